What follows belongs to an exercise in optimizing a design on an open flow for small area and a short achievable clock period; a production flow would make more cautious choices. RTL that was checked went through simulation tests only; none was proved equivalent to the original. Runs are listed by start time; runs that overlapped did not see each other's results, and the first one shown may already differ from the original design. Not every run is shown, and edits may drop behaviour that the tests do not exercise. The RTL of runs 5, 13 and 14 was laid out without a check of its function. Power is estimated from default activity; no workload was simulated.

<file path="flow/design.v">
package stream_bridge_pkg;
  localparam int APB_ADDR_W = 8;
  localparam int APB_DATA_W = 32;
  localparam int WIDE_W   = 32;
  localparam int NARROW_W = 8;
  localparam int OPEN_DELAY = 3;
  localparam int OPEN_RD32_BIT = 0;
  localparam int OPEN_RD8_BIT  = 1;
  localparam int OPEN_WR32_BIT = 2;
  localparam int OPEN_WR8_BIT  = 3;
  typedef enum logic [APB_ADDR_W-1:0] {
    REG_OPEN_CTRL = 8'h00,  
    REG_STATUS    = 8'h04,  
    REG_RD32      = 8'h08,  
    REG_RD8       = 8'h0C,
    REG_WR32      = 8'h10,  
    REG_WR8       = 8'h14
  } reg_addr_e;
endpackage
`timescale 1ns/1ps
module stream_fifo #(
  parameter int WIDTH = 32,
  parameter int DEPTH = 16,
  parameter int PTR_W = 4
) (
  input  logic             ap_clk,
  input  logic             wr_en,
  input  logic [PTR_W-1:0] wr_ptr,
  input  logic [WIDTH-1:0] wr_data,
  input  logic [PTR_W-1:0] rd_ptr,
  output logic [WIDTH-1:0] rd_data
);
  logic [WIDTH-1:0] mem [DEPTH];
  always_ff @(posedge ap_clk)
  begin
    for (int i = 0; i < DEPTH; i++)
      if (wr_en && wr_ptr == PTR_W'(i))
        mem[i] <= wr_data;
  end
  assign rd_data = mem[rd_ptr];
endmodule
`timescale 1ns/1ps
import stream_bridge_pkg::*;
module to_host_channel
#(
  parameter int WIDTH = 32,
  parameter int DEPTH = 16
) (
  input  logic             ap_clk,
  input  logic             rst_n,
  input  logic             open_ctrl,
  input  logic             open_nx,     
  input  logic [WIDTH-1:0] in_data,
  input  logic             in_valid,
  output logic             in_ready,
  input  logic             pop,         
  output logic             not_empty,
  output logic [WIDTH-1:0] pf_data,     
  output logic             pf_ne,       
  output logic             open
);
  logic [3:0]            wr_ptr, rd_ptr;
  logic [4:0]            count, count_nx;
  logic                  ready_q, ne_q;
  logic                  do_push, do_pop;
  logic [WIDTH-1:0]      rd_data;
  logic [OPEN_DELAY-1:0] open_pipe;
  assign in_ready  = ready_q;
  assign not_empty = ne_q;
  assign do_push   = in_valid && ready_q;
  assign do_pop    = pop && ne_q;
  stream_fifo #(.WIDTH(WIDTH), .DEPTH(16), .PTR_W(4)) u_mem (
    .ap_clk, .wr_en(!count[4]), .wr_ptr, .wr_data(in_data), .rd_ptr, .rd_data
  );
  always_comb
  begin
    count_nx = count;
    if (!open_ctrl)
      count_nx = '0;
    else if (do_push && !do_pop)
      count_nx = count + 1'b1;
    else if (!do_push && do_pop)
      count_nx = count - 1'b1;
  end
  always_ff @(posedge ap_clk)
  begin
    if (!rst_n || !open_ctrl)
    begin
      wr_ptr <= '0;
      rd_ptr <= '0;
    end
    else
    begin
      if (do_push) wr_ptr <= wr_ptr + 1'b1;
      if (do_pop)  rd_ptr <= rd_ptr + 1'b1;
    end
  end
  always_ff @(posedge ap_clk)
  begin
    if (!rst_n)
    begin
      count <= '0;
      ne_q  <= 1'b0;
    end
    else
    begin
      count <= count_nx;
      ne_q  <= (count_nx != '0);
    end
  end
  assign pf_ne   = open_ctrl && (ne_q || in_valid);
  assign pf_data = !open_ctrl ? '0 : ne_q ? rd_data : (in_valid ? in_data : '0);
  always_ff @(posedge ap_clk)
  begin
    if (!rst_n)
      open_pipe <= '0;
    else
      open_pipe <= {open_pipe[OPEN_DELAY-2:0], open_ctrl};
  end
  assign open = open_pipe[OPEN_DELAY-1];
  always_ff @(posedge ap_clk)
  begin
    if (!rst_n)
      ready_q <= 1'b0;
    else
      ready_q <= open_nx && (count_nx != 5'd16);
  end
endmodule
`timescale 1ns/1ps
import stream_bridge_pkg::*;
module from_host_channel
#(
  parameter int WIDTH = 32,
  parameter int DEPTH = 16
) (
  input  logic             ap_clk,
  input  logic             rst_n,
  input  logic             open_ctrl,
  input  logic             push,        
  input  logic [WIDTH-1:0] push_data,
  output logic             full,        
  output logic             pf_full,     
  output logic [WIDTH-1:0] out_data,
  output logic             out_valid,
  input  logic             out_ready,
  output logic             open
);
  logic [3:0]            wr_ptr, rd_ptr;
  logic [4:0]            count, count_nx;
  logic                  valid_q;
  logic                  do_push, do_pop, ring_push, ring_pop, head_in;
  logic [WIDTH-1:0]      head, ring_data;
  logic [OPEN_DELAY-1:0] open_pipe;
  function automatic logic [3:0] ring_next(input logic [3:0] p);
    ring_next = (p == 4'd14) ? 4'd0 : p + 1'b1;
  endfunction
  assign out_valid = valid_q;
  assign out_data  = head;
  assign full      = count[4] || !open_ctrl;
  assign pf_full   = !open_ctrl || (count[4] && !out_ready);
  assign do_push   = push && !full;
  assign do_pop    = valid_q && out_ready;
  assign ring_pop  = do_pop && (count > 5'd1);
  assign ring_push = do_push && ((count > 5'd1) || (count == 5'd1 && !do_pop));
  assign head_in   = (count == 5'd0) || (count == 5'd1 && do_pop);
  stream_fifo #(.WIDTH(WIDTH), .DEPTH(15), .PTR_W(4)) u_mem (
    .ap_clk, .wr_en(!count[4]), .wr_ptr, .wr_data(push_data), .rd_ptr, .rd_data(ring_data)
  );
  always_comb
  begin
    count_nx = count;
    if (!open_ctrl)
      count_nx = '0;
    else if (do_push && !do_pop)
      count_nx = count + 1'b1;
    else if (!do_push && do_pop)
      count_nx = count - 1'b1;
  end
  always_ff @(posedge ap_clk)
  begin
    if (!rst_n || !open_ctrl)
    begin
      wr_ptr <= '0;
      rd_ptr <= '0;
    end
    else
    begin
      if (ring_push) wr_ptr <= ring_next(wr_ptr);
      if (ring_pop)  rd_ptr <= ring_next(rd_ptr);
    end
  end
  always_ff @(posedge ap_clk)
  begin
    if (!rst_n)
    begin
      count   <= '0;
      valid_q <= 1'b0;
    end
    else
    begin
      count   <= count_nx;
      valid_q <= (count_nx != '0);
    end
  end
  always_ff @(posedge ap_clk)
  begin
    if (head_in)
      head <= push_data;
    else if (do_pop)
      head <= ring_data;
  end
  always_ff @(posedge ap_clk)
  begin
    if (!rst_n)
      open_pipe <= '0;
    else
      open_pipe <= {open_pipe[OPEN_DELAY-2:0], open_ctrl};
  end
  assign open = open_pipe[OPEN_DELAY-1];
endmodule
`timescale 1ns/1ps
import stream_bridge_pkg::*;
module apb_host_regs
(
  input  logic                  ap_clk,
  input  logic                  rst_n,
  input  logic                  psel,
  input  logic                  penable,
  input  logic                  pwrite,
  input  logic [stream_bridge_pkg::APB_ADDR_W-1:0] paddr,
  input  logic [stream_bridge_pkg::APB_DATA_W-1:0] pwdata,
  output logic [stream_bridge_pkg::APB_DATA_W-1:0] prdata,
  output logic                  pready,
  output logic                  pslverr,
  output logic [3:0]            open_ctrl,
  output logic [3:0]            open_nx,
  input  logic [stream_bridge_pkg::WIDE_W-1:0]     rd32_pf_data,
  input  logic [stream_bridge_pkg::NARROW_W-1:0]   rd8_pf_data,
  input  logic                  rd32_pf_ne,
  input  logic                  rd8_pf_ne,
  output logic                  rd32_pop,
  output logic                  rd8_pop,
  input  logic                  wr32_pf_full,
  input  logic                  wr8_pf_full,
  output logic                  wr32_push,
  output logic                  wr8_push
);
  logic                  apb_access;
  logic                  sel_ctrl, sel_status, sel_rd32, sel_rd8, sel_wr32, sel_wr8;
  logic [7:0]            status_nx;
  logic [APB_DATA_W-1:0] prdata_nx;
  logic                  pslverr_nx;
  assign apb_access = psel && penable;
  assign pready     = 1'b1;           
  assign sel_ctrl   = (paddr == REG_OPEN_CTRL);
  assign sel_status = (paddr == REG_STATUS);
  assign sel_rd32   = (paddr == REG_RD32);
  assign sel_rd8    = (paddr == REG_RD8);
  assign sel_wr32   = (paddr == REG_WR32);
  assign sel_wr8    = (paddr == REG_WR8);
  assign rd32_pop  = apb_access && !pwrite && sel_rd32;
  assign rd8_pop   = apb_access && !pwrite && sel_rd8;
  assign wr32_push = apb_access && pwrite && sel_wr32;
  assign wr8_push  = apb_access && pwrite && sel_wr8;
  assign open_nx = !rst_n ? 4'b0 : (apb_access && pwrite && sel_ctrl) ? pwdata[3:0] : open_ctrl;
  always_ff @(posedge ap_clk)
    open_ctrl <= open_nx;
  assign status_nx = {wr8_pf_full, wr32_pf_full, rd8_pf_ne, rd32_pf_ne, open_ctrl};
  always_comb
  begin
    prdata_nx = '0;
    if (sel_ctrl)   prdata_nx = APB_DATA_W'(open_ctrl);
    if (sel_status) prdata_nx = APB_DATA_W'(status_nx);
    if (sel_rd32)   prdata_nx = APB_DATA_W'(rd32_pf_data);
    if (sel_rd8)    prdata_nx = APB_DATA_W'(rd8_pf_data);
  end
  always_comb
  begin
    case (paddr)
      REG_OPEN_CTRL: pslverr_nx = 1'b0;
      REG_STATUS:    pslverr_nx = pwrite;
      REG_RD32:      pslverr_nx = !pwrite && !rd32_pf_ne;
      REG_RD8:       pslverr_nx = !pwrite && !rd8_pf_ne;
      REG_WR32:      pslverr_nx = pwrite && wr32_pf_full;
      REG_WR8:       pslverr_nx = pwrite && wr8_pf_full;
      default:       pslverr_nx = 1'b1;
    endcase
  end
  always_ff @(posedge ap_clk)
  begin
    prdata  <= prdata_nx;
    pslverr <= pslverr_nx;
  end
endmodule
`timescale 1ns/1ps
import stream_bridge_pkg::*;
module stream_bridge_top
#(
  parameter int DEPTH = 16
) (
  input  logic                  ap_clk,
  input  logic                  rst_n,
  input  logic                  psel,
  input  logic                  penable,
  input  logic                  pwrite,
  input  logic [stream_bridge_pkg::APB_ADDR_W-1:0] paddr,
  input  logic [stream_bridge_pkg::APB_DATA_W-1:0] pwdata,
  output logic [stream_bridge_pkg::APB_DATA_W-1:0] prdata,
  output logic                  pready,
  output logic                  pslverr,
  input  logic [stream_bridge_pkg::WIDE_W-1:0]     read_32_data,
  input  logic                  read_32_valid,
  output logic                  read_32_ready,
  input  logic [stream_bridge_pkg::NARROW_W-1:0]   read_8_data,
  input  logic                  read_8_valid,
  output logic                  read_8_ready,
  output logic [stream_bridge_pkg::WIDE_W-1:0]     write_32_data,
  output logic                  write_32_valid,
  input  logic                  write_32_ready,
  output logic [stream_bridge_pkg::NARROW_W-1:0]   write_8_data,
  output logic                  write_8_valid,
  input  logic                  write_8_ready,
  output logic                  to_host_read_32_open,
  output logic                  to_host_read_8_open,
  output logic                  from_host_write_32_open,
  output logic                  from_host_write_8_open
);
  logic [3:0]          open_ctrl, open_nx;
  logic [WIDE_W-1:0]   rd32_pf_data;
  logic [NARROW_W-1:0] rd8_pf_data;
  logic                rd32_pf_ne, rd8_pf_ne;
  logic                rd32_pop, rd8_pop;
  logic                wr32_pf_full, wr8_pf_full;
  logic                wr32_push, wr8_push;
  logic                rd32_ne, rd8_ne, wr32_full, wr8_full;
  apb_host_regs u_regs (
    .ap_clk, .rst_n, .psel, .penable, .pwrite, .paddr, .pwdata, .prdata, .pready, .pslverr,
    .open_ctrl, .open_nx, .rd32_pf_data, .rd8_pf_data, .rd32_pf_ne, .rd8_pf_ne,
    .rd32_pop, .rd8_pop, .wr32_pf_full, .wr8_pf_full, .wr32_push, .wr8_push
  );
  to_host_channel #(.WIDTH(WIDE_W), .DEPTH(DEPTH)) u_read_32 (
    .ap_clk, .rst_n,
    .open_ctrl (open_ctrl[OPEN_RD32_BIT]),
    .open_nx   (open_nx[OPEN_RD32_BIT]),
    .in_data   (read_32_data),
    .in_valid  (read_32_valid),
    .in_ready  (read_32_ready),
    .pop       (rd32_pop),
    .not_empty (rd32_ne),
    .pf_data   (rd32_pf_data),
    .pf_ne     (rd32_pf_ne),
    .open      (to_host_read_32_open)
  );
  to_host_channel #(.WIDTH(NARROW_W), .DEPTH(DEPTH)) u_read_8 (
    .ap_clk, .rst_n,
    .open_ctrl (open_ctrl[OPEN_RD8_BIT]),
    .open_nx   (open_nx[OPEN_RD8_BIT]),
    .in_data   (read_8_data),
    .in_valid  (read_8_valid),
    .in_ready  (read_8_ready),
    .pop       (rd8_pop),
    .not_empty (rd8_ne),
    .pf_data   (rd8_pf_data),
    .pf_ne     (rd8_pf_ne),
    .open      (to_host_read_8_open)
  );
  from_host_channel #(.WIDTH(WIDE_W), .DEPTH(DEPTH)) u_write_32 (
    .ap_clk, .rst_n,
    .open_ctrl (open_ctrl[OPEN_WR32_BIT]),
    .push      (wr32_push),
    .push_data (pwdata[WIDE_W-1:0]),
    .full      (wr32_full),
    .pf_full   (wr32_pf_full),
    .out_data  (write_32_data),
    .out_valid (write_32_valid),
    .out_ready (write_32_ready),
    .open      (from_host_write_32_open)
  );
  from_host_channel #(.WIDTH(NARROW_W), .DEPTH(DEPTH)) u_write_8 (
    .ap_clk, .rst_n,
    .open_ctrl (open_ctrl[OPEN_WR8_BIT]),
    .push      (wr8_push),
    .push_data (pwdata[NARROW_W-1:0]),
    .full      (wr8_full),
    .pf_full   (wr8_pf_full),
    .out_data  (write_8_data),
    .out_valid (write_8_valid),
    .out_ready (write_8_ready),
    .open      (from_host_write_8_open)
  );
endmodule
</file>
<file path="flow/run.sh">
#!/bin/bash
# synth_recipe.tcl (not shown) runs the flow's synth.tcl, then flattens the netlist and writes it again
# the make line also repeats each setting of config.mk as NAME=value (left out here)
make -C /OpenROAD-flow-scripts/flow DESIGN_CONFIG=/design/flow/config.mk WORK_HOME=/design/flow/orfs CLKGATE_MAP_FILE= SYNTH_SCRIPT=/design/flow/synth_recipe.tcl finish
</file>
<file path="flow/config.mk">
export PLATFORM = sky130hd
export DESIGN_NAME = stream_bridge_top
export DESIGN_NICKNAME = stream_bridge_top
export VERILOG_FILES = /design/flow/design.v
export SDC_FILE = /design/flow/constraint.sdc
export NUM_CORES = 4
export LEC_CHECK = 0
export CAP_MARGIN = 20
export CORE_MARGIN = 2
export CORE_UTILIZATION = 40
export SETUP_SLACK_MARGIN = 1.0
export SLEW_MARGIN = 20
</file>
<file path="flow/constraint.sdc">
create_clock -name core_clock -period 4.0 [get_ports {ap_clk}]
set_input_delay 0.8000 -clock core_clock [delete_from_list [all_inputs] [get_ports {ap_clk}]]
set_output_delay 0.8000 -clock core_clock [all_outputs]
set_load 0.01 [all_outputs]
</file>
==> metrics.csv, run 1 <==
metric,value,unit
dp_cells,5218,
place_ws,0.447,ns
fin_crit_sh,74.3,%
nFillCells,11100,
status,"complete, no violations",
crit_arrival,3.61,ns
setup-tns-final,0,ns
hold_slack,0.426,ns
grt_pass1_vias,31500,
slowest_stage,a2111oi_2,
drtIter0Drc,3895,
dieArea,136000,µm²
ant_nets,0,
synthCells,3368,
slew_headroom,26.2,%
p_leak,19.6,nW
critPathLaunchType,flop,
max_cap_violations,0,
min_path_type,flop to flop,
fin_util,47.5,%
remaining_drc_errors,0,
hp-start,u_write_8.open_pipe[0],
via_count,32500,
first_pass_iters,8,
cp.required,4.64,ns
grt_max_degree,62,
overflow,0,
ys_seq_area_share,76.3,%
cts_num_sinks,1387,
path_class,flop to flop,
nNetsFinal,3730,
finClkSkew,0.0446,ns
grt.total_usage,21.7,%
clkSlewWorstSetupHoldPaths,0.06,ns
clock_latency,0.78,ns
clockBufferDepth,3,
ys.flop_type,edfxtp_1,
syn-num-nets,3485,
synth_warnings,13,
die_x,369,µm
synthToLayoutAreaGrowth,17.6,%
grt_antenna_before_repair,4,
drv_slew,0,
gp_congestion,0.807,
hold_buffers,0,
rr_worst_depth,8,
htreeDepth,4,
endpoint_kind,flop,
grt_pass1_wl,217000,µm
min_path_cells,1,
pin_count,171,
path_cells,inv_1 > ha_4 > buf_4 > and3_1 > a2111oi_2 > o211ai_1 > o2111ai_1 > nand3_1,
r2r_start,u_read_32.rd_ptr[0],
worst_slack,1.03,ns
die_h,369,µm
drive_above_1_share,12.7,%
slowest_delay,0.50,ns
root_buffer,clkbuf_16,
tritoncts,built,
synth_area,53200,µm²
numCtsBuffers,146,
max_freq,337,MHz
reg2reg_to,u_regs.prdata[7],
wl_per_cell,27.4,µm
worst_pin_slew,1.10,ns
ys_async_sr_fraction,0,%
synth_seq_cells,1387,
core_area,132000,µm²
critPathBufInv,2,
hold_viol_final,0,
post-route-min-period,2.97,ns
start_util,40.4,%
whs_endpoint,u_write_8.open_pipe[1],
rsz0062_at_grt,no,
dpl.hpwl,85500,µm
drt-vias-per-instance,5.92,
cp_top_family,compound AO/OA/AOI/OAI gates,
port_buffers,169,
finalSetupViolations,0,
syn_area_per_cell,15.8,µm²
rows,133,
r2r_slack,1.03,ns
cp_max_fo,26,
peakVddDrop,0.000432,V
powerDensity,471,nW/µm²
final_cells,5488,
wl,150000,µm
synth_edf_count,1280,
ys_types,82,
==> synth_stat cells, types with 24 or more instances <==
| cell | n | area share, % |
|---|---|---|
| a21oi_1 | 105 | 0.99 |
| a221oi_1 | 77 | 1.3 |
| a222oi_1 | 64 | 1.2 |
| a22o_1 | 80 | 1.3 |
| a22oi_1 | 192 | 2.7 |
| a31oi_1 | 24 | 0.28 |
| a32oi_1 | 26 | 0.43 |
| and2_1 | 24 | 0.28 |
| buf_1 | 27 | 0.19 |
| clkbuf_1 | 175 | 1.2 |
| dfxtp_1 | 107 | 4.0 |
| edfxtp_1 | 1280 | 72 |
| ha_1 | 28 | 0.66 |
| inv_1 | 36 | 0.25 |
| mux2_2 | 30 | 0.64 |
| mux2i_1 | 58 | 1.1 |
| nand2_1 | 222 | 1.6 |
| nand2b_1 | 24 | 0.28 |
| nand3_1 | 71 | 0.67 |
| nand4_1 | 51 | 0.60 |
| nor2_1 | 143 | 1.0 |
| nor2b_1 | 33 | 0.39 |
| nor3_1 | 39 | 0.37 |
| o21ai_0 | 126 | 1.2 |
| o22ai_1 | 46 | 0.54 |
==> worst reg2reg max path, cell delays in order, from the launching register on <==
cell,delay [ns]
dfxtp_1,0.46
inv_1,0.14
ha_4,0.29
buf_4,0.31
and3_1,0.46
a2111oi_2,0.50
o211ai_1,0.33
o2111ai_1,0.25
nand3_1,0.11
==> layer usage <==
metal	track usage (%)	share of wire (%)
met5	0	0
met4	5.98	2.1
met3	3.87	7.9
met2	34.7	47
met1	30.5	43
==> worst max path at each step <==
stage / start / to / slack [ns] / depth (start not counted)
3_5_place_dp: paddr[4] / u_read_32.ready_q / 0.45 / 7
5_1_grt: u_read_32.rd_ptr[0] / u_regs.prdata[7] / 1.00 / 8
6_report: u_read_32.rd_ptr[0] / u_regs.prdata[7] / 1.03 / 8
2_1_floorplan: u_write_32.wr_ptr[1] / u_write_32.u_mem.mem[2][0] / 0.61 / 3
4_1_cts: u_write_32.rd_ptr[0] / u_write_32.head[22] / 1.00 / 6
3_3_place_gp: paddr[4] / u_read_32.ready_q / 0.49 / 7
==> flip-flops by register name, indices dropped and copies added, names as in the netlist, 4 cells and up <==
| name | count |
|---|---|
| u_read_32.u_mem.mem | 512 |
| u_write_32.u_mem.mem | 480 |
| u_read_8.u_mem.mem | 128 |
| u_write_8.u_mem.mem | 120 |
| u_regs.prdata | 32 |
| u_write_32.head | 32 |
| u_write_8.head | 8 |
| u_read_32.count | 5 |
| u_read_8.count | 5 |
| u_write_32.count | 5 |
| u_write_8.count | 5 |
| u_read_32.rd_ptr | 4 |
| u_read_32.wr_ptr | 4 |
| u_read_8.rd_ptr | 4 |
| u_read_8.wr_ptr | 4 |
| u_regs.open_ctrl | 4 |
| u_write_32.rd_ptr | 4 |
| u_write_32.wr_ptr | 4 |
| u_write_8.rd_ptr | 4 |
| u_write_8.wr_ptr | 4 |
==> report_power, final <==
part	total, mW	leakage (nW)	switching [mW]	internal, mW
clock	13.1	2.23	5.61	7.49
sequential	15.9	12.6	0.0193	15.9
combinational	0.425	4.81	0.280	0.145
total	29.4	19.6	5.91	23.5
==> final cells by class <==
type	instances	area (µm²)	area share [%]
flip-flops and latches	1387	40600	64.9
multi-input cells	1719	12100	19.3
clock buffers	198	3960	6.34
repair buffers	322	2960	4.73
well taps	1755	2200	3.51
clock inverters	65	612	0.978
inverters	37	139	0.222
diodes	5	12.5	0.0200
==> layout by cell type (no fill, tap or decap), drive strengths merged, types with 40 or more instances in the layout <==
| cell type | count |
|---|---|
| nor3 | 40 |
| dfxtp | 107 |
| mux2i | 58 |
| o22ai | 46 |
| a221oi | 77 |
| a22o | 80 |
| edfxtp | 1280 |
| nand3 | 71 |
| clkdlybuf4s50 | 168 |
| a21oi | 105 |
| o21ai | 126 |
| buf | 154 |
| clkbuf | 198 |
| a22oi | 192 |
| nand2 | 222 |
| inv | 42 |
| nand4 | 51 |
| clkinv | 49 |
| a222oi | 64 |
| nor2 | 143 |
==> cells by family after synthesis <==
family | Yosys count | share of synthesized area (%)
AO/OA/AOI/OAI | 876 | 12.1
XOR/XNOR | 26 | 0.428
adder cells (fa/ha/maj) | 28 | 0.659
buffers and inverters | 262 | 1.91
flip-flops | 1387 | 76.3
multiplexers | 96 | 2.07
other | 1 | 0.00705
AND/OR/NAND/NOR | 692 | 6.48
==> stage by stage <==
stage | cell area [µm²] | power (mW)
4_1_cts | 62500 | 29.6
6_report | 62500 | 29.4
5_1_grt | 62500 | 30.2
3_3_place_gp | 57900 | 16.6
2_1_floorplan | 53200 | 16.3
3_5_place_dp | 57900 | 16.6
==> timing repair <==
action | 4_1_cts | 5_1_grt
setup buffers | 0 | 0
setup endpoints to repair | 1 | 17
resized for setup | 1 | 6
==> run 2: changes to the inputs <==
--- a/flow/design.v
+++ b/flow/design.v
@@ -27,7 +27,7 @@
   input  logic             wr_en,
   input  logic [PTR_W-1:0] wr_ptr,
   input  logic [WIDTH-1:0] wr_data,
-  input  logic [PTR_W-1:0] rd_ptr,
+  input  logic [DEPTH-1:0] rd_sel,
   output logic [WIDTH-1:0] rd_data
 );
   logic [WIDTH-1:0] mem [DEPTH];
@@ -37,7 +37,12 @@
       if (wr_en && wr_ptr == PTR_W'(i))
         mem[i] <= wr_data;
   end
-  assign rd_data = mem[rd_ptr];
+  always_comb
+  begin
+    rd_data = '0;
+    for (int i = 0; i < DEPTH; i++)
+      rd_data = rd_data | (mem[i] & {WIDTH{rd_sel[i]}});
+  end
 endmodule
 `timescale 1ns/1ps
 import stream_bridge_pkg::*;
@@ -59,7 +64,8 @@
   output logic             pf_ne,       
   output logic             open
 );
-  logic [3:0]            wr_ptr, rd_ptr;
+  logic [3:0]            wr_ptr;
+  logic [15:0]           rd_sel;     
   logic [4:0]            count, count_nx;
   logic                  ready_q, ne_q;
   logic                  do_push, do_pop;
@@ -70,7 +76,7 @@
   assign do_push   = in_valid && ready_q;
   assign do_pop    = pop && ne_q;
   stream_fifo #(.WIDTH(WIDTH), .DEPTH(16), .PTR_W(4)) u_mem (
-    .ap_clk, .wr_en(!count[4]), .wr_ptr, .wr_data(in_data), .rd_ptr, .rd_data
+    .ap_clk, .wr_en(!count[4]), .wr_ptr, .wr_data(in_data), .rd_sel, .rd_data
   );
   always_comb
   begin
@@ -87,12 +93,12 @@
     if (!rst_n || !open_ctrl)
     begin
       wr_ptr <= '0;
-      rd_ptr <= '0;
+      rd_sel <= 16'd1;
     end
     else
     begin
       if (do_push) wr_ptr <= wr_ptr + 1'b1;
-      if (do_pop)  rd_ptr <= rd_ptr + 1'b1;
+      if (do_pop)  rd_sel <= {rd_sel[14:0], rd_sel[15]};
     end
   end
   always_ff @(posedge ap_clk)
@@ -145,7 +151,8 @@
   input  logic             out_ready,
   output logic             open
 );
-  logic [3:0]            wr_ptr, rd_ptr;
+  logic [3:0]            wr_ptr;
+  logic [14:0]           rd_sel;     
   logic [4:0]            count, count_nx;
   logic                  valid_q;
   logic                  do_push, do_pop, ring_push, ring_pop, head_in;
@@ -164,7 +171,7 @@
   assign ring_push = do_push && ((count > 5'd1) || (count == 5'd1 && !do_pop));
   assign head_in   = (count == 5'd0) || (count == 5'd1 && do_pop);
   stream_fifo #(.WIDTH(WIDTH), .DEPTH(15), .PTR_W(4)) u_mem (
-    .ap_clk, .wr_en(!count[4]), .wr_ptr, .wr_data(push_data), .rd_ptr, .rd_data(ring_data)
+    .ap_clk, .wr_en(!count[4]), .wr_ptr, .wr_data(push_data), .rd_sel, .rd_data(ring_data)
   );
   always_comb
   begin
@@ -181,12 +188,12 @@
     if (!rst_n || !open_ctrl)
     begin
       wr_ptr <= '0;
-      rd_ptr <= '0;
+      rd_sel <= 15'd1;
     end
     else
     begin
       if (ring_push) wr_ptr <= ring_next(wr_ptr);
-      if (ring_pop)  rd_ptr <= ring_next(rd_ptr);
+      if (ring_pop)  rd_sel <= {rd_sel[13:0], rd_sel[14]};
     end
   end
   always_ff @(posedge ap_clk)
--- a/flow/config.mk
+++ b/flow/config.mk
@@ -8,5 +8,5 @@
 export CAP_MARGIN = 20
 export CORE_MARGIN = 2
 export CORE_UTILIZATION = 40
-export SETUP_SLACK_MARGIN = 1.0
+export SETUP_SLACK_MARGIN = 2.5
 export SLEW_MARGIN = 20
==> run 2 against run 1 <==
Still clean. Sequential share of layout area down 6.5 points. Combinational power grew 17%. Non-clock buffer count rose by 414. Fmax increased by 33%. First-iteration DRC count grew 31%. Core utilization rose by 7.7 points. Setup slack improved by 0.74 ns. Die area decreased by 1.8%. Area after synthesis decreased by 1.8%. Synthesized cell count decreased by 7.7%. Final area increased by 14%. Register-to-register slack gained 0.91 ns. Critical path type is now flop to output pin. Largest power group unchanged. Highest routed layer is now met5.
==> metrics.csv, run 2 <==
metric,value,unit,change
grt_pass1_vias,32700,,+3.9%
die_x,365,µm,-0.88%
root_buffer,clkbuf_16,,
max_freq,448,MHz,+33%
fin_crit_sh,55.9,%,-18 points
port_buffers,169,,unchanged
grt.total_usage,25.4,%,+3.7 points
rsz0062_at_grt,yes,,
ys_types,68,,-17%
setup-tns-final,0,ns,unchanged
clock_latency,0.77,ns,about the same
nFillCells,9724,,-12%
clkSlewWorstSetupHoldPaths,0.06,ns,about the same
max_cap_violations,0,,unchanged
fin_util,55.2,%,+7.7 points
powerDensity,425,nW/µm²,-9.7%
dieArea,133000,µm²,-1.8%
post-route-min-period,2.23,ns,-0.737 ns
crit_arrival,1.43,ns,-2.18 ns
via_count,34500,,+6.2%
overflow,0,,unchanged
slowest_delay,0.50,ns,about the same
syn_area_per_cell,16.8,µm²,+6.4%
p_sw_share,20.2,%,+0.12 points
synth.area.top_cells,"edfxtp_1 (74%), dfxtp_1 (5.9%), a22oi_1 (4.3%)",,
r2r_slack,1.94,ns,+0.91 ns
cp.required,3.20,ns,-1.44 ns
hp-start,paddr[4],,
slowest_stage,edfxtp_1,,
reg_top3,"u_read_32.u_mem.mem: 512 flops, u_write_32.u_mem.mem: 480 flops, u_read_8.u_mem.mem: 128 flops",,
top_register,u_read_32.u_mem.mem,,
ant_nets,0,,unchanged
yosysMostFrequentCell,edfxtp_1,,
pwr-share-clk,44.6,%,about the same
finClkSkew,0.0377,ns,-0.00688 ns
synth_area,52200,µm²,-1.8%
critPathLaunchType,flop,,
min_path_cells,3,,+2
wl_per_cell,31.9,µm,+17%
register_area,41800,µm²,+2.9%
synth_common_cells,"edfxtp_1 (1,280), a22oi_1 (300), clkbuf_1 (199)",,
whs_endpoint,u_regs.pslverr,,
tritoncts,built,,
synth_seq_cells,1433,,+3.3%
gp_congestion,0.806,,about the same
r2r_start,u_regs.open_ctrl[3],,
rr_worst_depth,6,,-2
dpl.hpwl,78400,µm,-8.3%
drive_above_1_share,33.6,%,+21 points
pwr-share-comb,1.6,%,+0.2 points
clockBufferDepth,3,,unchanged
endpoint_kind,output pin,,
intPower,24.2,mW,+3.1%
ys_async_sr_fraction,0,%,unchanged
rows,132,,-0.75%
hold_viol_final,0,,unchanged
finalSetupViolations,0,,unchanged
synthToLayoutAreaGrowth,37.0,%,
largest_reg_flops,512,,unchanged
synth_top_area_share,73.6,%,+1.3 points
first_pass_iters,6,,-2
mostFrequentLayoutCells,"edfxtp_1 (1,280), a22oi_1 (297), clkbuf_16 (177)",,
path_cells,buf_6,,
remaining_drc_errors,0,,unchanged
drtIter0Drc,5112,,+31%
synth.largest_area_cell,edfxtp_1,,
worst_pin_slew,0.915,ns,-0.187 ns
cts_num_sinks,1433,,+3.3%
syn-num-nets,3217,,-7.7%
path_class,flop to output pin,,
synth_warnings,13,,unchanged
reg2reg_to,u_write_8.valid_q,,
synthCells,3109,,-7.7%
nNetsFinal,3891,,+4.3%
pin_count,171,,unchanged
critPathBufInv,1,,-1
slew_headroom,39.0,%,+13 points
grt_pass1_wl,241000,µm,+11%
core_area,129000,µm²,-1.6%
numCtsBuffers,148,,+1.4%
seqPwrFrac,53.8,%,-0.2 points
grt_antenna_before_repair,11,,+7
start_util,40.3,%,-0.061 points
multiInputGateArea,12200,µm²,+0.71%
htreeDepth,4,,unchanged
grt_max_degree,41,,-34%
ys_seq_area_share,79.5,%,+3.1 points
min_path_type,primary input to flop,,
ys.flop_type,edfxtp_1,,
mostFrequentLayoutCell,edfxtp_1,,
cp_max_fo,1,,-96%
wl,180000,µm,+20%
p_switching,6.13,mW,+3.9%
cp_top_family,flip-flops,,
drv_slew,0,,unchanged
die_h,365,µm,-0.88%
synth_edf_count,1280,,unchanged
peakVddDrop,0.000401,V,-7.1%
p_leak,23.3,nW,+19%
drt-vias-per-instance,6.11,,+3.2%
p_total,30.4,mW,+3.3%
critical_path_cell_count,1,,-7
status,"complete, no violations",,
[run 2: cell count changes in the layout (fill, tap and decap cells not counted), sizes merged, moves of 24 or more]
cell,change
a21oi,-33
a221oi,+24
a22oi,+108
a32oi,-26
buf,+476
clkdlybuf4s50,-100
dfxtp,+46
mux2,-29
nand2,-67
nand4,+68
nor2b,-29
o21ai,-100
o22a,+40
o22ai,-42
[run 2: cells by family after synthesis]
group | Yosys count | synth area share [%]
AND/OR/NAND/NOR | 596 | 5.71
other | 1 | 0.00718
AO/OA/AOI/OAI | 755 | 11.3
adder cells (fa/ha/maj) | 22 | 0.513
multiplexers | 47 | 0.903
buffers and inverters | 235 | 1.71
XOR/XNOR | 20 | 0.335
flip-flops | 1433 | 79.5
[run 2: power groups by stage]
| stage | Combinational, mW | Sequential, mW | Clock, mW |
|---|---|---|---|
| CTS | 0.473 | 16.3 | 13.6 |
| global route | 0.531 | 16.3 | 14.3 |
| detailed placement | 0.474 | 16.7 | 0 |
| finish | 0.497 | 16.3 | 13.6 |
| global placement | 0.463 | 16.7 | 0 |
| floorplan | 0.109 | 16.7 | 0 |
[run 2: how the worst max path moves through the flow]
| stage | start | to | slack, ns |
|---|---|---|---|
| 2_1_floorplan | paddr[6] | u_write_8.valid_q | 1.34 |
| 3_3_place_gp | paddr[6] | u_write_32.wr_ptr[2] | 0.51 |
| 3_5_place_dp | paddr[6] | u_write_32.wr_ptr[2] | 0.50 |
| 4_1_cts | u_write_32.head[13] | write_32_data[13] | 1.72 |
| 5_1_grt | u_write_32.head[0] | write_32_data[0] | 1.73 |
| 6_report | u_write_32.head[0] | write_32_data[0] | 1.77 |
[run 2: what timing repair did]
action	CTS	global route
hold buffers	0	0
resized for setup	1124	310
setup endpoints to repair	1624	1496
setup buffers	283	80
pin swaps	200	141
cloned	71	31
hold endpoints to repair	0	0
[run 2: per-stage QoR]
stage          instance area, µm²  std cells  hold slack [ns]  worst slack (ns)
2_1_floorplan               52600       3109            0.412              1.34
4_1_cts                     68700       5530            0.351              1.72
5_1_grt                     71500       5643            0.350              1.73
3_5_place_dp                56600       4910            0.417             0.498
6_report                    71500       5649            0.392              1.77
3_3_place_gp                56600       4910            0.417             0.508
[run 2: cell type report]
| type | instances | area share, % |
|---|---|---|
| multi-input combinational | 1441 | 17.0 |
| tap | 1742 | 3.05 |
| inverter | 23 | 0.156 |
| timing repair buffer | 736 | 14.8 |
| clock inverter | 73 | 0.994 |
| clock buffer | 193 | 5.58 |
| sequential | 1433 | 58.4 |
| antenna | 8 | 0.0280 |
[run 2: worst register-to-register path, cell delays in order, from the launching register on]
cell and delay [ns]:
dfxtp_1 0.45, nor4b_4 0.33, buf_4 0.18, a21o_1 0.22
and2_4 0.20, a221oi_1 0.08, or4_1 0.47
[run 2: metal layers]
metal / wire length, µm / global-route usage (%)
met1: 66700 / 33.0
met2: 85900 / 41.7
met5: 36 / 0
met4: 10300 / 11.2
met3: 17300 / 4.57
==> run 3: changes to the inputs <==
--- a/flow/design.v
+++ b/flow/design.v
@@ -209,13 +209,12 @@
       valid_q <= (count_nx != '0);
     end
   end
+  logic head_pop, head_hold;
+  assign head_pop  = !head_in && do_pop;
+  assign head_hold = !head_in && !do_pop;
   always_ff @(posedge ap_clk)
-  begin
-    if (head_in)
-      head <= push_data;
-    else if (do_pop)
-      head <= ring_data;
-  end
+    head <= ({WIDTH{head_in}} & push_data) | ({WIDTH{head_pop}} & ring_data)
+          | ({WIDTH{head_hold}} & head);
   always_ff @(posedge ap_clk)
   begin
     if (!rst_n)
--- a/flow/config.mk
+++ b/flow/config.mk
@@ -7,6 +7,6 @@
 export LEC_CHECK = 0
 export CAP_MARGIN = 20
 export CORE_MARGIN = 2
-export CORE_UTILIZATION = 40
+export CORE_UTILIZATION = 60
 export SETUP_SLACK_MARGIN = 2.5
 export SLEW_MARGIN = 20
==> run 3 against run 2 <==
Worst hold slack improved by 0.046 ns. Critical path depth grew 8. Wire length increased by 6.5%. Non-clock buffer count increased by 12. Via count grew 6.9%. First-iteration DRC count grew 21%. Global-route usage rose by 13 points. Critical endpoint is now u_read_8.ne_q.
==> metrics.csv, run 3 <==
metric,value,unit,change
hold_slack,0.438,ns,+0.0459 ns
critPathCapture,u_read_8.ne_q,,
endpoint_kind,flop,,
fin_crit_sh,56.6,%,+0.78 points
ys_async_sr_fraction,0,%,unchanged
grt_antenna_before_repair,6,,-5
min_path_type,flop to flop,,
critPathLaunchType,primary input,,
crit_arrival,2.91,ns,+1.48 ns
cp_max_fo,6,,+5
hp-start,u_write_32.open_pipe[1],,
rows,108,,-18%
synthCells,3153,,+1.4%
p_total,30.6,mW,+0.63%
dr_wl_met3,23400,µm,+35%
top_layer,met5,,
top_register,u_read_32.u_mem.mem,,
powerDensity,430,nW/µm²,+1.1%
met1_length,62600,µm,-6.1%
register_area,41400,µm²,-0.73%
mostFrequentLayoutCell,edfxtp_1,,
rsz0062_at_grt,yes,,
remaining_drc_errors,0,,unchanged
max_freq,441,MHz,-1.4%
status,"complete, no violations",,
mostFrequentLayoutCells,"edfxtp_1 (1,240), a22oi_1 (289), buf_4 (194)",,
largest_reg_flops,512,,unchanged
syn-num-nets,3261,,+1.4%
post-route-min-period,2.27,ns,+0.0313 ns
synth_common_cells,"edfxtp_1 (1,240), a22oi_1 (291), clkbuf_1 (202)",,
core_area,86500,µm²,-33%
wl_met2,90100,µm,+4.9%
overflow,0,,unchanged
clockBufferDepth,3,,unchanged
nNetsFinal,3931,,+1.0%
synthToLayoutAreaGrowth,36.4,%,
p_leak,23.4,nW,+0.55%
worst_pin_slew,1.10,ns,+0.189 ns
path_cells,buf_8 > or4b_4 > buf_6 > nor4_4 > buf_4 > mux2i_1 > xor2_1 > nand2_1 > a41oi_1,,
clkSlewWorstSetupHoldPaths,0.06,ns,about the same
wl_per_cell,37.7,µm,+18%
synth_area,52200,µm²,-0.10%
pin_count,171,,unchanged
drt-vias-per-instance,7.23,,+18%
dieArea,89300,µm²,-33%
slowest_delay,0.60,ns,+0.10 ns
place_ws,0.433,ns,-0.0653 ns
nFillCells,4019,,-59%
via_count,36900,,+6.9%
root_buffer,clkbuf_16,,
die_h,299,µm,-18%
ys.flop_type,edfxtp_1,,
rr_worst_depth,7,,+1
finClkSkew,0.0380,ns,+0.000290 ns
worstSetupStartpoint,paddr[4],,
ant_nets,0,,unchanged
setup-tns-final,0,ns,unchanged
drtIter0Drc,6202,,+21%
ys_seq_area_share,78.8,%,-0.69 points
peakVddDrop,0.000511,V,+28%
reg_top3,"u_read_32.u_mem.mem: 512 flops, u_write_32.u_mem.mem: 480 flops, u_read_8.u_mem.mem: 128 flops",,
gp_congestion,0.840,,+4.2%
hold_viol_final,0,,unchanged
synth_top_area_share,71.4,%,-2.2 points
yosysMostFrequentCell,edfxtp_1,,
synth_seq_cells,1433,,unchanged
max_cap_violations,0,,unchanged
numCtsBuffers,145,,-2.0%
reg2reg_to,u_read_32.ready_q,,
path_class,primary input to flop,,
die_x,299,µm,-18%
synth_warnings,13,,unchanged
cp.required,4.65,ns,+1.45 ns
syn_area_per_cell,16.5,µm²,-1.5%
multiInputGateArea,12800,µm²,+4.9%
ys_types,67,,-1.5%
finalSetupViolations,0,,unchanged
tritoncts,built,,
start_util,60.3,%,+20 points
grt_max_degree,33,,-20%
cts_num_sinks,1433,,unchanged
r2r_slack,1.75,ns,-0.19 ns
clock_latency,0.77,ns,about the same
fin_util,82.3,%,+27 points
htreeDepth,4,,unchanged
port_buffers,169,,unchanged
slew_headroom,26.4,%,-13 points
drive_above_1_share,35.6,%,+2.0 points
wl,192000,µm,+6.5%
grt.total_usage,38.0,%,+13 points
synth_edf_count,1240,,-3.1%
worst_slack,1.73,ns,-0.0313 ns
r2r_start,u_read_32.ne_q,,
dpl.hpwl,75900,µm,-3.1%
synth.area.top_cells,"edfxtp_1 (71%), dfxtp_1 (7.4%), a22oi_1 (4.2%)",,
synth.largest_area_cell,edfxtp_1,,
grt_pass1_wl,243000,µm,+0.73%
drv_slew,0,,unchanged
first_pass_iters,9,,+3
slowest_stage,or4b_4,,
grt_pass1_vias,34400,,+5.1%
-- run 3: cell types whose count changed in the layout (fill, tap and decap cells not counted), sizes merged, moves of 9 or more --
cell / delta
a221o: +40
a311oi: +17
dfxtp: +40
a222oi: +9
and3: +33
clkinv: -12
nand4: -57
o22a: -42
edfxtp: -40
clkbuf: +23
a21oi: +9
a31oi: +38
a22oi: -9
nor2: +11
-- run 3: power by group --
group	switching (mW)	internal [mW]	leakage, nW
Combinational	0.328	0.210	8.16
Sequential	0.0387	16.2	12.9
Clock	5.77	8.00	2.32
-- run 3: critical path: cells and delay by family --
family / cells / cell delay (ns)
simple gates: 3 / 1.04
mux: 1 / 0.23
xor+xnor: 1 / 0.19
buf+inv: 3 / 0.42
compound gates: 1 / 0.22
-- run 3: repair_timing --
item                                    4_1_cts  5_1_grt
setup buffers                               284       87
hold buffers                                  0        0
endpoints found under the setup margin     1664     1459
gates resized for setup                    1173      303
pin swaps                                   186      105
cloned                                       62       52
hold endpoints to repair                      0        0
-- run 3: metal layers --
metal / GRT usage [%] / up-vias
met5: 0 / -
met4: 19.1 / 4
met3: 7.82 / 909
met2: 62.1 / 3252
met1: 48.8 / 18400
li1: - / 14300
-- run 3: worst min-delay path by stage --
stage	endpoint	slack [ns]	depth (start not counted)
final	u_write_32.open_pipe[2]	0.44	1
after global routing	u_read_8.open_pipe[2]	0.45	1
after CTS	u_regs.pslverr	0.41	3
after detailed placement	u_write_8.open_pipe[1]	0.42	1
after global placement	u_read_8.open_pipe[2]	0.42	1
after floorplan	u_read_32.open_pipe[1]	0.41	1
-- run 3: kinds of logic (layout without fill, tap and decap cells) --
kind of cell / count (synthesis) / in the layout / synth area share [%]
other: 1 / 7 / 0.00719
adders and majority gates: 19 / 19 / 0.456
buffers and inverters: 251 / 1035 / 1.89
muxes: 42 / 42 / 0.806
xor gates and xnor gates: 21 / 21 / 0.353
and+or+nand+nor: 575 / 578 / 5.40
DFF: 1433 / 1433 / 78.8
AOI/OAI and AO/OA: 811 / 811 / 12.3
-- run 3: cell type report --
type	instances	share of cell area, %
sequential	1433	58.2
multi-input combinational	1472	17.9
timing repair buffer	748	15.0
clock buffer	204	5.82
tap	1155	2.03
clock inverter	60	0.854
inverter	23	0.139
antenna	6	0.0211
-- run 3: per-stage QoR --
stage	cell area, µm²	std cells
3_5_place_dp	55800	4346
6_report	71200	5101
5_1_grt	71200	5098
2_1_floorplan	52800	3153
3_3_place_gp	55800	4346
4_1_cts	67700	4956
==> run 4: changes to the inputs <==
--- a/flow/config.mk
+++ b/flow/config.mk
@@ -8,5 +8,5 @@
 export CAP_MARGIN = 20
 export CORE_MARGIN = 2
 export CORE_UTILIZATION = 60
-export SETUP_SLACK_MARGIN = 2.5
+export SETUP_SLACK_MARGIN = 1.8
 export SLEW_MARGIN = 20
==> run 4 against run 3 <==
Still clean. Critical path depth fell by 1. Sequential share of layout area rose by 9.4 points. Worst hold slack got worse by 0.0060 ns. Via count fell by 15%. Clock power fell by 4%. Clock skew fell by 0.013 ns. First-iteration DRC count fell by 37%. Largest cell class unchanged.
==> metrics.csv, run 4 <==
metric,value,unit,change
syn_area_per_cell,16.5,µm²,unchanged
cp.required,4.61,ns,-0.04 ns
synth_seq_cells,1433,,unchanged
drive_above_1_share,14.3,%,-21 points
pin_count,171,,unchanged
clock_latency,0.75,ns,-0.02 ns
fin_crit_sh,58.8,%,+2.1 points
min_path_type,flop to flop,,
syn-num-nets,3261,,unchanged
synth_warnings,13,,unchanged
synth.largest_area_cell,edfxtp_1,,
synth_common_cells,"edfxtp_1 (1,240), a22oi_1 (291), clkbuf_1 (202)",,
dieArea,89300,µm²,unchanged
nNetsFinal,3502,,-11%
clockBufferDepth,3,,unchanged
mostFrequentLayoutCells,"edfxtp_1 (1,240), a22oi_1 (291), nand2_1 (159)",,
critPathLaunchType,primary input,,
wl,141000,µm,-27%
nFillCells,5637,,+40%
root_buffer,clkbuf_16,,
drt-vias-per-instance,6.74,,-6.8%
ys_types,67,,unchanged
drv_slew,0,,unchanged
grt_max_degree,66,,+100%
ant_nets,0,,unchanged
ys_seq_area_share,78.8,%,unchanged
gp_congestion,0.849,,+1.1%
grt.total_usage,31.2,%,-6.8 points
finClkSkew,0.0250,ns,-0.0130 ns
hold_viol_final,0,,unchanged
drtIter0Drc,3885,,-37%
start_util,60.3,%,unchanged
max_cap_violations,0,,unchanged
post-route-min-period,2.35,ns,+0.0848 ns
endpoint_kind,flop,,
die_x,299,µm,unchanged
slowest_stage,or4b_4,,
cp_max_fo,8,,+2
clkSlewWorstSetupHoldPaths,0.06,ns,about the same
path_cells,buf_12 > or4b_4 > buf_6 > or4_4 > nor2_4 > a31oi_4 > xor2_2 > o41a_1,,
grt_pass1_wl,205000,µm,-16%
setup-tns-final,0,ns,unchanged
die_h,299,µm,unchanged
rows,108,,unchanged
wl_per_cell,30.2,µm,-20%
ys_async_sr_fraction,0,%,unchanged
critPathBufInv,2,,-1
synthCells,3153,,unchanged
via_count,31500,,-15%
status,"complete, no violations",,
synthToLayoutAreaGrowth,16.7,%,
port_buffers,169,,unchanged
worst_pin_slew,1.21,ns,+0.104 ns
rsz0062_at_grt,yes,,
overflow,0,,unchanged
yosysMostFrequentCell,edfxtp_1,,
cts_num_sinks,1433,,unchanged
top_register,u_read_32.u_mem.mem,,
tritoncts,built,,
grt_pass1_vias,30900,,-10%
slew_headroom,19.4,%,-7.0 points
first_pass_iters,7,,-2
synth_top_area_share,71.4,%,unchanged
crit_arrival,2.96,ns,+0.05 ns
remaining_drc_errors,0,,unchanged
largest_reg_flops,512,,unchanged
reg_top3,"u_read_32.u_mem.mem: 512 flops, u_write_32.u_mem.mem: 480 flops, u_read_8.u_mem.mem: 128 flops",,
finalSetupViolations,0,,unchanged
synth_edf_count,1240,,unchanged
hold_slack,0.432,ns,-0.00598 ns
max_freq,425,MHz,-3.6%
hold_buffers,0,,unchanged
ys.flop_type,edfxtp_1,,
synth.area.top_cells,"edfxtp_1 (71%), dfxtp_1 (7.4%), a22oi_1 (4.2%)",,
numCtsBuffers,144,,-0.69%
synth_area,52200,µm²,unchanged
core_area,86500,µm²,unchanged
peakVddDrop,0.000405,V,-21%
dpl.hpwl,76400,µm,+0.62%
path_class,primary input to flop,,
cp_top_family,simple AND/OR/NAND/NOR gates,,
powerDensity,493,nW/µm²,+15%
slowest_delay,0.59,ns,about the same
mostFrequentLayoutCell,edfxtp_1,,
p_leak,19.2,nW,-18%
grt_antenna_before_repair,8,,+2
htreeDepth,4,,unchanged
run 4: cell counts after synthesis:
Identical to the previous run, type by type.
run 4: cell families after synthesis:
| logic type | synth area share [%] |
|---|---|
| AO/OA/AOI/OAI | 12.3 |
| XOR/XNOR | 0.353 |
| adder cells (fa/ha/maj) | 0.456 |
| buffers and inverters | 1.89 |
| flip-flops | 78.8 |
| multiplexers | 0.806 |
| other | 0.00719 |
| AND/OR/NAND/NOR | 5.40 |
run 4: metal layers:
layer | up-vias | GRT usage (%) | wire length [µm]
met5 | - | 0 | 69
li1 | 13400 | - | -
met1 | 16000 | 42.7 | 53800
met4 | 10 | 9.68 | 3780
met2 | 1776 | 51.8 | 69700
met3 | 273 | 5.50 | 13600
run 4: power by group:
group	total, mW	leakage, nW	internal, mW	switching, mW
Combinational	0.465	4.09	0.178	0.287
Sequential	16.3	12.9	16.3	0.0287
Clock	13.2	2.26	7.62	5.60
run 4: timing repair:
| item | 4_1_cts | 5_1_grt |
|---|---|---|
| pin swaps | 28 | 14 |
| setup buffers | 33 | 15 |
| hold endpoints to repair | 0 | 0 |
| resized for setup | 200 | 39 |
| setup endpoints to repair | 749 | 121 |
| gates cloned | 3 | 0 |
run 4: worst reg2reg max path: stages (launching register included):
cell and delay [ns]:
dfxtp_1 0.30, buf_4 0.25, nand4b_1 0.21, or4_4 0.51
xnor2_4 0.16, o311ai_2 0.34, nand3_1 0.11, o21a_1 0.20
run 4: final cells by class:
class	instances	area, µm²	area share [%]
multi-input cells	1471	10600	17.4
well taps	1155	1450	2.37
clock buffers	201	3950	6.49
inverters	23	86.3	0.142
diodes	3	7.51	0.0123
clock inverters	64	743	1.22
repair buffers	321	2880	4.73
flip-flops and latches	1433	41200	67.6
run 4: stage by stage:
stage          std cells  cell area (µm²)  total power, mW  util, %  worst slack, ns
2_1_floorplan       3153            52500             16.7        -             1.06
3_3_place_gp        4351            55600             17.1     64.3            0.494
3_5_place_dp        4352            55600             17.1     64.3            0.470
4_1_cts             4653            60700             30.1     70.2             1.72
5_1_grt             4670            60900             30.8     70.4             1.60
6_report            4671            60900             30.0     70.4             1.65
run 4: final timing paths:
check	start	to	slack, ns	cells after the start
worst max-delay path	paddr[4]	u_read_32.ready_q	1.65	8
worst min-delay path	u_read_8.open_pipe[0]	u_read_8.open_pipe[1]	0.43	1
worst max register to register	u_read_8.ne_q	u_read_8.ready_q	1.81	7
worst min register to register	u_read_8.open_pipe[0]	u_read_8.open_pipe[1]	0.43	1
==> run 5: changes to the inputs <==
--- a/flow/design.v
+++ b/flow/design.v
@@ -59,61 +59,61 @@
   input  logic             in_valid,
   output logic             in_ready,
   input  logic             pop,         
-  output logic             not_empty,
   output logic [WIDTH-1:0] pf_data,     
   output logic             pf_ne,       
   output logic             open
 );
   logic [3:0]            wr_ptr;
-  logic [15:0]           rd_sel;     
-  logic [4:0]            count, count_nx;
-  logic                  ready_q, ne_q;
+  logic [15:0]           rd_sel;        
+  logic [4:0]            count;
+  logic                  ready_q, ne_q, full_q, one_q, last_q;
   logic                  do_push, do_pop;
+  logic                  ne_nx, full_nx;
   logic [WIDTH-1:0]      rd_data;
   logic [OPEN_DELAY-1:0] open_pipe;
-  assign in_ready  = ready_q;
-  assign not_empty = ne_q;
-  assign do_push   = in_valid && ready_q;
-  assign do_pop    = pop && ne_q;
+  assign in_ready = ready_q;
+  assign do_push  = in_valid && ready_q;
+  assign do_pop   = pop && ne_q;
   stream_fifo #(.WIDTH(WIDTH), .DEPTH(16), .PTR_W(4)) u_mem (
-    .ap_clk, .wr_en(!count[4]), .wr_ptr, .wr_data(in_data), .rd_sel, .rd_data
+    .ap_clk, .wr_en(!full_q), .wr_ptr, .wr_data(in_data), .rd_sel, .rd_data
   );
-  always_comb
-  begin
-    count_nx = count;
-    if (!open_ctrl)
-      count_nx = '0;
-    else if (do_push && !do_pop)
-      count_nx = count + 1'b1;
-    else if (!do_push && do_pop)
-      count_nx = count - 1'b1;
-  end
+  assign ne_nx   = open_ctrl && (do_push || (ne_q && !(one_q && do_pop)));
+  assign full_nx = open_ctrl && ((full_q && !do_pop) || (last_q && do_push && !do_pop));
   always_ff @(posedge ap_clk)
   begin
     if (!rst_n || !open_ctrl)
     begin
       wr_ptr <= '0;
       rd_sel <= 16'd1;
+      count  <= '0;
     end
     else
     begin
       if (do_push) wr_ptr <= wr_ptr + 1'b1;
       if (do_pop)  rd_sel <= {rd_sel[14:0], rd_sel[15]};
+      if (do_push && !do_pop)
+        count <= count + 1'b1;
+      else if (!do_push && do_pop)
+        count <= count - 1'b1;
     end
   end
   always_ff @(posedge ap_clk)
   begin
     if (!rst_n)
     begin
-      count <= '0;
-      ne_q  <= 1'b0;
+      ne_q    <= 1'b0;
+      full_q  <= 1'b0;
+      ready_q <= 1'b0;
     end
     else
     begin
-      count <= count_nx;
-      ne_q  <= (count_nx != '0);
+      ne_q    <= ne_nx;
+      full_q  <= full_nx;
+      ready_q <= open_nx && !full_nx;
     end
   end
+  assign one_q  = (count == 5'd1);
+  assign last_q = (count == 5'd15);
   assign pf_ne   = open_ctrl && (ne_q || in_valid);
   assign pf_data = !open_ctrl ? '0 : ne_q ? rd_data : (in_valid ? in_data : '0);
   always_ff @(posedge ap_clk)
@@ -124,13 +124,6 @@
       open_pipe <= {open_pipe[OPEN_DELAY-2:0], open_ctrl};
   end
   assign open = open_pipe[OPEN_DELAY-1];
-  always_ff @(posedge ap_clk)
-  begin
-    if (!rst_n)
-      ready_q <= 1'b0;
-    else
-      ready_q <= open_nx && (count_nx != 5'd16);
-  end
 endmodule
 `timescale 1ns/1ps
 import stream_bridge_pkg::*;
@@ -144,7 +137,6 @@
   input  logic             open_ctrl,
   input  logic             push,        
   input  logic [WIDTH-1:0] push_data,
-  output logic             full,        
   output logic             pf_full,     
   output logic [WIDTH-1:0] out_data,
   output logic             out_valid,
@@ -152,10 +144,11 @@
   output logic             open
 );
   logic [3:0]            wr_ptr;
-  logic [14:0]           rd_sel;     
-  logic [4:0]            count, count_nx;
-  logic                  valid_q;
-  logic                  do_push, do_pop, ring_push, ring_pop, head_in;
+  logic [14:0]           rd_sel;        
+  logic [4:0]            count;
+  logic                  valid_q, full_q, one_q, last_q;
+  logic                  do_push, do_pop, ring_push, ring_pop, head_in, head_pop, head_hold;
+  logic                  valid_nx, full_nx;
   logic [WIDTH-1:0]      head, ring_data;
   logic [OPEN_DELAY-1:0] open_pipe;
   function automatic logic [3:0] ring_next(input logic [3:0] p);
@@ -163,53 +156,50 @@
   endfunction
   assign out_valid = valid_q;
   assign out_data  = head;
-  assign full      = count[4] || !open_ctrl;
-  assign pf_full   = !open_ctrl || (count[4] && !out_ready);
-  assign do_push   = push && !full;
+  assign pf_full   = !open_ctrl || (full_q && !out_ready);
+  assign do_push   = push && open_ctrl && !full_q;
   assign do_pop    = valid_q && out_ready;
-  assign ring_pop  = do_pop && (count > 5'd1);
-  assign ring_push = do_push && ((count > 5'd1) || (count == 5'd1 && !do_pop));
-  assign head_in   = (count == 5'd0) || (count == 5'd1 && do_pop);
+  assign ring_pop  = do_pop && valid_q && !one_q;
+  assign ring_push = do_push && valid_q && !(one_q && do_pop);
+  assign head_in   = !valid_q || (one_q && do_pop);
   stream_fifo #(.WIDTH(WIDTH), .DEPTH(15), .PTR_W(4)) u_mem (
-    .ap_clk, .wr_en(!count[4]), .wr_ptr, .wr_data(push_data), .rd_sel, .rd_data(ring_data)
+    .ap_clk, .wr_en(!full_q), .wr_ptr, .wr_data(push_data), .rd_sel, .rd_data(ring_data)
   );
-  always_comb
-  begin
-    count_nx = count;
-    if (!open_ctrl)
-      count_nx = '0;
-    else if (do_push && !do_pop)
-      count_nx = count + 1'b1;
-    else if (!do_push && do_pop)
-      count_nx = count - 1'b1;
-  end
+  assign valid_nx = open_ctrl && (do_push || (valid_q && !(one_q && do_pop)));
+  assign full_nx  = open_ctrl && ((full_q && !do_pop) || (last_q && do_push && !do_pop));
   always_ff @(posedge ap_clk)
   begin
     if (!rst_n || !open_ctrl)
     begin
       wr_ptr <= '0;
       rd_sel <= 15'd1;
+      count  <= '0;
     end
     else
     begin
       if (ring_push) wr_ptr <= ring_next(wr_ptr);
       if (ring_pop)  rd_sel <= {rd_sel[13:0], rd_sel[14]};
+      if (do_push && !do_pop)
+        count <= count + 1'b1;
+      else if (!do_push && do_pop)
+        count <= count - 1'b1;
     end
   end
   always_ff @(posedge ap_clk)
   begin
     if (!rst_n)
     begin
-      count   <= '0;
       valid_q <= 1'b0;
+      full_q  <= 1'b0;
     end
     else
     begin
-      count   <= count_nx;
-      valid_q <= (count_nx != '0);
+      valid_q <= valid_nx;
+      full_q  <= full_nx;
     end
   end
-  logic head_pop, head_hold;
+  assign one_q  = (count == 5'd1);
+  assign last_q = (count == 5'd15);
   assign head_pop  = !head_in && do_pop;
   assign head_hold = !head_in && !do_pop;
   always_ff @(posedge ap_clk)
@@ -264,11 +254,20 @@
   assign sel_rd8    = (paddr == REG_RD8);
   assign sel_wr32   = (paddr == REG_WR32);
   assign sel_wr8    = (paddr == REG_WR8);
-  assign rd32_pop  = apb_access && !pwrite && sel_rd32;
-  assign rd8_pop   = apb_access && !pwrite && sel_rd8;
-  assign wr32_push = apb_access && pwrite && sel_wr32;
-  assign wr8_push  = apb_access && pwrite && sel_wr8;
-  assign open_nx = !rst_n ? 4'b0 : (apb_access && pwrite && sel_ctrl) ? pwdata[3:0] : open_ctrl;
+  logic q_ctrl_wr, q_rd32, q_rd8, q_wr32, q_wr8;
+  always_ff @(posedge ap_clk)
+  begin
+    q_ctrl_wr <= pwrite && sel_ctrl;
+    q_rd32    <= !pwrite && sel_rd32;
+    q_rd8     <= !pwrite && sel_rd8;
+    q_wr32    <= pwrite && sel_wr32;
+    q_wr8     <= pwrite && sel_wr8;
+  end
+  assign rd32_pop  = apb_access && q_rd32;
+  assign rd8_pop   = apb_access && q_rd8;
+  assign wr32_push = apb_access && q_wr32;
+  assign wr8_push  = apb_access && q_wr8;
+  assign open_nx = !rst_n ? 4'b0 : (apb_access && q_ctrl_wr) ? pwdata[3:0] : open_ctrl;
   always_ff @(posedge ap_clk)
     open_ctrl <= open_nx;
   assign status_nx = {wr8_pf_full, wr32_pf_full, rd8_pf_ne, rd32_pf_ne, open_ctrl};
@@ -338,7 +337,6 @@
   logic                rd32_pop, rd8_pop;
   logic                wr32_pf_full, wr8_pf_full;
   logic                wr32_push, wr8_push;
-  logic                rd32_ne, rd8_ne, wr32_full, wr8_full;
   apb_host_regs u_regs (
     .ap_clk, .rst_n, .psel, .penable, .pwrite, .paddr, .pwdata, .prdata, .pready, .pslverr,
     .open_ctrl, .open_nx, .rd32_pf_data, .rd8_pf_data, .rd32_pf_ne, .rd8_pf_ne,
@@ -352,7 +350,6 @@
     .in_valid  (read_32_valid),
     .in_ready  (read_32_ready),
     .pop       (rd32_pop),
-    .not_empty (rd32_ne),
     .pf_data   (rd32_pf_data),
     .pf_ne     (rd32_pf_ne),
     .open      (to_host_read_32_open)
@@ -365,7 +362,6 @@
     .in_valid  (read_8_valid),
     .in_ready  (read_8_ready),
     .pop       (rd8_pop),
-    .not_empty (rd8_ne),
     .pf_data   (rd8_pf_data),
     .pf_ne     (rd8_pf_ne),
     .open      (to_host_read_8_open)
@@ -375,7 +371,6 @@
     .open_ctrl (open_ctrl[OPEN_WR32_BIT]),
     .push      (wr32_push),
     .push_data (pwdata[WIDE_W-1:0]),
-    .full      (wr32_full),
     .pf_full   (wr32_pf_full),
     .out_data  (write_32_data),
     .out_valid (write_32_valid),
@@ -387,7 +382,6 @@
     .open_ctrl (open_ctrl[OPEN_WR8_BIT]),
     .push      (wr8_push),
     .push_data (pwdata[NARROW_W-1:0]),
-    .full      (wr8_full),
     .pf_full   (wr8_pf_full),
     .out_data  (write_8_data),
     .out_valid (write_8_valid),
--- a/flow/config.mk
+++ b/flow/config.mk
@@ -8,5 +8,5 @@
 export CAP_MARGIN = 20
 export CORE_MARGIN = 2
 export CORE_UTILIZATION = 60
-export SETUP_SLACK_MARGIN = 1.8
+export SETUP_SLACK_MARGIN = 1.9
 export SLEW_MARGIN = 20
==> run 5 against run 4 <==
Clock power about the same. Via count down 0.13%. Final area down 0.62%. Worst hold slack better by 0.0050 ns. Clock skew down 0.00063 ns. Power up 0.48%. Sequential share of layout area up 0.79 points. Register-to-register slack better by 0.09 ns. Fmax up 10%. Synthesized cell count up 0.25%. Critical path type is now flop to output pin.
==> metrics.csv, run 5 <==
metric,value,unit,change
path_cells,dlymetal6s2s_1,,
die_h,299,µm,about the same
post-route-min-period,2.13,ns,-0.217 ns
max_freq,469,MHz,+10%
rows,108,,unchanged
p_leak,19.1,nW,-0.75%
largest_reg_flops,512,,unchanged
rsz0062_at_grt,yes,,
hold_viol_final,0,,unchanged
cp_top_family,flip-flops,,
critical_path_cell_count,1,,-7
drt-vias-per-instance,6.76,,+0.30%
finalSetupViolations,0,,unchanged
ys_async_sr_fraction,0,%,unchanged
slowest_stage,dfxtp_2,,
synth_edf_count,1240,,unchanged
clock_latency,0.75,ns,about the same
p_total,30.1,mW,+0.48%
critPathLaunchType,flop,,
syn-num-nets,3278,,+0.52%
numCtsBuffers,144,,unchanged
overflow,0,,unchanged
grt_antenna_before_repair,11,,+3
critPathBufInv,1,,-1
r2r_slack,1.90,ns,+0.09 ns
ys_seq_area_share,79.2,%,+0.37 points
dieArea,89300,µm²,about the same
powerDensity,498,nW/µm²,+1.1%
drv_slew,0,,unchanged
slowest_delay,0.42,ns,-0.17 ns
port_buffers,169,,unchanged
synth.area.top_cells,"edfxtp_1 (71%), dfxtp_1 (7.8%), a22oi_1 (3.5%)",,
core_area,86500,µm²,unchanged
top_register,u_read_32.u_mem.mem,,
synthToLayoutAreaGrowth,16.0,%,
remaining_drc_errors,0,,unchanged
endpoint_kind,output pin,,
crit_arrival,1.33,ns,-1.63 ns
reg_top3,"u_read_32.u_mem.mem: 512 flops, u_write_32.u_mem.mem: 480 flops, u_read_8.u_mem.mem: 128 flops",,
gp_congestion,0.861,,+1.4%
cts_num_sinks,1442,,+0.63%
cp_max_fo,6,,-2
setup-tns-final,0,ns,unchanged
die_x,299,µm,about the same
finClkSkew,0.0244,ns,-0.000628 ns
synth_area,52100,µm²,about the same
start_util,60.3,%,about the same
path_class,flop to output pin,,
min_path_cells,1,,unchanged
synth_top_area_share,71.4,%,about the same
nNetsFinal,3488,,-0.40%
ys_types,60,,-10%
ant_nets,0,,unchanged
grt_pass1_vias,30800,,-0.58%
synth_common_cells,"edfxtp_1 (1,240), a22oi_1 (241), nand2_1 (205)",,
yosysMostFrequentCell,edfxtp_1,,
synth_seq_cells,1442,,+0.63%
first_pass_iters,8,,+1
worst_pin_slew,1.25,ns,+0.0377 ns
clockBufferDepth,3,,unchanged
synth.largest_area_cell,edfxtp_1,,
max_cap_violations,0,,unchanged
syn_area_per_cell,16.5,µm²,-0.29%
mostFrequentLayoutCells,"edfxtp_1 (1,240), a22oi_1 (241), nand2_1 (203)",,
htreeDepth,4,,unchanged
wl_per_cell,30.7,µm,+1.8%
grt_max_degree,66,,unchanged
cp.required,3.20,ns,-1.41 ns
dpl.hpwl,76400,µm,about the same
synth_warnings,13,,unchanged
slew_headroom,16.9,%,-2.5 points
rr_worst_depth,7,,unchanged
root_buffer,clkbuf_16,,
fin_crit_sh,53.3,%,-5.4 points
clkSlewWorstSetupHoldPaths,0.06,ns,about the same
pin_count,171,,unchanged
drive_above_1_share,15.4,%,+1.1 points
grt_pass1_wl,206000,µm,+0.79%
nFillCells,5644,,+0.12%
ys.flop_type,edfxtp_1,,
via_count,31500,,-0.13%
tritoncts,built,,
synthCells,3161,,+0.25%
peakVddDrop,0.000410,V,+1.3%
mostFrequentLayoutCell,edfxtp_1,,
grt.total_usage,31.8,%,+0.60 points
min_path_type,flop to flop,,
status,"complete, no violations",,
wl,143000,µm,+1.4%
drtIter0Drc,4255,,+9.5%
==> run 5: cell count changes after synthesis, sizes merged, moves of 9 or more <==
cell	previous run	this run
a221oi	95	120
nand3	46	20
nand4	62	89
a22o	98	120
a21oi	81	112
nor2	138	120
clkbuf	202	186
ha	19	28
nand2	161	205
a22oi	291	241
buf	26	40
a311oi	19	2
mux2i	42	6
dfxtp	193	202
==> run 5: report_power, final <==
group / leakage (nW) / switching [mW] / internal [mW]
logic: 3.82 / 0.284 / 0.164
registers: 12.9 / 0.0292 / 16.4
clock network: 2.31 / 5.46 / 7.84
total: 19.1 / 5.77 / 24.4
==> run 5: logic make-up after synthesis <==
kind of cell,count (synthesis),synth area share (%)
adder cells (fa/ha/maj),28,0.672
buffers and inverters,259,1.97
other,1,0.00719
XOR/XNOR,18,0.302
AO/OA/AOI/OAI,811,12.2
AND/OR/NAND/NOR,596,5.55
flip-flops,1442,79.2
multiplexers,6,0.115
==> run 5: path summary, 6_finish.rpt <==
check,end,startpoint
min,u_read_8.open_pipe[1],u_read_8.open_pipe[0]
max,write_32_valid,u_write_32.valid_q
min reg2reg,u_read_8.open_pipe[1],u_read_8.open_pipe[0]
max reg2reg,u_write_32.head[13],u_write_32.count[1]
==> run 5: routing by layer <==
layer	wire, µm	track usage (%)	vias to the layer above
met5	56	0	-
met4	4280	11.0	10
met3	13100	5.11	279
met2	69200	51.2	1753
met1	56100	45.0	16100
li1	-	-	13300
==> run 5: repair_timing <==
action                     CTS  global route
gates cloned                 2             0
hold buffers                 0             0
pin swaps                   12             1
setup endpoints to repair  731           307
setup buffers               25             3
gates resized for setup    383            37
==> run 5: per-stage QoR <==
stage | util, % | instance area (µm²) | setup WS (ns) | hold slack, ns | cells
floorplan | - | 52400 | 1.38 | 0.412 | 3161
global placement | 64.2 | 55600 | 0.744 | 0.417 | 4350
global route | 69.9 | 60500 | 1.80 | 0.457 | 4650
detailed placement | 64.2 | 55600 | 0.734 | 0.421 | 4350
finish | 69.9 | 60500 | 1.87 | 0.437 | 4651
CTS | 69.8 | 60400 | 1.44 | 0.438 | 4643
==> run 5: area by class of cell <==
cell class,count,area [µm²],area share [%]
inverters,33,134,0.221
well taps,1155,1450,2.39
clock inverters,63,505,0.836
diodes,5,12.5,0.0207
multi-input cells,1460,10300,17.0
flip-flops and latches,1442,41400,68.4
repair buffers,290,2530,4.18
clock buffers,203,4210,6.96
==> run 6: changes to the inputs <==
--- a/flow/design.v
+++ b/flow/design.v
@@ -65,7 +65,7 @@
 );
   logic [3:0]            wr_ptr;
   logic [15:0]           rd_sel;        
-  logic [4:0]            count;
+  logic [4:0]            count, count_nx;
   logic                  ready_q, ne_q, full_q, one_q, last_q;
   logic                  do_push, do_pop;
   logic                  ne_nx, full_nx;
@@ -85,16 +85,11 @@
     begin
       wr_ptr <= '0;
       rd_sel <= 16'd1;
-      count  <= '0;
     end
     else
     begin
       if (do_push) wr_ptr <= wr_ptr + 1'b1;
       if (do_pop)  rd_sel <= {rd_sel[14:0], rd_sel[15]};
-      if (do_push && !do_pop)
-        count <= count + 1'b1;
-      else if (!do_push && do_pop)
-        count <= count - 1'b1;
     end
   end
   always_ff @(posedge ap_clk)
@@ -112,8 +107,31 @@
       ready_q <= open_nx && !full_nx;
     end
   end
-  assign one_q  = (count == 5'd1);
-  assign last_q = (count == 5'd15);
+  always_comb
+  begin
+    count_nx = count;
+    if (!open_ctrl)
+      count_nx = '0;
+    else if (do_push && !do_pop)
+      count_nx = count + 1'b1;
+    else if (!do_push && do_pop)
+      count_nx = count - 1'b1;
+  end
+  always_ff @(posedge ap_clk)
+  begin
+    if (!rst_n)
+    begin
+      count  <= '0;
+      one_q  <= 1'b0;
+      last_q <= 1'b0;
+    end
+    else
+    begin
+      count  <= count_nx;
+      one_q  <= (count_nx == 5'd1);
+      last_q <= (count_nx == 5'd15);
+    end
+  end
   assign pf_ne   = open_ctrl && (ne_q || in_valid);
   assign pf_data = !open_ctrl ? '0 : ne_q ? rd_data : (in_valid ? in_data : '0);
   always_ff @(posedge ap_clk)
@@ -145,7 +163,7 @@
 );
   logic [3:0]            wr_ptr;
   logic [14:0]           rd_sel;        
-  logic [4:0]            count;
+  logic [4:0]            count, count_nx;
   logic                  valid_q, full_q, one_q, last_q;
   logic                  do_push, do_pop, ring_push, ring_pop, head_in, head_pop, head_hold;
   logic                  valid_nx, full_nx;
@@ -173,16 +191,11 @@
     begin
       wr_ptr <= '0;
       rd_sel <= 15'd1;
-      count  <= '0;
     end
     else
     begin
       if (ring_push) wr_ptr <= ring_next(wr_ptr);
       if (ring_pop)  rd_sel <= {rd_sel[13:0], rd_sel[14]};
-      if (do_push && !do_pop)
-        count <= count + 1'b1;
-      else if (!do_push && do_pop)
-        count <= count - 1'b1;
     end
   end
   always_ff @(posedge ap_clk)
@@ -198,8 +211,31 @@
       full_q  <= full_nx;
     end
   end
-  assign one_q  = (count == 5'd1);
-  assign last_q = (count == 5'd15);
+  always_comb
+  begin
+    count_nx = count;
+    if (!open_ctrl)
+      count_nx = '0;
+    else if (do_push && !do_pop)
+      count_nx = count + 1'b1;
+    else if (!do_push && do_pop)
+      count_nx = count - 1'b1;
+  end
+  always_ff @(posedge ap_clk)
+  begin
+    if (!rst_n)
+    begin
+      count  <= '0;
+      one_q  <= 1'b0;
+      last_q <= 1'b0;
+    end
+    else
+    begin
+      count  <= count_nx;
+      one_q  <= (count_nx == 5'd1);
+      last_q <= (count_nx == 5'd15);
+    end
+  end
   assign head_pop  = !head_in && do_pop;
   assign head_hold = !head_in && !do_pop;
   always_ff @(posedge ap_clk)
--- a/flow/config.mk
+++ b/flow/config.mk
@@ -8,5 +8,5 @@
 export CAP_MARGIN = 20
 export CORE_MARGIN = 2
 export CORE_UTILIZATION = 60
-export SETUP_SLACK_MARGIN = 1.9
+export SETUP_SLACK_MARGIN = 2.0
 export SLEW_MARGIN = 20
==> run 6 against run 5 <==
Count of clock-buffer cells in the layout increased by 12. Area after synthesis increased by 0.96%. Worst hold slack got worse by 0.0067 ns. Sequential share of layout area decreased by 0.91 points. Clock skew decreased by 0.0023 ns. First-iteration DRC count decreased by 9.7%. Die area increased by 0.95%. Global-route usage decreased by 0.18 points. Largest cell class unchanged. Highest routed layer unchanged.
==> metrics.csv, run 6 <==
metric,value,unit,change
wl_per_cell,30.4,µm,-0.83%
mostFrequentLayoutCell,edfxtp_1,,
synth_warnings,13,,unchanged
grt_pass1_vias,31200,,+1.4%
wl,143000,µm,+0.13%
grt_max_degree,35,,-47%
hold_viol_final,0,,unchanged
slew_headroom,23.0,%,+6.0 points
dieArea,90100,µm²,+0.95%
drv_slew,0,,unchanged
via_count,31800,,+0.98%
synthToLayoutAreaGrowth,17.2,%,
synth_common_cells,"edfxtp_1 (1,240), a22oi_1 (238), dfxtp_1 (210)",,
r2r_start,u_read_8.wr_ptr[3],,
p_leak,19.4,nW,+2.0%
r2r_slack,2.02,ns,+0.12 ns
critPathLaunchType,flop,,
yosysMostFrequentCell,edfxtp_1,,
die_h,300,µm,+0.48%
fin_util,71.0,%,+1.1 points
finClkSkew,0.0221,ns,-0.00226 ns
die_x,300,µm,+0.48%
ys_seq_area_share,78.7,%,-0.45 points
place_ws,0.939,ns,+0.205 ns
nFillCells,5563,,-1.4%
root_buffer,clkbuf_16,,
grt.total_usage,31.7,%,-0.18 points
path_class,flop to output pin,,
synthCells,3195,,+1.1%
gp_congestion,0.863,,+0.26%
tritoncts,built,,
ys_async_sr_fraction,0,%,unchanged
fin_area,61700,µm²,+2.0%
nNetsFinal,3524,,+1.0%
status,"complete, no violations",,
synth.largest_area_cell,edfxtp_1,,
rows,108,,unchanged
synth_top_area_share,70.7,%,-0.68 points
worst_slack,1.88,ns,+0.0169 ns
rr_worst_depth,2,,-5
reg_top3,"u_read_32.u_mem.mem: 512 flops, u_write_32.u_mem.mem: 480 flops, u_read_8.u_mem.mem: 128 flops",,
synth.area.top_cells,"edfxtp_1 (71%), dfxtp_1 (8.0%), a22oi_1 (3.4%)",,
post-route-min-period,2.12,ns,-0.0169 ns
mostFrequentLayoutCells,"edfxtp_1 (1,240), a22oi_1 (238), nand2_1 (202)",,
endpoint_kind,output pin,,
hold_slack,0.430,ns,-0.00672 ns
cts_num_sinks,1450,,+0.55%
place_area,55900,µm²,+0.68%
clockBufferDepth,3,,unchanged
setup-tns-final,0,ns,unchanged
synth_edf_count,1240,,unchanged
cp.required,3.20,ns,about the same
start_util,60.6,%,+0.30 points
largest_reg_flops,512,,unchanged
powerDensity,490,nW/µm²,-1.6%
rsz0062_at_grt,yes,,
numCtsBuffers,143,,-0.69%
critical_path_cell_count,1,,unchanged
grt_pass1_wl,207000,µm,+0.32%
fin_crit_sh,52.9,%,-0.42 points
drtIter0Drc,3841,,-9.7%
max_freq,473,MHz,+0.80%
ys_types,71,,+18%
slowest_delay,0.40,ns,-0.02 ns
first_pass_iters,8,,unchanged
ant_nets,0,,unchanged
synth_seq_cells,1450,,+0.55%
min_path_type,flop to flop,,
worstSetupStartpoint,u_write_32.valid_q,,
clkSlewWorstSetupHoldPaths,0.06,ns,about the same
pin_count,171,,unchanged
slowest_stage,dfxtp_4,,
clock_latency,0.75,ns,about the same
remaining_drc_errors,0,,unchanged
port_buffers,169,,unchanged
dpl.hpwl,75100,µm,-1.7%
max_cap_violations,0,,unchanged
top_register,u_read_32.u_mem.mem,,
drive_above_1_share,17.9,%,+2.5 points
htreeDepth,4,,unchanged
critPathBufInv,1,,unchanged
ys.flop_type,edfxtp_1,,
core_area,86900,µm²,+0.47%
critPathCapture,write_32_valid,,
overflow,0,,unchanged
syn-num-nets,3300,,+0.67%
reg2reg_to,u_read_8.u_mem.mem[8][6],,
syn_area_per_cell,16.5,µm²,-0.11%
crit_arrival,1.32,ns,about the same
cp_top_family,flip-flops,,
finalSetupViolations,0,,unchanged
drt-vias-per-instance,6.76,,about the same
peakVddDrop,0.000412,V,+0.30%
hp-start,u_read_8.open_pipe[1],,
synth_area,52600,µm²,+0.96%
path_cells,clkbuf_2,,
worst_pin_slew,1.16,ns,-0.0905 ns
grt_antenna_before_repair,5,,-6
cp_max_fo,9,,+3
==> run 6: cell count changes in the layout (fill, tap and decap cells not counted), sizes merged, moves of 9 or more <==
cell / change
nor2: -22
inv: -9
a22o: +9
nand4: -30
clkbuf: +15
clkinv: -13
a311oi: +14
mux2i: +11
and2: +13
a221oi: +10
buf: +23
ha: -12
nand3: +23
==> run 6: logic make-up (layout without fill, tap and decap cells) <==
kind of cell	count (synthesis)	in the layout	synth area share, %
DFF	1450	1450	78.7
adders and majority gates	16	16	0.380
AOI/OAI and AO/OA	838	838	12.5
and+or+nand+nor	604	605	5.78
muxes	19	19	0.373
buffers and inverters	252	595	1.94
other	1	3	0.00712
xor gates and xnor gates	15	15	0.276
==> run 6: layout make-up <==
type / count / area, µm² / share of cell area [%]
Sequential cell: 1450 / 41600 / 67.5
Tap cell: 1155 / 1450 / 2.34
Inverter: 23 / 86.3 / 0.140
Multi-Input combinational cell: 1494 / 10700 / 17.3
Antenna cell: 2 / 5.00 / 0.00811
Timing Repair Buffer: 307 / 3090 / 5.02
Clock buffer: 215 / 4320 / 7.00
Clock inverter: 50 / 410 / 0.665
==> run 6: how the worst min path moves through the flow <==
stage / endpoint / slack (ns) / cells past startpoint
global placement: u_read_8.open_pipe[1] / 0.42 / 1
CTS: u_read_8.open_pipe[2] / 0.43 / 1
global route: u_write_8.open_pipe[2] / 0.45 / 1
finish: u_read_8.open_pipe[2] / 0.43 / 1
detailed placement: u_read_8.open_pipe[1] / 0.42 / 1
floorplan: u_read_32.open_pipe[1] / 0.41 / 1
==> run 6: per-stage QoR <==
stage                     instances  power (mW)
after CTS                      4689        30.4
final                          4696        30.3
after global placement         4377        17.2
after floorplan                3195        16.9
after global routing           4695        31.0
after detailed placement       4378        17.3
==> run 6: routing by layer <==
layer | GRT usage [%] | part of all wire, % | vias up
li1 | - | - | 13500
met1 | 42.8 | 38 | 16200
met2 | 52.8 | 50 | 1831
met3 | 5.59 | 9.7 | 247
met4 | 10.1 | 2.8 | 6
met5 | 0 | 0.031 | -
==> run 6: where the power goes <==
part           total [mW]  switching (mW)  internal, mW
combinational       0.482           0.284         0.198
clock                13.3            5.47          7.84
sequential           16.5          0.0342          16.4
total                30.3            5.78          24.5
==> run 6: what timing repair did <==
item,4_1_cts,5_1_grt
resized for setup,528,70
endpoints found under the setup margin,1074,545
hold buffers,0,0
setup buffers,45,3
cloned,1,1
pin swaps,14,3
==> run 7: changes to the inputs <==
--- a/flow/config.mk
+++ b/flow/config.mk
@@ -8,5 +8,5 @@
 export CAP_MARGIN = 20
 export CORE_MARGIN = 2
 export CORE_UTILIZATION = 60
-export SETUP_SLACK_MARGIN = 2.0
+export SETUP_SLACK_MARGIN = 2.1
 export SLEW_MARGIN = 20
==> run 7 against run 6 <==
Still clean. Final area rose by 0.72%. Critical path depth unchanged. Sequential power about the same. Core utilization rose by 0.51 points. Global-route usage about the same. Flip-flop and latch count stayed put. Die area unchanged. Clock power shrank 3%. Count of clock-buffer cells in the layout shrank 11. Fmax rose by 3.4%. Register-to-register slack better by 0.11 ns. Via count grew 0.57%. Critical endpoint is now write_32_data[24]. Largest power group unchanged.
==> metrics.csv, run 7 <==
metric,value,unit,change
hold_viol_final,0,,unchanged
clock_latency,0.75,ns,about the same
synth.area.top_cells,"edfxtp_1 (71%), dfxtp_1 (8.0%), a22oi_1 (3.4%)",,
rsz0062_at_grt,yes,,
post-route-min-period,2.05,ns,-0.0703 ns
synth_seq_cells,1450,,unchanged
endpoint_kind,output pin,,
mostFrequentLayoutCells,"edfxtp_1 (1,240), a22oi_1 (238), nand2_1 (200)",,
mostFrequentLayoutCell,edfxtp_1,,
grt_antenna_before_repair,4,,-1
cts_num_sinks,1450,,unchanged
drive_above_1_share,19.5,%,+1.5 points
wl_per_cell,30.4,µm,-0.29%
fin_crit_sh,51.1,%,-1.8 points
dieArea,90100,µm²,unchanged
worst_slack,1.95,ns,+0.0703 ns
syn_area_per_cell,16.5,µm²,unchanged
die_h,300,µm,unchanged
nNetsFinal,3556,,+0.91%
status,"complete, no violations",,
drv_slew,0,,unchanged
ys.flop_type,edfxtp_1,,
ant_nets,0,,unchanged
clkSlewWorstSetupHoldPaths,0.06,ns,about the same
p_total,29.9,mW,-1.2%
synth_common_cells,"edfxtp_1 (1,240), a22oi_1 (238), dfxtp_1 (210)",,
dpl.hpwl,75500,µm,+0.59%
ys_types,71,,unchanged
nFillCells,5490,,-1.3%
reg_top3,"u_read_32.u_mem.mem: 512 flops, u_write_32.u_mem.mem: 480 flops, u_read_8.u_mem.mem: 128 flops",,
overflow,0,,unchanged
largest_reg_flops,512,,unchanged
top_register,u_read_32.u_mem.mem,,
root_buffer,clkbuf_16,,
cp_max_fo,2,,-7
remaining_drc_errors,0,,unchanged
hp-start,u_read_8.open_pipe[0],,
p_leak,19.6,nW,+0.59%
max_freq,489,MHz,+3.4%
cp.required,3.20,ns,about the same
synth_edf_count,1240,,unchanged
critPathBufInv,1,,unchanged
worst_pin_slew,1.07,ns,-0.0893 ns
path_class,flop to output pin,,
ys_seq_area_share,78.7,%,unchanged
port_buffers,169,,unchanged
r2r_start,u_read_32.wr_ptr[1],,
ys_async_sr_fraction,0,%,unchanged
synthCells,3195,,unchanged
slowest_delay,0.39,ns,about the same
rows,108,,unchanged
place_ws,0.961,ns,+0.0224 ns
synthToLayoutAreaGrowth,18.0,%,
critPathLaunchType,flop,,
peakVddDrop,0.000481,V,+17%
yosysMostFrequentCell,edfxtp_1,,
via_count,31900,,+0.57%
cp_top_family,flip-flops,,
core_area,86900,µm²,unchanged
path_cells,buf_6,,
grt.total_usage,31.6,%,about the same
clockBufferDepth,3,,unchanged
start_util,60.6,%,unchanged
min_path_type,flop to flop,,
numCtsBuffers,144,,+0.70%
syn-num-nets,3300,,unchanged
first_pass_iters,8,,unchanged
powerDensity,481,nW/µm²,-1.9%
pin_count,171,,unchanged
grt_max_degree,48,,+37%
synth_area,52600,µm²,unchanged
wl,143000,µm,+0.30%
max_cap_violations,0,,unchanged
gp_congestion,0.866,,+0.31%
drt-vias-per-instance,6.76,,about the same
crit_arrival,1.25,ns,-0.07 ns
drtIter0Drc,3814,,-0.70%
hold_slack,0.432,ns,+0.00184 ns
grt_pass1_vias,31000,,-0.62%
synth.largest_area_cell,edfxtp_1,,
finalSetupViolations,0,,unchanged
finClkSkew,0.0175,ns,-0.00462 ns
synth_warnings,13,,unchanged
worstSetupStartpoint,u_write_32.head[24],,
slowest_stage,dfxtp_4,,
htreeDepth,4,,unchanged
tritoncts,built,,
die_x,300,µm,unchanged
setup-tns-final,0,ns,unchanged
grt_pass1_wl,206000,µm,-0.18%
synth_top_area_share,70.7,%,unchanged
slew_headroom,28.7,%,+5.7 points
run 7: cell type report:
cell class                 count  area, µm²  share of cell area (%)
antenna                        1       2.50                 0.00403
clock buffer                 204       4060                    6.54
clock inverter                59        493                   0.793
inverter                      23       91.3                   0.147
multi-input combinational   1493      10900                    17.5
sequential                  1450      41700                    67.1
tap                         1155       1450                    2.33
timing repair buffer         339       3470                    5.58
run 7: cells by family (layout without fill, tap and decap cells):
logic type / Yosys count / in the layout / share of synthesized area (%)
xor+xnor: 15 / 15 / 0.276
fa+ha+maj: 16 / 16 / 0.380
simple gates: 604 / 604 / 5.78
flops: 1450 / 1450 / 78.7
mux: 19 / 19 / 0.373
buf+inv: 252 / 625 / 1.94
other cells: 1 / 2 / 0.00712
compound gates: 838 / 838 / 12.5
run 7: through the flow:
stage | std cells | util (%) | instance area [µm²]
floorplan | 3195 | - | 53100
global placement | 4373 | 64.5 | 56000
detailed placement | 4374 | 64.5 | 56000
CTS | 4705 | 71.0 | 61700
global route | 4724 | 71.5 | 62100
finish | 4724 | 71.5 | 62100
run 7: power by group:
| part | internal, mW | switching, mW | leakage [nW] | total [mW] |
|---|---|---|---|---|
| clock | 7.43 | 5.51 | 2.23 | 12.9 |
| sequential | 16.4 | 0.0339 | 13.0 | 16.5 |
| combinational | 0.202 | 0.285 | 4.31 | 0.487 |
run 7: path summary, 6_finish.rpt:
kind	cells after the start	end	slack [ns]
setup reg to reg	5	u_read_32.u_mem.mem[0][24]	2.13
hold / removal	1	u_read_8.open_pipe[1]	0.43
setup / recovery	1	write_32_data[24]	1.95
hold reg to reg	1	u_read_8.open_pipe[1]	0.43
run 7: per-layer routing:
| metal | vias to the layer above | GRT usage [%] | wire [µm] |
|---|---|---|---|
| met3 | 325 | 4.86 | 13000 |
| li1 | 13600 | - | - |
| met2 | 1780 | 52.6 | 70700 |
| met4 | 6 | 11.7 | 5110 |
| met5 | - | 0 | 44 |
| met1 | 16300 | 42.8 | 54500 |
run 7: what timing repair did:
action                      CTS  global route
pin swaps                    16             9
setup endpoints to repair  1225           440
hold buffers                  0             0
gates cloned                  0             0
setup buffers                68            18
resized for setup           570            92
==> run 8: changes to the inputs <==
==> flow/flow/run.sh (new file) <==
#!/bin/bash
# The standard layout (standard.sh), with the port buffers inserted before
# global placement made as plain buffers (buf_2) instead of ORFS's default
# pick, a delay cell that timing repair can only swap for other delay cells.
export BUFFER_PORTS_ARGS="-buffer_cell sky130_fd_sc_hd__buf_2"
bash standard.sh > standard.log 2>&1
==> flow/standard.sh (new file) <==
#!/bin/bash
# synth_recipe.tcl (not shown) runs the flow's synth.tcl, then flattens the netlist and writes it again
# the make line also repeats each setting of config.mk as NAME=value (left out here)
make -C /OpenROAD-flow-scripts/flow DESIGN_CONFIG=/design/flow/config.mk WORK_HOME=/design/flow/orfs CLKGATE_MAP_FILE= SYNTH_SCRIPT=/design/flow/synth_recipe.tcl "${@:-finish}"
--- a/flow/config.mk
+++ b/flow/config.mk
@@ -8,5 +8,5 @@
 export CAP_MARGIN = 20
 export CORE_MARGIN = 2
 export CORE_UTILIZATION = 60
-export SETUP_SLACK_MARGIN = 2.1
+export SETUP_SLACK_MARGIN = 2.2
 export SLEW_MARGIN = 20
removed: flow/run.sh
==> run 8 against run 7 <==
Still clean on timing, DRC and antenna. Combinational power down 7.6%. Synthesized cell count unchanged. Sequential power about the same. Count of clock-buffer cells in the layout down 2. Clock power up 6%. Register-to-register slack worse by 0.06 ns. Power up 2.3%. Non-clock buffer count up 38. Flip-flop and latch count unchanged. Worst hold slack worse by 0.096 ns. Core utilization up 0.93 points. Critical endpoint is now write_32_data[26]. Largest power group unchanged.
==> metrics.csv, run 8 <==
metric,value,unit,change
status,"complete, no violations",,
endpoint_kind,output pin,,
mostFrequentLayoutCells,"edfxtp_1 (1,240), a22oi_1 (238), nand2_1 (195)",,
clockBufferDepth,3,,unchanged
peakVddDrop,0.000434,V,-9.7%
intPower,24.7,mW,+2.8%
dieArea,90100,µm²,unchanged
grt_antenna_before_repair,14,,+10
mostFrequentLayoutCell,edfxtp_1,,
drv_slew,0,,unchanged
post-route-min-period,2.03,ns,-0.0170 ns
top_register,u_read_32.u_mem.mem,,
wl,152000,µm,+5.7%
die_x,300,µm,unchanged
largest_reg_flops,512,,unchanged
path_class,flop to output pin,,
crit_arrival,1.23,ns,-0.02 ns
synth_top_area_share,70.7,%,unchanged
max_freq,493,MHz,+0.84%
synth.area.top_cells,"edfxtp_1 (71%), dfxtp_1 (8.0%), a22oi_1 (3.4%)",,
path_cells,buf_6,,
ys_types,71,,unchanged
cp_max_fo,2,,unchanged
cp_top_family,flip-flops,,
clock_latency,0.74,ns,about the same
min_path_type,primary input to flop,,
p_switching,5.84,mW,+0.29%
final_cells,4779,,+1.2%
drtIter0Drc,4178,,+9.5%
synth-simple-area-share,5.78,%,unchanged
gp_congestion,0.835,,-3.5%
hold_slack,0.336,ns,-0.0962 ns
synth_edf_count,1240,,unchanged
pwr-share-clk,44.7,%,+1.4 points
slowest_delay,0.39,ns,about the same
nFillCells,5346,,-2.6%
hold_buffers,0,,unchanged
synth_seq_cells,1450,,unchanged
ys.flop_type,edfxtp_1,,
powerDensity,486,nW/µm²,+1.0%
finalSetupViolations,0,,unchanged
synth_compound_area_share,12.5,%,unchanged
pwr-share-comb,1.5,%,about the same
place_area,55100,µm²,-1.7%
htreeDepth,4,,unchanged
grt_pass1_vias,31900,,+2.8%
slowest_stage,dfxtp_4,,
finClkSkew,0.0193,ns,+0.00180 ns
p_total,30.6,mW,+2.3%
clkSlewWorstSetupHoldPaths,0.06,ns,about the same
cp.required,3.20,ns,about the same
dpl.hpwl,75400,µm,about the same
synth_xor_area_share,0.276,%,unchanged
synth_area,52600,µm²,unchanged
pin_count,171,,unchanged
tritoncts,built,,
fin_crit_sh,50.7,%,-0.43 points
setup-tns-final,0,ns,unchanged
root_buffer,clkbuf_16,,
wl_per_cell,31.7,µm,+4.5%
worst_pin_slew,0.952,ns,-0.114 ns
numCtsBuffers,144,,unchanged
start_util,60.6,%,unchanged
grt_max_degree,62,,+29%
slew_headroom,36.4,%,+7.7 points
rsz0062_at_grt,yes,,
first_pass_iters,9,,+1
via_count,32700,,+2.3%
drt-vias-per-instance,6.84,,+1.1%
ant_nets,0,,unchanged
dp_cells,4363,,-0.25%
ys_async_sr_fraction,0,%,unchanged
max_cap_violations,0,,unchanged
syn-num-nets,3300,,unchanged
synthToLayoutAreaGrowth,19.6,%,
rows,108,,unchanged
hold_viol_final,0,,unchanged
grt_pass1_wl,216000,µm,+4.5%
synth_warnings,13,,unchanged
drive_above_1_share,24.2,%,+4.7 points
critPathBufInv,1,,unchanged
synth_common_cells,"edfxtp_1 (1,240), a22oi_1 (238), dfxtp_1 (210)",,
overflow,0,,unchanged
p_sw_share,19.1,%,-0.39 points
synthMuxAreaShare,0.373,%,unchanged
die_h,300,µm,unchanged
grt.total_usage,33.2,%,+1.6 points
syn_area_per_cell,16.5,µm²,unchanged
cts_num_sinks,1450,,unchanged
yosysMostFrequentCell,edfxtp_1,,
synth.largest_area_cell,edfxtp_1,,
synth_comb_area_leader,compound AO/OA/AOI/OAI gates,,
nNetsFinal,3603,,+1.3%
seqPwrFrac,53.8,%,-1.3 points
port_buffers,169,,unchanged
core_area,86900,µm²,unchanged
synthCells,3195,,unchanged
ys_seq_area_share,78.7,%,unchanged
critPathLaunchType,flop,,
synthAdderAreaFrac,0.380,%,unchanged
fin_area,62900,µm²,+1.3%
reg_top3,"u_read_32.u_mem.mem: 512 flops, u_write_32.u_mem.mem: 480 flops, u_read_8.u_mem.mem: 128 flops",,
p_leak,20.1,nW,+2.6%
remaining_drc_errors,0,,unchanged
## run 8: final cells by class
type | count | area [µm²] | area share, %
well taps | 1155 | 1450 | 2.30
flip-flops and latches | 1450 | 41700 | 66.3
multi-input cells | 1502 | 11200 | 17.7
diodes | 10 | 25.0 | 0.0398
inverters | 23 | 93.8 | 0.149
clock inverters | 60 | 663 | 1.05
clock buffers | 202 | 4160 | 6.61
repair buffers | 377 | 3670 | 5.83
## run 8: power by group through the flow
| stage | clock network, mW | logic, mW | registers [mW] |
|---|---|---|---|
| floorplan | 0 | 0.109 | 16.8 |
| global placement | 0 | 0.383 | 16.8 |
| detailed placement | 0 | 0.400 | 16.8 |
| CTS | 13.8 | 0.442 | 16.5 |
| global route | 14.4 | 0.490 | 16.4 |
| finish | 13.7 | 0.450 | 16.5 |
## run 8: cell families after synthesis
family,Yosys count
flops,1450
compound gates,838
simple gates,604
buf+inv,252
mux,19
fa+ha+maj,16
xor+xnor,15
other cells,1
## run 8: path summary, 6_finish.rpt
| kind | to | slack, ns | startpoint | cells past startpoint |
|---|---|---|---|---|
| max | write_32_data[26] | 1.97 | u_write_32.head[26] | 1 |
| min | u_regs.q_wr32 | 0.34 | paddr[0] | 2 |
| max reg2reg | u_write_8.u_mem.mem[11][7] | 2.07 | u_write_8.wr_ptr[1] | 3 |
| min reg2reg | u_write_8.open_pipe[2] | 0.43 | u_write_8.open_pipe[1] | 1 |
## run 8: repair_timing
action | CTS | global route
resized for setup | 309 | 114
setup buffers | 91 | 37
cloned | 12 | 4
endpoints found under the setup margin | 1399 | 796
pin swaps | 21 | 25
## run 8: layer usage
metal,GRT usage (%),routed length [µm],vias to the layer above
li1,-,-,13700
met1,44.8,56500,16700
met2,54.0,73800,1896
met3,5.72,14800,366
met4,14.1,6380,10
met5,0,55,-
## run 8: per-stage QoR
step                util [%]  setup slack, ns
floorplan                  -             1.83
global placement        63.4             1.31
detailed placement      63.4             1.20
CTS                     71.4             1.88
global route            72.4             1.94
finish                  72.4             1.97
==> run 9: changes to the inputs <==
--- a/flow/config.mk
+++ b/flow/config.mk
@@ -8,5 +8,5 @@
 export CAP_MARGIN = 20
 export CORE_MARGIN = 2
 export CORE_UTILIZATION = 60
-export SETUP_SLACK_MARGIN = 2.2
+export SETUP_SLACK_MARGIN = 2.0
 export SLEW_MARGIN = 20
==> run 9 against run 8 <==
Highest routed layer unchanged. Setup slack got worse by 0.0076 ns. Worst hold slack got worse by 0.012 ns. Clock skew fell by 0.0016 ns. Power fell by 0.70%. Count of clock-buffer cells in the layout rose by 16. Still clean. Via count fell by 2.8%. Combinational power fell by 0.9%. Clock power barely moved. Area after synthesis did not move. Flip-flop and latch count did not move.
==> metrics.csv, run 9 <==
metric,value,unit,change
status,"complete, no violations",,
place_ws,1.24,ns,+0.0404 ns
finalSetupViolations,0,,unchanged
path_cells,buf_6,,
synthCells,3195,,unchanged
synth.largest_area_cell,edfxtp_1,,
reg_top3,"u_read_32.u_mem.mem: 512 flops, u_write_32.u_mem.mem: 480 flops, u_read_8.u_mem.mem: 128 flops",,
mostFrequentLayoutCells,"edfxtp_1 (1,240), a22oi_1 (238), nand2_1 (200)",,
start_util,60.6,%,unchanged
r2r_start,u_read_8.wr_ptr[2],,
cp_top_family,flip-flops,,
first_pass_iters,7,,-2
worst_slack,1.96,ns,-0.00761 ns
die_h,300,µm,unchanged
drive_above_1_share,20.3,%,-3.9 points
gp_congestion,0.871,,+4.2%
slowest_stage,dfxtp_4,,
crit_arrival,1.24,ns,about the same
grt_max_degree,63,,+1.6%
drv_slew,0,,unchanged
slew_headroom,28.4,%,-8.0 points
numCtsBuffers,144,,unchanged
synthToLayoutAreaGrowth,16.3,%,
overflow,0,,unchanged
max_cap_violations,0,,unchanged
final_cells,4684,,-2.0%
nNetsFinal,3514,,-2.5%
finClkSkew,0.0177,ns,-0.00163 ns
mostFrequentLayoutCell,edfxtp_1,,
remaining_drc_errors,0,,unchanged
clockBufferDepth,3,,unchanged
wl,143000,µm,-5.8%
peakVddDrop,0.000419,V,-3.5%
endpoint_kind,output pin,,
syn_area_per_cell,16.5,µm²,unchanged
setup-tns-final,0,ns,unchanged
grt_pass1_vias,31300,,-1.9%
synth_common_cells,"edfxtp_1 (1,240), a22oi_1 (238), dfxtp_1 (210)",,
synth.area.top_cells,"edfxtp_1 (71%), dfxtp_1 (8.0%), a22oi_1 (3.4%)",,
ys_async_sr_fraction,0,%,unchanged
p_leak,19.4,nW,-3.5%
yosysMostFrequentCell,edfxtp_1,,
via_count,31800,,-2.8%
drtIter0Drc,3881,,-7.1%
critPathLaunchType,flop,,
synth_area,52600,µm²,unchanged
critPathBufInv,1,,unchanged
post-route-min-period,2.04,ns,+0.00761 ns
grt_antenna_before_repair,12,,-2
core_area,86900,µm²,unchanged
slowest_delay,0.39,ns,about the same
hold_slack,0.323,ns,-0.0123 ns
synth_top_area_share,70.7,%,unchanged
die_x,300,µm,unchanged
root_buffer,clkbuf_16,,
hp-start,pwrite,,
powerDensity,496,nW/µm²,+2.0%
fin_util,70.5,%,-2.0 points
fin_area,61200,µm²,-2.7%
rows,108,,unchanged
grt_pass1_wl,207000,µm,-4.1%
synth_edf_count,1240,,unchanged
port_buffers,169,,unchanged
cp.required,3.20,ns,about the same
htreeDepth,4,,unchanged
hold_viol_final,0,,unchanged
tritoncts,built,,
largest_reg_flops,512,,unchanged
clock_latency,0.75,ns,about the same
ys_seq_area_share,78.7,%,unchanged
syn-num-nets,3300,,unchanged
wl_per_cell,30.5,µm,-3.9%
pin_count,171,,unchanged
rsz0062_at_grt,yes,,
synth_seq_cells,1450,,unchanged
cp_max_fo,2,,unchanged
top_register,u_read_32.u_mem.mem,,
dieArea,90100,µm²,unchanged
ant_nets,0,,unchanged
dpl.hpwl,74900,µm,-0.77%
ys_types,71,,unchanged
hold_buffers,0,,unchanged
place_area,54900,µm²,-0.23%
path_class,flop to output pin,,
clkSlewWorstSetupHoldPaths,0.06,ns,about the same
p_total,30.4,mW,-0.70%
worst_pin_slew,1.07,ns,+0.121 ns
fin_crit_sh,50.9,%,+0.19 points
grt.total_usage,31.6,%,-1.6 points
dp_cells,4360,,-0.069%
drt-vias-per-instance,6.78,,-0.83%
max_freq,491,MHz,-0.37%
min_path_type,primary input to flop,,
ys.flop_type,edfxtp_1,,
cts_num_sinks,1450,,unchanged
worstSetupStartpoint,u_write_32.head[28],,
synth_warnings,13,,unchanged
==> run 9: cell counts after synthesis <==
Identical to the previous run, type by type.
==> run 9: area by class of cell <==
class	count	area (µm²)
antenna	4	10.0
clock buffer	218	4270
clock inverter	44	485
fill	5607	25600
inverter	23	86.3
multi-input combinational	1496	10700
sequential	1450	41700
tap	1155	1450
timing repair buffer	294	2570
==> run 9: where the power goes <==
group / switching (mW) / total, mW / internal [mW]
combinational: 0.289 / 0.446 / 0.157
clock: 5.44 / 13.5 / 8.01
sequential: 0.0334 / 16.5 / 16.4
total: 5.77 / 30.4 / 24.6
==> run 9: cells by family after synthesis <==
logic type	count (synthesis)	share of synthesized area, %
muxes	19	0.373
xor gates and xnor gates	15	0.276
buffers and inverters	252	1.94
adders and majority gates	16	0.380
other	1	0.00712
and+or+nand+nor	604	5.78
DFF	1450	78.7
AOI/OAI and AO/OA	838	12.5
==> run 9: timing repair <==
item,CTS,global route
setup buffers,51,4
endpoints found under the setup margin,1044,431
pin swaps,15,3
gates resized for setup,230,61
cloned,3,0
==> run 9: final timing paths <==
kind | endpoint | slack (ns) | cells after the start
worst max-delay path | write_32_data[28] | 1.96 | 1
worst min-delay path | u_regs.q_rd32 | 0.32 | 2
worst max register to register | u_read_8.u_mem.mem[12][2] | 1.98 | 2
worst min register to register | u_write_32.open_pipe[2] | 0.43 | 1
==> run 9: per-layer routing <==
| layer | wire [µm] | global-route usage, % | share of wire [%] |
|---|---|---|---|
| met1 | 54300 | 42.9 | 38 |
| met2 | 71000 | 52.3 | 50 |
| met3 | 13200 | 5.64 | 9.3 |
| met5 | 113 | 0 | 0.079 |
| met4 | 4020 | 10.5 | 2.8 |
==> run 10: changes to the inputs <==
==> flow/flow/run.sh (replaced) <==
#!/bin/bash
# The standard layout (standard.sh) with two changes:
# - port buffers inserted before global placement are plain buffers (buf_2)
#   instead of ORFS's default pick, a delay cell that timing repair can only
#   swap for other delay cells;
# - clock tree leaf (sink cluster) buffers are clkbuf_8; the root and the
#   upper levels stay clkbuf_16.
export BUFFER_PORTS_ARGS="-buffer_cell sky130_fd_sc_hd__buf_2"
export CTS_ARGS="-sink_clustering_enable -repair_clock_nets -root_buf sky130_fd_sc_hd__clkbuf_16 -buf_list sky130_fd_sc_hd__clkbuf_16 -sink_clustering_buffer sky130_fd_sc_hd__clkbuf_8"
bash standard.sh > standard.log 2>&1
--- a/flow/config.mk
+++ b/flow/config.mk
@@ -8,5 +8,5 @@
 export CAP_MARGIN = 20
 export CORE_MARGIN = 2
 export CORE_UTILIZATION = 60
-export SETUP_SLACK_MARGIN = 2.0
+export SETUP_SLACK_MARGIN = 2.1
 export SLEW_MARGIN = 20
==> run 10 against run 9 <==
Core utilization up 0.15 points. Via count up 2.1%. Register-to-register slack better by 0.06 ns. Final cell count up 3.9%. Largest power group unchanged. Combinational power up 0.9%.
==> metrics.csv, run 10 <==
metric,value,unit,change
synth.largest_area_cell,edfxtp_1,,
port_buffers,169,,unchanged
yosysMostFrequentCell,edfxtp_1,,
worst_pin_slew,0.956,ns,-0.118 ns
tritoncts,built,,
syn_area_per_cell,16.5,µm²,unchanged
die_x,300,µm,unchanged
pin_count,171,,unchanged
clockBufferDepth,3,,unchanged
core_area,86900,µm²,unchanged
synth_edf_count,1240,,unchanged
p_sw_share,20.6,%,+1.6 points
path_class,flop to output pin,,
slowest_delay,0.39,ns,about the same
endpoint_kind,output pin,,
slowest_stage,dfxtp_4,,
cp_top_family,flip-flops,,
critical_path_cell_count,1,,unchanged
fin_area,61400,µm²,+0.21%
peakVddDrop,0.000434,V,+3.6%
cts_num_sinks,1450,,unchanged
remaining_drc_errors,0,,unchanged
nNetsFinal,3630,,+3.3%
top_register,u_read_32.u_mem.mem,,
p_switching,5.88,mW,+1.9%
pwr-share-comb,1.6,%,about the same
die_h,300,µm,unchanged
rr_worst_depth,3,,+1
wl_per_cell,29.8,µm,-2.1%
cp.required,3.20,ns,about the same
numCtsBuffers,218,,+51%
path_cells,buf_6,,
ys_seq_area_share,78.7,%,unchanged
grt_pass1_vias,32200,,+3.0%
synth.area.top_cells,"edfxtp_1 (71%), dfxtp_1 (8.0%), a22oi_1 (3.4%)",,
p_leak,19.8,nW,+2.1%
first_pass_iters,6,,-1
finClkSkew,0.0335,ns,+0.0158 ns
post-route-min-period,2.04,ns,+0.000350 ns
min_path_cells,2,,unchanged
mostFrequentLayoutCell,edfxtp_1,,
synth_common_cells,"edfxtp_1 (1,240), a22oi_1 (238), dfxtp_1 (210)",,
hold_buffers,0,,unchanged
largest_reg_flops,512,,unchanged
clkSlewWorstSetupHoldPaths,0.06,ns,about the same
overflow,0,,unchanged
ys_types,71,,unchanged
dieArea,90100,µm²,unchanged
status,"complete, no violations",,
reg_top3,"u_read_32.u_mem.mem: 512 flops, u_write_32.u_mem.mem: 480 flops, u_read_8.u_mem.mem: 128 flops",,
via_count,32400,,+2.1%
min_path_type,primary input to flop,,
cp_max_fo,2,,unchanged
grt_antenna_before_repair,6,,-6
synth_seq_cells,1450,,unchanged
grt_pass1_wl,209000,µm,+1.1%
mostFrequentLayoutCells,"edfxtp_1 (1,240), a22oi_1 (238), clkbuf_8 (202)",,
clock_latency,0.74,ns,about the same
synthToLayoutAreaGrowth,16.6,%,
root_buffer,clkbuf_16,,
hold_viol_final,0,,unchanged
ys_async_sr_fraction,0,%,unchanged
synth_warnings,13,,unchanged
syn-num-nets,3300,,unchanged
critPathBufInv,1,,unchanged
grt_max_degree,63,,unchanged
htreeDepth,4,,unchanged
synth_top_area_share,70.7,%,unchanged
r2r_slack,2.04,ns,+0.06 ns
rsz0062_at_grt,yes,,
rows,108,,unchanged
powerDensity,464,nW/µm²,-6.3%
grt.total_usage,31.9,%,+0.33 points
drive_above_1_share,22.8,%,+2.5 points
ant_nets,0,,unchanged
seqPwrFrac,57.7,%,+3.5 points
synthCells,3195,,unchanged
drv_slew,0,,unchanged
drtIter0Drc,4006,,+3.2%
drt-vias-per-instance,6.66,,-1.7%
finalSetupViolations,0,,unchanged
start_util,60.6,%,unchanged
place_area,55100,µm²,+0.25%
max_cap_violations,0,,unchanged
intPower,22.6,mW,-8.0%
synth_area,52600,µm²,unchanged
pwr-share-clk,40.7,%,-3.6 points
gp_congestion,0.850,,-2.4%
slew_headroom,36.0,%,+7.6 points
crit_arrival,1.24,ns,about the same
setup-tns-final,0,ns,unchanged
fin_crit_sh,50.9,%,about the same
max_freq,491,MHz,about the same
ys.flop_type,edfxtp_1,,
dpl.hpwl,75300,µm,+0.55%
wl,145000,µm,+1.7%
critPathLaunchType,flop,,
[run 10: cell counts after synthesis]
No cell type changed its count.
[run 10: metrics by stage]
stage	hold slack [ns]	setup slack, ns	cells	power, mW	utilization [%]
after floorplan	0.412	1.83	3195	16.9	-
after global placement	0.418	1.23	4362	17.2	63.4
after detailed placement	0.422	1.19	4362	17.2	63.4
after CTS	0.292	1.91	4837	28.6	69.9
after global routing	0.330	1.94	4867	29.3	70.6
final	0.342	1.96	4868	28.5	70.6
[run 10: layout make-up]
cell class / instances / area (µm²)
clock inverters: 183 / 926
repair buffers: 334 / 3010
well taps: 1155 / 1450
diodes: 4 / 10.0
fillers: 5702 / 25500
multi-input cells: 1498 / 10900
clock buffers: 221 / 3270
inverters: 23 / 95.1
flip-flops and latches: 1450 / 41700
[run 10: final timing paths]
| kind | end | from |
|---|---|---|
| worst max-delay path | write_32_data[26] | u_write_32.head[26] |
| worst min-delay path | u_regs.q_wr32 | paddr[0] |
| worst max register to register | u_read_8.u_mem.mem[15][6] | u_read_8.wr_ptr[1] |
| worst min register to register | u_write_8.open_pipe[2] | u_write_8.open_pipe[1] |
[run 10: logic make-up (layout without fill, tap and decap cells)]
| family | count (synthesis) | count (layout) | synth area share [%] |
|---|---|---|---|
| flip-flops | 1450 | 1450 | 78.7 |
| multiplexers | 19 | 19 | 0.373 |
| AND/OR/NAND/NOR | 604 | 609 | 5.78 |
| other | 1 | 5 | 0.00712 |
| XOR/XNOR | 15 | 15 | 0.276 |
| adder cells (fa/ha/maj) | 16 | 16 | 0.380 |
| buffers and inverters | 252 | 761 | 1.94 |
| AO/OA/AOI/OAI | 838 | 838 | 12.5 |
[run 10: per-layer routing]
layer	vias up	global-route usage, %	part of all wire, %
met2	1901	52.2	49
met1	16400	43.2	38
li1	13800	-	-
met5	-	0	0.019
met3	369	5.39	9.4
met4	4	12.7	3.7
[run 10: power groups by stage]
| stage | Combinational, mW | Clock [mW] | Sequential (mW) |
|---|---|---|---|
| finish | 0.450 | 11.6 | 16.5 |
| global route | 0.487 | 12.4 | 16.5 |
| CTS | 0.441 | 11.7 | 16.5 |
| detailed placement | 0.402 | 0 | 16.8 |
| global placement | 0.386 | 0 | 16.8 |
| floorplan | 0.109 | 0 | 16.8 |
[run 10: repair_timing]
action,CTS,global route
cloned,5,0
resized for setup,234,88
setup endpoints to repair,1074,617
pin swaps,18,8
setup buffers,66,27
==> run 11: changes to the inputs <==
==> flow/flow/run.sh (replaced) <==
#!/bin/bash
# The standard layout (standard.sh), with the port buffers inserted before
# global placement made as plain buffers (buf_2) instead of ORFS's default
# pick, a delay cell that timing repair can only swap for other delay cells.
export BUFFER_PORTS_ARGS="-buffer_cell sky130_fd_sc_hd__buf_2"
bash standard.sh > standard.log 2>&1
--- a/flow/config.mk
+++ b/flow/config.mk
@@ -7,6 +7,6 @@
 export LEC_CHECK = 0
 export CAP_MARGIN = 20
 export CORE_MARGIN = 2
-export CORE_UTILIZATION = 60
+export CORE_UTILIZATION = 72
 export SETUP_SLACK_MARGIN = 2.1
 export SLEW_MARGIN = 20
==> run 11 against run 10 <==
Clock skew increased by 0.0022 ns. Flip-flop and latch count did not move. Register-to-register slack improved by 0.03 ns. Area after synthesis unchanged. Setup slack worse by 0.0051 ns. Synthesized cell count unchanged. Count of clock-buffer cells in the layout fell by 20. Largest cell class unchanged. Largest power group unchanged.
==> metrics.csv, run 11 <==
metric,value,unit,change
critPathLaunchType,flop,,
mostFrequentLayoutCell,edfxtp_1,,
wl_met2,70700,µm,+0.13%
synthCells,3195,,unchanged
dieArea,75300,µm²,-16%
clock_latency,0.75,ns,about the same
grt_antenna_before_repair,10,,+4
cp.required,3.20,ns,about the same
synth_top_area_share,70.7,%,unchanged
post-route-min-period,2.04,ns,+0.00513 ns
synth_edf_count,1240,,unchanged
finClkSkew,0.0357,ns,+0.00217 ns
gp_congestion,0.863,,+1.6%
max_cap_violations,0,,unchanged
core_area,72700,µm²,-16%
synth_area,52600,µm²,unchanged
ant_nets,0,,unchanged
path_class,flop to output pin,,
synthToLayoutAreaGrowth,15.9,%,
syn_area_per_cell,16.5,µm²,unchanged
synth_warnings,13,,unchanged
critPathBufInv,1,,unchanged
intPower,23.8,mW,+5.2%
ys.flop_type,edfxtp_1,,
ys_types,71,,unchanged
port_buffers,169,,unchanged
max_freq,490,MHz,-0.25%
ys_async_sr_fraction,0,%,unchanged
pwr-share-comb,1.5,%,about the same
slowest_delay,0.39,ns,about the same
cp_top_family,flip-flops,,
powerDensity,486,nW/µm²,+4.7%
slew_headroom,28.7,%,-7.3 points
dr_wl_met3,19200,µm,+41%
dpl.hpwl,72500,µm,-3.7%
grt.total_usage,37.9,%,+6.0 points
slowest_stage,dfxtp_4,,
seqPwrFrac,55.4,%,-2.3 points
peakVddDrop,0.000641,V,+48%
rsz0062_at_grt,yes,,
cts_num_sinks,1450,,unchanged
syn-num-nets,3300,,unchanged
nNetsFinal,3535,,-2.6%
ys_seq_area_share,78.7,%,unchanged
reg_top3,"u_read_32.u_mem.mem: 512 flops, u_write_32.u_mem.mem: 480 flops, u_read_8.u_mem.mem: 128 flops",,
dp_cells,4174,,-4.3%
root_buffer,clkbuf_16,,
final_cells,4515,,-7.3%
synth.area.top_cells,"edfxtp_1 (71%), dfxtp_1 (8.0%), a22oi_1 (3.4%)",,
mostFrequentLayoutCells,"edfxtp_1 (1,240), a22oi_1 (238), nand2_1 (199)",,
finalSetupViolations,0,,unchanged
top_layer,met5,,
drive_above_1_share,21.1,%,-1.7 points
first_pass_iters,6,,unchanged
largest_reg_flops,512,,unchanged
wl,145000,µm,-0.42%
grt_max_degree,63,,unchanged
synth_seq_cells,1450,,unchanged
synth.largest_area_cell,edfxtp_1,,
pin_count,171,,unchanged
drv_slew,0,,unchanged
endpoint_kind,output pin,,
remaining_drc_errors,0,,unchanged
drt-vias-per-instance,7.35,,+10%
min_path_type,primary input to flop,,
status,"complete, no violations",,
rows,99,,-8.3%
met1_length,48300,µm,-13%
overflow,0,,unchanged
setup-tns-final,0,ns,unchanged
top_register,u_read_32.u_mem.mem,,
tritoncts,built,,
htreeDepth,4,,unchanged
numCtsBuffers,139,,-36%
die_h,274,µm,-8.6%
grt_pass1_wl,206000,µm,-1.7%
fin_crit_sh,51.0,%,+0.13 points
wl_per_cell,32.0,µm,+7.4%
synth_common_cells,"edfxtp_1 (1,240), a22oi_1 (238), dfxtp_1 (210)",,
via_count,33200,,+2.3%
p_leak,19.3,nW,-2.1%
path_cells,buf_6,,
die_x,274,µm,-8.6%
start_util,72.4,%,+12 points
cp_max_fo,1,,-1
hold_viol_final,0,,unchanged
p_switching,5.89,mW,+0.21%
pwr-share-clk,43.0,%,+2.3 points
clkSlewWorstSetupHoldPaths,0.06,ns,about the same
crit_arrival,1.24,ns,about the same
drtIter0Drc,5462,,+36%
clockBufferDepth,3,,unchanged
worst_pin_slew,1.06,ns,+0.109 ns
p_sw_share,19.8,%,-0.78 points
yosysMostFrequentCell,edfxtp_1,,
grt_pass1_vias,32200,,+0.099%
## run 11: changes by cell type in the layout (fill, tap and decap cells not counted), sizes merged, moves of 4 or more
cell,change
inv,-81
clkinv,-47
buf,-18
clkbuf,-18
clkinvlp,+5
diode,+4
## run 11: metrics by stage
step                cell area, µm²  total power, mW  util (%)  setup WS (ns)  hold WS (ns)
global route                 61000             30.3      83.9           1.94         0.312
global placement             54800             17.2      75.3           1.29         0.417
detailed placement           54800             17.2      75.4           1.25         0.423
finish                       61000             29.7      83.9           1.96         0.316
floorplan                    53100             16.9         -           1.83         0.412
CTS                          60600             29.7      83.3           1.93         0.291
## run 11: area by class of cell
class,instances,area [µm²]
timing repair buffer,318,2760
multi-input combinational,1498,10800
antenna,8,20.0
inverter,23,91.3
clock buffer,201,3940
clock inverter,58,529
fill,3353,11700
tap,959,1200
sequential,1450,41700
## run 11: what timing repair did
item / 4_1_cts / 5_1_grt
pin swaps: 14 / 6
setup buffers: 53 / 14
setup endpoints to repair: 1091 / 590
resized for setup: 238 / 69
cloned: 5 / 2
hold buffers: 0 / 0
## run 11: power by group through the flow
stage,Clock [mW],Sequential [mW],Combinational [mW]
floorplan,0,16.8,0.109
global placement,0,16.8,0.375
detailed placement,0,16.8,0.396
CTS,12.8,16.5,0.439
global route,13.4,16.5,0.488
finish,12.8,16.5,0.454
## run 11: path summary, 6_finish.rpt
path | startpoint | to | slack (ns) | depth (start not counted)
max | u_regs.prdata[27] | prdata[27] | 1.96 | 1
min | pwrite | u_regs.q_rd8 | 0.32 | 2
max reg2reg | u_write_32.rd_sel[14] | u_write_32.head[19] | 2.07 | 6
min reg2reg | u_read_8.open_pipe[1] | u_read_8.open_pipe[2] | 0.42 | 1
## run 11: kinds of logic after synthesis
family,share of synthesized area [%]
flip-flops,78.7
multiplexers,0.373
other,0.00712
XOR/XNOR,0.276
adder cells (fa/ha/maj),0.380
AO/OA/AOI/OAI,12.5
AND/OR/NAND/NOR,5.78
buffers and inverters,1.94
## run 11: routing by layer
metal	vias up	track usage, %
li1	13500	-
met1	16500	49.9
met2	2746	61.8
met3	446	8.07
met4	8	17.1
met5	-	0
## run 11: worst register-to-register path, delay by kind of cell (launching register included)
| family | cells | cell delay, ns |
|---|---|---|
| flip-flops | 1 | 0.42 |
| AO/OA/AOI/OAI | 3 | 0.77 |
| buffers and inverters | 2 | 0.41 |
| AND/OR/NAND/NOR | 1 | 0.23 |
==> run 12: changes to the inputs <==
==> flow/flow/run.sh (replaced) <==
#!/bin/bash
# The standard layout (standard.sh) with two changes:
# - port buffers inserted before global placement are plain buffers (buf_2)
#   instead of ORFS's default pick, a delay cell that timing repair can only
#   swap for other delay cells;
# - clock tree sink clusters of up to 24 flip-flops.
export BUFFER_PORTS_ARGS="-buffer_cell sky130_fd_sc_hd__buf_2"
export CTS_ARGS="-sink_clustering_enable -repair_clock_nets -root_buf sky130_fd_sc_hd__clkbuf_16 -buf_list sky130_fd_sc_hd__clkbuf_16 -sink_clustering_buffer sky130_fd_sc_hd__clkbuf_16 -sink_clustering_size 24 -sink_clustering_max_diameter 80"
bash standard.sh > standard.log 2>&1
--- a/flow/config.mk
+++ b/flow/config.mk
@@ -7,6 +7,6 @@
 export LEC_CHECK = 0
 export CAP_MARGIN = 20
 export CORE_MARGIN = 2
-export CORE_UTILIZATION = 72
+export CORE_UTILIZATION = 60
 export SETUP_SLACK_MARGIN = 2.1
 export SLEW_MARGIN = 20
==> run 12 against run 11 <==
Sequential share of layout area up 2.2 points. Count of clock-buffer cells in the layout down 130. Worst hold slack better by 0.11 ns. Area after synthesis unchanged. Power down 17%. Wire length down 1.1%. Fmax up 1.6%. Register-to-register slack worse by 0.08 ns. Via count down 4.7%. Flip-flop and latch count unchanged. Sequential power about the same. Critical path depth up 1. Largest cell class unchanged. Highest routed layer unchanged.
==> metrics.csv, run 12 <==
metric,value,unit,change
status,"complete, no violations",,
reg_top3,"u_read_32.u_mem.mem: 512 flops, u_write_32.u_mem.mem: 480 flops, u_read_8.u_mem.mem: 128 flops",,
ys_types,71,,unchanged
remaining_drc_errors,0,,unchanged
min_path_type,primary input to flop,,
peakVddDrop,0.000395,V,-38%
synth_compound_area_share,12.5,%,unchanged
synthMuxAreaShare,0.373,%,unchanged
path_class,flop to flop,,
grt_pass1_wl,204000,µm,-0.56%
nNetsFinal,3479,,-1.6%
grt_pass1_vias,30600,,-5.1%
ys_async_sr_fraction,0,%,unchanged
hold_viol_final,0,,unchanged
first_pass_iters,6,,unchanged
die_x,300,µm,+9.4%
grt.total_usage,31.1,%,-6.8 points
max_cap_violations,0,,unchanged
ys_seq_area_share,78.7,%,unchanged
synthAdderAreaFrac,0.380,%,unchanged
yosysMostFrequentCell,edfxtp_1,,
final_cells,4589,,+1.6%
clkSlewWorstSetupHoldPaths,0.09,ns,+0.03 ns
crit_arrival,2.28,ns,+1.04 ns
fin_area,59200,µm²,-3.1%
intPower,19.9,mW,-16%
pwr-share-clk,31.9,%,-11 points
dpl.hpwl,75300,µm,+3.8%
wl,143000,µm,-1.1%
ys.flop_type,edfxtp_1,,
drv_slew,0,,unchanged
powerDensity,419,nW/µm²,-14%
worstSetupStartpoint,u_write_8.full_q,,
synth_top_area_share,70.7,%,unchanged
dp_cells,4362,,+4.5%
p_leak,18.5,nW,-4.6%
rr_worst_depth,2,,-4
syn-num-nets,3300,,unchanged
max_freq,498,MHz,+1.6%
die_h,300,µm,+9.4%
mostFrequentLayoutCell,edfxtp_1,,
htreeDepth,3,,-1
reg2reg_to,u_write_8.u_mem.mem[0][0],,
cts_num_sinks,1450,,unchanged
wl_per_cell,31.2,µm,-2.7%
synthCells,3195,,unchanged
pwr-share-comb,1.8,%,+0.3 points
overflow,0,,unchanged
worst_slack,1.99,ns,+0.0318 ns
drtIter0Drc,4056,,-26%
place_area,55100,µm²,+0.49%
port_buffers,169,,unchanged
r2r_slack,1.99,ns,-0.08 ns
finalSetupViolations,0,,unchanged
clockBufferDepth,3,,unchanged
mostFrequentLayoutCells,"edfxtp_1 (1,240), a22oi_1 (238), nand2_1 (195)",,
synth_comb_area_leader,compound AO/OA/AOI/OAI gates,,
synth_seq_cells,1450,,unchanged
slew_headroom,35.7,%,+7.0 points
critPathCapture,u_write_8.u_mem.mem[0][0],,
worst_pin_slew,0.962,ns,-0.103 ns
numCtsBuffers,70,,-50%
synth_edf_count,1240,,unchanged
synth_xor_area_share,0.276,%,unchanged
finClkSkew,0.0211,ns,-0.0146 ns
rows,108,,+9.1%
core_area,86900,µm²,+19%
critPathLaunchType,flop,,
ant_nets,0,,unchanged
top_register,u_read_32.u_mem.mem,,
cp_max_fo,10,,+9
nFillCells,5868,,+75%
drt-vias-per-instance,6.89,,-6.2%
multiInputGateArea,10900,µm²,+1.0%
synth-simple-area-share,5.78,%,unchanged
synth.area.top_cells,"edfxtp_1 (71%), dfxtp_1 (8.0%), a22oi_1 (3.4%)",,
r2r_start,u_write_8.full_q,,
clock_latency,0.66,ns,-0.09 ns
register_area,41700,µm²,about the same
seqPwrFrac,66.3,%,+11 points
gp_congestion,0.850,,-1.5%
grt_antenna_before_repair,8,,-2
endpoint_kind,flop,,
place_ws,1.19,ns,-0.0562 ns
p_switching,4.86,mW,-17%
synth_area,52600,µm²,unchanged
drive_above_1_share,19.0,%,-2.0 points
synth_warnings,13,,unchanged
grt_max_degree,63,,unchanged
post-route-min-period,2.01,ns,-0.0318 ns
rsz0062_at_grt,yes,,
via_count,31600,,-4.7%
synth.largest_area_cell,edfxtp_1,,
dieArea,90100,µm²,+20%
pin_count,171,,unchanged
syn_area_per_cell,16.5,µm²,unchanged
start_util,60.6,%,-12 points
fin_crit_sh,50.3,%,-0.80 points
p_sw_share,19.6,%,-0.19 points
setup-tns-final,0,ns,unchanged
cp.required,4.27,ns,+1.07 ns
synth_common_cells,"edfxtp_1 (1,240), a22oi_1 (238), dfxtp_1 (210)",,
root_buffer,clkbuf_16,,
tritoncts,built,,
largest_reg_flops,512,,unchanged
hold_buffers,0,,unchanged
synthToLayoutAreaGrowth,12.4,%,
-- run 12: cell counts after synthesis --
No cell type changed its count.
-- run 12: cells by family (layout without fill, tap and decap cells) --
family,after synthesis,count (layout)
DFF,1450,1450
AOI/OAI and AO/OA,838,838
and+or+nand+nor,604,609
buffers and inverters,252,481
muxes,19,19
adders and majority gates,16,16
xor gates and xnor gates,15,15
other,1,6
-- run 12: what timing repair did --
action	4_1_cts	5_1_grt
pin swaps	17	8
setup endpoints to repair	1071	642
setup buffers	68	22
cloned	5	0
gates resized for setup	223	83
-- run 12: layer usage --
layer  track usage, %  vias up  wire length (µm)
met5                0        -                35
met4             10.3        6              4490
met3             3.85      261             12700
met2             51.5     1747             70500
met1             43.5    16300             55300
li1                 -    13300                 -
-- run 12: how the worst min path moves through the flow --
stage,from,end,slack (ns),depth (start not counted)
after detailed placement,u_write_32.open_pipe[0],u_write_32.open_pipe[1],0.42,1
after CTS,paddr[1],u_regs.q_wr32,0.40,2
final,paddr[0],u_regs.q_wr32,0.42,2
after floorplan,u_read_32.open_pipe[0],u_read_32.open_pipe[1],0.41,1
after global placement,u_write_8.open_pipe[1],u_write_8.open_pipe[2],0.42,1
after global routing,pwrite,u_regs.q_rd32,0.43,2
-- run 12: power groups by stage --
stage / Combinational (mW) / Sequential [mW] / Clock [mW]
floorplan: 0.109 / 16.8 / 0
global placement: 0.386 / 16.8 / 0
detailed placement: 0.402 / 16.8 / 0
CTS: 0.441 / 16.4 / 7.94
global route: 0.485 / 16.4 / 8.47
finish: 0.448 / 16.4 / 7.89
-- run 12: final cells by class --
class / count / area share (%)
repair buffers: 331 / 4.96
multi-input cells: 1498 / 18.5
inverters: 23 / 0.161
diodes: 5 / 0.0211
clock buffers: 71 / 3.00
flip-flops and latches: 1450 / 70.5
well taps: 1155 / 2.44
clock inverters: 56 / 0.467
-- run 12: critical path: stages (launching register included) --
cell and delay, ns:
dfxtp_1 0.43, or3_1 0.47, nor3_2 0.74
-- run 12: stage by stage --
step	hold WS (ns)	power, mW	util, %
2_1_floorplan	0.412	16.9	-
3_3_place_gp	0.418	17.2	63.4
3_5_place_dp	0.422	17.2	63.4
4_1_cts	0.398	24.8	67.4
5_1_grt	0.426	25.4	68.1
6_report	0.423	24.8	68.1
==> run 13: changes to the inputs <==
--- a/flow/design.v
+++ b/flow/design.v
@@ -59,6 +59,7 @@
   input  logic             in_valid,
   output logic             in_ready,
   input  logic             pop,         
+  input  logic             pf_req,      
   output logic [WIDTH-1:0] pf_data,     
   output logic             pf_ne,       
   output logic             open
@@ -69,13 +70,14 @@
   logic                  ready_q, ne_q, full_q, one_q, last_q;
   logic                  do_push, do_pop;
   logic                  ne_nx, full_nx;
+  logic                  pf_mem, pf_in;
   logic [WIDTH-1:0]      rd_data;
   logic [OPEN_DELAY-1:0] open_pipe;
   assign in_ready = ready_q;
   assign do_push  = in_valid && ready_q;
   assign do_pop   = pop && ne_q;
   stream_fifo #(.WIDTH(WIDTH), .DEPTH(16), .PTR_W(4)) u_mem (
-    .ap_clk, .wr_en(!full_q), .wr_ptr, .wr_data(in_data), .rd_sel, .rd_data
+    .ap_clk, .wr_en(!full_q), .wr_ptr, .wr_data(in_data), .rd_sel(rd_sel & {16{pf_mem}}), .rd_data
   );
   assign ne_nx   = open_ctrl && (do_push || (ne_q && !(one_q && do_pop)));
   assign full_nx = open_ctrl && ((full_q && !do_pop) || (last_q && do_push && !do_pop));
@@ -133,7 +135,9 @@
     end
   end
   assign pf_ne   = open_ctrl && (ne_q || in_valid);
-  assign pf_data = !open_ctrl ? '0 : ne_q ? rd_data : (in_valid ? in_data : '0);
+  assign pf_mem  = pf_req && open_ctrl && ne_q;
+  assign pf_in   = pf_req && open_ctrl && !ne_q && in_valid;
+  assign pf_data = rd_data | ({WIDTH{pf_in}} & in_data);
   always_ff @(posedge ap_clk)
   begin
     if (!rst_n)
@@ -181,7 +185,8 @@
   assign ring_push = do_push && valid_q && !(one_q && do_pop);
   assign head_in   = !valid_q || (one_q && do_pop);
   stream_fifo #(.WIDTH(WIDTH), .DEPTH(15), .PTR_W(4)) u_mem (
-    .ap_clk, .wr_en(!full_q), .wr_ptr, .wr_data(push_data), .rd_sel, .rd_data(ring_data)
+    .ap_clk, .wr_en(!full_q), .wr_ptr, .wr_data(push_data), .rd_sel(rd_sel & {15{head_pop}}),
+    .rd_data(ring_data)
   );
   assign valid_nx = open_ctrl && (do_push || (valid_q && !(one_q && do_pop)));
   assign full_nx  = open_ctrl && ((full_q && !do_pop) || (last_q && do_push && !do_pop));
@@ -239,7 +244,7 @@
   assign head_pop  = !head_in && do_pop;
   assign head_hold = !head_in && !do_pop;
   always_ff @(posedge ap_clk)
-    head <= ({WIDTH{head_in}} & push_data) | ({WIDTH{head_pop}} & ring_data)
+    head <= ({WIDTH{head_in}} & push_data) | ring_data
           | ({WIDTH{head_hold}} & head);
   always_ff @(posedge ap_clk)
   begin
@@ -268,6 +273,8 @@
   output logic [3:0]            open_nx,
   input  logic [stream_bridge_pkg::WIDE_W-1:0]     rd32_pf_data,
   input  logic [stream_bridge_pkg::NARROW_W-1:0]   rd8_pf_data,
+  output logic                  rd32_pf_req,
+  output logic                  rd8_pf_req,
   input  logic                  rd32_pf_ne,
   input  logic                  rd8_pf_ne,
   output logic                  rd32_pop,
@@ -299,6 +306,8 @@
     q_wr32    <= pwrite && sel_wr32;
     q_wr8     <= pwrite && sel_wr8;
   end
+  assign rd32_pf_req = sel_rd32;
+  assign rd8_pf_req  = sel_rd8;
   assign rd32_pop  = apb_access && q_rd32;
   assign rd8_pop   = apb_access && q_rd8;
   assign wr32_push = apb_access && q_wr32;
@@ -309,11 +318,9 @@
   assign status_nx = {wr8_pf_full, wr32_pf_full, rd8_pf_ne, rd32_pf_ne, open_ctrl};
   always_comb
   begin
-    prdata_nx = '0;
+    prdata_nx = APB_DATA_W'(rd32_pf_data) | APB_DATA_W'(rd8_pf_data);
     if (sel_ctrl)   prdata_nx = APB_DATA_W'(open_ctrl);
     if (sel_status) prdata_nx = APB_DATA_W'(status_nx);
-    if (sel_rd32)   prdata_nx = APB_DATA_W'(rd32_pf_data);
-    if (sel_rd8)    prdata_nx = APB_DATA_W'(rd8_pf_data);
   end
   always_comb
   begin
@@ -369,13 +376,13 @@
   logic [3:0]          open_ctrl, open_nx;
   logic [WIDE_W-1:0]   rd32_pf_data;
   logic [NARROW_W-1:0] rd8_pf_data;
-  logic                rd32_pf_ne, rd8_pf_ne;
+  logic                rd32_pf_ne, rd8_pf_ne, rd32_pf_req, rd8_pf_req;
   logic                rd32_pop, rd8_pop;
   logic                wr32_pf_full, wr8_pf_full;
   logic                wr32_push, wr8_push;
   apb_host_regs u_regs (
     .ap_clk, .rst_n, .psel, .penable, .pwrite, .paddr, .pwdata, .prdata, .pready, .pslverr,
-    .open_ctrl, .open_nx, .rd32_pf_data, .rd8_pf_data, .rd32_pf_ne, .rd8_pf_ne,
+    .open_ctrl, .open_nx, .rd32_pf_data, .rd8_pf_data, .rd32_pf_req, .rd8_pf_req, .rd32_pf_ne, .rd8_pf_ne,
     .rd32_pop, .rd8_pop, .wr32_pf_full, .wr8_pf_full, .wr32_push, .wr8_push
   );
   to_host_channel #(.WIDTH(WIDE_W), .DEPTH(DEPTH)) u_read_32 (
@@ -386,6 +393,7 @@
     .in_valid  (read_32_valid),
     .in_ready  (read_32_ready),
     .pop       (rd32_pop),
+    .pf_req    (rd32_pf_req),
     .pf_data   (rd32_pf_data),
     .pf_ne     (rd32_pf_ne),
     .open      (to_host_read_32_open)
@@ -398,6 +406,7 @@
     .in_valid  (read_8_valid),
     .in_ready  (read_8_ready),
     .pop       (rd8_pop),
+    .pf_req    (rd8_pf_req),
     .pf_data   (rd8_pf_data),
     .pf_ne     (rd8_pf_ne),
     .open      (to_host_read_8_open)
==> flow/flow/run.sh (replaced) <==
#!/bin/bash
# The standard layout (standard.sh) with two changes:
# - port buffers inserted before global placement are plain buffers (buf_2)
#   instead of ORFS's default pick, a delay cell that timing repair can only
#   swap for other delay cells;
# - clock tree leaf (sink cluster) buffers are clkbuf_8; the root and the
#   upper levels stay clkbuf_16.
export BUFFER_PORTS_ARGS="-buffer_cell sky130_fd_sc_hd__buf_2"
export CTS_ARGS="-sink_clustering_enable -repair_clock_nets -root_buf sky130_fd_sc_hd__clkbuf_16 -buf_list sky130_fd_sc_hd__clkbuf_16 -sink_clustering_buffer sky130_fd_sc_hd__clkbuf_8"
bash standard.sh > standard.log 2>&1
--- a/flow/config.mk
+++ b/flow/config.mk
@@ -7,6 +7,6 @@
 export LEC_CHECK = 0
 export CAP_MARGIN = 20
 export CORE_MARGIN = 2
-export CORE_UTILIZATION = 60
+export CORE_UTILIZATION = 72
 export SETUP_SLACK_MARGIN = 2.1
 export SLEW_MARGIN = 20
==> run 13 against run 12 <==
Global-route usage rose by 8.3 points. Sequential share of layout area down 2.9 points. Clock power is 44% higher. Clock skew rose by 0.017 ns. Still clean. Highest routed layer unchanged. Non-clock buffer count is 42 higher. Combinational power decreased by 3%. Critical path type is now primary input to flop.
==> metrics.csv, run 13 <==
metric,value,unit,change
die_h,274,µm,-8.9%
ant_nets,0,,unchanged
nFillCells,3077,,-48%
slew_headroom,37.2,%,+1.5 points
post-route-min-period,2.30,ns,+0.288 ns
ys_seq_area_share,79.2,%,+0.48 points
max_freq,435,MHz,-13%
drt-vias-per-instance,7.31,,+6.1%
final_cells,4670,,+1.8%
grt.total_usage,39.5,%,+8.3 points
hold_viol_final,0,,unchanged
path_class,primary input to flop,,
ys_types,60,,-15%
die_x,274,µm,-8.9%
top_register,u_read_32.u_mem.mem,,
grt_pass1_wl,212000,µm,+3.8%
mostFrequentLayoutCells,"edfxtp_1 (1,240), a22oi_1 (252), clkbuf_8 (195)",,
synth_common_cells,"edfxtp_1 (1,240), a22oi_1 (259), dfxtp_1 (210)",,
pwr-share-clk,40.4,%,+8.5 points
seqPwrFrac,58.1,%,-8.2 points
clockBufferDepth,3,,unchanged
first_pass_iters,9,,+3
reg_top3,"u_read_32.u_mem.mem: 512 flops, u_write_32.u_mem.mem: 480 flops, u_read_8.u_mem.mem: 128 flops",,
grt_antenna_before_repair,10,,+2
numCtsBuffers,212,,+200%
nNetsFinal,3636,,+4.5%
critPathLaunchType,primary input,,
clkSlewWorstSetupHoldPaths,0.06,ns,-0.03 ns
drtIter0Drc,5902,,+46%
hold_buffers,0,,unchanged
syn_area_per_cell,16.6,µm²,+0.62%
core_area,71700,µm²,-17%
synth_area,52300,µm²,-0.61%
synth_edf_count,1240,,unchanged
endpoint_kind,flop,,
cts_num_sinks,1450,,unchanged
powerDensity,461,nW/µm²,+10%
yosysMostFrequentCell,edfxtp_1,,
cp_max_fo,6,,-4
synthToLayoutAreaGrowth,17.6,%,
p_total,28.4,mW,+15%
synth.largest_area_cell,edfxtp_1,,
p_switching,5.92,mW,+22%
remaining_drc_errors,0,,unchanged
ys.flop_type,edfxtp_1,,
dp_cells,4155,,-4.7%
start_util,73.0,%,+12 points
synth.area.top_cells,"edfxtp_1 (71%), dfxtp_1 (8.0%), a22oi_1 (3.7%)",,
intPower,22.4,mW,+13%
dpl.hpwl,76900,µm,+2.1%
root_buffer,clkbuf_16,,
slowest_delay,0.57,ns,-0.17 ns
tritoncts,built,,
path_cells,buf_6 > or4_4 > or3_4 > buf_6 > or3_4 > buf_4 > a31oi_4 > nor4_1 > nor2_1,,
rows,98,,-9.3%
critPathBufInv,3,,+3
largest_reg_flops,512,,unchanged
pin_count,171,,unchanged
peakVddDrop,0.000450,V,+14%
syn-num-nets,3261,,-1.2%
synth_warnings,13,,unchanged
ys_async_sr_fraction,0,%,unchanged
max_cap_violations,0,,unchanged
synth_seq_cells,1450,,unchanged
setup-tns-final,0,ns,unchanged
overflow,0,,unchanged
wl_per_cell,32.4,µm,+3.9%
cp_top_family,simple AND/OR/NAND/NOR gates,,
synth_top_area_share,71.2,%,+0.43 points
grt_pass1_vias,33000,,+7.9%
clock_latency,0.73,ns,+0.07 ns
finClkSkew,0.0383,ns,+0.0172 ns
cp.required,4.63,ns,+0.36 ns
grt_max_degree,34,,-46%
via_count,34200,,+8.0%
fin_crit_sh,57.4,%,+7.2 points
wl,151000,µm,+5.7%
place_ws,0.653,ns,-0.542 ns
worst_pin_slew,0.938,ns,-0.0234 ns
pwr-share-comb,1.5,%,-0.3 points
slowest_stage,or4_4,,
drive_above_1_share,24.3,%,+5.3 points
min_path_type,primary input to flop,,
mostFrequentLayoutCell,edfxtp_1,,
dieArea,74900,µm²,-17%
p_leak,20.4,nW,+10%
rsz0062_at_grt,yes,,
crit_arrival,2.93,ns,+0.65 ns
status,"complete, no violations",,
gp_congestion,0.857,,+0.84%
drv_slew,0,,unchanged
worst_slack,1.70,ns,-0.288 ns
port_buffers,169,,unchanged
p_sw_share,20.9,%,+1.2 points
synthCells,3156,,-1.2%
htreeDepth,4,,+1
finalSetupViolations,0,,unchanged
[run 13: layer usage]
metal / GRT usage [%] / vias up / part of all wire [%]
met1: 53.1 / 16800 / 33
li1: - / 13700 / -
met5: 0 / - / 0.030
met4: 18.2 / 6 / 4.9
met2: 62.8 / 3126 / 48
met3: 8.59 / 523 / 14
[run 13: metrics by stage]
stage               util (%)  area [µm²]  hold WS [ns]
floorplan                  -       52900         0.412
global placement        76.3       54800         0.414
detailed placement      76.3       54800         0.418
CTS                     84.8       60800         0.301
global route            85.8       61500         0.325
finish                  85.8       61600         0.356
[run 13: path summary, 6_finish.rpt]
kind / from / endpoint / slack [ns] / depth (start not counted)
setup / recovery: paddr[1] / u_regs.prdata[0] / 1.70 / 9
hold / removal: pwrite / u_regs.q_rd32 / 0.36 / 2
setup reg to reg: u_read_32.rd_sel[15] / u_regs.prdata[7] / 1.91 / 7
hold reg to reg: u_read_8.open_pipe[1] / u_read_8.open_pipe[2] / 0.43 / 1
[run 13: power groups by stage]
stage / logic [mW] / registers [mW] / clock network, mW
6_report: 0.435 / 16.5 / 11.4
3_5_place_dp: 0.379 / 16.8 / 0
3_3_place_gp: 0.357 / 16.8 / 0
5_1_grt: 0.462 / 16.5 / 12.2
2_1_floorplan: 0.0943 / 16.8 / 0
4_1_cts: 0.417 / 16.5 / 11.4
[run 13: cell families (layout without fill, tap and decap cells)]
| group | Yosys count | after routing | synth area share, % |
|---|---|---|---|
| XOR/XNOR | 26 | 26 | 0.435 |
| buffers and inverters | 248 | 796 | 1.90 |
| other | 1 | 8 | 0.00717 |
| flip-flops | 1450 | 1450 | 79.2 |
| AO/OA/AOI/OAI | 806 | 806 | 12.1 |
| AND/OR/NAND/NOR | 598 | 607 | 5.82 |
| adder cells (fa/ha/maj) | 16 | 16 | 0.383 |
| multiplexers | 11 | 11 | 0.210 |
[run 13: final cells by class]
class	count	area [µm²]	area share (%)
diodes	7	17.5	0.0285
repair buffers	373	3650	5.94
clock buffers	216	3210	5.21
clock inverters	180	930	1.51
flip-flops and latches	1450	41600	67.6
inverters	27	101	0.165
multi-input cells	1467	10900	17.6
well taps	950	1190	1.93
[run 13: worst register-to-register path, delay by kind of cell, from the launching register on]
| family | cells | cell delay [ns] |
|---|---|---|
| buf+inv | 1 | 0.25 |
| simple gates | 3 | 0.38 |
| compound gates | 3 | 0.86 |
| flops | 1 | 0.48 |
[run 13: what timing repair did]
action | 4_1_cts | 5_1_grt
setup buffers | 64 | 31
gates cloned | 12 | 5
resized for setup | 318 | 104
endpoints found under the setup margin | 1188 | 588
pin swaps | 50 | 37
==> run 14: changes to the inputs <==
--- a/flow/design.v
+++ b/flow/design.v
@@ -59,7 +59,6 @@
   input  logic             in_valid,
   output logic             in_ready,
   input  logic             pop,         
-  input  logic             pf_req,      
   output logic [WIDTH-1:0] pf_data,     
   output logic             pf_ne,       
   output logic             open
@@ -135,8 +134,8 @@
     end
   end
   assign pf_ne   = open_ctrl && (ne_q || in_valid);
-  assign pf_mem  = pf_req && open_ctrl && ne_q;
-  assign pf_in   = pf_req && open_ctrl && !ne_q && in_valid;
+  assign pf_mem  = open_ctrl && ne_q;
+  assign pf_in   = open_ctrl && !ne_q && in_valid;
   assign pf_data = rd_data | ({WIDTH{pf_in}} & in_data);
   always_ff @(posedge ap_clk)
   begin
@@ -273,8 +272,6 @@
   output logic [3:0]            open_nx,
   input  logic [stream_bridge_pkg::WIDE_W-1:0]     rd32_pf_data,
   input  logic [stream_bridge_pkg::NARROW_W-1:0]   rd8_pf_data,
-  output logic                  rd32_pf_req,
-  output logic                  rd8_pf_req,
   input  logic                  rd32_pf_ne,
   input  logic                  rd8_pf_ne,
   output logic                  rd32_pop,
@@ -306,8 +303,6 @@
     q_wr32    <= pwrite && sel_wr32;
     q_wr8     <= pwrite && sel_wr8;
   end
-  assign rd32_pf_req = sel_rd32;
-  assign rd8_pf_req  = sel_rd8;
   assign rd32_pop  = apb_access && q_rd32;
   assign rd8_pop   = apb_access && q_rd8;
   assign wr32_push = apb_access && q_wr32;
@@ -318,9 +313,11 @@
   assign status_nx = {wr8_pf_full, wr32_pf_full, rd8_pf_ne, rd32_pf_ne, open_ctrl};
   always_comb
   begin
-    prdata_nx = APB_DATA_W'(rd32_pf_data) | APB_DATA_W'(rd8_pf_data);
+    prdata_nx = '0;
     if (sel_ctrl)   prdata_nx = APB_DATA_W'(open_ctrl);
     if (sel_status) prdata_nx = APB_DATA_W'(status_nx);
+    if (sel_rd32)   prdata_nx = APB_DATA_W'(rd32_pf_data);
+    if (sel_rd8)    prdata_nx = APB_DATA_W'(rd8_pf_data);
   end
   always_comb
   begin
@@ -376,13 +373,13 @@
   logic [3:0]          open_ctrl, open_nx;
   logic [WIDE_W-1:0]   rd32_pf_data;
   logic [NARROW_W-1:0] rd8_pf_data;
-  logic                rd32_pf_ne, rd8_pf_ne, rd32_pf_req, rd8_pf_req;
+  logic                rd32_pf_ne, rd8_pf_ne;
   logic                rd32_pop, rd8_pop;
   logic                wr32_pf_full, wr8_pf_full;
   logic                wr32_push, wr8_push;
   apb_host_regs u_regs (
     .ap_clk, .rst_n, .psel, .penable, .pwrite, .paddr, .pwdata, .prdata, .pready, .pslverr,
-    .open_ctrl, .open_nx, .rd32_pf_data, .rd8_pf_data, .rd32_pf_req, .rd8_pf_req, .rd32_pf_ne, .rd8_pf_ne,
+    .open_ctrl, .open_nx, .rd32_pf_data, .rd8_pf_data, .rd32_pf_ne, .rd8_pf_ne,
     .rd32_pop, .rd8_pop, .wr32_pf_full, .wr8_pf_full, .wr32_push, .wr8_push
   );
   to_host_channel #(.WIDTH(WIDE_W), .DEPTH(DEPTH)) u_read_32 (
@@ -393,7 +390,6 @@
     .in_valid  (read_32_valid),
     .in_ready  (read_32_ready),
     .pop       (rd32_pop),
-    .pf_req    (rd32_pf_req),
     .pf_data   (rd32_pf_data),
     .pf_ne     (rd32_pf_ne),
     .open      (to_host_read_32_open)
@@ -406,7 +402,6 @@
     .in_valid  (read_8_valid),
     .in_ready  (read_8_ready),
     .pop       (rd8_pop),
-    .pf_req    (rd8_pf_req),
     .pf_data   (rd8_pf_data),
     .pf_ne     (rd8_pf_ne),
     .open      (to_host_read_8_open)
==> flow/flow/run.sh (replaced) <==
#!/bin/bash
# The standard layout (standard.sh) with two changes:
# - port buffers inserted before global placement are plain buffers (buf_2)
#   instead of ORFS's default pick, a delay cell that timing repair can only
#   swap for other delay cells;
# - clock tree sink clusters of up to 24 flip-flops.
export BUFFER_PORTS_ARGS="-buffer_cell sky130_fd_sc_hd__buf_2"
export CTS_ARGS="-sink_clustering_enable -repair_clock_nets -root_buf sky130_fd_sc_hd__clkbuf_16 -buf_list sky130_fd_sc_hd__clkbuf_16 -sink_clustering_buffer sky130_fd_sc_hd__clkbuf_16 -sink_clustering_size 24 -sink_clustering_max_diameter 80"
bash standard.sh > standard.log 2>&1
--- a/flow/config.mk
+++ b/flow/config.mk
@@ -8,5 +8,5 @@
 export CAP_MARGIN = 20
 export CORE_MARGIN = 2
 export CORE_UTILIZATION = 72
-export SETUP_SLACK_MARGIN = 2.1
+export SETUP_SLACK_MARGIN = 2.2
 export SLEW_MARGIN = 20
==> run 14 against run 13 <==
Clock power decreased by about 30%. Setup slack improved by 0.21 ns. Fmax increased by 10%. Area after synthesis increased by 0.83%. Critical endpoint is now u_write_32.head[19]. Non-clock buffer count increased by 117. Still clean on timing, DRC and antenna. Highest routed layer unchanged. Via count increased by 2.1%. Synthesized cell count increased by 2.5%. Flip-flop and latch count unchanged. Final area increased by 0.90%.
==> metrics.csv, run 14 <==
metric,value,unit,change
rr_worst_depth,7,,unchanged
cp_max_fo,12,,+6
rows,99,,+1.0%
grt_max_degree,35,,+2.9%
rsz0062_at_grt,yes,,
worst_slack,1.91,ns,+0.212 ns
hold_slack,0.384,ns,+0.0285 ns
intPower,19.9,mW,-11%
cts_num_sinks,1450,,unchanged
r2r_slack,1.91,ns,about the same
p_leak,19.8,nW,-3.0%
p_switching,4.90,mW,-17%
powerDensity,400,nW/µm²,-13%
cp.required,4.51,ns,-0.12 ns
fin_util,85.4,%,-0.39 points
drtIter0Drc,6453,,+9.3%
core_area,72700,µm²,+1.4%
whs_endpoint,u_regs.q_rd32,,
pin_count,171,,unchanged
finClkSkew,0.0290,ns,-0.00929 ns
crit_arrival,2.60,ns,-0.33 ns
nNetsFinal,3683,,+1.3%
first_pass_iters,9,,unchanged
setup-tns-final,0,ns,unchanged
syn-num-nets,3340,,+2.4%
ys_seq_area_share,78.5,%,-0.65 points
root_buffer,clkbuf_16,,
slew_headroom,52.5,%,+15 points
hp-start,pwrite,,
fin_area,62100,µm²,+0.90%
p_total,24.8,mW,-12%
synth_top_area_share,70.6,%,-0.59 points
dp_cells,4231,,+1.8%
pwr-share-comb,1.8,%,+0.3 points
mostFrequentLayoutCell,edfxtp_1,,
die_h,275,µm,+0.41%
endpoint_kind,flop,,
synth_area,52800,µm²,+0.83%
ant_nets,0,,unchanged
wl_per_cell,34.7,µm,+7.0%
seqPwrFrac,66.2,%,+8.1 points
worst_pin_slew,0.713,ns,-0.226 ns
die_x,275,µm,+0.41%
tritoncts,built,,
wl,160000,µm,+5.6%
via_count,34900,,+2.1%
top_register,u_read_32.u_mem.mem,,
dpl.hpwl,78500,µm,+2.1%
largest_reg_flops,512,,unchanged
clkSlewWorstSetupHoldPaths,0.10,ns,+0.04 ns
grt_antenna_before_repair,16,,+6
start_util,72.6,%,-0.38 points
fin_crit_sh,52.1,%,-5.3 points
path_class,flop to flop,,
max_cap_violations,0,,unchanged
synth.area.top_cells,"edfxtp_1 (71%), dfxtp_1 (8.0%), a22oi_1 (5.2%)",,
port_buffers,169,,unchanged
synthCells,3235,,+2.5%
drt-vias-per-instance,7.57,,+3.5%
hold_viol_final,0,,unchanged
remaining_drc_errors,0,,unchanged
r2r_start,u_write_32.valid_q,,
synth_seq_cells,1450,,unchanged
numCtsBuffers,70,,-67%
drive_above_1_share,27.0,%,+2.7 points
synth_edf_count,1240,,unchanged
yosysMostFrequentCell,edfxtp_1,,
final_cells,4605,,-1.4%
mostFrequentLayoutCells,"edfxtp_1 (1,240), a22oi_1 (340), nand2_1 (185), buf_4 (185), buf_6 (123)",,
reg_top3,"u_read_32.u_mem.mem: 512 flops, u_write_32.u_mem.mem: 480 flops, u_read_8.u_mem.mem: 128 flops",,
synth_warnings,13,,unchanged
grt_pass1_vias,32600,,-1.1%
synth.largest_area_cell,edfxtp_1,,
gp_congestion,0.905,,+5.6%
dieArea,75500,µm²,+0.82%
max_freq,479,MHz,+10%
overflow,0,,unchanged
htreeDepth,3,,-1
status,"complete, no violations",,
grt.total_usage,40.1,%,+0.65 points
critPathLaunchType,flop,,
grt_pass1_wl,217000,µm,+2.1%
reg2reg_to,u_write_32.head[19],,
clock_latency,0.67,ns,-0.06 ns
post-route-min-period,2.09,ns,-0.212 ns
synthToLayoutAreaGrowth,17.7,%,about the same
min_path_type,primary input to flop,,
peakVddDrop,0.000536,V,+19%
ys.flop_type,edfxtp_1,,
place_area,55100,µm²,+0.69%
ys_async_sr_fraction,0,%,unchanged
syn_area_per_cell,16.3,µm²,-1.6%
min_path_cells,2,,unchanged
finalSetupViolations,0,,unchanged
p_sw_share,19.7,%,-1.1 points
place_ws,0.908,ns,+0.255 ns
pwr-share-clk,32.0,%,-8.4 points
ys_types,71,,+18%
drv_slew,0,,unchanged
clockBufferDepth,3,,unchanged
synth_common_cells,"edfxtp_1 (1,240), a22oi_1 (364), dfxtp_1 (210)",,
run 14: cell count changes after synthesis, moves of 8 or more:
cell / change
a211oi_1: +9
a221oi_1: -65
a222oi_1: +13
a22o_1: -48
a22oi_1: +105
a31oi_1: +8
clkbuf_1: +9
nand2b_1: +8
nand4_1: -17
o211ai_1: -8
o21ai_0: +17
run 14: final cells by class:
type	count	area [µm²]
multi-input combinational	1543	12100
clock inverter	53	228
clock buffer	74	1850
sequential	1450	41700
inverter	23	91.3
timing repair buffer	490	4890
antenna	13	32.5
fill	3175	10600
tap	959	1200
run 14: what timing repair did:
action / 4_1_cts / 5_1_grt
cloned: 12 / 13
setup endpoints to repair: 1376 / 837
setup buffers: 123 / 86
resized for setup: 435 / 247
pin swaps: 74 / 122
hold buffers: 0 / 0
run 14: power groups by stage:
| stage | clock (mW) | combinational (mW) | sequential (mW) |
|---|---|---|---|
| 6_report | 7.95 | 0.458 | 16.4 |
| 5_1_grt | 8.44 | 0.487 | 16.4 |
| 4_1_cts | 7.91 | 0.427 | 16.4 |
| 3_3_place_gp | 0 | 0.356 | 16.8 |
| 3_5_place_dp | 0 | 0.381 | 16.8 |
| 2_1_floorplan | 0 | 0.103 | 16.8 |
run 14: routing by layer:
metal  routed length (µm)  GRT usage (%)  vias up
met5                  117              0        -
met4                 9910           17.5       16
met3                21800           8.49      646
met2                75700           65.2     3303
met1                52200           53.3    17100
li1                     -              -    13800
run 14: worst max path at each step:
stage / startpoint / end / slack, ns
floorplan: paddr[1] / u_regs.prdata[0] / 1.63
global placement: write_32_ready / u_write_32.head[12] / 1.08
detailed placement: write_32_ready / u_write_32.head[14] / 0.91
CTS: u_write_32.head[1] / write_32_data[1] / 2.02
global route: u_write_32.valid_q / u_write_32.head[3] / 1.92
finish: u_write_32.valid_q / u_write_32.head[19] / 1.91
run 14: worst max-delay path, cell delays in order (launching register included):
cell,delay (ns)
dfxtp_4,0.37
buf_6,0.13
and3b_2,0.30
and2_4,0.22
buf_12,0.15
a222oi_1,0.33
and4_1,0.31
nand4_1,0.13
run 14: logic make-up after synthesis:
kind of cell	after synthesis	synth area share (%)
flops	1450	78.5
buf+inv	254	1.98
mux	10	0.197
compound gates	875	12.6
xor+xnor	20	0.358
simple gates	609	5.90
fa+ha+maj	16	0.379
other cells	1	0.00711
==> run 15: changes to the inputs <==
--- a/flow/design.v
+++ b/flow/design.v
@@ -69,14 +69,13 @@
   logic                  ready_q, ne_q, full_q, one_q, last_q;
   logic                  do_push, do_pop;
   logic                  ne_nx, full_nx;
-  logic                  pf_mem, pf_in;
   logic [WIDTH-1:0]      rd_data;
   logic [OPEN_DELAY-1:0] open_pipe;
   assign in_ready = ready_q;
   assign do_push  = in_valid && ready_q;
   assign do_pop   = pop && ne_q;
   stream_fifo #(.WIDTH(WIDTH), .DEPTH(16), .PTR_W(4)) u_mem (
-    .ap_clk, .wr_en(!full_q), .wr_ptr, .wr_data(in_data), .rd_sel(rd_sel & {16{pf_mem}}), .rd_data
+    .ap_clk, .wr_en(!full_q), .wr_ptr, .wr_data(in_data), .rd_sel, .rd_data
   );
   assign ne_nx   = open_ctrl && (do_push || (ne_q && !(one_q && do_pop)));
   assign full_nx = open_ctrl && ((full_q && !do_pop) || (last_q && do_push && !do_pop));
@@ -134,9 +133,7 @@
     end
   end
   assign pf_ne   = open_ctrl && (ne_q || in_valid);
-  assign pf_mem  = open_ctrl && ne_q;
-  assign pf_in   = open_ctrl && !ne_q && in_valid;
-  assign pf_data = rd_data | ({WIDTH{pf_in}} & in_data);
+  assign pf_data = !open_ctrl ? '0 : ne_q ? rd_data : (in_valid ? in_data : '0);
   always_ff @(posedge ap_clk)
   begin
     if (!rst_n)
@@ -184,8 +181,7 @@
   assign ring_push = do_push && valid_q && !(one_q && do_pop);
   assign head_in   = !valid_q || (one_q && do_pop);
   stream_fifo #(.WIDTH(WIDTH), .DEPTH(15), .PTR_W(4)) u_mem (
-    .ap_clk, .wr_en(!full_q), .wr_ptr, .wr_data(push_data), .rd_sel(rd_sel & {15{head_pop}}),
-    .rd_data(ring_data)
+    .ap_clk, .wr_en(!full_q), .wr_ptr, .wr_data(push_data), .rd_sel, .rd_data(ring_data)
   );
   assign valid_nx = open_ctrl && (do_push || (valid_q && !(one_q && do_pop)));
   assign full_nx  = open_ctrl && ((full_q && !do_pop) || (last_q && do_push && !do_pop));
@@ -243,7 +239,7 @@
   assign head_pop  = !head_in && do_pop;
   assign head_hold = !head_in && !do_pop;
   always_ff @(posedge ap_clk)
-    head <= ({WIDTH{head_in}} & push_data) | ring_data
+    head <= ({WIDTH{head_in}} & push_data) | ({WIDTH{head_pop}} & ring_data)
           | ({WIDTH{head_hold}} & head);
   always_ff @(posedge ap_clk)
   begin
==> flow/flow/run.sh (replaced) <==
#!/bin/bash
# The standard layout (standard.sh) with two changes:
# - port buffers inserted before global placement are plain buffers (buf_2)
#   instead of ORFS's default pick, a delay cell that timing repair can only
#   swap for other delay cells;
# - clock tree sink clusters of up to 32 flip-flops.
export BUFFER_PORTS_ARGS="-buffer_cell sky130_fd_sc_hd__buf_2"
export CTS_ARGS="-sink_clustering_enable -repair_clock_nets -root_buf sky130_fd_sc_hd__clkbuf_16 -buf_list sky130_fd_sc_hd__clkbuf_16 -sink_clustering_buffer sky130_fd_sc_hd__clkbuf_16 -sink_clustering_size 32 -sink_clustering_max_diameter 100"
bash standard.sh > standard.log 2>&1
==> run 15 against run 14 <==
Highest routed layer unchanged. Sequential power about the same. Largest power group unchanged. Critical path depth fell by 6. Core utilization is 4.3 points lower. Still clean. Clock power decreased by 16%.
==> metrics.csv, run 15 <==
metric,value,unit,change
drtIter0Drc,5295,,-18%
peakVddDrop,0.000401,V,-25%
critPathBufInv,1,,-1
dpl.hpwl,74300,µm,-5.3%
first_pass_iters,8,,-1
largest_reg_flops,512,,unchanged
pin_count,171,,unchanged
slew_headroom,36.8,%,-16 points
max_freq,506,MHz,+5.5%
endpoint_kind,output pin,,
post-route-min-period,1.98,ns,-0.109 ns
grt_pass1_wl,202000,µm,-7.0%
mostFrequentLayoutCells,"edfxtp_1 (1,240), a22oi_1 (238), nand2_1 (194)",,
p_total,23.5,mW,-5.3%
status,"complete, no violations",,
synth.area.top_cells,"edfxtp_1 (71%), dfxtp_1 (8.0%), a22oi_1 (3.4%)",,
synth_common_cells,"edfxtp_1 (1,240), a22oi_1 (238), dfxtp_1 (210)",,
synth_edf_count,1240,,unchanged
die_x,274,µm,-0.11%
rsz0062_at_grt,yes,,
grtUsageMet3,5.78,%,-2.7 points
fin_area,59000,µm²,-5.0%
cp_top_family,flip-flops,,
clkSlewWorstSetupHoldPaths,0.12,ns,+0.02 ns
grt_pass1_vias,31100,,-4.6%
wl_per_cell,32.0,µm,-7.7%
min_path_type,primary input to flop,,
p_leak,18.5,nW,-6.6%
synth_warnings,13,,unchanged
synth.largest_area_cell,edfxtp_1,,
synth_area,52600,µm²,-0.22%
synth_seq_cells,1450,,unchanged
syn-num-nets,3300,,-1.2%
worst_pin_slew,0.946,ns,+0.234 ns
hold_viol_final,0,,unchanged
hold_buffers,0,,unchanged
powerDensity,399,nW/µm²,-0.26%
cp_max_fo,2,,-10
path_cells,buf_6,,
crit_arrival,1.18,ns,-1.42 ns
drv_slew,0,,unchanged
root_buffer,clkbuf_16,,
ys_async_sr_fraction,0,%,unchanged
yosysMostFrequentCell,edfxtp_1,,
drt-vias-per-instance,7.38,,-2.6%
cts_num_sinks,1450,,unchanged
die_h,274,µm,-0.11%
syn_area_per_cell,16.5,µm²,+1.0%
port_buffers,169,,unchanged
setup-tns-final,0,ns,unchanged
ys.flop_type,edfxtp_1,,
tritoncts,built,,
synth_top_area_share,70.7,%,+0.16 points
mostFrequentLayoutCell,edfxtp_1,,
drive_above_1_share,20.7,%,-6.3 points
ant_nets,0,,unchanged
remaining_drc_errors,0,,unchanged
synthCells,3195,,-1.2%
top_register,u_read_32.u_mem.mem,,
dieArea,75300,µm²,-0.22%
via_count,32500,,-6.8%
path_class,flop to output pin,,
core_area,72700,µm²,unchanged
synthToLayoutAreaGrowth,12.0,%,
rows,99,,unchanged
numCtsBuffers,51,,-27%
nNetsFinal,3503,,-4.9%
gp_congestion,0.884,,-2.4%
fin_crit_sh,49.4,%,-2.7 points
grt.busiest_layer,met2,,
cp.required,3.20,ns,-1.31 ns
max_cap_violations,0,,unchanged
grt.total_usage,37.1,%,-3.0 points
grt_use_met2,61.0,%,-4.2 points
reg_top3,"u_read_32.u_mem.mem: 512 flops, u_write_32.u_mem.mem: 480 flops, u_read_8.u_mem.mem: 128 flops",,
finalSetupViolations,0,,unchanged
grt_util_met1,51.0,%,-2.4 points
slowest_stage,dfxtp_4,,
clock_latency,0.67,ns,about the same
overflow,0,,unchanged
wl,141000,µm,-12%
place_area,54900,µm²,-0.49%
grt_antenna_before_repair,9,,-7
clockBufferDepth,3,,unchanged
finClkSkew,0.0262,ns,-0.00281 ns
slowest_delay,0.39,ns,+0.02 ns
htreeDepth,2,,-1
start_util,72.4,%,-0.16 points
ys_types,71,,unchanged
ys_seq_area_share,78.7,%,+0.17 points
critPathLaunchType,flop,,
grt_max_degree,55,,+57%
[run 15: worst paths after layout]
check / start / to / slack (ns) / depth (start not counted)
max reg2reg: u_write_8.wr_ptr[1] / u_write_8.u_mem.mem[10][7] / 2.04 / 3
min: pwrite / u_regs.q_rd32 / 0.38 / 2
max: u_write_32.head[1] / write_32_data[1] / 2.02 / 1
min reg2reg: u_write_8.open_pipe[0] / u_write_8.open_pipe[1] / 0.46 / 1
[run 15: logic make-up after synthesis]
family / count (synthesis) / synth area share [%]
adder cells (fa/ha/maj): 16 / 0.380
buffers and inverters: 252 / 1.94
multiplexers: 19 / 0.373
other: 1 / 0.00712
XOR/XNOR: 15 / 0.276
AND/OR/NAND/NOR: 604 / 5.78
AO/OA/AOI/OAI: 838 / 12.5
flip-flops: 1450 / 78.7
[run 15: stage by stage]
step                      setup slack [ns]  hold slack (ns)  cells  utilization (%)
after CTS                             1.87            0.350   4346             79.8
after global placement                1.23            0.417   4181             75.5
final                                 2.02            0.375   4403             81.1
after global routing                  1.97            0.364   4400             81.1
after floorplan                       1.83            0.412   3195                -
after detailed placement              1.16            0.419   4181             75.5
[run 15: cell type report]
type | count | area, µm²
Fill cell | 3648 | 13700
Sequential cell | 1450 | 41700
Antenna cell | 6 | 15.0
Inverter | 23 | 93.8
Clock inverter | 40 | 176
Timing Repair Buffer | 374 | 3340
Tap cell | 959 | 1200
Multi-Input combinational cell | 1498 | 11100
Clock buffer | 53 | 1330
[run 15: power breakdown]
group | internal [mW] | switching, mW | leakage [nW]
Sequential | 16.4 | 0.0356 | 13.0
Clock | 2.46 | 4.20 | 0.872
Combinational | 0.153 | 0.294 | 4.56
Total | 19.0 | 4.53 | 18.5
[run 15: timing repair]
item / CTS / global route
pin swaps: 22 / 29
gates resized for setup: 290 / 148
endpoints found under the setup margin: 1373 / 595
setup buffers: 65 / 51
cloned: 7 / 0
[run 15: layer usage]
| layer | wire length, µm | vias up |
|---|---|---|
| met4 | 5470 | 10 |
| met1 | 49200 | 16200 |
| li1 | - | 13400 |
| met3 | 16600 | 393 |
| met5 | 61 | - |
| met2 | 69600 | 2509 |
==> run 16: changes to the inputs <==
==> flow/flow/run.sh (replaced) <==
#!/bin/bash
# The standard layout (standard.sh) with two changes:
# - port buffers inserted before global placement are plain buffers (buf_2)
#   instead of ORFS's default pick, a delay cell that timing repair can only
#   swap for other delay cells;
# - clock tree sink clusters of up to 24 flip-flops.
export BUFFER_PORTS_ARGS="-buffer_cell sky130_fd_sc_hd__buf_2"
export CTS_ARGS="-sink_clustering_enable -repair_clock_nets -root_buf sky130_fd_sc_hd__clkbuf_16 -buf_list sky130_fd_sc_hd__clkbuf_16 -sink_clustering_buffer sky130_fd_sc_hd__clkbuf_16 -sink_clustering_size 24 -sink_clustering_max_diameter 80"
bash standard.sh > standard.log 2>&1
==> run 16 against run 15 <==
Still clean on timing, DRC and antenna. Worst hold slack better by 0.037 ns. Sequential power hardly changed. Final area increased by 0.88%. Critical endpoint is now u_read_8.u_mem.mem[1][0].
==> metrics.csv, run 16 <==
metric,value,unit,change
status,"complete, no violations",,
cp_top_family,simple AND/OR/NAND/NOR gates,,
fin_crit_sh,49.3,%,-0.084 points
die_x,274,µm,unchanged
grt.total_usage,37.7,%,+0.62 points
synthAdderAreaFrac,0.380,%,unchanged
top_register,u_read_32.u_mem.mem,,
core_area,72700,µm²,unchanged
synthToLayoutAreaGrowth,13.0,%,
p_leak,18.8,nW,+1.6%
fin_util,81.8,%,+0.71 points
min_path_type,primary input to flop,,
numCtsBuffers,71,,+39%
yosysMostFrequentCell,edfxtp_1,,
critPathBufInv,0,,-1
max_cap_violations,0,,unchanged
finalSetupViolations,0,,unchanged
tritoncts,built,,
synthMuxAreaShare,0.373,%,unchanged
critical_path_cell_count,3,,+2
post-route-min-period,1.97,ns,-0.00334 ns
worst_pin_slew,1.04,ns,+0.0894 ns
drtIter0Drc,4955,,-6.4%
clockBufferDepth,3,,unchanged
slowest_stage,nor3_2,,
synth_top_area_share,70.7,%,unchanged
nFillCells,3557,,-2.5%
cp.required,4.27,ns,+1.07 ns
pin_count,171,,unchanged
root_buffer,clkbuf_16,,
slowest_delay,0.81,ns,+0.42 ns
syn_area_per_cell,16.5,µm²,unchanged
multiInputGateArea,11100,µm²,-0.53%
max_freq,507,MHz,+0.17%
clock_latency,0.66,ns,about the same
drv_slew,0,,unchanged
first_pass_iters,8,,unchanged
grt_pass1_vias,31400,,+0.91%
crit_arrival,2.24,ns,+1.06 ns
dieArea,75300,µm²,unchanged
drive_above_1_share,20.8,%,+0.092 points
synthCells,3195,,unchanged
endpoint_kind,flop,,
register_area,41700,µm²,about the same
clkSlewWorstSetupHoldPaths,0.10,ns,-0.02 ns
r2r_start,u_read_8.wr_ptr[0],,
place_ws,1.16,ns,unchanged
synth_edf_count,1240,,unchanged
cp_max_fo,8,,+6
whs_endpoint,u_regs.q_rd8,,
path_class,flop to flop,,
rsz0062_at_grt,yes,,
port_buffers,169,,unchanged
htreeDepth,3,,+1
peakVddDrop,0.000547,V,+36%
ys_async_sr_fraction,0,%,unchanged
synth.largest_area_cell,edfxtp_1,,
nNetsFinal,3514,,+0.31%
min_path_cells,2,,unchanged
synth_seq_cells,1450,,unchanged
synth-simple-area-share,5.78,%,unchanged
reg_top3,"u_read_32.u_mem.mem: 512 flops, u_write_32.u_mem.mem: 480 flops, u_read_8.u_mem.mem: 128 flops",,
dp_cells,4181,,unchanged
start_util,72.4,%,unchanged
grt_antenna_before_repair,7,,-2
path_cells,ha_1 > nand2b_1 > nor3_2,,
r2r_slack,2.03,ns,about the same
synth_warnings,13,,unchanged
hp-start,pwrite,,
dpl.hpwl,74300,µm,unchanged
worst_slack,2.03,ns,+0.00334 ns
reg2reg_to,u_read_8.u_mem.mem[1][0],,
synth_compound_area_share,12.5,%,unchanged
slew_headroom,30.6,%,-6.2 points
largest_reg_flops,512,,unchanged
ant_nets,0,,unchanged
finClkSkew,0.0235,ns,-0.00268 ns
synth_comb_area_leader,compound AO/OA/AOI/OAI gates,,
drt-vias-per-instance,7.39,,+0.21%
mostFrequentLayoutCells,"edfxtp_1 (1,240), a22oi_1 (237), nand2_1 (195)",,
critPathLaunchType,flop,,
synth_area,52600,µm²,unchanged
setup-tns-final,0,ns,unchanged
final_cells,4429,,+0.59%
wl_per_cell,32.5,µm,+1.6%
synth_common_cells,"edfxtp_1 (1,240), a22oi_1 (238), dfxtp_1 (210)",,
overflow,0,,unchanged
cts_num_sinks,1450,,unchanged
synth_xor_area_share,0.276,%,unchanged
rows,99,,unchanged
synth.area.top_cells,"edfxtp_1 (71%), dfxtp_1 (8.0%), a22oi_1 (3.4%)",,
syn-num-nets,3300,,unchanged
via_count,32700,,+0.80%
ys.flop_type,edfxtp_1,,
p_total,24.9,mW,+5.8%
remaining_drc_errors,0,,unchanged
powerDensity,419,nW/µm²,+4.9%
grt_max_degree,55,,unchanged
gp_congestion,0.884,,unchanged
wl,144000,µm,+2.2%
grt_pass1_wl,204000,µm,+1.3%
ys_types,71,,unchanged
die_h,274,µm,unchanged
ys_seq_area_share,78.7,%,unchanged
rr_worst_depth,3,,unchanged
mostFrequentLayoutCell,edfxtp_1,,
hold_viol_final,0,,unchanged
[run 16: cell counts after synthesis]
Identical to the previous run, type by type.
[run 16: metrics by stage]
stage / hold WS [ns] / instance area, µm²
3_3_place_gp: 0.417 / 54900
2_1_floorplan: 0.412 / 53100
3_5_place_dp: 0.419 / 54900
4_1_cts: 0.379 / 58700
6_report: 0.412 / 59500
5_1_grt: 0.402 / 59500
[run 16: final cells by class]
class | instances | share of cell area [%]
Timing Repair Buffer | 365 | 5.53
Sequential cell | 1450 | 70.1
Inverter | 23 | 0.153
Tap cell | 959 | 2.02
Multi-Input combinational cell | 1498 | 18.6
Clock buffer | 75 | 3.15
Clock inverter | 55 | 0.460
Antenna cell | 4 | 0.0168
[run 16: layer usage]
| layer | GRT usage, % | vias up | part of all wire [%] |
|---|---|---|---|
| met1 | 51.3 | 16200 | 34 |
| met5 | 0 | - | 0.031 |
| li1 | - | 13400 | - |
| met2 | 62.2 | 2682 | 49 |
| met4 | 15.4 | 8 | 4.5 |
| met3 | 5.74 | 429 | 12 |
[run 16: repair_timing]
action                      CTS  global route
gates cloned                  5             2
hold buffers                  0             0
setup endpoints to repair  1366           595
pin swaps                    20            23
setup buffers                71            36
resized for setup           289           123
[run 16: how the worst max path moves through the flow]
stage	start	to	slack [ns]
2_1_floorplan	u_write_32.full_q	u_write_32.u_mem.mem[0][0]	1.83
3_3_place_gp	psel	u_read_8.last_q	1.23
3_5_place_dp	psel	u_read_8.last_q	1.16
4_1_cts	u_regs.prdata[27]	prdata[27]	2.04
5_1_grt	u_read_8.wr_ptr[0]	u_read_8.u_mem.mem[1][4]	1.92
6_report	u_read_8.wr_ptr[0]	u_read_8.u_mem.mem[1][0]	2.03
[run 16: worst reg2reg max path: stages (launching register included)]
cell,delay [ns]
dfxtp_1,0.45
ha_1,0.18
nand2b_1,0.14
nor3_2,0.81
[run 16: cells by family after synthesis]
logic type	count (synthesis)
multiplexers	19
AND/OR/NAND/NOR	604
AO/OA/AOI/OAI	838
XOR/XNOR	15
other	1
buffers and inverters	252
adder cells (fa/ha/maj)	16
flip-flops	1450
[run 16: power by group]
part | switching, mW | leakage [nW] | internal (mW) | total, mW
logic | 0.297 | 4.51 | 0.154 | 0.451
clock network | 4.51 | 1.23 | 3.52 | 8.03
registers | 0.0355 | 13.0 | 16.4 | 16.4
total | 4.84 | 18.8 | 20.1 | 24.9
==> run 17: changes to the inputs <==
--- a/flow/config.mk
+++ b/flow/config.mk
@@ -8,5 +8,5 @@
 export CAP_MARGIN = 20
 export CORE_MARGIN = 2
 export CORE_UTILIZATION = 72
-export SETUP_SLACK_MARGIN = 2.2
-export SLEW_MARGIN = 20
+export SETUP_SLACK_MARGIN = 2.3
+export SLEW_MARGIN = 50
==> run 17 against run 16 <==
Clock skew rose by 0.0046 ns. Flip-flop and latch count did not move. Critical path depth is 2 lower. Non-clock buffer count up 53. Sequential power about the same. Count of clock-buffer cells in the layout decreased by 2. Wire length rose by 2.5%. Core utilization up 1.8 points. Sequential share of layout area is 1.3 points lower. Register-to-register slack better by 0.22 ns. Final cell count rose by 1.1%. Largest cell class unchanged. Largest power group unchanged.
==> metrics.csv, run 17 <==
metric,value,unit,change
peakVddDrop,0.000510,V,-6.8%
rr_worst_depth,6,,+3
fin_crit_sh,48.9,%,-0.41 points
cp.required,3.20,ns,-1.07 ns
first_pass_iters,8,,unchanged
tritoncts,built,,
core_area,72700,µm²,unchanged
worstSetupStartpoint,u_write_32.head[3],,
gp_congestion,0.854,,-3.3%
fin_area,60800,µm²,+2.2%
critPathLaunchType,flop,,
setup-tns-final,0,ns,unchanged
max_freq,511,MHz,+0.83%
p_leak,19.3,nW,+2.7%
port_buffers,169,,unchanged
ant_nets,0,,unchanged
largest_reg_flops,512,,unchanged
ys_types,71,,unchanged
drt-vias-per-instance,7.41,,+0.25%
via_count,33200,,+1.3%
min_path_type,primary input to flop,,
slew_headroom,54.6,%,+24 points
powerDensity,407,nW/µm²,-2.7%
htreeDepth,3,,unchanged
grt_pass1_vias,31600,,+0.68%
root_buffer,clkbuf_16,,
max_cap_violations,0,,unchanged
reg2reg_to,u_read_8.last_q,,
critPathBufInv,1,,+1
ys.flop_type,edfxtp_1,,
yosysMostFrequentCell,edfxtp_1,,
reg_top3,"u_read_32.u_mem.mem: 512 flops, u_write_32.u_mem.mem: 480 flops, u_read_8.u_mem.mem: 128 flops",,
top_register,u_read_32.u_mem.mem,,
synth_warnings,13,,unchanged
remaining_drc_errors,0,,unchanged
cp_max_fo,2,,-6
synth_seq_cells,1450,,unchanged
nNetsFinal,3564,,+1.4%
start_util,72.4,%,unchanged
slowest_delay,0.38,ns,-0.43 ns
drv_slew,0,,unchanged
clockBufferDepth,3,,unchanged
synth_area,52600,µm²,unchanged
post-route-min-period,1.96,ns,-0.0163 ns
path_cells,buf_6,,
synth.area.top_cells,"edfxtp_1 (71%), dfxtp_1 (8.0%), a22oi_1 (3.4%)",,
p_total,24.8,mW,-0.61%
syn_area_per_cell,16.5,µm²,unchanged
rows,99,,unchanged
wl_per_cell,33.0,µm,+1.4%
rsz0062_at_grt,yes,,
ys_async_sr_fraction,0,%,unchanged
ys_seq_area_share,78.7,%,unchanged
synthCells,3195,,unchanged
die_h,274,µm,unchanged
numCtsBuffers,71,,unchanged
mostFrequentLayoutCells,"edfxtp_1 (1,240), a22oi_1 (237), nand2_1 (195)",,
clkSlewWorstSetupHoldPaths,0.10,ns,about the same
syn-num-nets,3300,,unchanged
cts_num_sinks,1450,,unchanged
overflow,0,,unchanged
worst_pin_slew,0.680,ns,-0.356 ns
drtIter0Drc,5342,,+7.8%
synth_edf_count,1240,,unchanged
grt_max_degree,63,,+15%
synth_common_cells,"edfxtp_1 (1,240), a22oi_1 (238), dfxtp_1 (210)",,
path_class,flop to output pin,,
synthToLayoutAreaGrowth,15.5,%,
r2r_slack,2.25,ns,+0.22 ns
synth.largest_area_cell,edfxtp_1,,
r2r_start,u_read_8.ne_q,,
wl,148000,µm,+2.5%
grt_antenna_before_repair,10,,+3
mostFrequentLayoutCell,edfxtp_1,,
die_x,274,µm,unchanged
slowest_stage,dfxtp_4,,
clock_latency,0.65,ns,about the same
cp_top_family,flip-flops,,
nFillCells,3411,,-4.1%
drive_above_1_share,24.2,%,+3.4 points
finalSetupViolations,0,,unchanged
hold_viol_final,0,,unchanged
crit_arrival,1.16,ns,-1.08 ns
synth_top_area_share,70.7,%,unchanged
grt_pass1_wl,203000,µm,-0.67%
pin_count,171,,unchanged
hold_buffers,0,,unchanged
status,"complete, no violations",,
dpl.hpwl,72700,µm,-2.1%
place_area,55000,µm²,+0.21%
critical_path_cell_count,1,,-2
grt.total_usage,37.3,%,-0.43 points
critPathCapture,write_32_data[3],,
finClkSkew,0.0281,ns,+0.00457 ns
dieArea,75300,µm²,unchanged
endpoint_kind,output pin,,
run 17: cell count changes in the layout (fill, tap and decap cells not counted), moves of 4 or more:
cell,change
buf_4,+27
a221oi_1,-26
a221oi_2,+24
dfxtp_1,-24
dfxtp_4,+23
buf_12,+17
buf_6,-17
buf_8,+16
nor2_4,+9
nor2_2,-7
nor3_1,-5
buf_16,+4
nor2_1,-4
nor3_2,+4
run 17: layout make-up:
type                    instances  area, µm²  share of cell area [%]
flip-flops and latches       1450      41800                    68.7
multi-input cells            1495      11500                    18.9
repair buffers                418       4130                    6.79
clock buffers                  73       1830                    3.00
well taps                     959       1200                    1.97
clock inverters                54        260                   0.428
inverters                      23       96.3                   0.158
diodes                          5       12.5                  0.0206
run 17: cell families after synthesis:
family                   Yosys count  synth area share (%)
AND/OR/NAND/NOR                  604                  5.78
multiplexers                      19                 0.373
adder cells (fa/ha/maj)           16                 0.380
AO/OA/AOI/OAI                    838                  12.5
other                              1               0.00712
flip-flops                      1450                  78.7
XOR/XNOR                          15                 0.276
buffers and inverters            252                  1.94
run 17: per-layer routing:
layer	vias to the layer above	part of all wire (%)	GRT usage (%)
met5	-	0.070	0.578
met4	12	4.9	14.9
met3	470	13	6.45
met2	2732	49	61.4
met1	16400	34	50.3
li1	13500	-	-
run 17: through the flow:
| stage | setup WS, ns | utilization [%] | instances | hold slack [ns] |
|---|---|---|---|---|
| 6_report | 2.04 | 83.6 | 4477 | 0.392 |
| 5_1_grt | 2.02 | 83.6 | 4475 | 0.376 |
| 4_1_cts | 2.02 | 81.5 | 4397 | 0.376 |
| 3_5_place_dp | 1.33 | 75.6 | 4175 | 0.419 |
| 2_1_floorplan | 1.83 | - | 3195 | 0.412 |
| 3_3_place_gp | 1.27 | 75.3 | 4169 | 0.416 |
run 17: how the worst min path moves through the flow:
| stage | cells past startpoint | slack (ns) | endpoint | startpoint |
|---|---|---|---|---|
| 2_1_floorplan | 1 | 0.41 | u_read_32.open_pipe[1] | u_read_32.open_pipe[0] |
| 3_3_place_gp | 1 | 0.42 | u_read_8.open_pipe[1] | u_read_8.open_pipe[0] |
| 3_5_place_dp | 1 | 0.42 | u_write_8.open_pipe[2] | u_write_8.open_pipe[1] |
| 4_1_cts | 2 | 0.38 | u_regs.q_rd32 | pwrite |
| 5_1_grt | 2 | 0.38 | u_regs.q_rd32 | pwrite |
| 6_report | 2 | 0.39 | u_regs.q_rd32 | pwrite |
run 17: worst reg2reg max path, stage by stage (launching register included):
cell and delay [ns]:
dfxtp_4 0.36, buf_8 0.10, nand4_1 0.24, nor3_4 0.28
nor3_1 0.07, nor3b_2 0.31, nor4bb_2 0.32
run 17: timing repair:
action	in CTS	in global routing
endpoints found under the setup margin	1242	810
pin swaps	25	46
resized for setup	372	174
setup buffers	90	69
cloned	5	6
run 17: power breakdown:
part	switching [mW]	internal, mW
clock network	4.51	3.38
registers	0.0371	16.4
logic	0.299	0.160
==> run 18: changes to the inputs <==
--- a/flow/config.mk
+++ b/flow/config.mk
@@ -7,6 +7,6 @@
 export LEC_CHECK = 0
 export CAP_MARGIN = 20
 export CORE_MARGIN = 2
-export CORE_UTILIZATION = 72
-export SETUP_SLACK_MARGIN = 2.3
+export CORE_UTILIZATION = 80
+export SETUP_SLACK_MARGIN = 2.2
 export SLEW_MARGIN = 50
==> run 18 against run 17 <==
The layout now fails its checks (max-capacitance violations, max-slew violations). Non-clock buffer count decreased by 13. Power up 2.0%. Die area down 9.9%. Clock skew rose by 0.0077 ns. Worst hold slack improved by 0.00083 ns. Global-route usage is 9.9 points higher. Count of clock-buffer cells in the layout did not move. Sequential power about the same. Combinational power grew 12%. Critical path type is now flop to flop. Largest power group unchanged. Highest routed layer unchanged.
==> metrics.csv, run 18 <==
metric,value,unit,change
finalSetupViolations,0,,unchanged
finClkSkew,0.0358,ns,+0.00771 ns
reg2reg_to,u_write_32.head[21],,
die_h,261,µm,-5.1%
clock_latency,0.69,ns,+0.04 ns
final_cells,4388,,-2.0%
numCtsBuffers,70,,-1.4%
synthToLayoutAreaGrowth,14.3,%,
gp_congestion,0.884,,+3.5%
setup-tns-final,0,ns,unchanged
r2r_start,u_write_32.rd_sel[8],,
syn_area_per_cell,16.5,µm²,unchanged
status,failed layout checks,,
drv_slew,2,,+2
p_leak,19.1,nW,-1.1%
max_cap_violations,1,,+1
mostFrequentLayoutCell,edfxtp_1,,
grt_antenna_before_repair,24,,+14
nFillCells,1861,,-45%
ys_async_sr_fraction,0,%,unchanged
synth.largest_area_cell,edfxtp_1,,
slew_headroom,-48.1,%,-100 points
synth_top_area_share,70.7,%,unchanged
post-route-min-period,3.34,ns,+1.38 ns
crit_arrival,3.92,ns,+2.76 ns
worstSetupStartpoint,u_write_32.rd_sel[8],,
grt_max_degree,55,,-13%
top_register,u_read_32.u_mem.mem,,
largest_reg_flops,512,,unchanged
syn-num-nets,3300,,unchanged
wl_per_cell,42.8,µm,+30%
grt_pass1_wl,228000,µm,+12%
slowest_delay,1.76,ns,+1.38 ns
whs_endpoint,u_regs.q_wr32,,
synth.area.top_cells,"edfxtp_1 (71%), dfxtp_1 (8.0%), a22oi_1 (3.4%)",,
peakVddDrop,0.000464,V,-9.0%
r2r_slack,0.66,ns,-1.59 ns
dpl.hpwl,79300,µm,+9.1%
wl,188000,µm,+27%
pin_count,171,,unchanged
root_buffer,clkbuf_16,,
tritoncts,built,,
rr_worst_depth,6,,unchanged
first_pass_iters,14,,+6
synth_seq_cells,1450,,unchanged
synth_warnings,13,,unchanged
slowest_stage,a222oi_1,,
clockBufferDepth,3,,unchanged
nNetsFinal,3550,,-0.39%
die_x,261,µm,-5.1%
yosysMostFrequentCell,edfxtp_1,,
mostFrequentLayoutCells,"edfxtp_1 (1,240), a22oi_1 (238), nand2_1 (195)",,
dp_cells,4099,,-1.8%
ys_seq_area_share,78.7,%,unchanged
min_path_type,primary input to flop,,
cp_max_fo,6,,+4
path_cells,buf_12 > buf_6 > a222oi_1 > and3_1 > a31oi_1 > a221o_1,,
endpoint_kind,flop,,
reg_top3,"u_read_32.u_mem.mem: 512 flops, u_write_32.u_mem.mem: 480 flops, u_read_8.u_mem.mem: 128 flops",,
ant_nets,0,,unchanged
synth_edf_count,1240,,unchanged
core_area,65500,µm²,-9.9%
ys.flop_type,edfxtp_1,,
hold_viol_final,0,,unchanged
synth_common_cells,"edfxtp_1 (1,240), a22oi_1 (238), dfxtp_1 (210)",,
rows,94,,-5.1%
port_buffers,169,,unchanged
hp-start,paddr[2],,
critPathBufInv,2,,+1
cp_top_family,compound AO/OA/AOI/OAI gates,,
htreeDepth,3,,unchanged
max_freq,300,MHz,-41%
critPathLaunchType,flop,,
drive_above_1_share,22.5,%,-1.7 points
cp.required,4.59,ns,+1.39 ns
path_class,flop to flop,,
drt-vias-per-instance,8.75,,+18%
min_path_cells,2,,unchanged
grt.total_usage,47.2,%,+9.9 points
fin_crit_sh,83.4,%,+34 points
so_faults,"max-capacitance violations, max-slew violations",,
overflow,0,,unchanged
via_count,38400,,+16%
powerDensity,420,nW/µm²,+3.0%
worst_pin_slew,2.22,ns,+1.54 ns
grt_pass1_vias,34600,,+9.5%
synth_area,52600,µm²,unchanged
clkSlewWorstSetupHoldPaths,0.11,ns,about the same
remaining_drc_errors,0,,unchanged
dieArea,67900,µm²,-9.9%
rsz0062_at_grt,yes,,
drtIter0Drc,10100,,+88%
cts_num_sinks,1450,,unchanged
ys_types,71,,unchanged
synthCells,3195,,unchanged
start_util,80.4,%,+8.0 points
## run 18: routing by layer
layer  track usage (%)  part of all wire (%)
met4              30.8                    11
met1              58.4                    27
met3              12.7                    18
met2              74.6                    44
met5             0.641                  0.12
## run 18: power by group
| part | internal (mW) | total, mW | leakage (nW) | switching [mW] |
|---|---|---|---|---|
| Clock | 3.37 | 8.29 | 1.18 | 4.92 |
| Sequential | 16.4 | 16.4 | 13.0 | 0.0530 |
| Combinational | 0.160 | 0.514 | 4.84 | 0.353 |
| Total | 19.9 | 25.3 | 19.1 | 5.33 |
## run 18: logic make-up (layout without fill, tap and decap cells)
kind of cell,after synthesis,after routing,share of synthesized area (%)
DFF,1450,1450,78.7
AOI/OAI and AO/OA,838,838,12.5
and+or+nand+nor,604,606,5.78
buffers and inverters,252,556,1.94
muxes,19,19,0.373
adders and majority gates,16,16,0.380
xor gates and xnor gates,15,15,0.276
other,1,24,0.00712
## run 18: metrics by stage
stage          hold slack [ns]  worst slack (ns)  utilization, %  power [mW]  area (µm²)
2_1_floorplan            0.412              1.83               -        16.9       53100
3_3_place_gp             0.419              1.31            83.5        17.2       54700
3_5_place_dp             0.424              1.28            84.1        17.2       55100
4_1_cts                  0.383              2.03            89.6        24.7       58700
5_1_grt                  0.384             0.917            91.8        25.5       60100
6_report                 0.393             0.664            91.9        25.3       60200
## run 18: final cells by class
class	instances	area (µm²)	area share, %
antenna	23	57.6	0.0956
clock buffer	73	1830	3.04
clock inverter	55	233	0.387
inverter	23	95.1	0.158
multi-input combinational	1495	11300	18.8
sequential	1450	41800	69.4
tap	864	1080	1.80
timing repair buffer	405	3830	6.37
## run 18: what timing repair did
item                       in CTS  in global routing
pin swaps                      26                 48
gates resized for setup       278                165
setup buffers                  71                 59
hold buffers                    0                  0
cloned                          2                  5
setup endpoints to repair    1075                609
## run 18: how the worst max path moves through the flow
| stage | endpoint | cells past startpoint | slack, ns |
|---|---|---|---|
| 6_report | u_write_32.head[21] | 6 | 0.66 |
| 5_1_grt | u_write_32.head[21] | 6 | 0.92 |
| 4_1_cts | write_32_data[23] | 1 | 2.03 |
| 3_5_place_dp | u_read_32.one_q | 7 | 1.28 |
| 3_3_place_gp | u_read_32.one_q | 6 | 1.31 |
| 2_1_floorplan | u_write_32.u_mem.mem[0][0] | 3 | 1.83 |
## run 18: worst reg2reg max path, cell delays in order (launching register included)
cell and delay (ns):
dfxtp_4 0.38, buf_12 0.14, buf_6 0.14, a222oi_1 1.76, and3_1 0.42, a31oi_1 0.12, a221o_1 0.29
==> run 19: changes to the inputs <==
--- a/flow/config.mk
+++ b/flow/config.mk
@@ -7,6 +7,6 @@
 export LEC_CHECK = 0
 export CAP_MARGIN = 20
 export CORE_MARGIN = 2
-export CORE_UTILIZATION = 80
+export CORE_UTILIZATION = 72
 export SETUP_SLACK_MARGIN = 2.2
 export SLEW_MARGIN = 50
==> run 19 against run 18 <==
The run now finishes clean. Global-route usage fell by 9.9 points. Die area is 11% higher. Worst hold slack got worse by 0.0056 ns. Clock skew fell by 0.016 ns. Via count is 15% lower.
==> metrics.csv, run 19 <==
metric,value,unit,change
status,"complete, no violations",,
largest_reg_flops,512,,unchanged
synth.largest_area_cell,edfxtp_1,,
path_cells,buf_6,,
cp_max_fo,1,,-5
die_x,274,µm,+5.3%
nNetsFinal,3515,,-0.99%
max_cap_violations,0,,-1
drive_above_1_share,21.0,%,-1.6 points
mostFrequentLayoutCell,edfxtp_1,,
reg_top3,"u_read_32.u_mem.mem: 512 flops, u_write_32.u_mem.mem: 480 flops, u_read_8.u_mem.mem: 128 flops",,
whs_endpoint,u_regs.q_rd32,,
synth_common_cells,"edfxtp_1 (1,240), a22oi_1 (238), dfxtp_1 (210)",,
synth_warnings,13,,unchanged
ys_async_sr_fraction,0,%,unchanged
fin_crit_sh,49.0,%,-34 points
slew_headroom,54.4,%,+100 points
crit_arrival,1.16,ns,-2.76 ns
synthCells,3195,,unchanged
drtIter0Drc,5303,,-47%
r2r_slack,2.17,ns,+1.51 ns
rr_worst_depth,5,,-1
top_register,u_read_32.u_mem.mem,,
wl_per_cell,32.0,µm,-25%
finClkSkew,0.0200,ns,-0.0158 ns
synth_top_area_share,70.7,%,unchanged
grt_pass1_wl,203000,µm,-11%
slowest_delay,0.40,ns,-1.36 ns
synth.area.top_cells,"edfxtp_1 (71%), dfxtp_1 (8.0%), a22oi_1 (3.4%)",,
setup-tns-final,0,ns,unchanged
tritoncts,built,,
hp-start,pwrite,,
numCtsBuffers,70,,unchanged
cp.required,3.20,ns,-1.39 ns
rows,99,,+5.3%
overflow,0,,unchanged
core_area,72700,µm²,+11%
die_h,274,µm,+5.3%
ys.flop_type,edfxtp_1,,
grt_pass1_vias,31400,,-9.3%
syn_area_per_cell,16.5,µm²,unchanged
critPathLaunchType,flop,,
peakVddDrop,0.000498,V,+7.2%
clockBufferDepth,3,,unchanged
ant_nets,0,,unchanged
mostFrequentLayoutCells,"edfxtp_1 (1,240), a22oi_1 (238), nand2_1 (195)",,
remaining_drc_errors,0,,unchanged
min_path_type,primary input to flop,,
worst_slack,2.04,ns,+1.38 ns
reg2reg_to,u_regs.prdata[5],,
drt-vias-per-instance,7.37,,-16%
cp_top_family,flip-flops,,
ys_types,71,,unchanged
synth_edf_count,1240,,unchanged
yosysMostFrequentCell,edfxtp_1,,
worst_pin_slew,0.684,ns,-1.54 ns
finalSetupViolations,0,,unchanged
rsz0062_at_grt,yes,,
grt_antenna_before_repair,7,,-71%
dpl.hpwl,75400,µm,-5.0%
cts_num_sinks,1450,,unchanged
place_ws,1.43,ns,+0.148 ns
slowest_stage,dfxtp_4,,
port_buffers,169,,unchanged
clkSlewWorstSetupHoldPaths,0.10,ns,about the same
htreeDepth,3,,unchanged
pin_count,171,,unchanged
critPathBufInv,1,,-1
grt_max_degree,35,,-36%
syn-num-nets,3300,,unchanged
ys_seq_area_share,78.7,%,unchanged
r2r_start,u_read_32.rd_sel[4],,
via_count,32700,,-15%
synth_seq_cells,1450,,unchanged
grt.total_usage,37.3,%,-9.9 points
max_freq,511,MHz,+70%
gp_congestion,0.884,,about the same
clock_latency,0.65,ns,-0.04 ns
fin_util,81.9,%,-10 points
root_buffer,clkbuf_16,,
drv_slew,0,,-2
p_leak,18.8,nW,-1.5%
endpoint_kind,output pin,,
post-route-min-period,1.96,ns,-1.38 ns
start_util,72.4,%,-8.0 points
first_pass_iters,6,,-8
powerDensity,416,nW/µm²,-0.93%
wl,142000,µm,-24%
synthToLayoutAreaGrowth,13.1,%,
dieArea,75300,µm²,+11%
min_path_cells,2,,unchanged
path_class,flop to output pin,,
hold_viol_final,0,,unchanged
synth_area,52600,µm²,unchanged
## run 19: stage by stage
step	std cells	hold WS, ns	cell area [µm²]	power [mW]
after detailed placement	4191	0.423	55100	17.2
after global placement	4181	0.417	54900	17.2
final	4431	0.387	59500	24.7
after global routing	4427	0.382	59500	25.3
after CTS	4380	0.365	58700	24.7
after floorplan	3195	0.412	53100	16.9
## run 19: what timing repair did
item | CTS | global route
hold buffers | 0 | 0
setup buffers | 58 | 44
resized for setup | 255 | 117
setup endpoints to repair | 1147 | 585
pin swaps | 22 | 19
cloned | 4 | 0
## run 19: cells by family after synthesis
kind of cell	synth area share [%]
mux	0.373
flops	78.7
simple gates	5.78
other cells	0.00712
xor+xnor	0.276
buf+inv	1.94
compound gates	12.5
fa+ha+maj	0.380
## run 19: report_power, final
group	switching, mW	internal [mW]
Clock	4.52	3.35
Sequential	0.0356	16.4
Combinational	0.296	0.157
## run 19: worst max path at each step
stage | cells after the start | from | to | slack, ns
after floorplan | 3 | u_write_32.full_q | u_write_32.u_mem.mem[0][0] | 1.83
after global placement | 6 | psel | u_read_8.last_q | 1.23
after detailed placement | 6 | psel | u_read_8.last_q | 1.43
after CTS | 1 | u_regs.prdata[7] | prdata[7] | 2.03
after global routing | 1 | u_regs.prdata[17] | prdata[17] | 2.02
final | 1 | u_regs.prdata[17] | prdata[17] | 2.04
## run 19: layout make-up
type	count	area (µm²)
sequential	1450	41700
fill	3609	13200
multi-input combinational	1495	11100
timing repair buffer	370	3360
clock buffer	71	1780
tap	959	1200
clock inverter	56	265
inverter	23	93.8
antenna	7	17.5
## run 19: routing by layer
metal  global-route usage [%]  vias to the layer above  share of wire, %
met2                     61.9                     2619                49
met5                    0.257                        -             0.011
met3                     6.39                      410                12
li1                         -                    13400                 -
met4                     14.7                        2               4.0
met1                     50.3                    16200                34
==> run 20: changes to the inputs <==
==> flow/flow/run.sh (replaced) <==
#!/bin/bash
# The standard layout (standard.sh) with two changes:
# - port buffers inserted before global placement are plain buffers (buf_2)
#   instead of ORFS's default pick, a delay cell that timing repair can only
#   swap for other delay cells;
# - clock tree sink clusters of up to 20 flip-flops.
export BUFFER_PORTS_ARGS="-buffer_cell sky130_fd_sc_hd__buf_2"
export CTS_ARGS="-sink_clustering_enable -repair_clock_nets -root_buf sky130_fd_sc_hd__clkbuf_16 -buf_list sky130_fd_sc_hd__clkbuf_16 -sink_clustering_buffer sky130_fd_sc_hd__clkbuf_16 -sink_clustering_size 20 -sink_clustering_max_diameter 60"
bash standard.sh > standard.log 2>&1
==> run 20 against run 19 <==
Global-route usage is 0.56 points higher. Clock skew is 0.0079 ns higher. Via count is 0.62% higher. Combinational power hardly changed. Largest cell class unchanged. Count of clock-buffer cells in the layout is 22 higher. Power is 5.3% higher. Largest power group unchanged. Fmax is 0.23% lower. Highest routed layer unchanged. Non-clock buffer count is 7 higher. Sequential power hardly changed. Sequential share of layout area is 0.90 points lower. Register-to-register slack better by 0.02 ns.
==> metrics.csv, run 20 <==
metric,value,unit,change
clockBufferDepth,3,,unchanged
post-route-min-period,1.96,ns,+0.00460 ns
synth.area.top_cells,"edfxtp_1 (71%), dfxtp_1 (8.0%), a22oi_1 (3.4%)",,
place_area,55100,µm²,unchanged
die_x,274,µm,unchanged
fin_crit_sh,49.1,%,+0.11 points
yosysMostFrequentCell,edfxtp_1,,
fin_area,60300,µm²,+1.3%
cp_top_family,flip-flops,,
drtIter0Drc,5397,,+1.8%
status,"complete, no violations",,
finalSetupViolations,0,,unchanged
slowest_delay,0.37,ns,-0.03 ns
cp_max_fo,2,,+1
via_count,32900,,+0.62%
drive_above_1_share,22.0,%,+1.0 points
syn_area_per_cell,16.5,µm²,unchanged
cts_num_sinks,1450,,unchanged
path_class,flop to output pin,,
nFillCells,3507,,-2.8%
peakVddDrop,0.000486,V,-2.4%
grt_antenna_before_repair,8,,+1
worst_pin_slew,0.670,ns,-0.0138 ns
place_ws,1.43,ns,unchanged
hold_slack,0.387,ns,+0.000462 ns
tritoncts,built,,
first_pass_iters,8,,+2
synth_warnings,13,,unchanged
grt_max_degree,35,,unchanged
largest_reg_flops,512,,unchanged
synth_common_cells,"edfxtp_1 (1,240), a22oi_1 (238), dfxtp_1 (210)",,
synth_edf_count,1240,,unchanged
grt_pass1_wl,206000,µm,+1.4%
cp.required,3.20,ns,about the same
ys_async_sr_fraction,0,%,unchanged
ys_seq_area_share,78.7,%,unchanged
rows,99,,unchanged
syn-num-nets,3300,,unchanged
die_h,274,µm,unchanged
slew_headroom,55.3,%,+0.92 points
mostFrequentLayoutCells,"edfxtp_1 (1,240), a22oi_1 (238), nand2_1 (196)",,
max_cap_violations,0,,unchanged
top_register,u_read_32.u_mem.mem,,
dpl.hpwl,75400,µm,unchanged
critPathLaunchType,flop,,
nNetsFinal,3541,,+0.74%
worst_slack,2.04,ns,-0.00460 ns
synthToLayoutAreaGrowth,14.5,%,
mostFrequentLayoutCell,edfxtp_1,,
ys.flop_type,edfxtp_1,,
htreeDepth,3,,unchanged
synth_top_area_share,70.7,%,unchanged
drt-vias-per-instance,7.36,,-0.23%
dieArea,75300,µm²,unchanged
register_area,41700,µm²,about the same
setup-tns-final,0,ns,unchanged
reg_top3,"u_read_32.u_mem.mem: 512 flops, u_write_32.u_mem.mem: 480 flops, u_read_8.u_mem.mem: 128 flops",,
wl_per_cell,32.3,µm,+0.90%
drv_slew,0,,unchanged
core_area,72700,µm²,unchanged
rsz0062_at_grt,yes,,
clock_latency,0.66,ns,about the same
p_leak,19.1,nW,+1.6%
max_freq,509,MHz,-0.23%
hold_viol_final,0,,unchanged
powerDensity,432,nW/µm²,+4.0%
crit_arrival,1.16,ns,about the same
remaining_drc_errors,0,,unchanged
finClkSkew,0.0278,ns,+0.00786 ns
multiInputGateArea,11100,µm²,about the same
root_buffer,clkbuf_16,,
port_buffers,169,,unchanged
synth_seq_cells,1450,,unchanged
synth.largest_area_cell,edfxtp_1,,
overflow,0,,unchanged
pin_count,171,,unchanged
ys_types,71,,unchanged
endpoint_kind,output pin,,
wl,144000,µm,+1.8%
start_util,72.4,%,unchanged
grt_pass1_vias,31900,,+1.6%
grt.total_usage,37.9,%,+0.56 points
numCtsBuffers,89,,+27%
min_path_type,primary input to flop,,
gp_congestion,0.884,,unchanged
synthCells,3195,,unchanged
clkSlewWorstSetupHoldPaths,0.09,ns,about the same
ant_nets,0,,unchanged
slowest_stage,dfxtp_4,,
critPathBufInv,1,,unchanged
path_cells,buf_6,,
synth_area,52600,µm²,unchanged
-- run 20: final cells by class --
| type | instances | area share, % |
|---|---|---|
| well taps | 959 | 1.99 |
| clock inverters | 67 | 0.652 |
| diodes | 5 | 0.0208 |
| clock buffers | 93 | 3.86 |
| repair buffers | 377 | 5.74 |
| flip-flops and latches | 1450 | 69.2 |
| inverters | 23 | 0.156 |
| multi-input cells | 1495 | 18.4 |
-- run 20: timing repair --
action | 4_1_cts | 5_1_grt
setup buffers | 65 | 44
pin swaps | 20 | 19
hold buffers | 0 | 0
gates resized for setup | 257 | 105
setup endpoints to repair | 1134 | 549
gates cloned | 4 | 0
-- run 20: cell families after synthesis --
| logic type | after synthesis | share of synthesized area (%) |
|---|---|---|
| flip-flops | 1450 | 78.7 |
| adder cells (fa/ha/maj) | 16 | 0.380 |
| other | 1 | 0.00712 |
| AO/OA/AOI/OAI | 838 | 12.5 |
| multiplexers | 19 | 0.373 |
| buffers and inverters | 252 | 1.94 |
| XOR/XNOR | 15 | 0.276 |
| AND/OR/NAND/NOR | 604 | 5.78 |
-- run 20: routing by layer --
layer,up-vias,track usage (%),part of all wire (%)
met5,-,0,0.028
met4,6,16.4,4.3
met3,442,6.63,12
met2,2746,62.5,49
met1,16200,50.6,34
li1,13500,-,-
-- run 20: path summary, 6_finish.rpt --
path / from / to / slack (ns) / depth (start not counted)
max reg2reg: u_read_8.ne_q / u_read_8.one_q / 2.19 / 8
min: pwrite / u_regs.q_rd32 / 0.39 / 2
max: u_write_32.head[1] / write_32_data[1] / 2.04 / 1
min reg2reg: u_write_8.open_pipe[1] / u_write_8.open_pipe[2] / 0.44 / 1
-- run 20: per-stage QoR --
stage	instances	util (%)	power, mW
3_5_place_dp	4191	75.8	17.2
2_1_floorplan	3195	-	16.9
3_3_place_gp	4181	75.5	17.2
4_1_cts	4420	81.8	26.0
5_1_grt	4468	82.9	26.7
6_report	4469	82.9	26.1
-- run 20: report_power, final --
group	internal [mW]	leakage, nW	total, mW	switching, mW
Combinational	0.158	4.59	0.455	0.297
Clock	4.34	1.45	9.18	4.85
Sequential	16.4	13.0	16.4	0.0358
==> run 21: changes to the inputs <==
==> flow/flow/run.sh (replaced) <==
#!/bin/bash
# The standard layout (standard.sh) with two changes:
# - port buffers inserted before global placement are plain buffers (buf_2)
#   instead of ORFS's default pick, a delay cell that timing repair can only
#   swap for other delay cells;
# - clock tree sink clusters of up to 24 flip-flops.
export BUFFER_PORTS_ARGS="-buffer_cell sky130_fd_sc_hd__buf_2"
export CTS_ARGS="-sink_clustering_enable -repair_clock_nets -root_buf sky130_fd_sc_hd__clkbuf_16 -buf_list sky130_fd_sc_hd__clkbuf_16 -sink_clustering_buffer sky130_fd_sc_hd__clkbuf_16 -sink_clustering_size 24 -sink_clustering_max_diameter 80"
bash standard.sh > standard.log 2>&1
--- a/flow/config.mk
+++ b/flow/config.mk
@@ -7,6 +7,6 @@
 export LEC_CHECK = 0
 export CAP_MARGIN = 20
 export CORE_MARGIN = 2
-export CORE_UTILIZATION = 72
+export CORE_UTILIZATION = 76
 export SETUP_SLACK_MARGIN = 2.2
 export SLEW_MARGIN = 50
==> run 21 against run 20 <==
Final area shrank 1.6%. Synthesized cell count unchanged. Area after synthesis did not move. Still clean. Count of clock-buffer cells in the layout is 20 lower. Clock skew rose by 0.0013 ns.
==> metrics.csv, run 21 <==
metric,value,unit,change
syn_area_per_cell,16.5,µm²,unchanged
final_cells,4400,,-1.5%
reg_top3,"u_read_32.u_mem.mem: 512 flops, u_write_32.u_mem.mem: 480 flops, u_read_8.u_mem.mem: 128 flops",,
syn-num-nets,3300,,unchanged
die_h,267,µm,-2.6%
cts_num_sinks,1450,,unchanged
post-route-min-period,1.96,ns,-0.00251 ns
drt-vias-per-instance,7.54,,+2.5%
critPathLaunchType,flop,,
dp_cells,4160,,-0.74%
rsz0062_at_grt,yes,,
synth_top_area_share,70.7,%,unchanged
finalSetupViolations,0,,unchanged
synth_common_cells,"edfxtp_1 (1,240), a22oi_1 (238), dfxtp_1 (210)",,
overflow,0,,unchanged
top_register,u_read_32.u_mem.mem,,
synthToLayoutAreaGrowth,12.6,%,
max_freq,510,MHz,+0.13%
critical_path_cell_count,1,,unchanged
peakVddDrop,0.000509,V,+4.8%
cp_top_family,flip-flops,,
tritoncts,built,,
ys_types,71,,unchanged
endpoint_kind,output pin,,
drv_slew,0,,unchanged
gp_congestion,0.866,,-2.0%
die_x,267,µm,-2.6%
port_buffers,169,,unchanged
synthCells,3195,,unchanged
path_cells,buf_6,,
yosysMostFrequentCell,edfxtp_1,,
hold_buffers,0,,unchanged
root_buffer,clkbuf_16,,
clockBufferDepth,3,,unchanged
synth_seq_cells,1450,,unchanged
rows,96,,-3.0%
critPathCapture,prdata[17],,
status,"complete, no violations",,
start_util,76.8,%,+4.4 points
worstSetupStartpoint,u_regs.prdata[17],,
cp_max_fo,1,,-1
dpl.hpwl,75700,µm,+0.41%
synth_area,52600,µm²,unchanged
fin_crit_sh,49.0,%,-0.063 points
via_count,33200,,+0.90%
synth_edf_count,1240,,unchanged
powerDensity,417,nW/µm²,-3.7%
ys_async_sr_fraction,0,%,unchanged
htreeDepth,3,,unchanged
wl_per_cell,32.1,µm,-0.75%
critPathBufInv,1,,unchanged
p_leak,18.7,nW,-2.0%
hold_viol_final,0,,unchanged
hold_slack,0.418,ns,+0.0303 ns
dieArea,71400,µm²,-5.2%
clkSlewWorstSetupHoldPaths,0.10,ns,about the same
numCtsBuffers,70,,-21%
r2r_start,u_write_32.full_q,,
reg2reg_to,u_write_32.u_mem.mem[9][21],,
slowest_delay,0.40,ns,+0.03 ns
grt_max_degree,55,,+57%
crit_arrival,1.16,ns,about the same
core_area,68600,µm²,-5.7%
r2r_slack,2.20,ns,about the same
first_pass_iters,6,,-2
pin_count,171,,unchanged
clock_latency,0.66,ns,about the same
synth.largest_area_cell,edfxtp_1,,
ys.flop_type,edfxtp_1,,
drtIter0Drc,5358,,-0.72%
setup-tns-final,0,ns,unchanged
grt_pass1_vias,32200,,+1.2%
rr_worst_depth,4,,-4
worst_pin_slew,0.679,ns,+0.00830 ns
slowest_stage,dfxtp_4,,
mostFrequentLayoutCells,"edfxtp_1 (1,240), a22oi_1 (238), nand2_1 (196)",,
grt_antenna_before_repair,11,,+3
grt.total_usage,39.1,%,+1.2 points
nFillCells,2926,,-17%
path_class,flop to output pin,,
nNetsFinal,3514,,-0.76%
cp.required,3.20,ns,about the same
grt_pass1_wl,202000,µm,-1.8%
largest_reg_flops,512,,unchanged
synth_warnings,13,,unchanged
ant_nets,0,,unchanged
max_cap_violations,0,,unchanged
finClkSkew,0.0292,ns,+0.00134 ns
p_total,24.7,mW,-5.2%
min_path_type,primary input to flop,,
synth.area.top_cells,"edfxtp_1 (71%), dfxtp_1 (8.0%), a22oi_1 (3.4%)",,
drive_above_1_share,20.7,%,-1.3 points
mostFrequentLayoutCell,edfxtp_1,,
ys_seq_area_share,78.7,%,unchanged
fin_util,86.5,%,+3.6 points
remaining_drc_errors,0,,unchanged
wl,141000,µm,-2.3%
slew_headroom,54.7,%,-0.60 points
run 21: cell counts after synthesis:
No cell type changed its count.
run 21: worst min-delay path by stage:
stage / start / endpoint / slack (ns) / cells past startpoint
after floorplan: u_read_32.open_pipe[0] / u_read_32.open_pipe[1] / 0.41 / 1
after global placement: u_read_8.open_pipe[0] / u_read_8.open_pipe[1] / 0.42 / 1
after detailed placement: u_write_8.open_pipe[1] / u_write_8.open_pipe[2] / 0.42 / 1
after CTS: pwrite / u_regs.q_rd32 / 0.39 / 2
after global routing: pwrite / u_regs.q_rd32 / 0.40 / 2
final: pwrite / u_regs.q_rd32 / 0.42 / 2
run 21: logic make-up after synthesis:
logic type / synth area share [%]
AO/OA/AOI/OAI: 12.5
XOR/XNOR: 0.276
adder cells (fa/ha/maj): 0.380
buffers and inverters: 1.94
flip-flops: 78.7
multiplexers: 0.373
other: 0.00712
AND/OR/NAND/NOR: 5.78
run 21: cell type report:
type | count | area (µm²) | area share [%]
flip-flops and latches | 1450 | 41700 | 70.3
clock buffers | 73 | 1830 | 3.08
diodes | 7 | 17.5 | 0.0295
clock inverters | 52 | 236 | 0.399
multi-input cells | 1495 | 11000 | 18.5
repair buffers | 369 | 3260 | 5.50
well taps | 931 | 1160 | 1.96
inverters | 23 | 95.1 | 0.160
run 21: where the power goes:
group / switching [mW] / total, mW / leakage, nW / internal, mW
sequential: 0.0371 / 16.4 / 13.0 / 16.4
clock: 4.46 / 7.82 / 1.17 / 3.36
combinational: 0.293 / 0.452 / 4.49 / 0.159
total: 4.79 / 24.7 / 18.7 / 19.9
run 21: what timing repair did:
action	CTS	global route
setup endpoints to repair	1140	644
gates cloned	2	1
pin swaps	21	19
setup buffers	65	40
gates resized for setup	256	106
run 21: per-layer routing:
| layer | global-route usage (%) | vias to the layer above | routed length (µm) |
|---|---|---|---|
| met1 | 51.7 | 16300 | 46800 |
| li1 | - | 13400 | - |
| met3 | 7.62 | 529 | 18200 |
| met5 | 0 | - | 66 |
| met4 | 18.2 | 10 | 7090 |
| met2 | 63.9 | 2884 | 68800 |
run 21: per-stage QoR:
stage               worst slack (ns)  cell area [µm²]
floorplan                       1.83            53100
global placement                1.25            54800
detailed placement              1.33            55000
CTS                             2.03            58600
global route                    2.00            59300
finish                          2.04            59300

what the ideal ports hide:
In the flow no input, the clock included, has a driving cell. The finished layouts below were timed again as built, in two steps.
Step 1 (the two cells are an assumption about what drives the block):
set clk [get_ports {ap_clk}]
set_driving_cell -lib_cell sky130_fd_sc_hd__clkbuf_16 $clk
set_driving_cell -lib_cell sky130_fd_sc_hd__buf_2 [delete_from_list [all_inputs] $clk]
Step 2 moves the port delays by t, midway between the first and last clock arrival at a register: inputs arrive t later, outputs are due t later. That takes back most of the time a late clock gives input paths.
a / b / c = ideal / step 1 / step 2; a / b = the first two.
run | t (ns) | setup slack, ns | hold WS [ns] | worst setup path at the end | worst slew at a driven data input, ns
run 1 | 0.828 | 1.029 / 1.029 / 0.414 | 0.426 / 0.426 / 0.426 | input to register | 0.13
run 2 | 0.830 | 1.766 / 1.693 / 1.019 | 0.392 / 0.347 / 0.432 | input to register | 0.19
run 3 | 0.825 | 1.735 / 1.749 / 0.945 | 0.438 / 0.438 / 0.438 | input to register | 0.15
run 4 | 0.809 | 1.650 / 1.677 / 0.868 | 0.432 / 0.406 / 0.432 | input to register | 0.13
run 5 | 0.804 | 1.867 / 1.797 / 1.201 | 0.437 / 0.437 / 0.437 | input to register | 0.12
run 6 | 0.807 | 1.884 / 1.813 / 1.286 | 0.430 / 0.430 / 0.430 | input to register | 0.11
run 7 | 0.813 | 1.954 / 1.882 / 1.368 | 0.432 / 0.432 / 0.432 | input to register | 0.12
run 8 | 0.803 | 1.971 / 1.898 / 1.495 | 0.336 / 0.286 / 0.435 | input to register | 0.12
run 9 | 0.804 | 1.964 / 1.892 / 1.364 | 0.323 / 0.277 / 0.434 | input to register | 0.13
run 10 | 0.796 | 1.963 / 1.889 / 1.479 | 0.342 / 0.289 / 0.432 | input to register | 0.11
run 11 | 0.806 | 1.958 / 1.886 / 1.445 | 0.316 / 0.276 / 0.420 | input to register | 0.11
run 12 | 0.717 | 1.990 / 1.973 / 1.521 | 0.423 / 0.372 / 0.442 | input to register | 0.11
run 13 | 0.780 | 1.702 / 1.738 / 0.958 | 0.356 / 0.372 / 0.429 | input to register | 0.10
run 14 | 0.726 | 1.914 / 1.914 / 1.329 | 0.384 / 0.340 / 0.439 | input to register | 0.13
run 15 | 0.726 | 2.023 / 1.950 / 1.458 | 0.375 / 0.336 / 0.458 | input to register | 0.12
run 16 | 0.720 | 2.026 / 1.965 / 1.563 | 0.412 / 0.371 / 0.448 | input to register | 0.12
run 17 | 0.711 | 2.042 / 1.972 / 1.560 | 0.392 / 0.346 / 0.428 | input to register | 0.12
run 18 | 0.737 | 0.664 / 0.664 / 0.664 | 0.393 / 0.351 / 0.445 | register to register | 0.22
run 19 | 0.718 | 2.041 / 1.969 / 1.574 | 0.387 / 0.345 / 0.442 | input to register | 0.13
run 20 | 0.727 | 2.037 / 1.963 / 1.525 | 0.387 / 0.345 / 0.439 | input to register | 0.13
run 21 | 0.712 | 2.039 / 1.969 / 1.552 | 0.418 / 0.368 / 0.442 | input to register | 0.15
The setup slack of run 3, which loses most, moves by +0.014 ns with the drivers and by -0.790 ns with both steps.
